What follows belongs to an exercise in optimizing a design on an open flow for small area; a production flow would make more cautious choices.
At most, simulation tests tie the RTL to the original design; equivalence was not proved.
Order is by start time. A run may have started before the one above it ended, and the first run may already hold edits.
Some runs may be left out. An edit can pass the tests and still lose a function that they never use.
Function not checked in runs 1 and 11: the RTL went through the layout flow alone.

File: flow/run.sh
#!/bin/bash
# synth_recipe.tcl (not shown) runs the flow's synth.tcl, then flattens the netlist and writes it again
# the make line also repeats each setting of config.mk as NAME=value (left out here)
make -C /OpenROAD-flow-scripts/flow DESIGN_CONFIG=/design/flow/config.mk WORK_HOME=/design/flow/orfs CLKGATE_MAP_FILE= SYNTH_SCRIPT=/design/flow/synth_recipe.tcl finish
File: flow/config.mk
export PLATFORM = sky130hd
export DESIGN_NAME = ex_stage
export DESIGN_NICKNAME = ex_stage
export VERILOG_FILES = /design/flow/design.v
export SDC_FILE = /design/flow/constraint.sdc
export NUM_CORES = 4
export LEC_CHECK = 0
export CAP_MARGIN = 20
export CORE_MARGIN = 2
export CORE_UTILIZATION = 40
export SLEW_MARGIN = 20
File: flow/constraint.sdc
create_clock -name core_clock -period 10.0 [get_ports {clock}]
set_input_delay 2.0000 -clock core_clock [delete_from_list [all_inputs] [get_ports {clock}]]
set_output_delay 2.0000 -clock core_clock [all_outputs]
set_load 0.01 [all_outputs]
File: flow/design.v
package isa_pkg;
	typedef struct packed {
		logic [6:0] funct7;
		logic [4:0] rs2;
		logic [4:0] rs1;
		logic [2:0] funct3;
		logic [4:0] rd;
		logic [6:0] opcode;
	} r_fmt_t;
	typedef struct packed {
		logic [11:0] imm;
		logic [4:0]  rs1;
		logic [2:0]  funct3;
		logic [4:0]  rd;
		logic [6:0]  opcode;
	} i_fmt_t;
	typedef struct packed {
		logic [6:0] imm_hi;
		logic [4:0] rs2;
		logic [4:0] rs1;
		logic [2:0] funct3;
		logic [4:0] imm_lo;
		logic [6:0] opcode;
	} s_fmt_t;
	typedef struct packed {
		logic       imm12;
		logic [5:0] imm10_5;
		logic [4:0] rs2;
		logic [4:0] rs1;
		logic [2:0] funct3;
		logic [3:0] imm4_1;
		logic       imm11;
		logic [6:0] opcode;
	} b_fmt_t;
	typedef struct packed {
		logic [19:0] imm;
		logic [4:0]  rd;
		logic [6:0]  opcode;
	} u_fmt_t;
	typedef struct packed {
		logic       imm20;
		logic [9:0] imm10_1;
		logic       imm11;
		logic [7:0] imm19_12;
		logic [4:0] rd;
		logic [6:0] opcode;
	} j_fmt_t;
	typedef union packed {
		r_fmt_t r;
		i_fmt_t i;
		s_fmt_t s;
		b_fmt_t b;
		u_fmt_t u;
		j_fmt_t j;
	} inst_t;
	typedef enum logic [3:0] {
		ALU_ADD    = 4'h0,
		ALU_SUB    = 4'h1,
		ALU_AND    = 4'h2,
		ALU_OR     = 4'h3,
		ALU_XOR    = 4'h4,
		ALU_SLT    = 4'h5,
		ALU_SLTU   = 4'h6,
		ALU_SLL    = 4'h7,
		ALU_SRL    = 4'h8,
		ALU_SRA    = 4'h9,
		ALU_MUL    = 4'ha,
		ALU_MULH   = 4'hb,
		ALU_MULHSU = 4'hc,
		ALU_MULHU  = 4'hd
	} alu_func_t;
	typedef enum logic [1:0] {
		OPA_IS_RS1  = 2'h0,
		OPA_IS_NPC  = 2'h1,
		OPA_IS_PC   = 2'h2,
		OPA_IS_ZERO = 2'h3
	} opa_sel_t;
	typedef enum logic [2:0] {
		OPB_IS_RS2   = 3'h0,
		OPB_IS_I_IMM = 3'h1,
		OPB_IS_S_IMM = 3'h2,
		OPB_IS_B_IMM = 3'h3,
		OPB_IS_U_IMM = 3'h4,
		OPB_IS_J_IMM = 3'h5
	} opb_sel_t;
	localparam logic [2:0] BR_BEQ  = 3'b000;
	localparam logic [2:0] BR_BNE  = 3'b001;
	localparam logic [2:0] BR_BLT  = 3'b100;
	localparam logic [2:0] BR_BGE  = 3'b101;
	localparam logic [2:0] BR_BLTU = 3'b110;
	localparam logic [2:0] BR_BGEU = 3'b111;
endpackage
package ex_pkg;
	localparam int XLEN        = 32;
	localparam int SHAMT_W     = 5;
	localparam int TAG_W       = 6;
	localparam int MULT_STAGES = 4;
	localparam int MULT_CHUNK  = (2 * XLEN) / MULT_STAGES;
	localparam int BUF_DEPTH   = 8;
	localparam int BUS_CREDITS = 2;
	localparam int CNT_W       = 4;
	typedef struct packed {
		logic [TAG_W-1:0]    tag;
		logic [XLEN-1:0]     rs1_value;
		logic [XLEN-1:0]     rs2_value;
		logic [XLEN-1:0]     pc;
		logic [XLEN-1:0]     npc;
		logic [31:0]         inst;       
		logic [3:0]          alu_func;   
		logic [1:0]          opa_sel;    
		logic [2:0]          opb_sel;    
		logic                cond_branch;
		logic                uncond_branch;
		logic                predicted_taken;
		logic [XLEN-1:0]     predicted_target;
	} issue_pkt_t;
	typedef struct packed {
		logic [TAG_W-1:0] tag;
		logic [XLEN-1:0]  value;
	} result_t;
	typedef struct packed {
		logic [TAG_W-1:0] tag;
		logic             taken;
		logic             mispredict;
		logic [XLEN-1:0]  target;
	} branch_rec_t;
endpackage
module operand_select (
	input  ex_pkg::issue_pkt_t          issue_pkt,
	output logic [ex_pkg::XLEN-1:0]     opa,
	output logic [ex_pkg::XLEN-1:0]     opb
);
	isa_pkg::inst_t           inst;
	logic [ex_pkg::XLEN-1:0] i_imm;
	logic [ex_pkg::XLEN-1:0] s_imm;
	logic [ex_pkg::XLEN-1:0] b_imm;
	logic [ex_pkg::XLEN-1:0] u_imm;
	logic [ex_pkg::XLEN-1:0] j_imm;
	assign inst = issue_pkt.inst;
	assign i_imm = {{(ex_pkg::XLEN-12){inst.i.imm[11]}}, inst.i.imm};
	assign s_imm = {{(ex_pkg::XLEN-12){inst.s.imm_hi[6]}}, inst.s.imm_hi, inst.s.imm_lo};
	assign b_imm = {{(ex_pkg::XLEN-13){inst.b.imm12}}, inst.b.imm12, inst.b.imm11,
		inst.b.imm10_5, inst.b.imm4_1, 1'b0};
	assign u_imm = {inst.u.imm, {(ex_pkg::XLEN-20){1'b0}}};
	assign j_imm = {{(ex_pkg::XLEN-21){inst.j.imm20}}, inst.j.imm20, inst.j.imm19_12,
		inst.j.imm11, inst.j.imm10_1, 1'b0};
	always_comb begin
		case (issue_pkt.opa_sel)
			isa_pkg::OPA_IS_RS1: opa = issue_pkt.rs1_value;
			isa_pkg::OPA_IS_NPC: opa = issue_pkt.npc;
			isa_pkg::OPA_IS_PC:  opa = issue_pkt.pc;
			default:    opa = '0;
		endcase
	end
	always_comb begin
		case (issue_pkt.opb_sel)
			isa_pkg::OPB_IS_RS2:   opb = issue_pkt.rs2_value;
			isa_pkg::OPB_IS_I_IMM: opb = i_imm;
			isa_pkg::OPB_IS_S_IMM: opb = s_imm;
			isa_pkg::OPB_IS_B_IMM: opb = b_imm;
			isa_pkg::OPB_IS_U_IMM: opb = u_imm;
			isa_pkg::OPB_IS_J_IMM: opb = j_imm;
			default:      opb = '0;
		endcase
	end
endmodule
module int_alu (
	input  logic [ex_pkg::XLEN-1:0] opa,
	input  logic [ex_pkg::XLEN-1:0] opb,
	input  isa_pkg::alu_func_t      func,
	output logic [ex_pkg::XLEN-1:0] result
);
	logic signed [ex_pkg::XLEN-1:0] sopa;
	logic signed [ex_pkg::XLEN-1:0] sopb;
	logic [ex_pkg::SHAMT_W-1:0]     shamt;
	assign sopa  = opa;
	assign sopb  = opb;
	assign shamt = opb[ex_pkg::SHAMT_W-1:0];
	always_comb begin
		case (func)
			isa_pkg::ALU_ADD:  result = opa + opb;
			isa_pkg::ALU_SUB:  result = opa - opb;
			isa_pkg::ALU_AND:  result = opa & opb;
			isa_pkg::ALU_OR:   result = opa | opb;
			isa_pkg::ALU_XOR:  result = opa ^ opb;
			isa_pkg::ALU_SLT:  result = {{(ex_pkg::XLEN-1){1'b0}}, sopa < sopb};
			isa_pkg::ALU_SLTU: result = {{(ex_pkg::XLEN-1){1'b0}}, opa < opb};
			isa_pkg::ALU_SLL:  result = opa << shamt;
			isa_pkg::ALU_SRL:  result = opa >> shamt;
			isa_pkg::ALU_SRA:  result = sopa >>> shamt;
			default:  result = '0;
		endcase
	end
endmodule
module branch_resolve (
	input  ex_pkg::issue_pkt_t       issue_pkt,
	input  logic [ex_pkg::XLEN-1:0]  alu_result,
	output ex_pkg::branch_rec_t      branch
);
	logic signed [ex_pkg::XLEN-1:0] srs1;
	logic signed [ex_pkg::XLEN-1:0] srs2;
	logic                   cond;
	isa_pkg::inst_t                  inst;
	assign inst = issue_pkt.inst;
	assign srs1 = issue_pkt.rs1_value;
	assign srs2 = issue_pkt.rs2_value;
	always_comb begin
		case (inst.b.funct3)
			isa_pkg::BR_BEQ:  cond = issue_pkt.rs1_value == issue_pkt.rs2_value;
			isa_pkg::BR_BNE:  cond = issue_pkt.rs1_value != issue_pkt.rs2_value;
			isa_pkg::BR_BLT:  cond = srs1 < srs2;
			isa_pkg::BR_BGE:  cond = srs1 >= srs2;
			isa_pkg::BR_BLTU: cond = issue_pkt.rs1_value < issue_pkt.rs2_value;
			isa_pkg::BR_BGEU: cond = issue_pkt.rs1_value >= issue_pkt.rs2_value;
			default: cond = 1'b0;
		endcase
	end
	always_comb begin
		branch.tag = issue_pkt.tag;
		if (issue_pkt.uncond_branch) begin
			branch.taken      = 1'b1;
			branch.target     = alu_result;
			branch.mispredict = alu_result != issue_pkt.predicted_target;
		end else begin
			branch.taken      = cond;
			branch.target     = cond ? alu_result : issue_pkt.npc;
			branch.mispredict = issue_pkt.predicted_taken ^ cond;
		end
	end
endmodule
module mult_pipeline (
	input  logic                     clock,
	input  logic                     rst_n,
	input  logic                     start,
	input  logic [ex_pkg::XLEN-1:0]  mcand,
	input  logic [ex_pkg::XLEN-1:0]  mplier,
	input  logic [3:0]               func,
	input  logic [ex_pkg::TAG_W-1:0] tag,
	output logic                     done,
	output ex_pkg::result_t          result
);
	localparam int XLEN   = ex_pkg::XLEN;
	localparam int TAG_W  = ex_pkg::TAG_W;
	localparam int STAGES = ex_pkg::MULT_STAGES;
	localparam int CHUNK  = ex_pkg::MULT_CHUNK;
	logic [STAGES:0][TAG_W-1:0]  stg_tag;
	logic [STAGES:0][3:0]        stg_func;
	logic [STAGES:0][2*XLEN-1:0] stg_product;
	logic [STAGES:0][2*XLEN-1:0] stg_mcand;
	logic [STAGES:0][2*XLEN-1:0] stg_mplier;
	logic [STAGES:0]             vld;
	logic                        mcand_signed;
	logic                        mplier_signed;
	assign mcand_signed  = func != isa_pkg::ALU_MULHU;
	assign mplier_signed = (func == isa_pkg::ALU_MUL) || (func == isa_pkg::ALU_MULH);
	assign vld[0]         = start;
	assign stg_tag[0]     = tag;
	assign stg_func[0]    = func;
	assign stg_product[0] = '0;
	assign stg_mcand[0]   = {{XLEN{mcand_signed & mcand[XLEN-1]}}, mcand};
	assign stg_mplier[0]  = {{XLEN{mplier_signed & mplier[XLEN-1]}}, mplier};
	for (genvar s = 0; s < STAGES; s++) begin : g_stage
		logic [2*XLEN-1:0] partial;
		assign partial = stg_mplier[s][CHUNK-1:0] * stg_mcand[s];
		always_ff @(posedge clock or negedge rst_n) begin
			if (!rst_n) begin
				vld[s+1] <= 1'b0;
			end else begin
				vld[s+1] <= vld[s];
			end
		end
		always_ff @(posedge clock) begin
			stg_tag[s+1]     <= stg_tag[s];
			stg_func[s+1]    <= stg_func[s];
			stg_product[s+1] <= stg_product[s] + partial;
			stg_mcand[s+1]   <= stg_mcand[s] << CHUNK;
			stg_mplier[s+1]  <= stg_mplier[s] >> CHUNK;
		end
	end
	assign done       = vld[STAGES];
	assign result.tag = stg_tag[STAGES];
	assign result.value = (stg_func[STAGES] == isa_pkg::ALU_MUL) ?
		stg_product[STAGES][XLEN-1:0] : stg_product[STAGES][2*XLEN-1:XLEN];
endmodule
module completion_buffer (
	input  logic            clock,
	input  logic            rst_n,
	input  logic            wr_a,
	input  ex_pkg::result_t data_a,
	input  logic            wr_b,
	input  ex_pkg::result_t data_b,
	input  logic            pop,
	output logic            head_valid,
	output ex_pkg::result_t head
);
	logic [ex_pkg::TAG_W+ex_pkg::XLEN-1:0] mem [ex_pkg::BUF_DEPTH];
	logic [$clog2(ex_pkg::BUF_DEPTH)-1:0] wr_ptr;
	logic [$clog2(ex_pkg::BUF_DEPTH)-1:0] rd_ptr;
	logic [$clog2(ex_pkg::BUF_DEPTH)-1:0] wr_ptr_b;
	logic [ex_pkg::CNT_W-1:0]             count;
	assign wr_ptr_b = wr_ptr + {{($clog2(ex_pkg::BUF_DEPTH)-1){1'b0}}, wr_a};
	always_ff @(posedge clock) begin
		if (wr_a) begin
			mem[wr_ptr] <= data_a;
		end
		if (wr_b) begin
			mem[wr_ptr_b] <= data_b;
		end
	end
	always_ff @(posedge clock or negedge rst_n) begin
		if (!rst_n) begin
			wr_ptr <= '0;
			rd_ptr <= '0;
			count  <= '0;
		end else begin
			wr_ptr <= wr_ptr + {{($clog2(ex_pkg::BUF_DEPTH)-2){1'b0}}, {1'b0, wr_a} + {1'b0, wr_b}};
			if (pop) begin
				rd_ptr <= rd_ptr + 1'b1;
			end
			count <= count + {{(ex_pkg::CNT_W-1){1'b0}}, wr_a} + {{(ex_pkg::CNT_W-1){1'b0}}, wr_b}
				- {{(ex_pkg::CNT_W-1){1'b0}}, pop};
		end
	end
	assign head_valid = count != '0;
	assign head       = mem[rd_ptr];
endmodule
module ex_control (
	input  logic            clock,
	input  logic            rst_n,
	input  logic            issue_valid,
	input  logic            issue_is_mult,
	input  logic            alu_done,
	input  ex_pkg::result_t alu_result,
	input  logic            mult_done,
	input  ex_pkg::result_t mult_result,
	input  logic            head_valid,
	input  logic            bus_credit,
	output logic            wr_a,
	output ex_pkg::result_t data_a,
	output logic            wr_b,
	output ex_pkg::result_t data_b,
	output logic            pop,
	output logic            issue_credit,
	output logic            complete_valid
);
	logic             alu_q_valid;
	ex_pkg::result_t          alu_q;
	logic [ex_pkg::CNT_W-1:0] bus_cnt;
	always_ff @(posedge clock or negedge rst_n) begin
		if (!rst_n) begin
			alu_q_valid <= 1'b0;
		end else begin
			alu_q_valid <= issue_valid && !issue_is_mult;
		end
	end
	always_ff @(posedge clock) begin
		alu_q <= {alu_result.tag, alu_done ? alu_result.value : {ex_pkg::XLEN{1'b0}}};
	end
	assign wr_a   = mult_done || alu_q_valid;
	assign data_a = mult_done ? mult_result : alu_q;
	assign wr_b   = mult_done && alu_q_valid;
	assign data_b = alu_q;
	assign pop = head_valid && (bus_cnt != '0);
	always_ff @(posedge clock or negedge rst_n) begin
		if (!rst_n) begin
			bus_cnt <= ex_pkg::CNT_W'(ex_pkg::BUS_CREDITS);
		end else begin
			bus_cnt <= bus_cnt + {{(ex_pkg::CNT_W-1){1'b0}}, bus_credit}
				- {{(ex_pkg::CNT_W-1){1'b0}}, pop};
		end
	end
	assign issue_credit   = pop;
	assign complete_valid = pop;
endmodule
module ex_stage (
	input  logic                clock,
	input  logic                rst_n,
	input  logic                issue_valid,
	input  logic [209:0]        issue_pkt,
	output logic                issue_credit,
	output logic                complete_valid,
	output logic [37:0]         complete,
	input  logic                bus_credit,
	output logic                branch_valid,
	output logic [39:0]         branch
);
	ex_pkg::issue_pkt_t      pkt;
	ex_pkg::result_t         head;
	assign pkt      = issue_pkt;
	assign complete = head;
	logic [ex_pkg::XLEN-1:0] opa;
	logic [ex_pkg::XLEN-1:0] opb;
	logic [ex_pkg::XLEN-1:0] alu_out;
	logic            is_mult;
	logic            alu_done;
	ex_pkg::result_t         alu_result;
	logic            mult_done;
	ex_pkg::result_t         mult_result;
	ex_pkg::branch_rec_t     branch_next;
	logic            wr_a;
	logic            wr_b;
	ex_pkg::result_t         data_a;
	ex_pkg::result_t         data_b;
	logic            pop;
	logic            head_valid;
	assign is_mult = (pkt.alu_func == isa_pkg::ALU_MUL) || (pkt.alu_func == isa_pkg::ALU_MULH)
		|| (pkt.alu_func == isa_pkg::ALU_MULHSU) || (pkt.alu_func == isa_pkg::ALU_MULHU);
	assign alu_done = pkt.alu_func <= isa_pkg::ALU_SRA;
	operand_select u_operand_select (
		.issue_pkt (pkt),
		.opa       (opa),
		.opb       (opb)
	);
	int_alu u_int_alu (
		.opa    (opa),
		.opb    (opb),
		.func   (pkt.alu_func),
		.result (alu_out)
	);
	assign alu_result.tag   = pkt.tag;
	assign alu_result.value = pkt.uncond_branch ? pkt.npc : alu_out;
	branch_resolve u_branch_resolve (
		.issue_pkt  (pkt),
		.alu_result (alu_out),
		.branch     (branch_next)
	);
	mult_pipeline u_mult_pipeline (
		.clock  (clock),
		.rst_n  (rst_n),
		.start  (issue_valid && is_mult),
		.mcand  (pkt.rs1_value),
		.mplier (pkt.rs2_value),
		.func   (pkt.alu_func),
		.tag    (pkt.tag),
		.done   (mult_done),
		.result (mult_result)
	);
	ex_control u_ex_control (
		.clock          (clock),
		.rst_n          (rst_n),
		.issue_valid    (issue_valid),
		.issue_is_mult  (is_mult),
		.alu_done       (alu_done),
		.alu_result     (alu_result),
		.mult_done      (mult_done),
		.mult_result    (mult_result),
		.head_valid     (head_valid),
		.bus_credit     (bus_credit),
		.wr_a           (wr_a),
		.data_a         (data_a),
		.wr_b           (wr_b),
		.data_b         (data_b),
		.pop            (pop),
		.issue_credit   (issue_credit),
		.complete_valid (complete_valid)
	);
	completion_buffer u_completion_buffer (
		.clock      (clock),
		.rst_n      (rst_n),
		.wr_a       (wr_a),
		.data_a     (data_a),
		.wr_b       (wr_b),
		.data_b     (data_b),
		.pop        (pop),
		.head_valid (head_valid),
		.head       (head)
	);
	always_ff @(posedge clock or negedge rst_n) begin
		if (!rst_n) begin
			branch_valid <= 1'b0;
		end else begin
			branch_valid <= issue_valid && (pkt.cond_branch || pkt.uncond_branch);
		end
	end
	always_ff @(posedge clock) begin
		branch <= branch_next;
	end
endmodule
==> run summary, run 1 <==
* Critical path launch point type: input pin
* Vias per std cell at 5.53
* Area of the multi-input gates at 0.0595 mm2
* DR pass1 iterations at 7
* Yosys top cell by area: fa_1
* Top fanout value on the critical path at 6
* Metal-1 WL at 131,000 um
* Number of DRC markers after the initial detailed-route iteration at 5,686
* Relative slew slack at 0.174
* CP max stage delay at 0.80 ns
* Worst slack after detailed placement at -0.176 ns
* Slew Viols, Final at 0
* Clk root buf: clkbuf_16
* Max-cap violations at 0
* CTS buffer count at 90
* Setup CP Type: input pin to flop
* Insertion delay to the later sink of the worst-skew pair at 0.74 ns
* Maximum clock skew at final layout at 0.0805 ns
* Top routing layer in use: met5
* Final TNS setup at 0 ns
* Most prevalent standard cell on the critical path: fa_1
* Drc violations at 0
* Detailed placer's ending HPWL at 257,000 um
* Starting utilization of the core area at 0.403
* Port Buf Inserts at 287
* Synthesis Warnings at 7
* R2r worst-path depth at 37
* Boundary pin count at 295
* Total number of vias at 68.0k
* Core Region at 0.212 mm2
* Overall Global Routing Usage at 0.290
* Mean instance size in the synthesized netlist at 9.42 um2
* Die ar. at 0.218 mm2
* Total met2 wirelength after detailed routing at 145,000 um
* Number of nets at the end of the flow at 11.3k
* Number of filler cells placed in the layout at 20.3k
* Clock sink total at 786
* Signed area change from the synthesized netlist to the final layout at 12.7%
* Slowest cell on the critical path: clkdlybuf4s50_1
* Register-to-Register Setup Slack at 0.54 ns
* Sum of overflow across all layers after global routing at 0
* Pin count of the biggest net entering global routing at 65
* Critical register-to-register path endpoint: u_mult_pipeline.stg_product[191]
* Number of gates given a new drive strength after cts at 0
* Worst hold slack at 0.287 ns
* Number of antenna violations at the first check in global routing at 34
* Class of the tightest hold or removal check: flop to flop
* Number of cells traversed by the worst hold path at 0
* Wire length of the first global-routing pass at 467,000 um
* Startpoint of the most critical register-to-register path: u_mult_pipeline.stg_mcand[87]
* Number of buffers inserted by post-CTS setup repair at 0
* Overall die height at 466 um
* Count of placed standard cells including taps at 12.1k
* Top cells by area in the synthesized netlist: fa_1 (29%), dfxtp_1 (11%), edfxtp_1 (11%)
* Total routed wirelength at 316,000 um
* RSZ-0062 raised after global routing: no
* Top flip-flop cell by instance count after synthesis: dfxtp_1
* Number of nets still failing antenna checks after routing at 0
* Final critical-path required period at 9.54 ns
* Seq cells post-synth at 786
* Num rows at 169
* Layout cell share with drive strength beyond 1 at 0.0894
* Endpoint arrival time on the critical path at 10.15 ns
* Mapped Cells at 9,085
* Number of global-route vias before repair at 70.6k
* Portion of the post-synthesis area used by sequential elements at 0.221
* Horiz. Die Dim at 466 um
* Mapped Area at 0.0855 mm2
* Share of the clock period used by the worst path at 0.954
* Deepest level of the CTS H-tree at 3
* Worst min-delay path endpoint: u_mult_pipeline.stg_product[139]
* Clock tree from TritonCTS: built
* Worst-case clock buffer depth at 3
* Number of standard cells in the final layout excluding fillers at 12.3k
* Share of the synthesized area in the top cell type at 0.287
* Routability congestion estimate from global placement at 1.03
* Run status: finished clean
* Final setup violation count at 0
* Critical path capture point type: flop
* Origin of the worst min-delay path: u_mult_pipeline.stg_product[75]
* FFs w/ async S/R, synth at 0.0254
* Required time of the worst setup path at 10.61 ns
* Least-Margin Pin Slew at 1.23 ns
* Met3 layer wire length in the routed design at 23,000 um
* Number of enable-type register cells in the synthesized netlist at 304
* Max frequency at 0.105 GHz
* DR WL/cell at 25.7 um
* Final Hold Vio Count at 0
* Number of different library cells in the post-synthesis netlist at 118
* Post-layout worst setup margin at 0.457 ns
* Seq. cell area at 0.0189 mm2
* Clock slew at the register clock pins of the worst setup and hold paths at 0.06 ns
* Hold_buf cts at 0
-- synthesized netlist by cell type (38+ instances only) --
| master | n |
|---|---|
| o22ai_1 | 65 |
| nand2_1 | 1190 |
| o21ai_0 | 436 |
| ha_1 | 481 |
| and2_1 | 406 |
| xnor2_1 | 197 |
| mux2_2 | 65 |
| a31oi_1 | 44 |
| a21oi_1 | 378 |
| nand3_1 | 96 |
| edfxtp_1 | 304 |
| mux2i_1 | 147 |
| o21a_1 | 78 |
| and3_1 | 38 |
| nor3_1 | 112 |
| mux4_2 | 77 |
| a211oi_1 | 57 |
| a21o_1 | 133 |
| nor2_1 | 399 |
| dfxtp_1 | 462 |
| xor2_1 | 82 |
| inv_1 | 1396 |
| clkbuf_1 | 363 |
| fa_1 | 1225 |
| o21ai_1 | 47 |
| o21bai_1 | 41 |
| nand2b_1 | 52 |
-- worst max-delay path, delay by kind of cell --
family,cells,cell delay [ns]
and+or+nand+nor,2,0.81
adders and majority gates,8,3.70
AOI/OAI and AO/OA,9,2.24
buffers and inverters,6,1.15
xor gates and xnor gates,1,0.22
-- cell usage in the layout (no fill, tap or decap), types with 36 or more instances in the layout --
cell type / instances
clkdlybuf4s50_1: 282
xnor2_1: 197
dfxtp_1: 449
nand2_1: 1188
ha_1: 481
edfxtp_1: 304
mux2_2: 65
a21o_1: 133
fa_1: 1225
nand2b_1: 52
nor3_1: 107
xor2_1: 82
o21bai_1: 41
a21oi_1: 378
nand3_1: 96
o21ai_1: 47
nor2b_1: 36
mux2i_1: 147
mux4_2: 77
clkbuf_16: 93
buf_4: 358
and2_1: 406
a211oi_1: 57
inv_1: 1396
o21ai_0: 429
a31oi_1: 43
o22ai_1: 65
nor2_1: 392
o21a_1: 78
and3_1: 36
-- sequential cells by signal, summed over array words and instances, names as in the netlist --
name / flops
u_mult_pipeline.stg_mplier: 19
u_mult_pipeline.vld: 4
u_ex_control.alu_q_valid: 1
u_completion_buffer.wr_ptr: 3
branch_valid: 1
u_completion_buffer.rd_ptr: 3
u_mult_pipeline.stg_tag: 23
u_completion_buffer.mem: 304
u_completion_buffer.count: 4
branch: 35
u_mult_pipeline.stg_product: 256
u_ex_control.alu_q: 32
u_ex_control.bus_cnt: 4
u_mult_pipeline.stg_mcand: 81
u_mult_pipeline.stg_func: 16
-- worst max-delay path by stage --
stage          cells after the start  slack, ns                                to                           from
2_1_floorplan                     34       1.36  u_mult_pipeline.stg_product[191]  u_mult_pipeline.stg_mcand[90]
3_3_place_gp                      26      -0.11  u_mult_pipeline.stg_product[119]                 issue_pkt[179]
3_5_place_dp                      26      -0.18  u_mult_pipeline.stg_product[117]                 issue_pkt[181]
4_1_cts                           35       0.15  u_mult_pipeline.stg_product[191]  u_mult_pipeline.stg_mcand[87]
5_1_grt                           36       0.08  u_mult_pipeline.stg_product[191]  u_mult_pipeline.stg_mcand[91]
6_report                          26       0.46  u_mult_pipeline.stg_product[117]                 issue_pkt[179]
-- layout make-up --
class,instances,share of cell area
multi-input combinational,6420,0.618
sequential,786,0.196
timing repair buffer,665,0.0614
inverter,1410,0.0550
tap,2821,0.0366
clock buffer,125,0.0272
clock inverter,41,0.00513
antenna,34,0.000883
-- logic make-up (layout without fill, tap and decap cells) --
group / count (synthesis) / count (layout) / synth area share
AND/OR/NAND/NOR: 2485 / 2485 / 0.134
buffers and inverters: 1879 / 2241 / 0.0862
adder cells (fa/ha/maj): 1706 / 1706 / 0.357
other: 0 / 34 / 0
AO/OA/AOI/OAI: 1651 / 1651 / 0.125
multiplexers: 298 / 298 / 0.0480
XOR/XNOR: 280 / 280 / 0.0288
flip-flops: 786 / 786 / 0.221
-- metal layers --
layer	track usage	up-vias
li1	-	30200
met1	0.381	34300
met2	0.465	2912
met3	0.0483	605
met4	0.142	10
met5	0	-
-- through the flow --
step / instance area [um2] / utilization
after floorplan: 85500 / -
final: 96400 / 0.454
after detailed placement: 93100 / 0.439
after CTS: 96300 / 0.453
after global placement: 93100 / 0.439
after global routing: 96400 / 0.454
Power of run 1 is not shown: default switching activity piles up to over one toggle a cycle in this logic, so the estimate is an artifact.
==> run 2: too many edits to list; what changed since run 1 <==
flow/design.v: 478 -> 2828 lines; modules unchanged: 0
  operand_select: edited, 39 -> 44 lines
  int_alu: edited, 28 -> 98 lines
  branch_resolve: edited, 36 -> 70 lines
  ex_mac: new, 2223 lines, shown in part
  ex_fa: new, 10 lines
  ex_ha: new, 9 lines
  completion_buffer: edited, 42 -> 71 lines
  ex_control: edited, 48 -> 49 lines
  ex_stage: edited, 104 -> 127 lines
  removed: mult_pipeline
==> module operand_select as of run 2 <==
module operand_select (
	input  ex_pkg::issue_pkt_t          issue_pkt,
	input  logic                        is_mult,
	output logic [ex_pkg::XLEN-1:0]     opa,
	output logic [ex_pkg::XLEN-1:0]     opb
);
	isa_pkg::inst_t          inst;
	logic [ex_pkg::XLEN-1:0] i_imm;
	logic [ex_pkg::XLEN-1:0] s_imm;
	logic [ex_pkg::XLEN-1:0] b_imm;
	logic [ex_pkg::XLEN-1:0] u_imm;
	logic [ex_pkg::XLEN-1:0] j_imm;
	assign inst = issue_pkt.inst;
	assign i_imm = {{(ex_pkg::XLEN-12){inst.i.imm[11]}}, inst.i.imm};
	assign s_imm = {{(ex_pkg::XLEN-12){inst.s.imm_hi[6]}}, inst.s.imm_hi, inst.s.imm_lo};
	assign b_imm = {{(ex_pkg::XLEN-13){inst.b.imm12}}, inst.b.imm12, inst.b.imm11,
		inst.b.imm10_5, inst.b.imm4_1, 1'b0};
	assign u_imm = {inst.u.imm, {(ex_pkg::XLEN-20){1'b0}}};
	assign j_imm = {{(ex_pkg::XLEN-21){inst.j.imm20}}, inst.j.imm20, inst.j.imm19_12,
		inst.j.imm11, inst.j.imm10_1, 1'b0};
	always_comb begin
		if (is_mult) begin
			opa = issue_pkt.rs1_value;
		end else begin
			case (issue_pkt.opa_sel)
				2'd0:    opa = issue_pkt.rs1_value;
				2'd1:    opa = issue_pkt.npc;
				2'd2:    opa = issue_pkt.pc;
				default: opa = '0;
			endcase
		end
	end
	always_comb begin
		case (issue_pkt.opb_sel)
			3'd0:    opb = issue_pkt.rs2_value;
			3'd1:    opb = i_imm;
			3'd2:    opb = s_imm;
			3'd3:    opb = b_imm;
			3'd4:    opb = u_imm;
			3'd5:    opb = j_imm;
			default: opb = '0;
		endcase
	end
endmodule
==> module int_alu as of run 2 <==
module int_alu (
	input  logic [ex_pkg::XLEN-1:0] opa,       
	input  logic [ex_pkg::XLEN-1:0] opb,
	input  logic [ex_pkg::XLEN-1:0] rs2,
	input  logic [3:0]              func,
	output logic [63:0]             p,          
	output logic [ex_pkg::XLEN-1:0] logic_out   
);
	localparam int ND = 17;
	logic [32:0]   ma;
	logic [ND-1:0] one;
	logic [ND-1:0] two;
	logic [ND-1:0] neg;
	logic [ND-2:0] two_m;
	logic [ND-2:0] neg_m;
	logic [33:0]   mc;
	logic          mcin;
	logic [4:0]    shamt;
	logic [35:0]   mb;
	logic          is_mult;
	logic          is_shift;
	logic          a_signed;
	logic          b_signed;
	logic          arith;
	logic          negate;
	logic          c_ext;
	assign shamt    = opb[4:0];
	assign is_mult  = func[3] && (func[2] != func[1]);
	assign is_shift = (func == 4'd7) || (func == 4'd8) || (func == 4'd9);
	assign a_signed = (func == 4'd10) || (func == 4'd11) || (func == 4'd12)
		|| (func == 4'd9) || (func == 4'd5);
	assign b_signed = (func == 4'd10) || (func == 4'd11);
	assign ma = {a_signed & opa[31], opa};
	assign arith  = (func == 4'd0) || (func == 4'd1) || (func == 4'd5) || (func == 4'd6);
	assign negate = (func == 4'd1) || (func == 4'd5) || (func == 4'd6);
	assign c_ext  = (func == 4'd5) & opb[31];
	assign mc     = arith ? ({c_ext, c_ext, opb} ^ {34{negate}}) : '0;
	assign mcin   = negate;
	logic [ND-1:0] sh_one;
	logic [ND-1:0] sh_two;
	always_comb begin
		for (int i = 0; i < ND; i++) begin
			if (func == 4'd7) begin
				sh_one[i] = (shamt == 5'(2*i)) || (shamt == 5'(2*i-1));
				sh_two[i] = shamt == 5'(2*i+1);
			end else begin
				sh_one[i] = (shamt == 5'(32-2*i)) || (shamt == 5'(33-2*i));
				sh_two[i] = shamt == 5'(31-2*i);
			end
		end
		if (func == 4'd7) begin
			sh_one[0] = shamt == 5'd0;
			sh_one[16] = shamt == 5'd31;
			sh_two[16] = 1'b0;
		end else begin
			sh_one[0] = 1'b0;
			sh_one[16] = (shamt == 5'd0) || (shamt == 5'd1);
			sh_two[16] = 1'b0;
		end
	end
	assign mb = {{4{b_signed & rs2[31]}}, rs2};
	always_comb begin
		for (int i = 0; i < ND; i++) begin
			if (is_mult) begin
				one[i] = mb[2*i] ^ ((i > 0) ? mb[2*i-1] : 1'b0);
				two[i] = (mb[2*i+1] & !mb[2*i] & !((i > 0) ? mb[2*i-1] : 1'b0))
					| (!mb[2*i+1] & mb[2*i] & ((i > 0) ? mb[2*i-1] : 1'b0));
				neg[i] = mb[2*i+1];
			end else if (is_shift) begin
				one[i] = sh_one[i];
				two[i] = sh_two[i];
				neg[i] = sh_two[i];
			end else begin
				one[i] = arith && (i == 0);
				two[i] = 1'b0;
				neg[i] = 1'b0;
			end
		end
	end
	assign two_m = two[ND-2:0];
	assign neg_m = neg[ND-2:0];
	ex_mac u_mac (
		.a   (ma),
		.one (one),
		.two (two_m),
		.neg (neg_m),
		.c   (mc),
		.cin (mcin),
		.p   (p)
	);
	always_comb begin
		case (func)
			4'd2:    logic_out = opa & opb;
			4'd3:    logic_out = opa | opb;
			default: logic_out = opa ^ opb;
		endcase
	end
endmodule
==> module branch_resolve as of run 2 <==
module branch_resolve (
	input  ex_pkg::issue_pkt_t       issue_pkt,
	input  logic [63:0]              p,           
	input  logic [ex_pkg::XLEN-1:0]  logic_out,   
	output ex_pkg::branch_rec_t      branch
);
	logic [2:0]  funct3;
	logic        eq;
	logic        lt;
	logic        ltu;
	logic        cond;
	assign funct3 = issue_pkt.inst[14:12];
	logic [31:0] lvl_lt [6];
	logic [31:0] lvl_eq [6];
	always_comb begin
		for (int i = 0; i < 32; i++) begin
			lvl_lt[0][i] = !issue_pkt.rs1_value[i] && issue_pkt.rs2_value[i];
			lvl_eq[0][i] = issue_pkt.rs1_value[i] == issue_pkt.rs2_value[i];
		end
		for (int l = 1; l < 6; l++) begin
			lvl_lt[l] = '0;
			lvl_eq[l] = '0;
			for (int i = 0; i < (32 >> l); i++) begin
				lvl_lt[l][i] = lvl_lt[l-1][2*i+1] || (lvl_eq[l-1][2*i+1] && lvl_lt[l-1][2*i]);
				lvl_eq[l][i] = lvl_eq[l-1][2*i+1] && lvl_eq[l-1][2*i];
			end
		end
	end
	assign eq  = lvl_eq[5][0];
	assign ltu = lvl_lt[5][0];
	assign lt  = ltu ^ issue_pkt.rs1_value[31] ^ issue_pkt.rs2_value[31];
	always_comb begin
		case (funct3)
			3'b000:  cond = eq;
			3'b001:  cond = !eq;
			3'b100:  cond = lt;
			3'b101:  cond = !lt;
			3'b110:  cond = ltu;
			3'b111:  cond = !ltu;
			default: cond = 1'b0;
		endcase
	end
	logic [3:0]              func;
	logic                    take_alu;
	logic                    sel_lo;
	logic                    sel_hi;
	logic                    sel_slt;
	logic [ex_pkg::XLEN-1:0] early;
	assign func     = issue_pkt.alu_func;
	assign take_alu = issue_pkt.uncond_branch || cond;
	assign sel_lo   = take_alu && ((func == 4'd0) || (func == 4'd1) || (func == 4'd7));
	assign sel_hi   = take_alu && ((func == 4'd8) || (func == 4'd9));
	assign sel_slt  = take_alu && ((func == 4'd5) || (func == 4'd6));
	always_comb begin
		if (!take_alu) begin
			early = issue_pkt.npc;
		end else if ((func == 4'd2) || (func == 4'd3) || (func == 4'd4)) begin
			early = logic_out;
		end else begin
			early = '0;
		end
	end
	always_comb begin
		branch.tag        = issue_pkt.tag;
		branch.taken      = take_alu;
		branch.mispredict = !issue_pkt.uncond_branch && (issue_pkt.predicted_taken ^ cond);
		branch.target     = ({32{sel_lo}} & p[31:0]) | ({32{sel_hi}} & p[63:32]) | early;
		branch.target[0]  = branch.target[0] | (sel_slt & p[33]);
	end
endmodule
==> module ex_mac as of run 2, first 34 of 2223 lines <==
module ex_mac (
	input  logic [32:0] a,
	input  logic [16:0] one,
	input  logic [15:0] two,
	input  logic [15:0] neg,
	input  logic [33:0] c,
	input  logic        cin,
	output logic [63:0] p
);
	wire pp0_0 = ((one[0] & a[0]) ^ neg[0]);
	wire pp0_1 = (((one[0] & a[1]) | (two[0] & a[0])) ^ neg[0]);
	wire pp0_2 = (((one[0] & a[2]) | (two[0] & a[1])) ^ neg[0]);
	wire pp0_3 = (((one[0] & a[3]) | (two[0] & a[2])) ^ neg[0]);
	wire pp0_4 = (((one[0] & a[4]) | (two[0] & a[3])) ^ neg[0]);
	wire pp0_5 = (((one[0] & a[5]) | (two[0] & a[4])) ^ neg[0]);
	wire pp0_6 = (((one[0] & a[6]) | (two[0] & a[5])) ^ neg[0]);
	wire pp0_7 = (((one[0] & a[7]) | (two[0] & a[6])) ^ neg[0]);
	wire pp0_8 = (((one[0] & a[8]) | (two[0] & a[7])) ^ neg[0]);
	wire pp0_9 = (((one[0] & a[9]) | (two[0] & a[8])) ^ neg[0]);
	wire pp0_10 = (((one[0] & a[10]) | (two[0] & a[9])) ^ neg[0]);
	wire pp0_11 = (((one[0] & a[11]) | (two[0] & a[10])) ^ neg[0]);
	wire pp0_12 = (((one[0] & a[12]) | (two[0] & a[11])) ^ neg[0]);
	wire pp0_13 = (((one[0] & a[13]) | (two[0] & a[12])) ^ neg[0]);
	wire pp0_14 = (((one[0] & a[14]) | (two[0] & a[13])) ^ neg[0]);
	wire pp0_15 = (((one[0] & a[15]) | (two[0] & a[14])) ^ neg[0]);
	wire pp0_16 = (((one[0] & a[16]) | (two[0] & a[15])) ^ neg[0]);
	wire pp0_17 = (((one[0] & a[17]) | (two[0] & a[16])) ^ neg[0]);
	wire pp0_18 = (((one[0] & a[18]) | (two[0] & a[17])) ^ neg[0]);
	wire pp0_19 = (((one[0] & a[19]) | (two[0] & a[18])) ^ neg[0]);
	wire pp0_20 = (((one[0] & a[20]) | (two[0] & a[19])) ^ neg[0]);
	wire pp0_21 = (((one[0] & a[21]) | (two[0] & a[20])) ^ neg[0]);
	wire pp0_22 = (((one[0] & a[22]) | (two[0] & a[21])) ^ neg[0]);
	wire pp0_23 = (((one[0] & a[23]) | (two[0] & a[22])) ^ neg[0]);
	wire pp0_24 = (((one[0] & a[24]) | (two[0] & a[23])) ^ neg[0]);
==> module ex_fa as of run 2 <==
module ex_fa (
	input  logic x,
	input  logic y,
	input  logic z,
	output logic s,
	output logic c
);
	assign s = x ^ y ^ z;
	assign c = (x & y) | (x & z) | (y & z);
endmodule
==> module ex_ha as of run 2 <==
module ex_ha (
	input  logic x,
	input  logic y,
	output logic s,
	output logic c
);
	assign s = x ^ y;
	assign c = x & y;
endmodule
==> module completion_buffer as of run 2 <==
module completion_buffer (
	input  logic            clock,
	input  logic            rst_n,
	input  logic            wr,
	input  ex_pkg::result_t wr_data,
	output logic [2:0]      wr_slot,
	input  logic            wr_a,
	input  logic [2:0]      slot_a,
	input  logic            wr_b,
	input  logic [2:0]      slot_b,
	input  logic            pop,
	output logic            head_valid,
	output ex_pkg::result_t head
);
	logic [ex_pkg::TAG_W+ex_pkg::XLEN-1:0] mem [ex_pkg::BUF_DEPTH];
	logic [ex_pkg::BUF_DEPTH-1:0] busy;
	logic [2:0]                   order [ex_pkg::BUF_DEPTH];
	logic [3:0]                   wr_ptr;
	logic [3:0]                   rd_ptr;
	logic [2:0]                   wr_ptr_b;
	logic [2:0]                   head_slot;
	always_comb begin
		wr_slot = '0;
		for (int i = ex_pkg::BUF_DEPTH - 1; i >= 0; i--) begin
			if (!busy[i]) begin
				wr_slot = 3'(i);
			end
		end
	end
	always_ff @(posedge clock) begin
		if (wr) begin
			mem[wr_slot] <= wr_data;
		end
	end
	always_ff @(posedge clock or negedge rst_n) begin
		if (!rst_n) begin
			busy <= '0;
		end else begin
			for (int i = 0; i < ex_pkg::BUF_DEPTH; i++) begin
				if (wr && wr_slot == 3'(i)) begin
					busy[i] <= 1'b1;
				end else if (pop && head_slot == 3'(i)) begin
					busy[i] <= 1'b0;
				end
			end
		end
	end
	assign wr_ptr_b = wr_ptr[2:0] + {2'b0, wr_a};
	always_ff @(posedge clock) begin
		if (wr_a) begin
			order[wr_ptr[2:0]] <= slot_a;
		end
		if (wr_b) begin
			order[wr_ptr_b] <= slot_b;
		end
	end
	always_ff @(posedge clock or negedge rst_n) begin
		if (!rst_n) begin
			wr_ptr <= '0;
			rd_ptr <= '0;
		end else begin
			wr_ptr <= wr_ptr + {3'b0, wr_a} + {3'b0, wr_b};
			if (pop) begin
				rd_ptr <= rd_ptr + 1'b1;
			end
		end
	end
	assign head_slot  = order[rd_ptr[2:0]];
	assign head_valid = wr_ptr != rd_ptr;
	assign head       = mem[head_slot];
endmodule
==> module ex_control as of run 2 <==
module ex_control (
	input  logic       clock,
	input  logic       rst_n,
	input  logic       issue_valid,
	input  logic       issue_is_mult,
	input  logic [2:0] issue_slot,
	input  logic       head_valid,
	input  logic       bus_credit,
	output logic       wr_a,
	output logic [2:0] slot_a,
	output logic       wr_b,
	output logic [2:0] slot_b,
	output logic       pop,
	output logic       issue_credit,
	output logic       complete_valid
);
	logic                             alu_v;
	logic [2:0]                       slot_q;
	logic [ex_pkg::MULT_STAGES-1:0]   mul_v;
	logic [ex_pkg::MULT_STAGES-2:0][2:0] mul_s;
	logic [1:0]                       bus_cnt;
	always_ff @(posedge clock or negedge rst_n) begin
		if (!rst_n) begin
			alu_v <= 1'b0;
			mul_v <= '0;
		end else begin
			alu_v <= issue_valid && !issue_is_mult;
			mul_v <= {mul_v[ex_pkg::MULT_STAGES-2:0], issue_valid && issue_is_mult};
		end
	end
	always_ff @(posedge clock) begin
		slot_q <= issue_slot;
		mul_s  <= {mul_s[ex_pkg::MULT_STAGES-3:0], slot_q};
	end
	assign wr_a   = mul_v[ex_pkg::MULT_STAGES-1] || alu_v;
	assign slot_a = mul_v[ex_pkg::MULT_STAGES-1] ? mul_s[ex_pkg::MULT_STAGES-2] : slot_q;
	assign wr_b   = mul_v[ex_pkg::MULT_STAGES-1] && alu_v;
	assign slot_b = slot_q;
	assign pop = head_valid && (bus_cnt != '0);
	always_ff @(posedge clock or negedge rst_n) begin
		if (!rst_n) begin
			bus_cnt <= 2'(ex_pkg::BUS_CREDITS);
		end else begin
			bus_cnt <= bus_cnt + {1'b0, bus_credit} - {1'b0, pop};
		end
	end
	assign issue_credit   = pop;
	assign complete_valid = pop;
endmodule
==> module ex_stage as of run 2 <==
module ex_stage (
	input  logic                clock,
	input  logic                rst_n,
	input  logic                issue_valid,
	input  logic [209:0]        issue_pkt,
	output logic                issue_credit,
	output logic                complete_valid,
	output logic [37:0]         complete,
	input  logic                bus_credit,
	output logic                branch_valid,
	output logic [39:0]         branch
);
	ex_pkg::issue_pkt_t      pkt;
	ex_pkg::result_t         head;
	assign pkt      = issue_pkt;
	assign complete = head;
	logic [ex_pkg::XLEN-1:0] opa;
	logic [ex_pkg::XLEN-1:0] opb;
	logic [63:0]             prod;
	logic [ex_pkg::XLEN-1:0] logic_out;
	logic                    is_mult;
	ex_pkg::result_t         result;
	ex_pkg::branch_rec_t     branch_next;
	logic [2:0]              issue_slot;
	logic                    wr_a;
	logic [2:0]              slot_a;
	logic                    wr_b;
	logic [2:0]              slot_b;
	logic                    pop;
	logic                    head_valid;
	assign is_mult = pkt.alu_func[3] && (pkt.alu_func[2] != pkt.alu_func[1]);
	operand_select u_operand_select (
		.issue_pkt (pkt),
		.is_mult   (is_mult),
		.opa       (opa),
		.opb       (opb)
	);
	int_alu u_int_alu (
		.opa     (opa),
		.opb     (opb),
		.rs2     (pkt.rs2_value),
		.func    (pkt.alu_func),
		.p         (prod),
		.logic_out (logic_out)
	);
	logic [3:0]              func;
	logic                    alu_op;
	logic                    res_lo;
	logic                    res_hi;
	logic                    res_slt;
	logic [ex_pkg::XLEN-1:0] res_early;
	assign func    = pkt.alu_func;
	assign alu_op  = (func <= 4'd9) && !pkt.uncond_branch;
	assign res_lo  = (func == 4'd10) || (alu_op && ((func == 4'd0) || (func == 4'd1) || (func == 4'd7)));
	assign res_hi  = (func == 4'd11) || (func == 4'd12) || (func == 4'd13)
		|| (alu_op && ((func == 4'd8) || (func == 4'd9)));
	assign res_slt = alu_op && ((func == 4'd5) || (func == 4'd6));
	always_comb begin
		if ((func <= 4'd9) && pkt.uncond_branch) begin
			res_early = pkt.npc;
		end else if (alu_op && ((func == 4'd2) || (func == 4'd3) || (func == 4'd4))) begin
			res_early = logic_out;
		end else begin
			res_early = '0;
		end
	end
	assign result.tag   = pkt.tag;
	assign result.value = ({32{res_lo}} & prod[31:0]) | ({32{res_hi}} & prod[63:32])
		| res_early | {31'b0, res_slt & prod[33]};
	branch_resolve u_branch_resolve (
		.issue_pkt  (pkt),
		.p          (prod),
		.logic_out  (logic_out),
		.branch     (branch_next)
	);
	ex_control u_ex_control (
		.clock          (clock),
		.rst_n          (rst_n),
		.issue_valid    (issue_valid),
		.issue_is_mult  (is_mult),
		.issue_slot     (issue_slot),
		.head_valid     (head_valid),
		.bus_credit     (bus_credit),
		.wr_a           (wr_a),
		.slot_a         (slot_a),
		.wr_b           (wr_b),
		.slot_b         (slot_b),
		.pop            (pop),
		.issue_credit   (issue_credit),
		.complete_valid (complete_valid)
	);
	completion_buffer u_completion_buffer (
		.clock      (clock),
		.rst_n      (rst_n),
		.wr         (issue_valid),
		.wr_data    (result),
		.wr_slot    (issue_slot),
		.wr_a       (wr_a),
		.slot_a     (slot_a),
		.wr_b       (wr_b),
		.slot_b     (slot_b),
		.pop        (pop),
		.head_valid (head_valid),
		.head       (head)
	);
	always_ff @(posedge clock or negedge rst_n) begin
		if (!rst_n) begin
			branch_valid <= 1'b0;
		end else begin
			branch_valid <= issue_valid && (pkt.cond_branch || pkt.uncond_branch);
		end
	end
	ex_pkg::branch_rec_t     branch_q;
	logic                    jump_q;
	logic [ex_pkg::XLEN-1:0] predicted_target_q;
	always_ff @(posedge clock) begin
		branch_q           <= branch_next;
		jump_q             <= pkt.uncond_branch;
		predicted_target_q <= pkt.predicted_target;
	end
	always_comb begin
		branch = branch_q;
		if (jump_q) begin
			branch[32] = branch_q.target != predicted_target_q;
		end
	end
endmodule
--- a/flow/config.mk
+++ b/flow/config.mk
@@ -5,7 +5,9 @@
 export SDC_FILE = /design/flow/constraint.sdc
 export NUM_CORES = 4
 export LEC_CHECK = 0
+export ABC_AREA = 1
 export CAP_MARGIN = 20
 export CORE_MARGIN = 2
-export CORE_UTILIZATION = 40
+export CORE_UTILIZATION = 50
 export SLEW_MARGIN = 20
+export SYNTH_HIERARCHICAL = 1
==> run summary, run 2 <==
* Least-Margin Pin Slew at 1.19 ns
* Buffer and inverter count on the worst path at 10
* DR WL/cell at 25.3 um
* Routability congestion estimate from global placement at 1.03
* Required time of the worst setup path at 10.29 ns
* Flip-flop count of the largest register after layout at 304
* Clock tree from TritonCTS: built
* Family with the most delay on the worst path: adder cells
* Num rows at 117
* Top flip-flop cell by instance count after synthesis: edfxtp_1
* Detailed placer's ending HPWL at 167,000 um
* Horiz. Die Dim at 323 um
* Die ar. at 0.104 mm2
* Maximum clock skew at final layout at 0.0198 ns
* Overall die height at 323 um
* Synthesis Warnings at 14
* Seq cells post-synth at 437
* Yosys top cell by area: fa_1
* Max frequency at 0.103 GHz
* Seq. cell area at 0.0122 mm2
* Most common cell in the synthesized netlist: nand2_1
* Max-cap violations at 0
* Wire length of the first global-routing pass at 303,000 um
* Number of filler cells placed in the layout at 9,211
* Mapped Cells at 6,315
* Critical path capture point type: flop
* Total routed wirelength at 211,000 um
* Share of the clock period used by the worst path at 0.971
* Run status: finished clean
* Number of DRC markers after the initial detailed-route iteration at 5,410
* Hold_buf cts at 0
* Number of nets at the end of the flow at 7,895
* Mean instance size in the synthesized netlist at 8.06 um2
* Register-to-Register Setup Slack at 6.35 ns
* Number of nets still failing antenna checks after routing at 0
* CTS buffer count at 36
* Portion of the post-synthesis area used by sequential elements at 0.239
* Deepest level of the CTS H-tree at 2
* Final Hold Vio Count at 0
* Boundary pin count at 295
* Endpoint arrival time on the critical path at 10.00 ns
* Slowest cell on the critical path: fa_1
* Number of global-route vias before repair at 44.9k
* Setup CP Type: input pin to flop
* Clock slew at the register clock pins of the worst setup and hold paths at 0.07 ns
* Top library cells by usage in the layout, fill and taps aside: nand2_1 (1,769), buf_4 (696), inv_1 (590)
* Signed area change from the synthesized netlist to the final layout at 21.0%
* Ranking of synthesized cells by instance count: nand2_1 (1,793), inv_1 (605), xor2_1 (547), fa_1 (514), o22ai_1 (512)
* Starting utilization of the core area at 0.502
* Drc violations at 0
* Area of the multi-input gates at 0.0346 mm2
* Layout cell share with drive strength beyond 1 at 0.147
* DR pass1 iterations at 6
* Port Buf Inserts at 287
* Relative slew slack at 0.201
* Share of the synthesized area in the top cell type at 0.202
* Clk root buf: clkbuf_16
* Total number of vias at 47.3k
* Top fanout value on the critical path at 19
* Critical path launch point type: input pin
* Sum of overflow across all layers after global routing at 0
* Mapped Area at 0.0509 mm2
* Core Region at 0.101 mm2
* Final setup violation count at 0
* Class of the tightest hold or removal check: flop to flop
* FFs w/ async S/R, synth at 0.0549
* Vias per std cell at 5.66
* Clock sink total at 437
* Most prevalent standard cell on the critical path: nand2_1
* Largest registers ranked by flip-flop count: u_completion_buffer.mem: 304 flops, branch_q: 40 flops, predicted_target_q: 32 flops
* CP max stage delay at 0.57 ns
* Number of enable-type register cells in the synthesized netlist at 328
* Largest reg by FF count: u_completion_buffer.mem
* Slew Viols, Final at 0
* Pin count of the biggest net entering global routing at 98
* Overall Global Routing Usage at 0.400
* Final core utilization at 0.607
* Number of different library cells in the post-synthesis netlist at 50
* Insertion delay to the later sink of the worst-skew pair at 0.54 ns
* Number of antenna violations at the first check in global routing at 8
* Worst-case clock buffer depth at 3
* Most common library cell in the layout ignoring fill and taps: nand2_1
* Final critical-path required period at 9.71 ns
* Top cells by area in the synthesized netlist: fa_1 (20%), edfxtp_1 (19%), nand2_1 (13%)
-- run 2: cell types whose count changed in the layout (fill, tap and decap cells not counted), sizes merged, moves of 287 or more --
cell,change
a21oi,-287
and2,-405
buf,+394
dfxtp,-377
fa,-711
inv,-802
nand2,+633
nand3,+371
o21ai,-308
o22ai,+447
xor2,+465
-- run 2: through the flow --
step	instances	setup slack, ns	TNS (ns)	area (um2)	hold WS [ns]
floorplan	6329	0.706	0	51000	0.310
global placement	8266	-0.521	-108.63	60000	0.310
detailed placement	8267	-0.507	-106.47	60000	0.313
CTS	8331	0.0313	0	61200	0.325
global route	8344	-0.0177	-0.232	61600	0.340
finish	8347	0.289	0	61600	0.320
-- run 2: logic make-up (layout without fill, tap and decap cells) --
kind of cell,after synthesis,in the layout,synth area share
xor gates and xnor gates,584,584,0.100
AOI/OAI and AO/OA,856,856,0.101
other,1,20,0.0000737
and+or+nand+nor,2600,2600,0.209
DFF,437,437,0.239
buffers and inverters,1104,1749,0.0942
adders and majority gates,733,733,0.256
-- run 2: final cells by class --
type / instances / share of cell area
flip-flops and latches: 437 / 0.197
multi-input cells: 4788 / 0.561
diodes: 5 / 0.000203
clock inverters: 10 / 0.00221
inverters: 621 / 0.0381
well taps: 1368 / 0.0278
clock buffers: 54 / 0.0167
repair buffers: 1064 / 0.157
-- run 2: what timing repair did --
item	in CTS	in global routing
hold endpoints to repair	0	0
gates resized for setup	0	91
setup endpoints to repair	0	282
setup buffers	0	11
-- run 2: worst register-to-register path, stage by stage, from the launching register on --
cell and delay, ns:
dfrtp_1 0.62, inv_2 0.31, nand2_1 0.08, nand3_1 0.12, nand3_4 0.46, nand2_8 0.75
buf_4 0.70, inv_2 0.11, nor2_1 0.17, nand2_1 0.08, nand2_1 0.07, o21ai_1 0.06
-- run 2: per-layer routing --
layer / track usage / part of all wire / vias to the layer above
met5: 0 / 0.00022 / -
met4: 0.250 / 0.076 / 8
met3: 0.0946 / 0.096 / 580
met2: 0.626 / 0.44 / 2403
met1: 0.499 / 0.38 / 22600
li1: - / - / 21700
-- run 2: path summary, 6_finish.rpt --
path / startpoint / endpoint / depth (start not counted)
worst min-delay path: u_ex_control.mul_s[4] / u_ex_control.mul_s[7] / 0
worst max register to register: u_completion_buffer.rd_ptr[0] / u_completion_buffer.busy[4] / 11
min in group asynchronous: rst_n / branch_valid / 2
max in group asynchronous: rst_n / u_ex_control.bus_cnt[1] / 2
worst max-delay path: issue_pkt[36] / u_completion_buffer.mem[4][12] / 39
worst min register to register: u_ex_control.mul_s[4] / u_ex_control.mul_s[7] / 0
-- run 2: Yosys stat by module (local to each module, per instance) --
module | cells | flip-flops and latches
branch_resolve | 411 | 0
completion_buffer | 1471 | 344
ex_control | 52 | 19
ex_fa | 1 | 0
ex_ha | 1 | 0
ex_mac | 2112 | 0
ex_stage | 607 | 74
int_alu | 697 | 0
operand_select | 341 | 0
Power of run 2 is left out for the same reason.
==> run 3: changes to the inputs <==
==> flow/flow/run.sh (new file) <==
#!/bin/bash
# The standard layout, with plain buffers (not delay cells) on the ports.
set -euo pipefail
export BUFFER_PORTS_ARGS="-buffer_cell sky130_fd_sc_hd__buf_2"
bash standard.sh > standard.log 2>&1
==> flow/standard.sh (new file) <==
#!/bin/bash
# synth_recipe.tcl (not shown) runs the flow's synth.tcl, then flattens the netlist and writes it again
# the make line also repeats each setting of config.mk as NAME=value (left out here)
make -C /OpenROAD-flow-scripts/flow DESIGN_CONFIG=/design/flow/config.mk WORK_HOME=/design/flow/orfs CLKGATE_MAP_FILE= SYNTH_SCRIPT=/design/flow/synth_recipe.tcl "${@:-finish}"
removed: flow/run.sh
==> run summary, run 3 <==
* Clock sink total at 437
* Port Buf Inserts at 287
* Mapped Area at 0.0509 mm2
* Number of nets still failing antenna checks after routing at 0
* Largest registers ranked by flip-flop count: u_completion_buffer.mem: 304 flops, branch_q: 40 flops, predicted_target_q: 32 flops
* CP max stage delay at 0.54 ns
* Critical path launch point type: input pin
* Number of antenna violations at the first check in global routing at 8
* Num rows at 117
* Core Region at 0.101 mm2
* Ranking of synthesized cells by instance count: nand2_1 (1,793), inv_1 (605), xor2_1 (547), fa_1 (514), o22ai_1 (512)
* Starting utilization of the core area at 0.502
* Run status: finished clean
* Required time of the worst setup path at 10.20 ns
* Clock slew at the register clock pins of the worst setup and hold paths at 0.07 ns
* Share of the synthesized area in the top cell type at 0.202
* CTS buffer count at 37
* Top cells by area in the synthesized netlist: fa_1 (20%), edfxtp_1 (19%), nand2_1 (13%)
* Least-Margin Pin Slew at 1.24 ns
* DR WL/cell at 25.3 um
* Die ar. at 0.104 mm2
* Number of global-route vias before repair at 44.4k
* Final critical-path required period at 9.64 ns
* Slew Viols, Final at 0
* RSZ-0062 raised after global routing: no
* Layout cell share with drive strength beyond 1 at 0.145
* Total number of vias at 46.3k
* Pin count of the biggest net entering global routing at 98
* Portion of the post-synthesis area used by sequential elements at 0.239
* Most common library cell in the layout ignoring fill and taps: nand2_1
* Boundary pin count at 295
* Count of placed standard cells including taps at 7,995
* Setup CP Type: input pin to flop
* Flip-flop count of the largest register after layout at 304
* Wire length of the first global-routing pass at 296,000 um
* FFs w/ async S/R, synth at 0.0549
* Most prevalent standard cell on the critical path: nand2_1
* Class of the tightest hold or removal check: flop to flop
* Share of the clock period used by the worst path at 0.964
* Routability congestion estimate from global placement at 1.05
* Slowest cell on the critical path: fa_1
* Largest reg by FF count: u_completion_buffer.mem
* Yosys top cell by area: fa_1
* Hold_buf cts at 0
* Final Hold Vio Count at 0
* Synthesis Warnings at 14
* Endpoint arrival time on the critical path at 9.84 ns
* Most common cell in the synthesized netlist: nand2_1
* Mean instance size in the synthesized netlist at 8.06 um2
* Max frequency at 0.104 GHz
* Overall die height at 323 um
* Number of DRC markers after the initial detailed-route iteration at 5,239
* Detailed placer's ending HPWL at 158,000 um
* Top flip-flop cell by instance count after synthesis: edfxtp_1
* Clk root buf: clkbuf_16
* Signed area change from the synthesized netlist to the final layout at 13.6%
* Seq cells post-synth at 437
* Number of enable-type register cells in the synthesized netlist at 328
* Sum of overflow across all layers after global routing at 0
* Insertion delay to the later sink of the worst-skew pair at 0.56 ns
* Number of nets at the end of the flow at 7,616
* DR pass1 iterations at 8
* Horiz. Die Dim at 323 um
* Top library cells by usage in the layout, fill and taps aside: nand2_1 (1,787), inv_1 (598), xor2_1 (547)
* Critical path capture point type: flop
* Vias per std cell at 5.74
* Drc violations at 0
* Mapped Cells at 6,315
* Overall Global Routing Usage at 0.388
* Top fanout value on the critical path at 15
* Number of standard cells in the final layout excluding fillers at 8,066
* Relative slew slack at 0.165
* Final setup violation count at 0
* Worst-case clock buffer depth at 3
* Maximum clock skew at final layout at 0.0224 ns
* Number of different library cells in the post-synthesis netlist at 50
* Clock tree from TritonCTS: built
* Max-cap violations at 0
* Number of filler cells placed in the layout at 9,419
* Total routed wirelength at 204,000 um
* Deepest level of the CTS H-tree at 2
==> run 3: cell counts after synthesis <==
Identical to the previous run, type by type.
==> run 3: path summary, 6_finish.rpt <==
check                                         startpoint                        endpoint  slack, ns  cells past startpoint
max                                        issue_pkt[36]  u_completion_buffer.mem[3][29]       0.36                     38
min                                u_ex_control.mul_s[3]           u_ex_control.mul_s[6]       0.33                      0
max reg2reg                u_completion_buffer.rd_ptr[0]     u_completion_buffer.busy[3]       6.70                     12
min reg2reg                        u_ex_control.mul_s[3]           u_ex_control.mul_s[6]       0.33                      0
max in group asynchronous                          rst_n     u_completion_buffer.busy[3]       8.18                      1
min in group asynchronous                          rst_n                    branch_valid       1.44                      1
==> run 3: repair_timing <==
item / CTS / global route
endpoints found under the setup margin: 0 / 195
gates resized for setup: 0 / 9
setup buffers: 0 / 3
==> run 3: Yosys stat by module, one instance, submodules excluded <==
| module | flops+latches | cell area, um2 | cells inside | copies in the design |
|---|---|---|---|---|
| ex_mac | 0 | 12600 | 2112 | 1 |
| ex_stage | 74 | 3800 | 607 | 1 |
| ex_fa | 0 | 20.0 | 1 | 513 |
| operand_select | 0 | 1360 | 341 | 1 |
| ex_ha | 0 | 12.5 | 1 | 111 |
| int_alu | 0 | 3640 | 697 | 1 |
| ex_control | 19 | 576 | 52 | 1 |
| branch_resolve | 0 | 2210 | 411 | 1 |
| completion_buffer | 344 | 15100 | 1471 | 1 |
==> run 3: final cells by class <==
type                    instances  area, um2  share of cell area
repair buffers                784       6110               0.106
inverters                     621       2330              0.0404
clock buffers                  49       1050              0.0182
multi-input cells            4788      34300               0.593
flip-flops and latches        437      12200               0.210
well taps                    1368       1710              0.0296
clock inverters                16        151             0.00262
diodes                          3       7.51            0.000130
==> run 3: per-layer routing <==
metal | routed length, um | vias to the layer above | part of all wire | global-route usage
li1 | - | 21100 | - | -
met1 | 79000 | 22200 | 0.39 | 0.495
met2 | 91500 | 2483 | 0.45 | 0.617
met3 | 19500 | 514 | 0.096 | 0.0760
met4 | 13600 | 12 | 0.067 | 0.219
met5 | 108 | - | 0.00053 | 0.00324
==> run 3: cell families (layout without fill, tap and decap cells) <==
family,count (synthesis),in the layout,share of synthesized area
AND/OR/NAND/NOR,2600,2600,0.209
XOR/XNOR,584,584,0.100
AO/OA/AOI/OAI,856,856,0.101
buffers and inverters,1104,1470,0.0942
other,1,18,0.0000737
flip-flops,437,437,0.239
adder cells (fa/ha/maj),733,733,0.256
==> run 3: worst max-delay path, delay by kind of cell <==
kind,cells,cell delay [ns]
xor gates and xnor gates,1,0.13
AOI/OAI and AO/OA,4,0.77
buffers and inverters,9,1.47
and+or+nand+nor,17,2.12
adders and majority gates,7,3.31
==> run 3: metrics by stage <==
stage	area (um2)	utilization	setup TNS [ns]	worst slack [ns]	hold WS [ns]
global placement	56600	0.557	-8.94	-0.138	0.310
CTS	57800	0.569	0	0.360	0.331
floorplan	51000	-	0	0.706	0.310
global route	57800	0.570	0	0.00170	0.338
finish	57800	0.570	0	0.362	0.328
detailed placement	56600	0.557	-16.39	-0.169	0.314
Power of run 3 is left out for the same reason.
## Run 4: large edit since run 3, in outline
flow/design.v: 2828 -> 2769 lines; modules unchanged: 7
  int_alu: edited, 98 -> 101 lines
  ex_mac: edited, 2223 -> 2161 lines, shown in part
==> module int_alu, changes in run 4 <==
@@ -13,7 +13,8 @@
 	logic [ND-1:0] neg;
 	logic [ND-2:0] two_m;
 	logic [ND-2:0] neg_m;
-	logic [33:0]   mc;
+	logic [32:0]   ma1;
+	logic [1:0]    mc;
 	logic          mcin;
 	logic [4:0]    shamt;
 	logic [35:0]   mb;
@@ -34,7 +35,8 @@
 	assign arith  = (func == 4'd0) || (func == 4'd1) || (func == 4'd5) || (func == 4'd6);
 	assign negate = (func == 4'd1) || (func == 4'd5) || (func == 4'd6);
 	assign c_ext  = (func == 4'd5) & opb[31];
-	assign mc     = arith ? ({c_ext, c_ext, opb} ^ {34{negate}}) : '0;
+	assign ma1    = arith ? ({{3{c_ext}}, opb[31:2]} ^ {33{negate}}) : ma;
+	assign mc     = arith ? (opb[1:0] ^ {2{negate}}) : 2'b0;
 	assign mcin   = negate;
 	logic [ND-1:0] sh_one;
 	logic [ND-1:0] sh_two;
@@ -71,7 +73,7 @@
 				two[i] = sh_two[i];
 				neg[i] = sh_two[i];
 			end else begin
-				one[i] = arith && (i == 0);
+				one[i] = arith && (i <= 1);
 				two[i] = 1'b0;
 				neg[i] = 1'b0;
 			end
@@ -81,6 +83,7 @@
 	assign neg_m = neg[ND-2:0];
 	ex_mac u_mac (
 		.a   (ma),
+		.a1  (ma1),
 		.one (one),
 		.two (two_m),
 		.neg (neg_m),
==> module ex_mac as of run 4, first 35 of 2161 lines <==
module ex_mac (
	input  logic [32:0] a,
	input  logic [16:0] one,
	input  logic [15:0] two,
	input  logic [15:0] neg,
	input  logic [32:0] a1,
	input  logic [1:0]  c,
	input  logic        cin,
	output logic [63:0] p
);
	wire pp0_0 = ((one[0] & a[0]) ^ neg[0]);
	wire pp0_1 = (((one[0] & a[1]) | (two[0] & a[0])) ^ neg[0]);
	wire pp0_2 = (((one[0] & a[2]) | (two[0] & a[1])) ^ neg[0]);
	wire pp0_3 = (((one[0] & a[3]) | (two[0] & a[2])) ^ neg[0]);
	wire pp0_4 = (((one[0] & a[4]) | (two[0] & a[3])) ^ neg[0]);
	wire pp0_5 = (((one[0] & a[5]) | (two[0] & a[4])) ^ neg[0]);
	wire pp0_6 = (((one[0] & a[6]) | (two[0] & a[5])) ^ neg[0]);
	wire pp0_7 = (((one[0] & a[7]) | (two[0] & a[6])) ^ neg[0]);
	wire pp0_8 = (((one[0] & a[8]) | (two[0] & a[7])) ^ neg[0]);
	wire pp0_9 = (((one[0] & a[9]) | (two[0] & a[8])) ^ neg[0]);
	wire pp0_10 = (((one[0] & a[10]) | (two[0] & a[9])) ^ neg[0]);
	wire pp0_11 = (((one[0] & a[11]) | (two[0] & a[10])) ^ neg[0]);
	wire pp0_12 = (((one[0] & a[12]) | (two[0] & a[11])) ^ neg[0]);
	wire pp0_13 = (((one[0] & a[13]) | (two[0] & a[12])) ^ neg[0]);
	wire pp0_14 = (((one[0] & a[14]) | (two[0] & a[13])) ^ neg[0]);
	wire pp0_15 = (((one[0] & a[15]) | (two[0] & a[14])) ^ neg[0]);
	wire pp0_16 = (((one[0] & a[16]) | (two[0] & a[15])) ^ neg[0]);
	wire pp0_17 = (((one[0] & a[17]) | (two[0] & a[16])) ^ neg[0]);
	wire pp0_18 = (((one[0] & a[18]) | (two[0] & a[17])) ^ neg[0]);
	wire pp0_19 = (((one[0] & a[19]) | (two[0] & a[18])) ^ neg[0]);
	wire pp0_20 = (((one[0] & a[20]) | (two[0] & a[19])) ^ neg[0]);
	wire pp0_21 = (((one[0] & a[21]) | (two[0] & a[20])) ^ neg[0]);
	wire pp0_22 = (((one[0] & a[22]) | (two[0] & a[21])) ^ neg[0]);
	wire pp0_23 = (((one[0] & a[23]) | (two[0] & a[22])) ^ neg[0]);
	wire pp0_24 = (((one[0] & a[24]) | (two[0] & a[23])) ^ neg[0]);
==> run summary, run 4 <==
* Flip-flop count of the largest register after layout at 304
* Mapped Area at 0.0506 mm2
* Die ar. at 0.104 mm2
* Starting utilization of the core area at 0.505
* Setup CP Type: input pin to flop
* Routability congestion estimate from global placement at 1.03
* Top flip-flop cell by instance count after synthesis: edfxtp_1
* Clock slew at the register clock pins of the worst setup and hold paths at 0.07 ns
* Clk root buf: clkbuf_16
* Layout cell share with drive strength beyond 1 at 0.149
* Required time of the worst setup path at 10.30 ns
* Number of antenna violations at the first check in global routing at 3
* CP max stage delay at 0.62 ns
* Final setup violation count at 0
* Largest registers ranked by flip-flop count: u_completion_buffer.mem: 304 flops, branch_q: 40 flops, predicted_target_q: 32 flops
* Overall die height at 322 um
* Max-cap violations at 0
* Yosys top cell by area: edfxtp_1
* Endpoint arrival time on the critical path at 9.94 ns
* Mean instance size in the synthesized netlist at 7.95 um2
* Seq cells post-synth at 437
* Number of global-route vias before repair at 44.3k
* Family with the most delay on the worst path: adder cells
* Num rows at 116
* Least-Margin Pin Slew at 1.12 ns
* Slew Viols, Final at 0
* DR pass1 iterations at 6
* Overall Global Routing Usage at 0.376
* CP Depth at 39
* Portion of the post-synthesis area used by sequential elements at 0.240
* DR WL/cell at 24.2 um
* Most common library cell in the layout ignoring fill and taps: nand2_1
* Vias per std cell at 5.72
* Number of DRC markers after the initial detailed-route iteration at 5,034
* Total number of vias at 46.5k
* Ranking of synthesized cells by instance count: nand2_1 (1,865), inv_1 (608), xor2_1 (546), o22ai_1 (510), fa_1 (483)
* Detailed placer's ending HPWL at 153,000 um
* Max frequency at 0.104 GHz
* Number of nets at the end of the flow at 7,650
* Most common cell in the synthesized netlist: nand2_1
* Number of different library cells in the post-synthesis netlist at 52
* Seq. cell area at 0.0122 mm2
* Clock sink total at 437
* Critical path capture point type: flop
* Maximum clock skew at final layout at 0.0139 ns
* Pin count of the biggest net entering global routing at 94
* Clock tree from TritonCTS: built
* Number of nets still failing antenna checks after routing at 0
* Signed area change from the synthesized netlist to the final layout at 13.4%
* Largest reg by FF count: u_completion_buffer.mem
* FFs w/ async S/R, synth at 0.0549
* Number of filler cells placed in the layout at 9,392
* Number of enable-type register cells in the synthesized netlist at 328
* CTS buffer count at 38
* Drc violations at 0
* Number of cells traversed by the worst hold path at 0
* Wire length of the first global-routing pass at 288,000 um
* Top cells by area in the synthesized netlist: edfxtp_1 (19%), fa_1 (19%), nand2_1 (14%)
* Share of the synthesized area in the top cell type at 0.194
* R2r worst-path depth at 10
* Share of the clock period used by the worst path at 0.965
* Worst-case clock buffer depth at 3
* Top fanout value on the critical path at 10
* Number of standard cells in the final layout excluding fillers at 8,126
* Deepest level of the CTS H-tree at 2
* Class of the tightest hold or removal check: flop to flop
* Mapped Cells at 6,370
* RSZ-0062 raised after global routing: no
* Slowest cell on the critical path: fa_1
* Port Buf Inserts at 287
* Total routed wirelength at 197,000 um
* Hold_buf cts at 0
* Horiz. Die Dim at 322 um
* Sum of overflow across all layers after global routing at 0
* Insertion delay to the later sink of the worst-skew pair at 0.55 ns
* Synthesis Warnings at 14
* Final critical-path required period at 9.65 ns
* Top library cells by usage in the layout, fill and taps aside: nand2_1 (1,856), inv_1 (600), xor2_1 (546)
* Area of the multi-input gates at 0.0340 mm2
* Core Region at 0.100 mm2
* Critical path launch point type: input pin
* Relative slew slack at 0.251
* Buffer and inverter count on the worst path at 9
* Run status: finished clean
* Final Hold Vio Count at 0
* Boundary pin count at 295
* Count of placed standard cells including taps at 8,046
[run 4: cell count changes after synthesis, sizes merged, moves of 3 or more]
cell    delta
nand2     +72
fa        -31
buf        +9
inv        +7
clkbuf     -4
nand3      +4
nor2       +3
o21ai      -3
[run 4: final cells by class]
| class | count | share of cell area |
|---|---|---|
| Clock inverter | 24 | 0.00403 |
| Tap cell | 1357 | 0.0296 |
| Antenna cell | 5 | 0.000218 |
| Sequential cell | 437 | 0.212 |
| Timing Repair Buffer | 797 | 0.103 |
| Inverter | 628 | 0.0412 |
| Multi-Input combinational cell | 4832 | 0.592 |
| Clock buffer | 46 | 0.0182 |
[run 4: what timing repair did]
action	CTS	global route
endpoints found under the hold margin	0	0
endpoints found under the setup margin	0	187
setup buffers	0	5
resized for setup	0	20
[run 4: Yosys stat by module (local to each module, per instance)]
module	copies in the design	flops+latches	cells	area, um2
branch_resolve	1	0	411	2210
operand_select	1	0	341	1360
ex_fa	482	0	1	20.0
completion_buffer	1	344	1471	15100
ex_mac	1	0	2144	12700
int_alu	1	0	751	3880
ex_ha	111	0	1	12.5
ex_control	1	19	52	576
ex_stage	1	74	607	3800
[run 4: metal layers]
metal	part of all wire	vias up	track usage	wire length [um]
met5	0	-	0	0
met4	0.075	0	0.237	14800
met3	0.078	470	0.0433	15400
met2	0.45	2301	0.596	88400
met1	0.40	22400	0.493	78300
li1	-	21300	-	-
[run 4: worst paths after layout]
| check | to | slack, ns | startpoint |
|---|---|---|---|
| worst max-delay path | u_completion_buffer.mem[7][0] | 0.35 | issue_pkt[36] |
| worst min-delay path | u_ex_control.mul_s[3] | 0.33 | u_ex_control.mul_s[0] |
| worst max register to register | u_completion_buffer.busy[2] | 6.53 | u_completion_buffer.rd_ptr[0] |
| worst min register to register | u_ex_control.mul_s[3] | 0.33 | u_ex_control.mul_s[0] |
| max in group asynchronous | u_completion_buffer.busy[2] | 8.16 | rst_n |
| min in group asynchronous | u_ex_control.bus_cnt[0] | 1.44 | rst_n |
[run 4: cells by family after synthesis]
family	synth area share
AO/OA/AOI/OAI	0.102
XOR/XNOR	0.101
adder cells (fa/ha/maj)	0.245
buffers and inverters	0.0957
flip-flops	0.240
other	0.0000740
AND/OR/NAND/NOR	0.217
[run 4: worst reg2reg max path, stage by stage, from the launching register on]
cell     delay, ns
dfrtp_1       0.61
inv_2         0.29
nand2_1       0.08
nand3_1       0.12
nand3_4       0.63
nand2_4       1.19
inv_2         0.08
nor2_1        0.17
nand2_1       0.07
nand2_1       0.07
nand2_1       0.05
[run 4: stage by stage]
step           setup TNS (ns)  area, um2  utilization  hold WS, ns  setup WS, ns
4_1_cts                     0      57300        0.571        0.331         0.310
3_5_place_dp           -26.17      56000        0.559        0.313        -0.228
6_report                    0      57400        0.573        0.330         0.355
2_1_floorplan               0      50700            -        0.310         0.848
3_3_place_gp           -17.95      56000        0.559        0.310        -0.227
5_1_grt                     0      57400        0.573        0.340        0.0120
Power of run 4 is left out for the same reason.
==> run 5: changes to the inputs <==
==> flow/flow/run.sh (replaced) <==
#!/bin/bash
# The standard layout, with plain buffers (not delay cells) on the ports.
set -euo pipefail
export BUFFER_PORTS_ARGS="-buffer_cell sky130_fd_sc_hd__buf_1"
bash standard.sh > standard.log 2>&1
--- a/flow/config.mk
+++ b/flow/config.mk
@@ -8,6 +8,7 @@
 export ABC_AREA = 1
 export CAP_MARGIN = 20
 export CORE_MARGIN = 2
-export CORE_UTILIZATION = 50
+export CORE_UTILIZATION = 55
+export CTS_BUF_LIST = sky130_fd_sc_hd__clkbuf_8
 export SLEW_MARGIN = 20
 export SYNTH_HIERARCHICAL = 1
==> run summary, run 5 <==
* Run status: finished clean
* Worst-case clock buffer depth at 3
* Number of enable-type register cells in the synthesized netlist at 328
* CP max stage delay at 0.57 ns
* CTS buffer count at 55
* Routability congestion estimate from global placement at 1.07
* Count of placed standard cells including taps at 7,835
* Setup CP Type: input pin to flop
* Slew Viols, Final at 0
* Wire length of the first global-routing pass at 283,000 um
* RSZ-0062 raised after global routing: no
* Class of the tightest hold or removal check: flop to flop
* DR WL/cell at 24.3 um
* Max-cap violations at 0
* Register-to-Register Setup Slack at 6.52 ns
* Number of global-route vias before repair at 44.3k
* Deepest level of the CTS H-tree at 2
* Top flip-flop cell by instance count after synthesis: edfxtp_1
* Number of antenna violations at the first check in global routing at 4
* Share of the clock period used by the worst path at 0.973
* Number of nets still failing antenna checks after routing at 0
* Detailed placer's ending HPWL at 150,000 um
* Critical path launch point type: input pin
* Die ar. at 0.0945 mm2
* FFs w/ async S/R, synth at 0.0549
* Clock tree from TritonCTS: built
* Insertion delay to the later sink of the worst-skew pair at 0.62 ns
* Sum of overflow across all layers after global routing at 0
* Mean instance size in the synthesized netlist at 7.95 um2
* Boundary pin count at 295
* Top fanout value on the critical path at 22
* Flip-flop count of the largest register after layout at 304
* Maximum clock skew at final layout at 0.0233 ns
* Overall Global Routing Usage at 0.405
* Vias per std cell at 5.87
* Mapped Cells at 6,370
* Required time of the worst setup path at 10.41 ns
* Overall die height at 307 um
* Worst hold slack at 0.326 ns
* Layout cell share with drive strength beyond 1 at 0.103
* Starting utilization of the core area at 0.553
* Largest registers ranked by flip-flop count: u_completion_buffer.mem: 304 flops, branch_q: 40 flops, predicted_target_q: 32 flops
* Most common cell in the synthesized netlist: nand2_1
* Clock slew at the register clock pins of the worst setup and hold paths at 0.08 ns
* Total number of vias at 46.7k
* Total routed wirelength at 193,000 um
* Final Hold Vio Count at 0
* Drc violations at 0
* Seq cells post-synth at 437
* Most prevalent standard cell on the critical path: nand2_1
* Number of nets at the end of the flow at 7,630
* Final core utilization at 0.615
* Relative slew slack at 0.265
* Yosys top cell by area: edfxtp_1
* Most common library cell in the layout ignoring fill and taps: nand2_1
* Pin count of the biggest net entering global routing at 97
* Ranking of synthesized cells by instance count: nand2_1 (1,865), inv_1 (608), xor2_1 (546), o22ai_1 (510), fa_1 (483)
* Final setup violation count at 0
* Largest reg by FF count: u_completion_buffer.mem
* Mapped Area at 0.0506 mm2
* Share of the synthesized area in the top cell type at 0.194
* Hold_buf cts at 0
* Endpoint arrival time on the critical path at 10.15 ns
* Portion of the post-synthesis area used by sequential elements at 0.240
* Critical path capture point type: flop
* Max frequency at 0.103 GHz
* Port Buf Inserts at 287
* Horiz. Die Dim at 307 um
* Final TNS setup at 0 ns
* Core Region at 0.0915 mm2
* Number of standard cells in the final layout excluding fillers at 7,951
* Top library cells by usage in the layout, fill and taps aside: nand2_1 (1,862), inv_1 (616), xor2_1 (546)
* Signed area change from the synthesized netlist to the final layout at 11.1%
* Slowest cell on the critical path: inv_1
* Clock sink total at 437
* Num rows at 111
* DR pass1 iterations at 6
* Number of DRC markers after the initial detailed-route iteration at 5,466
* Number of different library cells in the post-synthesis netlist at 52
* Synthesis Warnings at 14
* Clk root buf: clkbuf_8
* Top cells by area in the synthesized netlist: edfxtp_1 (19%), fa_1 (19%), nand2_1 (14%)
* Least-Margin Pin Slew at 1.10 ns
* Final critical-path required period at 9.73 ns
run 5: through the flow:
| step | setup WS (ns) | instance area (um2) |
|---|---|---|
| 4_1_cts | 0.481 | 56200 |
| 5_1_grt | 0.0279 | 56300 |
| 6_report | 0.267 | 56300 |
| 3_5_place_dp | -0.176 | 55000 |
| 3_3_place_gp | -0.131 | 55000 |
| 2_1_floorplan | 0.848 | 50700 |
run 5: cell type report:
cell class	instances	area (um2)
diodes	4	10.0
clock inverters	42	305
inverters	628	2360
repair buffers	760	5130
well taps	1186	1480
fillers	8416	35300
flip-flops and latches	437	12200
multi-input cells	4832	34000
clock buffers	62	853
run 5: per-layer routing:
layer | vias to the layer above | share of wire | GRT usage
met2 | 2503 | 0.45 | 0.639
met3 | 569 | 0.088 | 0.0538
li1 | 21300 | - | -
met1 | 22300 | 0.38 | 0.524
met4 | 4 | 0.080 | 0.269
met5 | - | 0.00011 | 0
run 5: worst max-delay path: cells and delay by family:
family / cells / cell delay [ns]
and+or+nand+nor: 13 / 1.81
AOI/OAI and AO/OA: 4 / 0.98
xor gates and xnor gates: 1 / 0.24
adders and majority gates: 6 / 2.86
buffers and inverters: 9 / 2.18
run 5: path summary, 6_finish.rpt:
path                                            endpoint                           from  cells past startpoint
hold / removal                     u_ex_control.mul_s[3]          u_ex_control.mul_s[0]                      0
setup reg to reg             u_completion_buffer.busy[4]  u_completion_buffer.rd_ptr[0]                     10
min in group asynchronous                   branch_valid                          rst_n                      2
setup / recovery           u_completion_buffer.mem[4][6]                  issue_pkt[41]                     33
hold reg to reg                    u_ex_control.mul_s[3]          u_ex_control.mul_s[0]                      0
max in group asynchronous        u_ex_control.bus_cnt[1]                          rst_n                      2
run 5: timing repair:
action                     CTS  global route
setup buffers                0             7
setup endpoints to repair    0            60
resized for setup            0             4
run 5: logic make-up after synthesis:
family	share of synthesized area
xor+xnor	0.101
other cells	0.0000740
buf+inv	0.0957
compound gates	0.102
fa+ha+maj	0.245
flops	0.240
simple gates	0.217
run 5: per-module statistics from Yosys (local to each module, per instance):
module,copies in the design,cells inside,flip-flops and latches
branch_resolve,1,411,0
completion_buffer,1,1471,344
ex_control,1,52,19
ex_fa,482,1,0
ex_ha,111,1,0
ex_mac,1,2144,0
ex_stage,1,607,74
int_alu,1,751,0
operand_select,1,341,0
Power of run 5 is left out for the same reason.
==> run 6: changes to the inputs <==
==> flow/flow/run.sh (replaced) <==
#!/bin/bash
# The standard layout, with plain buffers (not delay cells) on the ports,
# and non-critical gates downsized after global routing.
set -euo pipefail
export BUFFER_PORTS_ARGS="-buffer_cell sky130_fd_sc_hd__buf_1"
export RECOVER_POWER=100
bash standard.sh > standard.log 2>&1
==> run summary, run 6 <==
* Top cells by area in the synthesized netlist: edfxtp_1 (19%), fa_1 (19%), nand2_1 (14%)
* R2r worst-path depth at 11
* Die ar. at 0.0945 mm2
* Boundary pin count at 295
* Startpoint of the most critical register-to-register path: u_completion_buffer.rd_ptr[0]
* Required time of the worst setup path at 10.32 ns
* Top fanout value on the critical path at 22
* Largest reg by FF count: u_completion_buffer.mem
* Final TNS setup at 0 ns
* Clock slew at the register clock pins of the worst setup and hold paths at 0.08 ns
* Overall die height at 307 um
* Number of nets at the end of the flow at 7,630
* Top library cells by usage in the layout, fill and taps aside: nand2_1 (1,870), inv_1 (620), xor2_1 (546)
* Mux contribution to synthesized area at 0
* DR pass1 iterations at 6
* Share of the clock period used by the worst path at 0.984
* Final critical-path required period at 9.84 ns
* Beginning of the critical path: issue_pkt[41]
* Detailed placer's ending HPWL at 150,000 um
* Flip-flop count of the largest register after layout at 304
* Most common library cell in the layout ignoring fill and taps: nand2_1
* Critical path launch point type: input pin
* Final setup violation count at 0
* Total routed wirelength at 194,000 um
* Top flip-flop cell by instance count after synthesis: edfxtp_1
* Mapped Cells at 6,370
* Max-cap violations at 11
* Clock sink total at 437
* Class of the tightest hold or removal check: flop to flop
* Endpoint arrival time on the critical path at 10.17 ns
* Largest registers ranked by flip-flop count: u_completion_buffer.mem: 304 flops, branch_q: 40 flops, predicted_target_q: 32 flops
* Number of different library cells in the post-synthesis netlist at 52
* Starting utilization of the core area at 0.553
* Num rows at 111
* Sum of overflow across all layers after global routing at 0
* Layout cell share with drive strength beyond 1 at 0.0964
* Compound-gate portion of the synthesized area at 0.102
* Top routing layer in use: met5
* Most common cell in the synthesized netlist: nand2_1
* Routability congestion estimate from global placement at 1.07
* Portion of the post-synthesis area used by sequential elements at 0.240
* Final Hold Vio Count at 0
* Xor-xnor portion of the synthesized cell area at 0.101
* CP max stage delay at 0.61 ns
* CTS buffer count at 55
* Worst-case clock buffer depth at 3
* Dominant combinational cell family by area after synthesis: adder cells
* Maximum clock skew at final layout at 0.0214 ns
* Number of enable-type register cells in the synthesized netlist at 328
* Clock tree from TritonCTS: built
* Total met2 wirelength after detailed routing at 86,600 um
* Mean instance size in the synthesized netlist at 7.95 um2
* Horiz. Die Dim at 307 um
* Total number of vias at 46.7k
* Metal-1 WL at 74,000 um
* Vias per std cell at 5.88
* FFs w/ async S/R, synth at 0.0549
* Number of filler cells placed in the layout at 8,459
* Number of cells traversed by the worst hold path at 0
* Pin count of the biggest net entering global routing at 97
* Critical path capture point type: flop
* Synthesized-area fraction occupied by and/or/nand/nor cells at 0.217
* Run status: failed layout checks
* Port Buf Inserts at 287
* DR WL/cell at 24.4 um
* Core Region at 0.0915 mm2
* Relative slew slack at -1.55
* Share of the synthesized area in the top cell type at 0.194
* Drc violations at 0
* Max frequency at 0.102 GHz
* Slew Viols, Final at 564
* Ranking of synthesized cells by instance count: nand2_1 (1,865), inv_1 (608), xor2_1 (546), o22ai_1 (510), fa_1 (483)
* Overall Global Routing Usage at 0.405
* Most prevalent standard cell on the critical path: nand2_1
* Number of global-route vias before repair at 44.3k
* Least-Margin Pin Slew at 3.83 ns
* Mapped Area at 0.0506 mm2
* Met3 layer wire length in the routed design at 17,400 um
* Number of nets still failing antenna checks after routing at 0
* Origin of the worst min-delay path: u_ex_control.mul_s[0]
* Seq cells post-synth at 437
* Slowest cell on the critical path: fa_1
* Arithmetic-cell share of the synthesized area counting full adders, half adders and majority gates at 0.245
* Setup CP Type: input pin to flop
* Wire length of the first global-routing pass at 283,000 um
* Signed area change from the synthesized netlist to the final layout at 10.4%
* Clk root buf: clkbuf_8
* Deepest level of the CTS H-tree at 2
* Number of antenna violations at the first check in global routing at 4
* Number of DRC markers after the initial detailed-route iteration at 5,436
* RSZ-0062 raised after global routing: no
* Yosys top cell by area: edfxtp_1
* Failed Checks: capacitance limit, slew limit
* Synthesis Warnings at 14
* Insertion delay to the later sink of the worst-skew pair at 0.63 ns
run 6: cell families (layout without fill, tap and decap cells):
family / after synthesis / in the layout
AOI/OAI and AO/OA: 851 / 851
xor gates and xnor gates: 583 / 583
adders and majority gates: 702 / 702
buffers and inverters: 1116 / 1492
DFF: 437 / 437
other: 1 / 17
and+or+nand+nor: 2680 / 2680
run 6: repair_timing:
item	in CTS	in global routing
setup buffers	0	7
gates resized for setup	0	4
setup endpoints to repair	0	60
hold buffers	0	0
run 6: metal layers:
layer	global-route usage	vias to the layer above
met1	0.524	22300
met5	0	-
met2	0.639	2596
li1	-	21300
met4	0.269	6
met3	0.0538	576
run 6: final timing paths:
path / endpoint / slack [ns]
hold reg to reg: u_ex_control.mul_s[3] / 0.33
hold / removal: u_ex_control.mul_s[3] / 0.33
setup / recovery: u_completion_buffer.mem[7][25] / 0.16
setup reg to reg: u_completion_buffer.busy[2] / 3.85
min in group asynchronous: branch_valid / 1.76
max in group asynchronous: u_completion_buffer.busy[2] / 7.41
run 6: metrics by stage:
stage / hold slack (ns) / utilization / std cells / worst slack [ns] / instance area (um2)
3_5_place_dp: 0.312 / 0.601 / 7835 / -0.176 / 55000
3_3_place_gp: 0.311 / 0.601 / 7834 / -0.131 / 55000
5_1_grt: 0.337 / 0.611 / 7948 / 0.0148 / 55900
2_1_floorplan: 0.310 / - / 6385 / 0.848 / 50700
4_1_cts: 0.327 / 0.614 / 7939 / 0.481 / 56200
6_report: 0.325 / 0.611 / 7948 / 0.156 / 55900
run 6: modules after synthesis (local to each module, per instance):
module | flip-flops and latches | area [um2] | cells
branch_resolve | 0 | 2210 | 411
completion_buffer | 344 | 15100 | 1471
ex_control | 19 | 576 | 52
ex_fa | 0 | 20.0 | 1
ex_ha | 0 | 12.5 | 1
ex_mac | 0 | 12700 | 2144
ex_stage | 74 | 3800 | 607
int_alu | 0 | 3880 | 751
operand_select | 0 | 1360 | 341
run 6: layout make-up:
cell class | count | area (um2) | area share
Tap cell | 1186 | 1480 | 0.0265
Sequential cell | 437 | 12200 | 0.217
Antenna cell | 1 | 2.50 | 0.0000447
Inverter | 628 | 2360 | 0.0423
Timing Repair Buffer | 760 | 4860 | 0.0868
Clock inverter | 42 | 305 | 0.00546
Multi-Input combinational cell | 4832 | 33900 | 0.606
Clock buffer | 62 | 853 | 0.0153
run 6: worst max-delay path: cells and delay by family:
kind	cells	cell delay (ns)
fa+ha+maj	6	2.89
buf+inv	9	2.26
simple gates	15	1.94
compound gates	3	0.67
xor+xnor	1	0.40
Power of run 6 is left out for the same reason.
==> run 7: changes to the inputs <==
--- a/flow/design.v
+++ b/flow/design.v
@@ -2587,9 +2587,44 @@
 			end
 		end
 	end
-	assign head_slot  = order[rd_ptr[2:0]];
+	logic [ex_pkg::BUF_DEPTH-1:0] rd_sel;
+	logic [ex_pkg::BUF_DEPTH-1:0] head_sel;
+	always_comb begin
+		for (int i = 0; i < ex_pkg::BUF_DEPTH; i++) begin
+			rd_sel[i]   = rd_ptr[2:0] == 3'(i);
+			head_sel[i] = head_slot == 3'(i);
+		end
+	end
+	for (genvar b = 0; b < 3; b++) begin : g_order_rd
+		logic [ex_pkg::BUF_DEPTH-1:0] col;
+		for (genvar i = 0; i < ex_pkg::BUF_DEPTH; i++) begin : g_col
+			assign col[i] = order[i][b];
+		end
+		ex_rd8 u_rd (
+			.d (col),
+			.s (rd_sel),
+			.y (head_slot[b])
+		);
+	end
+	for (genvar b = 0; b < ex_pkg::TAG_W + ex_pkg::XLEN; b++) begin : g_head_rd
+		logic [ex_pkg::BUF_DEPTH-1:0] col;
+		for (genvar i = 0; i < ex_pkg::BUF_DEPTH; i++) begin : g_col
+			assign col[i] = mem[i][b];
+		end
+		ex_rd8 u_rd (
+			.d (col),
+			.s (head_sel),
+			.y (head[b])
+		);
+	end
 	assign head_valid = wr_ptr != rd_ptr;
-	assign head       = mem[head_slot];
+endmodule
+module ex_rd8 (
+	input  logic [7:0] d,
+	input  logic [7:0] s,
+	output logic       y
+);
+	assign y = |(d & s);
 endmodule
 module ex_control (
 	input  logic       clock,
==> flow/flow/run.sh (replaced) <==
#!/bin/bash
# The standard layout, with plain buffers (not delay cells) on the ports.
set -euo pipefail
export BUFFER_PORTS_ARGS="-buffer_cell sky130_fd_sc_hd__buf_1"
bash standard.sh > standard.log 2>&1
--- a/flow/config.mk
+++ b/flow/config.mk
@@ -10,5 +10,7 @@
 export CORE_MARGIN = 2
 export CORE_UTILIZATION = 55
 export CTS_BUF_LIST = sky130_fd_sc_hd__clkbuf_8
+export CTS_CLUSTER_DIAMETER = 45
+export CTS_CLUSTER_SIZE = 18
 export SLEW_MARGIN = 20
 export SYNTH_HIERARCHICAL = 1
==> run summary, run 7 <==
* Synthesis Warnings at 14
* Post-layout worst setup margin at 0.334 ns
* Final Hold Vio Count at 0
* Number of standard cells in the final layout excluding fillers at 7,623
* Drc violations at 0
* Vias per std cell at 5.91
* Horiz. Die Dim at 303 um
* Port Buf Inserts at 287
* Routability congestion estimate from global placement at 1.06
* Signed area change from the synthesized netlist to the final layout at 11.2%
* Clock tree from TritonCTS: built
* Num rows at 109
* Top library cells by usage in the layout, fill and taps aside: nand2_1 (1,726), inv_1 (612), xor2_1 (545)
* Class of the tightest hold or removal check: flop to flop
* Worst-case clock buffer depth at 3
* Share of the clock period used by the worst path at 0.967
* Critical path capture point type: flop
* Slowest cell on the critical path: fa_1
* Flip-flop count of the largest register after layout at 304
* Final setup violation count at 0
* Critical path launch point type: input pin
* Finished layout cell area at 0.0547 mm2
* Insertion delay to the later sink of the worst-skew pair at 0.62 ns
* Max frequency at 0.103 GHz
* Register-to-Register Setup Slack at 7.39 ns
* Total routed wirelength at 191,000 um
* Starting utilization of the core area at 0.556
* Hold_buf cts at 0
* Mean instance size in the synthesized netlist at 8.10 um2
* DR WL/cell at 25.0 um
* Boundary pin count at 295
* Least-Margin Pin Slew at 1.10 ns
* Total number of vias at 45.1k
* Number of antenna violations at the first check in global routing at 5
* Number of nets still failing antenna checks after routing at 0
* Worst hold slack at 0.339 ns
* Portion of the post-synthesis area used by sequential elements at 0.247
* Number of DRC markers after the initial detailed-route iteration at 5,175
* Number of nets at the end of the flow at 7,355
* Most prevalent standard cell on the critical path: nand2_1
* RSZ-0062 raised after global routing: no
* DR pass1 iterations at 7
* Count of placed standard cells including taps at 7,557
* Largest reg by FF count: u_completion_buffer.mem
* Die ar. at 0.0918 mm2
* Overall die height at 303 um
* Seq cells post-synth at 437
* Deepest level of the CTS H-tree at 1
* Worst slack after detailed placement at -0.184 ns
* Clk root buf: clkbuf_8
* Pin count of the biggest net entering global routing at 103
* Required time of the worst setup path at 10.37 ns
* Top flip-flop cell by instance count after synthesis: edfxtp_1
* Relative slew slack at 0.265
* Number of global-route vias before repair at 42.8k
* Mapped Cells at 6,069
* Layout cell share with drive strength beyond 1 at 0.0980
* Core Region at 0.0885 mm2
* Sum of overflow across all layers after global routing at 0
* Slew Viols, Final at 0
* Clock slew at the register clock pins of the worst setup and hold paths at 0.11 ns
* Endpoint arrival time on the critical path at 10.03 ns
* Overall Global Routing Usage at 0.412
* CTS buffer count at 30
* Number of enable-type register cells in the synthesized netlist at 328
* Share of the synthesized area in the top cell type at 0.200
* Detailed placer's ending HPWL at 148,000 um
* Number of different library cells in the post-synthesis netlist at 52
* Most common cell in the synthesized netlist: nand2_1
* Final critical-path required period at 9.67 ns
* Placed inst area at 0.0539 mm2
* Wire length of the first global-routing pass at 277,000 um
* Yosys top cell by area: edfxtp_1
* Run status: finished clean
* Most common library cell in the layout ignoring fill and taps: nand2_1
* Ranking of synthesized cells by instance count: nand2_1 (1,728), inv_1 (608), xor2_1 (545), o22ai_1 (510), fa_1 (483)
* Top fanout value on the critical path at 13
* Largest registers ranked by flip-flop count: u_completion_buffer.mem: 304 flops, branch_q: 40 flops, predicted_target_q: 32 flops
* CP max stage delay at 0.59 ns
* Max-cap violations at 0
* Setup CP Type: input pin to flop
* Top cells by area in the synthesized netlist: edfxtp_1 (20%), fa_1 (20%), nand2_1 (13%)
* Maximum clock skew at final layout at 0.0201 ns
* Clock sink total at 437
* Mapped Area at 0.0492 mm2
* FFs w/ async S/R, synth at 0.0549
run 7: modules after synthesis, one instance, submodules excluded:
module	cells inside	area (um2)	flip-flops and latches	times used
ex_mac	2144	12700	0	1
completion_buffer	555	11300	344	1
int_alu	751	3880	0	1
ex_stage	607	3800	74	1
branch_resolve	411	2210	0	1
operand_select	341	1360	0	1
ex_control	52	576	19	1
ex_rd8	15	56.3	0	41
ex_fa	1	20.0	0	482
ex_ha	1	12.5	0	111
run 7: cells by family after synthesis:
kind of cell / after synthesis / synth area share
AOI/OAI and AO/OA: 842 / 0.104
other: 1 / 0.0000762
adders and majority gates: 707 / 0.254
buffers and inverters: 1037 / 0.0886
DFF: 437 / 0.247
xor gates and xnor gates: 582 / 0.104
and+or+nand+nor: 2463 / 0.203
run 7: worst paths after layout:
check                                               from                             to  cells past startpoint
setup reg to reg           u_completion_buffer.rd_ptr[0]    u_completion_buffer.busy[7]                     14
setup / recovery                           issue_pkt[36]  u_completion_buffer.mem[2][0]                     41
hold / removal                     u_ex_control.mul_s[1]          u_ex_control.mul_s[4]                      0
hold reg to reg                    u_ex_control.mul_s[1]          u_ex_control.mul_s[4]                      0
min in group asynchronous                          rst_n                   branch_valid                      2
max in group asynchronous                          rst_n        u_ex_control.bus_cnt[1]                      2
run 7: per-layer routing:
layer | GRT usage | part of all wire | wire [um] | up-vias
met4 | 0.288 | 0.085 | 16100 | 6
met5 | 0 | 0.00021 | 41 | -
met1 | 0.524 | 0.38 | 72500 | 21300
li1 | - | - | - | 20300
met3 | 0.0719 | 0.098 | 18700 | 677
met2 | 0.640 | 0.44 | 83400 | 2786
run 7: layout make-up:
class	count	area [um2]
Antenna cell	1	2.50
Clock buffer	31	427
Clock inverter	24	174
Fill cell	8062	33800
Inverter	625	2360
Multi-Input combinational cell	4610	33000
Sequential cell	437	12200
Tap cell	1165	1460
Timing Repair Buffer	730	5150
run 7: metrics by stage:
step                TNS, ns  utilization
global route              0        0.618
global placement      -2.92        0.609
detailed placement    -9.54        0.609
CTS                       0        0.616
finish                    0        0.618
floorplan                 0            -
run 7: critical path: cells and delay by family:
kind            cells  cell delay (ns)
compound gates      4             0.51
xor+xnor            2             0.31
fa+ha+maj           7             3.07
buf+inv            11             2.18
simple gates       17             1.92
run 7: repair_timing:
item                       CTS  global route
setup buffers                0             9
setup endpoints to repair    0            25
gates resized for setup      0             8
Power of run 7 is left out for the same reason.
==> run 8: changes to the inputs <==
--- a/flow/config.mk
+++ b/flow/config.mk
@@ -10,7 +10,5 @@
 export CORE_MARGIN = 2
 export CORE_UTILIZATION = 55
 export CTS_BUF_LIST = sky130_fd_sc_hd__clkbuf_8
-export CTS_CLUSTER_DIAMETER = 45
-export CTS_CLUSTER_SIZE = 18
 export SLEW_MARGIN = 20
 export SYNTH_HIERARCHICAL = 1
==> run summary, run 8 <==
* Run status: finished clean
* CTS buffer count at 54
* Least-Margin Pin Slew at 1.11 ns
* Most common library cell in the layout ignoring fill and taps: nand2_1
* Count of placed standard cells including taps at 7,557
* Required time of the worst setup path at 10.35 ns
* Max-cap violations at 0
* Number of standard cells in the final layout excluding fillers at 7,668
* Most common cell in the synthesized netlist: nand2_1
* Clk root buf: clkbuf_8
* Starting utilization of the core area at 0.556
* Routability congestion estimate from global placement at 1.06
* Max frequency at 0.103 GHz
* Flip-flop count of the largest register after layout at 304
* Register-to-Register Setup Slack at 7.39 ns
* CP max stage delay at 0.56 ns
* Mean instance size in the synthesized netlist at 8.10 um2
* Number of filler cells placed in the layout at 8,002
* Largest reg by FF count: u_completion_buffer.mem
* DR pass1 iterations at 6
* Slew Viols, Final at 0
* Overall Global Routing Usage at 0.413
* Number of nets still failing antenna checks after routing at 0
* Yosys top cell by area: edfxtp_1
* Hold_buf cts at 0
* Worst-case clock buffer depth at 3
* Share of the synthesized area in the top cell type at 0.200
* Top library cells by usage in the layout, fill and taps aside: nand2_1 (1,726), inv_1 (608), xor2_1 (545)
* Detailed placer's ending HPWL at 148,000 um
* FFs w/ async S/R, synth at 0.0549
* Critical path capture point type: flop
* Number of cells traversed by the worst hold path at 0
* Synthesis Warnings at 14
* Mapped Cells at 6,069
* Total routed wirelength at 191,000 um
* Number of enable-type register cells in the synthesized netlist at 328
* Layout cell share with drive strength beyond 1 at 0.104
* Sum of overflow across all layers after global routing at 0
* Endpoint arrival time on the critical path at 10.02 ns
* Total number of vias at 45.2k
* Overall die height at 303 um
* DR WL/cell at 25.0 um
* Num rows at 109
* Top flip-flop cell by instance count after synthesis: edfxtp_1
* Slowest cell on the critical path: fa_1
* Final Hold Vio Count at 0
* Clock tree from TritonCTS: built
* Top cells by area in the synthesized netlist: edfxtp_1 (20%), fa_1 (20%), nand2_1 (13%)
* Top fanout value on the critical path at 8
* Most prevalent standard cell on the critical path: nand2_1
* Mapped Area at 0.0492 mm2
* Number of DRC markers after the initial detailed-route iteration at 5,102
* Port Buf Inserts at 287
* Portion of the post-synthesis area used by sequential elements at 0.247
* Wire length of the first global-routing pass at 277,000 um
* Horiz. Die Dim at 303 um
* Deepest level of the CTS H-tree at 2
* Boundary pin count at 295
* Ranking of synthesized cells by instance count: nand2_1 (1,728), inv_1 (608), xor2_1 (545), o22ai_1 (510), fa_1 (483)
* Maximum clock skew at final layout at 0.0247 ns
* Origin of the worst min-delay path: u_ex_control.mul_s[1]
* Setup CP Type: input pin to flop
* Clock sink total at 437
* Insertion delay to the later sink of the worst-skew pair at 0.62 ns
* Post-layout worst setup margin at 0.334 ns
* RSZ-0062 raised after global routing: no
* Number of different library cells in the post-synthesis netlist at 52
* Beginning of the critical path: issue_pkt[36]
* Drc violations at 0
* Relative slew slack at 0.257
* Number of global-route vias before repair at 43.0k
* Startpoint of the most critical register-to-register path: u_completion_buffer.rd_ptr[0]
* Class of the tightest hold or removal check: flop to flop
* R2r worst-path depth at 14
* Number of nets at the end of the flow at 7,380
* Clock slew at the register clock pins of the worst setup and hold paths at 0.07 ns
* Vias per std cell at 5.89
* Final critical-path required period at 9.67 ns
* Worst hold slack at 0.328 ns
* Signed area change from the synthesized netlist to the final layout at 12.4%
* Die ar. at 0.0918 mm2
* Critical path launch point type: input pin
* Final setup violation count at 0
* Seq cells post-synth at 437
* Largest registers ranked by flip-flop count: u_completion_buffer.mem: 304 flops, branch_q: 40 flops, predicted_target_q: 32 flops
* Worst slack after detailed placement at -0.184 ns
* Number of antenna violations at the first check in global routing at 5
* Core Region at 0.0885 mm2
* Share of the clock period used by the worst path at 0.967
* Pin count of the biggest net entering global routing at 103
run 8: cell count changes in the layout (fill, tap and decap cells not counted), moves of 2 or more:
cell       previous run  this run
clkbuf_8             31        63
bufinv_16             2         4
inv_8                 0         2
clkinv_2              0         6
inv_1               612       608
clkinv_1              3        10
run 8: metal layers:
| layer | wire length, um | vias up | GRT usage |
|---|---|---|---|
| met2 | 83800 | 2742 | 0.641 |
| met5 | 41 | - | 0 |
| met1 | 72500 | 21300 | 0.523 |
| met4 | 16200 | 6 | 0.292 |
| met3 | 18800 | 716 | 0.0743 |
| li1 | - | 20400 | - |
run 8: final cells by class:
type,count,area (um2),area share
multi-input combinational,4610,33000,0.597
antenna,1,2.50,0.0000453
clock buffer,63,867,0.0157
tap,1165,1460,0.0264
sequential,437,12200,0.220
timing repair buffer,731,5160,0.0933
clock inverter,36,273,0.00494
inverter,625,2370,0.0429
run 8: kinds of logic after synthesis:
logic type | after synthesis | share of synthesized area
compound gates | 842 | 0.104
xor+xnor | 582 | 0.104
fa+ha+maj | 707 | 0.254
buf+inv | 1037 | 0.0886
flops | 437 | 0.247
other cells | 1 | 0.0000762
simple gates | 2463 | 0.203
run 8: timing repair:
item | in CTS | in global routing
endpoints found under the setup margin | 0 | 72
setup buffers | 0 | 10
gates resized for setup | 0 | 10
run 8: critical path: cells and delay by family:
| family | cells | cell delay, ns |
|---|---|---|
| AOI/OAI and AO/OA | 4 | 0.63 |
| xor gates and xnor gates | 2 | 0.42 |
| and+or+nand+nor | 17 | 2.16 |
| buffers and inverters | 8 | 1.42 |
| adders and majority gates | 8 | 3.36 |
run 8: final timing paths:
path / to
max in group asynchronous: u_ex_control.bus_cnt[1]
worst max register to register: u_completion_buffer.busy[3]
worst max-delay path: u_completion_buffer.mem[4][0]
min in group asynchronous: u_completion_buffer.rd_ptr[3]
worst min register to register: u_ex_control.mul_s[4]
worst min-delay path: u_ex_control.mul_s[4]
run 8: per-module statistics from Yosys (local to each module, per instance), excerpt:
module | cell area, um2 | flip-flops and latches
int_alu | 3880 | 0
ex_control | 576 | 19
ex_stage | 3800 | 74
ex_fa | 20.0 | 0
completion_buffer | 11300 | 344
ex_rd8 | 56.3 | 0
ex_ha | 12.5 | 0
branch_resolve | 2210 | 0
ex_mac | 12700 | 0
run 8: metrics by stage:
stage / TNS [ns] / area, um2 / utilization
after detailed placement: -9.54 / 53900 / 0.609
after global routing: 0 / 55300 / 0.624
after global placement: -2.92 / 53900 / 0.609
after CTS: 0 / 55100 / 0.622
final: 0 / 55300 / 0.624
after floorplan: 0 / 49200 / -
Power of run 8 is left out for the same reason.
==> run 9: changes to the inputs <==
--- a/flow/design.v
+++ b/flow/design.v
@@ -173,6 +173,8 @@
 	input  logic [ex_pkg::XLEN-1:0] opa,       
 	input  logic [ex_pkg::XLEN-1:0] opb,
 	input  logic [ex_pkg::XLEN-1:0] rs2,
+	input  logic [2:0]              opb_sel,
+	input  logic [31:0]             inst,
 	input  logic [3:0]              func,
 	output logic [63:0]             p,          
 	output logic [ex_pkg::XLEN-1:0] logic_out   
@@ -187,7 +189,6 @@
 	logic [32:0]   ma1;
 	logic [1:0]    mc;
 	logic          mcin;
-	logic [4:0]    shamt;
 	logic [35:0]   mb;
 	logic          is_mult;
 	logic          is_shift;
@@ -196,7 +197,6 @@
 	logic          arith;
 	logic          negate;
 	logic          c_ext;
-	assign shamt    = opb[4:0];
 	assign is_mult  = func[3] && (func[2] != func[1]);
 	assign is_shift = (func == 4'd7) || (func == 4'd8) || (func == 4'd9);
 	assign a_signed = (func == 4'd10) || (func == 4'd11) || (func == 4'd12)
@@ -211,25 +211,35 @@
 	assign mcin   = negate;
 	logic [ND-1:0] sh_one;
 	logic [ND-1:0] sh_two;
+	logic [16:0]   hdec;     
+	logic          sh_l;
+	logic          g_rs2;
+	logic          g_i;
+	logic          g_s;
+	logic          g_z;
+	assign g_rs2 = opb_sel == 3'd0;
+	assign g_i   = (opb_sel == 3'd1) || (opb_sel == 3'd5);
+	assign g_s   = (opb_sel == 3'd2) || (opb_sel == 3'd3);
+	assign g_z   = !(g_rs2 || g_i || g_s);
+	assign sh_l  = (g_rs2 && rs2[0]) || ((opb_sel == 3'd1) && inst[20])
+		|| ((opb_sel == 3'd2) && inst[7]);
+	always_comb begin
+		hdec = '0;
+		for (int k = 0; k < 16; k++) begin
+			hdec[k] = (g_rs2 && (rs2[4:1] == 4'(k))) || (g_i && (inst[24:21] == 4'(k)))
+				|| (g_s && (inst[11:8] == 4'(k))) || (g_z && (k == 0));
+		end
+	end
 	always_comb begin
 		for (int i = 0; i < ND; i++) begin
 			if (func == 4'd7) begin
-				sh_one[i] = (shamt == 5'(2*i)) || (shamt == 5'(2*i-1));
-				sh_two[i] = shamt == 5'(2*i+1);
+				sh_one[i] = (hdec[i] && !sh_l) || ((i > 0) && hdec[(i > 0) ? i - 1 : 0] && sh_l);
+				sh_two[i] = hdec[i] && sh_l;
 			end else begin
-				sh_one[i] = (shamt == 5'(32-2*i)) || (shamt == 5'(33-2*i));
-				sh_two[i] = shamt == 5'(31-2*i);
+				sh_one[i] = (i > 0) && hdec[16 - i];
+				sh_two[i] = (i < 16) && hdec[(i < 16) ? 15 - i : 0] && sh_l;
 			end
 		end
-		if (func == 4'd7) begin
-			sh_one[0] = shamt == 5'd0;
-			sh_one[16] = shamt == 5'd31;
-			sh_two[16] = 1'b0;
-		end else begin
-			sh_one[0] = 1'b0;
-			sh_one[16] = (shamt == 5'd0) || (shamt == 5'd1);
-			sh_two[16] = 1'b0;
-		end
 	end
 	assign mb = {{4{b_signed & rs2[31]}}, rs2};
 	always_comb begin
@@ -975,7 +985,8 @@
 	wire fs15, fc15;
 	ex_fa u_fa15 (.x(pp9_14), .y(pp10_12), .z(pp11_10), .s(fs15), .c(fc15));
 	wire fs16, fc16;
-	ex_fa u_fa16 (.x(1'b1), .y(pp0_33), .z(pp1_31), .s(fs16), .c(fc16));
+	assign fs16 = !(pp0_33 ^ pp1_31);
+	assign fc16 = pp0_33 | pp1_31;
 	wire fs17, fc17;
 	ex_fa u_fa17 (.x(pp2_29), .y(pp3_27), .z(pp4_25), .s(fs17), .c(fc17));
 	wire fs18, fc18;
@@ -985,7 +996,8 @@
 	wire hs8, hc8;
 	ex_ha u_ha8 (.x(pp11_11), .y(pp12_9), .s(hs8), .c(hc8));
 	wire fs20, fc20;
-	ex_fa u_fa20 (.x(1'b1), .y(pp1_32), .z(pp2_30), .s(fs20), .c(fc20));
+	assign fs20 = !(pp1_32 ^ pp2_30);
+	assign fc20 = pp1_32 | pp2_30;
 	wire fs21, fc21;
 	ex_fa u_fa21 (.x(pp3_28), .y(pp4_26), .z(pp5_24), .s(fs21), .c(fc21));
 	wire fs22, fc22;
@@ -1003,7 +1015,8 @@
 	wire fs27, fc27;
 	ex_fa u_fa27 (.x(pp10_15), .y(pp11_13), .z(pp12_11), .s(fs27), .c(fc27));
 	wire fs28, fc28;
-	ex_fa u_fa28 (.x(1'b1), .y(pp2_32), .z(pp3_30), .s(fs28), .c(fc28));
+	assign fs28 = !(pp2_32 ^ pp3_30);
+	assign fc28 = pp2_32 | pp3_30;
 	wire fs29, fc29;
 	ex_fa u_fa29 (.x(pp4_28), .y(pp5_26), .z(pp6_24), .s(fs29), .c(fc29));
 	wire fs30, fc30;
@@ -1017,7 +1030,8 @@
 	wire fs33, fc33;
 	ex_fa u_fa33 (.x(pp8_21), .y(pp9_19), .z(pp10_17), .s(fs33), .c(fc33));
 	wire fs34, fc34;
-	ex_fa u_fa34 (.x(1'b1), .y(pp3_32), .z(pp4_30), .s(fs34), .c(fc34));
+	assign fs34 = !(pp3_32 ^ pp4_30);
+	assign fc34 = pp3_32 | pp4_30;
 	wire fs35, fc35;
 	ex_fa u_fa35 (.x(pp5_28), .y(pp6_26), .z(pp7_24), .s(fs35), .c(fc35));
 	wire hs11, hc11;
@@ -1027,13 +1041,15 @@
 	wire fs37, fc37;
 	ex_fa u_fa37 (.x(pp6_27), .y(pp7_25), .z(pp8_23), .s(fs37), .c(fc37));
 	wire fs38, fc38;
-	ex_fa u_fa38 (.x(1'b1), .y(pp4_32), .z(pp5_30), .s(fs38), .c(fc38));
+	assign fs38 = !(pp4_32 ^ pp5_30);
+	assign fc38 = pp4_32 | pp5_30;
 	wire hs12, hc12;
 	ex_ha u_ha12 (.x(pp6_28), .y(pp7_26), .s(hs12), .c(hc12));
 	wire fs39, fc39;
 	ex_fa u_fa39 (.x(pp4_33), .y(pp5_31), .z(pp6_29), .s(fs39), .c(fc39));
 	wire hs13, hc13;
-	ex_ha u_ha13 (.x(1'b1), .y(pp5_32), .s(hs13), .c(hc13));
+	assign hs13 = !pp5_32;
+	assign hc13 = pp5_32;
 	wire hs14, hc14;
 	ex_ha u_ha14 (.x(neg[8]), .y(pp0_16), .s(hs14), .c(hc14));
 	wire hs15, hc15;
@@ -1235,7 +1251,8 @@
 	wire fs131, fc131;
 	ex_fa u_fa131 (.x(pp14_15), .y(pp15_13), .z(pp16_11), .s(fs131), .c(fc131));
 	wire fs132, fc132;
-	ex_fa u_fa132 (.x(1'b1), .y(pp6_32), .z(pp7_30), .s(fs132), .c(fc132));
+	assign fs132 = !(pp6_32 ^ pp7_30);
+	assign fc132 = pp6_32 | pp7_30;
 	wire fs133, fc133;
 	ex_fa u_fa133 (.x(pp8_28), .y(pp9_26), .z(pp10_24), .s(fs133), .c(fc133));
 	wire fs134, fc134;
@@ -1249,7 +1266,8 @@
 	wire fs137, fc137;
 	ex_fa u_fa137 (.x(pp12_21), .y(pp13_19), .z(pp14_17), .s(fs137), .c(fc137));
 	wire fs138, fc138;
-	ex_fa u_fa138 (.x(1'b1), .y(pp7_32), .z(pp8_30), .s(fs138), .c(fc138));
+	assign fs138 = !(pp7_32 ^ pp8_30);
+	assign fc138 = pp7_32 | pp8_30;
 	wire fs139, fc139;
 	ex_fa u_fa139 (.x(pp9_28), .y(pp10_26), .z(pp11_24), .s(fs139), .c(fc139));
 	wire hs23, hc23;
@@ -1259,13 +1277,15 @@
 	wire fs141, fc141;
 	ex_fa u_fa141 (.x(pp10_27), .y(pp11_25), .z(pp12_23), .s(fs141), .c(fc141));
 	wire fs142, fc142;
-	ex_fa u_fa142 (.x(1'b1), .y(pp8_32), .z(pp9_30), .s(fs142), .c(fc142));
+	assign fs142 = !(pp8_32 ^ pp9_30);
+	assign fc142 = pp8_32 | pp9_30;
 	wire hs24, hc24;
 	ex_ha u_ha24 (.x(pp10_28), .y(pp11_26), .s(hs24), .c(hc24));
 	wire fs143, fc143;
 	ex_fa u_fa143 (.x(pp8_33), .y(pp9_31), .z(pp10_29), .s(fs143), .c(fc143));
 	wire hs25, hc25;
-	ex_ha u_ha25 (.x(1'b1), .y(pp9_32), .s(hs25), .c(hc25));
+	assign hs25 = !pp9_32;
+	assign hc25 = pp9_32;
 	wire hs26, hc26;
 	ex_ha u_ha26 (.x(neg[5]), .y(pp0_10), .s(hs26), .c(hc26));
 	wire hs27, hc27;
@@ -1507,7 +1527,8 @@
 	wire fs257, fc257;
 	ex_fa u_fa257 (.x(pp15_21), .y(pp16_19), .z(hc25), .s(fs257), .c(fc257));
 	wire fs258, fc258;
-	ex_fa u_fa258 (.x(1'b1), .y(pp10_32), .z(pp11_30), .s(fs258), .c(fc258));
+	assign fs258 = !(pp10_32 ^ pp11_30);
+	assign fc258 = pp10_32 | pp11_30;
 	wire fs259, fc259;
 	ex_fa u_fa259 (.x(pp12_28), .y(pp13_26), .z(pp14_24), .s(fs259), .c(fc259));
 	wire hs32, hc32;
@@ -1517,13 +1538,15 @@
 	wire fs261, fc261;
 	ex_fa u_fa261 (.x(pp13_27), .y(pp14_25), .z(pp15_23), .s(fs261), .c(fc261));
 	wire fs262, fc262;
-	ex_fa u_fa262 (.x(1'b1), .y(pp11_32), .z(pp12_30), .s(fs262), .c(fc262));
+	assign fs262 = !(pp11_32 ^ pp12_30);
+	assign fc262 = pp11_32 | pp12_30;
 	wire hs33, hc33;
 	ex_ha u_ha33 (.x(pp13_28), .y(pp14_26), .s(hs33), .c(hc33));
 	wire fs263, fc263;
 	ex_fa u_fa263 (.x(pp11_33), .y(pp12_31), .z(pp13_29), .s(fs263), .c(fc263));
 	wire hs34, hc34;
-	ex_ha u_ha34 (.x(1'b1), .y(pp12_32), .s(hs34), .c(hc34));
+	assign hs34 = !pp12_32;
+	assign hc34 = pp12_32;
 	wire hs35, hc35;
 	ex_ha u_ha35 (.x(neg[3]), .y(pp0_6), .s(hs35), .c(hc35));
 	wire hs36, hc36;
@@ -1729,13 +1752,15 @@
 	wire fs361, fc361;
 	ex_fa u_fa361 (.x(pp15_27), .y(pp16_25), .z(hc34), .s(fs361), .c(fc361));
 	wire fs362, fc362;
-	ex_fa u_fa362 (.x(1'b1), .y(pp13_32), .z(pp14_30), .s(fs362), .c(fc362));
+	assign fs362 = !(pp13_32 ^ pp14_30);
+	assign fc362 = pp13_32 | pp14_30;
 	wire hs39, hc39;
 	ex_ha u_ha39 (.x(pp15_28), .y(pp16_26), .s(hs39), .c(hc39));
 	wire fs363, fc363;
 	ex_fa u_fa363 (.x(pp13_33), .y(pp14_31), .z(pp15_29), .s(fs363), .c(fc363));
 	wire hs40, hc40;
-	ex_ha u_ha40 (.x(1'b1), .y(pp14_32), .s(hs40), .c(hc40));
+	assign hs40 = !pp14_32;
+	assign hc40 = pp14_32;
 	wire hs41, hc41;
 	ex_ha u_ha41 (.x(c[0]), .y(cin), .s(hs41), .c(hc41));
 	wire hs42, hc42;
@@ -1855,7 +1880,8 @@
 	wire fs419, fc419;
 	ex_fa u_fa419 (.x(pp14_33), .y(pp15_31), .z(pp16_29), .s(fs419), .c(fc419));
 	wire hs44, hc44;
-	ex_ha u_ha44 (.x(1'b1), .y(pp15_32), .s(hs44), .c(hc44));
+	assign hs44 = !pp15_32;
+	assign hc44 = pp15_32;
 	wire hs45, hc45;
 	ex_ha u_ha45 (.x(neg[0]), .y(hs41), .s(hs45), .c(hc45));
 	wire fs420, fc420;
@@ -2716,6 +2742,8 @@
 		.opa     (opa),
 		.opb     (opb),
 		.rs2     (pkt.rs2_value),
+		.opb_sel (pkt.opb_sel),
+		.inst    (pkt.inst),
 		.func    (pkt.alu_func),
 		.p         (prod),
 		.logic_out (logic_out)
--- a/flow/config.mk
+++ b/flow/config.mk
@@ -10,5 +10,8 @@
 export CORE_MARGIN = 2
 export CORE_UTILIZATION = 55
 export CTS_BUF_LIST = sky130_fd_sc_hd__clkbuf_8
+export CTS_CLUSTER_DIAMETER = 45
+export CTS_CLUSTER_SIZE = 18
+export GPL_ROUTABILITY_DRIVEN = 0
 export SLEW_MARGIN = 20
 export SYNTH_HIERARCHICAL = 1
==> run summary, run 9 <==
* Deepest level of the CTS H-tree at 1
* Share of the clock period used by the worst path at 0.969
* Total number of vias at 45.6k
* Startpoint of the most critical register-to-register path: u_completion_buffer.rd_ptr[0]
* Endpoint arrival time on the critical path at 10.10 ns
* FFs w/ async S/R, synth at 0.0549
* Origin of the worst min-delay path: u_ex_control.mul_s[5]
* Least-Margin Pin Slew at 1.08 ns
* Most common library cell in the layout ignoring fill and taps: nand2_1
* Class of the tightest hold or removal check: flop to flop
* Synthesis Warnings at 14
* Port Buf Inserts at 287
* Share of the synthesized area in the top cell type at 0.198
* Worst hold slack at 0.336 ns
* Number of gates given a new drive strength after cts at 0
* Drc violations at 0
* Relative slew slack at 0.273
* Max-cap violations at 0
* Num rows at 110
* Number of enable-type register cells in the synthesized netlist at 328
* Number of DRC markers after the initial detailed-route iteration at 5,561
* Final setup violation count at 0
* Required time of the worst setup path at 10.41 ns
* Seq cells post-synth at 437
* Top flip-flop cell by instance count after synthesis: edfxtp_1
* RSZ-0062 raised after global routing: no
* Pin count of the biggest net entering global routing at 106
* Horiz. Die Dim at 304 um
* Run status: finished clean
* Worst min-delay path endpoint: u_ex_control.mul_s[8]
* DR WL/cell at 25.2 um
* Number of antenna violations at the first check in global routing at 6
* Top library cells by usage in the layout, fill and taps aside: nand2_1 (1,747), inv_1 (681), xor2_1 (561)
* Number of nets at the end of the flow at 7,409
* Hold_buf cts at 0
* Top fanout value on the critical path at 16
* R2r worst-path depth at 14
* Starting utilization of the core area at 0.553
* CP max stage delay at 0.68 ns
* Core Region at 0.0897 mm2
* Number of buffers inserted by post-CTS setup repair at 0
* Vias per std cell at 5.93
* Final TNS setup at 0 ns
* Largest reg by FF count: u_completion_buffer.mem
* Slowest cell on the critical path: fa_1
* Top cells by area in the synthesized netlist: edfxtp_1 (20%), fa_1 (19%), nand2_1 (13%)
* Number of nets still failing antenna checks after routing at 0
* Clk root buf: clkbuf_8
* Most common cell in the synthesized netlist: nand2_1
* CTS buffer count at 29
* Number of cells traversed by the worst hold path at 0
* Detailed placer's ending HPWL at 149,000 um
* Total routed wirelength at 194,000 um
* Mapped Area at 0.0497 mm2
* Number of different library cells in the post-synthesis netlist at 51
* Final critical-path required period at 9.69 ns
* Slew Viols, Final at 0
* Clock sink total at 437
* Setup CP Type: input pin to flop
* Sum of overflow across all layers after global routing at 0
* Critical path capture point type: flop
* Overall Global Routing Usage at 0.411
* Signed area change from the synthesized netlist to the final layout at 8.48%
* Yosys top cell by area: edfxtp_1
* Layout cell share with drive strength beyond 1 at 0.0802
* Portion of the post-synthesis area used by sequential elements at 0.245
* Register-to-Register Setup Slack at 7.29 ns
* Maximum clock skew at final layout at 0.0319 ns
* Die ar. at 0.0927 mm2
* DR pass1 iterations at 8
* Wire length of the first global-routing pass at 281,000 um
* Mapped Cells at 6,221
* Insertion delay to the later sink of the worst-skew pair at 0.63 ns
* Ranking of synthesized cells by instance count: nand2_1 (1,763), inv_1 (668), xor2_1 (561), o22ai_1 (510), fa_1 (472)
* Max frequency at 0.103 GHz
* Mean instance size in the synthesized netlist at 7.98 um2
* Clock tree from TritonCTS: built
* Worst-case clock buffer depth at 3
* Clock slew at the register clock pins of the worst setup and hold paths at 0.11 ns
* Boundary pin count at 295
* Critical register-to-register path endpoint: u_completion_buffer.busy[7]
* Overall die height at 304 um
* Final Hold Vio Count at 0
* Number of global-route vias before repair at 43.0k
* Critical path launch point type: input pin
* Flip-flop count of the largest register after layout at 304
* Largest registers ranked by flip-flop count: u_completion_buffer.mem: 304 flops, branch_q: 40 flops, predicted_target_q: 32 flops
[run 9: worst max-delay path by stage]
stage,depth (start not counted),start,to
global placement,34,issue_pkt[42],u_completion_buffer.mem[7][25]
finish,35,issue_pkt[42],u_completion_buffer.mem[7][1]
CTS,36,issue_pkt[42],u_completion_buffer.mem[7][25]
floorplan,33,issue_pkt[143],u_completion_buffer.mem[0][0]
global route,35,issue_pkt[42],u_completion_buffer.mem[0][1]
detailed placement,35,issue_pkt[42],u_completion_buffer.mem[5][25]
[run 9: through the flow]
step,util,area (um2),setup WS [ns],cells
final,0.600,53900,0.314,7688
after global routing,0.600,53900,0.00588,7684
after CTS,0.600,53900,0.591,7683
after detailed placement,0.594,53300,-0.0623,7630
after global placement,0.594,53300,0.0255,7629
after floorplan,-,49700,1.32,6221
[run 9: worst max-delay path: cells and delay by family]
kind | cells | cell delay, ns
adder cells (fa/ha/maj) | 8 | 3.51
buffers and inverters | 9 | 1.70
AO/OA/AOI/OAI | 4 | 0.53
XOR/XNOR | 2 | 0.43
AND/OR/NAND/NOR | 12 | 1.89
[run 9: metal layers]
metal	GRT usage	wire length, um
met3	0.0751	20000
met2	0.633	84200
met5	0	44
met1	0.535	74500
met4	0.261	14800
[run 9: layout make-up]
class | instances | area, um2
Antenna cell | 5 | 12.5
Clock inverter | 24 | 135
Fill cell | 8410 | 35900
Clock buffer | 29 | 399
Timing Repair Buffer | 645 | 4050
Inverter | 682 | 2560
Tap cell | 1176 | 1470
Sequential cell | 437 | 12200
Multi-Input combinational cell | 4690 | 33100
[run 9: cells by family (layout without fill, tap and decap cells)]
group	count (synthesis)	count (layout)	share of synthesized area
AND/OR/NAND/NOR	2541	2541	0.206
buffers and inverters	1094	1380	0.0918
AO/OA/AOI/OAI	857	857	0.104
adder cells (fa/ha/maj)	710	710	0.250
XOR/XNOR	582	582	0.103
flip-flops	437	437	0.245
other	0	5	0
[run 9: Yosys stat by module, one instance, submodules excluded]
module | cells | flip-flops and latches | area (um2) | copies in the design
ex_ha | 1 | 0 | 12.5 | 106
int_alu | 859 | 0 | 4410 | 1
ex_control | 52 | 19 | 576 | 1
branch_resolve | 411 | 0 | 2210 | 1
completion_buffer | 555 | 344 | 11300 | 1
operand_select | 341 | 0 | 1360 | 1
ex_rd8 | 15 | 0 | 56.3 | 41
ex_fa | 1 | 0 | 20.0 | 471
ex_mac | 2204 | 0 | 13000 | 1
ex_stage | 607 | 74 | 3800 | 1
Power of run 9 is left out for the same reason.
==> run 10: changes to the inputs <==
==> flow/design.v: back to that of run 7 <==
==> run summary, run 10 <==
* Ranking of synthesized cells by instance count: nand2_1 (1,728), inv_1 (608), xor2_1 (545), o22ai_1 (510), fa_1 (483)
* Horiz. Die Dim at 303 um
* Critical path launch point type: input pin
* Layout cell share with drive strength beyond 1 at 0.0817
* Total routed wirelength at 187,000 um
* Required time of the worst setup path at 10.37 ns
* Most prevalent standard cell on the critical path: nand2_1
* Run status: finished clean
* Class of the tightest hold or removal check: flop to flop
* Pin count of the biggest net entering global routing at 104
* Number of antenna violations at the first check in global routing at 3
* Most common library cell in the layout ignoring fill and taps: nand2_1
* Deepest level of the CTS H-tree at 1
* Share of the synthesized area in the top cell type at 0.200
* Clock tree from TritonCTS: built
* Signed area change from the synthesized netlist to the final layout at 9.52%
* Largest registers ranked by flip-flop count: u_completion_buffer.mem: 304 flops, branch_q: 40 flops, predicted_target_q: 32 flops
* Top library cells by usage in the layout, fill and taps aside: nand2_1 (1,722), inv_1 (607), xor2_1 (545)
* Slowest cell on the critical path: fa_1
* Clk root buf: clkbuf_8
* Share of the clock period used by the worst path at 0.968
* DR pass1 iterations at 6
* Starting utilization of the core area at 0.556
* Overall die height at 303 um
* Port Buf Inserts at 287
* Family with the most delay on the worst path: adder cells
* Flip-flop count of the largest register after layout at 304
* Relative slew slack at 0.210
* Detailed placer's ending HPWL at 143,000 um
* Setup CP Type: input pin to flop
* Top cells by area in the synthesized netlist: edfxtp_1 (20%), fa_1 (20%), nand2_1 (13%)
* Buffer and inverter count on the worst path at 10
* Top fanout value on the critical path at 19
* Clock slew at the register clock pins of the worst setup and hold paths at 0.12 ns
* Final Hold Vio Count at 0
* Clock sink total at 437
* Synthesis Warnings at 14
* Final critical-path required period at 9.68 ns
* Die ar. at 0.0918 mm2
* Number of nets still failing antenna checks after routing at 0
* Max-cap violations at 0
* Wire length of the first global-routing pass at 271,000 um
* Insertion delay to the later sink of the worst-skew pair at 0.63 ns
* Sum of overflow across all layers after global routing at 0
* Endpoint arrival time on the critical path at 10.06 ns
* Number of DRC markers after the initial detailed-route iteration at 5,109
* Seq cells post-synth at 437
* CTS buffer count at 29
* Yosys top cell by area: edfxtp_1
* Critical path capture point type: flop
* Final setup violation count at 0
* Portion of the post-synthesis area used by sequential elements at 0.247
* FFs w/ async S/R, synth at 0.0549
* Overall Global Routing Usage at 0.403
* Mapped Cells at 6,069
* Most common cell in the synthesized netlist: nand2_1
* Register-to-Register Setup Slack at 7.36 ns
* Total number of vias at 44.3k
* Least-Margin Pin Slew at 1.18 ns
* Placed inst area at 0.0530 mm2
* Drc violations at 0
* Num rows at 109
* Finished layout cell area at 0.0539 mm2
* Number of different library cells in the post-synthesis netlist at 52
* Number of global-route vias before repair at 41.4k
* CP max stage delay at 0.57 ns
* Top flip-flop cell by instance count after synthesis: edfxtp_1
* Worst-case clock buffer depth at 3
* Hold_buf cts at 0
* Vias per std cell at 5.91
* Mapped Area at 0.0492 mm2
* Number of enable-type register cells in the synthesized netlist at 328
* Number of nets at the end of the flow at 7,228
* Maximum clock skew at final layout at 0.0357 ns
* Number of filler cells placed in the layout at 8,213
* Core Region at 0.0885 mm2
* Slew Viols, Final at 0
* DR WL/cell at 24.9 um
* Boundary pin count at 295
* Max frequency at 0.103 GHz
* Mean instance size in the synthesized netlist at 8.10 um2
* Largest reg by FF count: u_completion_buffer.mem
-- run 10: cell types whose count changed after synthesis, moves of 16 or more --
cell and delta:
buf_2 +21, nor2_1 -55, nand2_1 -35, o21ai_0 -26, xnor2_1 +16, nand3_1 +22
clkbuf_1 -17, inv_1 -60, xor2_1 -16
-- run 10: Yosys stat by module (local to each module, per instance), excerpt --
| module | copies in the design | area [um2] |
|---|---|---|
| ex_stage | 1 | 3800 |
| ex_mac | 1 | 12700 |
| ex_ha | 111 | 12.5 |
| ex_control | 1 | 576 |
| ex_fa | 482 | 20.0 |
| completion_buffer | 1 | 11300 |
| int_alu | 1 | 3880 |
-- run 10: final timing paths --
path | startpoint | endpoint | cells past startpoint
min | u_ex_control.mul_s[4] | u_ex_control.mul_s[7] | 0
min in group asynchronous | rst_n | u_completion_buffer.wr_ptr[3] | 2
min reg2reg | u_ex_control.mul_s[4] | u_ex_control.mul_s[7] | 0
max in group asynchronous | rst_n | u_ex_control.bus_cnt[1] | 2
max | issue_pkt[36] | u_completion_buffer.mem[1][0] | 40
max reg2reg | u_completion_buffer.rd_ptr[0] | u_completion_buffer.busy[6] | 14
-- run 10: final cells by class --
type                       instances  area, um2  area share
multi-input combinational       4610      33000       0.613
sequential                       437      12200       0.226
timing repair buffer             604       4260      0.0790
inverter                         625       2370      0.0439
tap                             1165       1460      0.0271
clock buffer                      31        427     0.00792
clock inverter                    20        161     0.00300
antenna                            4       10.0    0.000186
-- run 10: kinds of logic after synthesis --
| family | Yosys count | share of synthesized area |
|---|---|---|
| AND/OR/NAND/NOR | 2463 | 0.203 |
| adder cells (fa/ha/maj) | 707 | 0.254 |
| flip-flops | 437 | 0.247 |
| XOR/XNOR | 582 | 0.104 |
| AO/OA/AOI/OAI | 842 | 0.104 |
| other | 1 | 0.0000762 |
| buffers and inverters | 1037 | 0.0886 |
-- run 10: metal layers --
layer / wire length, um / global-route usage / up-vias
met5: 0 / 0 / -
met1: 70700 / 0.512 / 21000
met2: 82600 / 0.629 / 2615
met4: 16300 / 0.286 / 0
li1: - / - / 20100
met3: 17400 / 0.0671 / 610
-- run 10: timing repair --
| action | 4_1_cts | 5_1_grt |
|---|---|---|
| setup endpoints to repair | 0 | 176 |
| setup buffers | 0 | 13 |
| gates resized for setup | 0 | 21 |
-- run 10: per-stage QoR --
stage / hold slack (ns) / setup TNS (ns) / utilization / std cells / setup WS [ns]
2_1_floorplan: 0.310 / 0 / - / 6084 / 0.848
3_3_place_gp: 0.311 / -6.33 / 0.599 / 7427 / -0.158
3_5_place_dp: 0.312 / -15.52 / 0.599 / 7427 / -0.230
4_1_cts: 0.326 / 0 / 0.606 / 7478 / 0.406
5_1_grt: 0.338 / -0.0640 / 0.609 / 7493 / -0.00473
6_report: 0.322 / 0 / 0.609 / 7496 / 0.318
Power of run 10 is left out for the same reason.
==> run 11: changes to the inputs <==
--- a/flow/design.v
+++ b/flow/design.v
@@ -173,6 +173,8 @@
 	input  logic [ex_pkg::XLEN-1:0] opa,       
 	input  logic [ex_pkg::XLEN-1:0] opb,
 	input  logic [ex_pkg::XLEN-1:0] rs2,
+	input  logic [2:0]              opb_sel,
+	input  logic [31:0]             inst,
 	input  logic [3:0]              func,
 	output logic [63:0]             p,          
 	output logic [ex_pkg::XLEN-1:0] logic_out   
@@ -187,7 +189,6 @@
 	logic [32:0]   ma1;
 	logic [1:0]    mc;
 	logic          mcin;
-	logic [4:0]    shamt;
 	logic [35:0]   mb;
 	logic          is_mult;
 	logic          is_shift;
@@ -196,7 +197,6 @@
 	logic          arith;
 	logic          negate;
 	logic          c_ext;
-	assign shamt    = opb[4:0];
 	assign is_mult  = func[3] && (func[2] != func[1]);
 	assign is_shift = (func == 4'd7) || (func == 4'd8) || (func == 4'd9);
 	assign a_signed = (func == 4'd10) || (func == 4'd11) || (func == 4'd12)
@@ -211,25 +211,35 @@
 	assign mcin   = negate;
 	logic [ND-1:0] sh_one;
 	logic [ND-1:0] sh_two;
+	logic [16:0]   hdec;     
+	logic          sh_l;
+	logic          g_rs2;
+	logic          g_i;
+	logic          g_s;
+	logic          g_z;
+	assign g_rs2 = opb_sel == 3'd0;
+	assign g_i   = (opb_sel == 3'd1) || (opb_sel == 3'd5);
+	assign g_s   = (opb_sel == 3'd2) || (opb_sel == 3'd3);
+	assign g_z   = !(g_rs2 || g_i || g_s);
+	assign sh_l  = (g_rs2 && rs2[0]) || ((opb_sel == 3'd1) && inst[20])
+		|| ((opb_sel == 3'd2) && inst[7]);
+	always_comb begin
+		hdec = '0;
+		for (int k = 0; k < 16; k++) begin
+			hdec[k] = (g_rs2 && (rs2[4:1] == 4'(k))) || (g_i && (inst[24:21] == 4'(k)))
+				|| (g_s && (inst[11:8] == 4'(k))) || (g_z && (k == 0));
+		end
+	end
 	always_comb begin
 		for (int i = 0; i < ND; i++) begin
 			if (func == 4'd7) begin
-				sh_one[i] = (shamt == 5'(2*i)) || (shamt == 5'(2*i-1));
-				sh_two[i] = shamt == 5'(2*i+1);
+				sh_one[i] = (hdec[i] && !sh_l) || ((i > 0) && hdec[(i > 0) ? i - 1 : 0] && sh_l);
+				sh_two[i] = hdec[i] && sh_l;
 			end else begin
-				sh_one[i] = (shamt == 5'(32-2*i)) || (shamt == 5'(33-2*i));
-				sh_two[i] = shamt == 5'(31-2*i);
+				sh_one[i] = (i > 0) && hdec[16 - i];
+				sh_two[i] = (i < 16) && hdec[(i < 16) ? 15 - i : 0] && sh_l;
 			end
 		end
-		if (func == 4'd7) begin
-			sh_one[0] = shamt == 5'd0;
-			sh_one[16] = shamt == 5'd31;
-			sh_two[16] = 1'b0;
-		end else begin
-			sh_one[0] = 1'b0;
-			sh_one[16] = (shamt == 5'd0) || (shamt == 5'd1);
-			sh_two[16] = 1'b0;
-		end
 	end
 	assign mb = {{4{b_signed & rs2[31]}}, rs2};
 	always_comb begin
@@ -975,7 +985,8 @@
 	wire fs15, fc15;
 	ex_fa u_fa15 (.x(pp9_14), .y(pp10_12), .z(pp11_10), .s(fs15), .c(fc15));
 	wire fs16, fc16;
-	ex_fa u_fa16 (.x(1'b1), .y(pp0_33), .z(pp1_31), .s(fs16), .c(fc16));
+	assign fs16 = !(pp0_33 ^ pp1_31);
+	assign fc16 = pp0_33 | pp1_31;
 	wire fs17, fc17;
 	ex_fa u_fa17 (.x(pp2_29), .y(pp3_27), .z(pp4_25), .s(fs17), .c(fc17));
 	wire fs18, fc18;
@@ -985,7 +996,8 @@
 	wire hs8, hc8;
 	ex_ha u_ha8 (.x(pp11_11), .y(pp12_9), .s(hs8), .c(hc8));
 	wire fs20, fc20;
-	ex_fa u_fa20 (.x(1'b1), .y(pp1_32), .z(pp2_30), .s(fs20), .c(fc20));
+	assign fs20 = !(pp1_32 ^ pp2_30);
+	assign fc20 = pp1_32 | pp2_30;
 	wire fs21, fc21;
 	ex_fa u_fa21 (.x(pp3_28), .y(pp4_26), .z(pp5_24), .s(fs21), .c(fc21));
 	wire fs22, fc22;
@@ -1003,7 +1015,8 @@
 	wire fs27, fc27;
 	ex_fa u_fa27 (.x(pp10_15), .y(pp11_13), .z(pp12_11), .s(fs27), .c(fc27));
 	wire fs28, fc28;
-	ex_fa u_fa28 (.x(1'b1), .y(pp2_32), .z(pp3_30), .s(fs28), .c(fc28));
+	assign fs28 = !(pp2_32 ^ pp3_30);
+	assign fc28 = pp2_32 | pp3_30;
 	wire fs29, fc29;
 	ex_fa u_fa29 (.x(pp4_28), .y(pp5_26), .z(pp6_24), .s(fs29), .c(fc29));
 	wire fs30, fc30;
@@ -1017,7 +1030,8 @@
 	wire fs33, fc33;
 	ex_fa u_fa33 (.x(pp8_21), .y(pp9_19), .z(pp10_17), .s(fs33), .c(fc33));
 	wire fs34, fc34;
-	ex_fa u_fa34 (.x(1'b1), .y(pp3_32), .z(pp4_30), .s(fs34), .c(fc34));
+	assign fs34 = !(pp3_32 ^ pp4_30);
+	assign fc34 = pp3_32 | pp4_30;
 	wire fs35, fc35;
 	ex_fa u_fa35 (.x(pp5_28), .y(pp6_26), .z(pp7_24), .s(fs35), .c(fc35));
 	wire hs11, hc11;
@@ -1027,13 +1041,15 @@
 	wire fs37, fc37;
 	ex_fa u_fa37 (.x(pp6_27), .y(pp7_25), .z(pp8_23), .s(fs37), .c(fc37));
 	wire fs38, fc38;
-	ex_fa u_fa38 (.x(1'b1), .y(pp4_32), .z(pp5_30), .s(fs38), .c(fc38));
+	assign fs38 = !(pp4_32 ^ pp5_30);
+	assign fc38 = pp4_32 | pp5_30;
 	wire hs12, hc12;
 	ex_ha u_ha12 (.x(pp6_28), .y(pp7_26), .s(hs12), .c(hc12));
 	wire fs39, fc39;
 	ex_fa u_fa39 (.x(pp4_33), .y(pp5_31), .z(pp6_29), .s(fs39), .c(fc39));
 	wire hs13, hc13;
-	ex_ha u_ha13 (.x(1'b1), .y(pp5_32), .s(hs13), .c(hc13));
+	assign hs13 = !pp5_32;
+	assign hc13 = pp5_32;
 	wire hs14, hc14;
 	ex_ha u_ha14 (.x(neg[8]), .y(pp0_16), .s(hs14), .c(hc14));
 	wire hs15, hc15;
@@ -1235,7 +1251,8 @@
 	wire fs131, fc131;
 	ex_fa u_fa131 (.x(pp14_15), .y(pp15_13), .z(pp16_11), .s(fs131), .c(fc131));
 	wire fs132, fc132;
-	ex_fa u_fa132 (.x(1'b1), .y(pp6_32), .z(pp7_30), .s(fs132), .c(fc132));
+	assign fs132 = !(pp6_32 ^ pp7_30);
+	assign fc132 = pp6_32 | pp7_30;
 	wire fs133, fc133;
 	ex_fa u_fa133 (.x(pp8_28), .y(pp9_26), .z(pp10_24), .s(fs133), .c(fc133));
 	wire fs134, fc134;
@@ -1249,7 +1266,8 @@
 	wire fs137, fc137;
 	ex_fa u_fa137 (.x(pp12_21), .y(pp13_19), .z(pp14_17), .s(fs137), .c(fc137));
 	wire fs138, fc138;
-	ex_fa u_fa138 (.x(1'b1), .y(pp7_32), .z(pp8_30), .s(fs138), .c(fc138));
+	assign fs138 = !(pp7_32 ^ pp8_30);
+	assign fc138 = pp7_32 | pp8_30;
 	wire fs139, fc139;
 	ex_fa u_fa139 (.x(pp9_28), .y(pp10_26), .z(pp11_24), .s(fs139), .c(fc139));
 	wire hs23, hc23;
@@ -1259,13 +1277,15 @@
 	wire fs141, fc141;
 	ex_fa u_fa141 (.x(pp10_27), .y(pp11_25), .z(pp12_23), .s(fs141), .c(fc141));
 	wire fs142, fc142;
-	ex_fa u_fa142 (.x(1'b1), .y(pp8_32), .z(pp9_30), .s(fs142), .c(fc142));
+	assign fs142 = !(pp8_32 ^ pp9_30);
+	assign fc142 = pp8_32 | pp9_30;
 	wire hs24, hc24;
 	ex_ha u_ha24 (.x(pp10_28), .y(pp11_26), .s(hs24), .c(hc24));
 	wire fs143, fc143;
 	ex_fa u_fa143 (.x(pp8_33), .y(pp9_31), .z(pp10_29), .s(fs143), .c(fc143));
 	wire hs25, hc25;
-	ex_ha u_ha25 (.x(1'b1), .y(pp9_32), .s(hs25), .c(hc25));
+	assign hs25 = !pp9_32;
+	assign hc25 = pp9_32;
 	wire hs26, hc26;
 	ex_ha u_ha26 (.x(neg[5]), .y(pp0_10), .s(hs26), .c(hc26));
 	wire hs27, hc27;
@@ -1507,7 +1527,8 @@
 	wire fs257, fc257;
 	ex_fa u_fa257 (.x(pp15_21), .y(pp16_19), .z(hc25), .s(fs257), .c(fc257));
 	wire fs258, fc258;
-	ex_fa u_fa258 (.x(1'b1), .y(pp10_32), .z(pp11_30), .s(fs258), .c(fc258));
+	assign fs258 = !(pp10_32 ^ pp11_30);
+	assign fc258 = pp10_32 | pp11_30;
 	wire fs259, fc259;
 	ex_fa u_fa259 (.x(pp12_28), .y(pp13_26), .z(pp14_24), .s(fs259), .c(fc259));
 	wire hs32, hc32;
@@ -1517,13 +1538,15 @@
 	wire fs261, fc261;
 	ex_fa u_fa261 (.x(pp13_27), .y(pp14_25), .z(pp15_23), .s(fs261), .c(fc261));
 	wire fs262, fc262;
-	ex_fa u_fa262 (.x(1'b1), .y(pp11_32), .z(pp12_30), .s(fs262), .c(fc262));
+	assign fs262 = !(pp11_32 ^ pp12_30);
+	assign fc262 = pp11_32 | pp12_30;
 	wire hs33, hc33;
 	ex_ha u_ha33 (.x(pp13_28), .y(pp14_26), .s(hs33), .c(hc33));
 	wire fs263, fc263;
 	ex_fa u_fa263 (.x(pp11_33), .y(pp12_31), .z(pp13_29), .s(fs263), .c(fc263));
 	wire hs34, hc34;
-	ex_ha u_ha34 (.x(1'b1), .y(pp12_32), .s(hs34), .c(hc34));
+	assign hs34 = !pp12_32;
+	assign hc34 = pp12_32;
 	wire hs35, hc35;
 	ex_ha u_ha35 (.x(neg[3]), .y(pp0_6), .s(hs35), .c(hc35));
 	wire hs36, hc36;
@@ -1729,13 +1752,15 @@
 	wire fs361, fc361;
 	ex_fa u_fa361 (.x(pp15_27), .y(pp16_25), .z(hc34), .s(fs361), .c(fc361));
 	wire fs362, fc362;
-	ex_fa u_fa362 (.x(1'b1), .y(pp13_32), .z(pp14_30), .s(fs362), .c(fc362));
+	assign fs362 = !(pp13_32 ^ pp14_30);
+	assign fc362 = pp13_32 | pp14_30;
 	wire hs39, hc39;
 	ex_ha u_ha39 (.x(pp15_28), .y(pp16_26), .s(hs39), .c(hc39));
 	wire fs363, fc363;
 	ex_fa u_fa363 (.x(pp13_33), .y(pp14_31), .z(pp15_29), .s(fs363), .c(fc363));
 	wire hs40, hc40;
-	ex_ha u_ha40 (.x(1'b1), .y(pp14_32), .s(hs40), .c(hc40));
+	assign hs40 = !pp14_32;
+	assign hc40 = pp14_32;
 	wire hs41, hc41;
 	ex_ha u_ha41 (.x(c[0]), .y(cin), .s(hs41), .c(hc41));
 	wire hs42, hc42;
@@ -1855,7 +1880,8 @@
 	wire fs419, fc419;
 	ex_fa u_fa419 (.x(pp14_33), .y(pp15_31), .z(pp16_29), .s(fs419), .c(fc419));
 	wire hs44, hc44;
-	ex_ha u_ha44 (.x(1'b1), .y(pp15_32), .s(hs44), .c(hc44));
+	assign hs44 = !pp15_32;
+	assign hc44 = pp15_32;
 	wire hs45, hc45;
 	ex_ha u_ha45 (.x(neg[0]), .y(hs41), .s(hs45), .c(hc45));
 	wire fs420, fc420;
@@ -2116,390 +2142,246 @@
 	wire bp30 = hp[61] & hp[60];
 	wire bg31 = hg[63] | (hp[63] & hg[62]);
 	wire bp31 = hp[63] & hp[62];
-	wire bg32 = hg[2] | (hp[2] & bg0);
-	wire bp32 = hp[2] & bp0;
-	wire bg33 = bg1 | (bp1 & bg0);
-	wire bp33 = bp1 & bp0;
-	wire bg34 = hg[6] | (hp[6] & bg2);
-	wire bp34 = hp[6] & bp2;
-	wire bg35 = bg3 | (bp3 & bg2);
-	wire bp35 = bp3 & bp2;
-	wire bg36 = hg[10] | (hp[10] & bg4);
-	wire bp36 = hp[10] & bp4;
-	wire bg37 = bg5 | (bp5 & bg4);
-	wire bp37 = bp5 & bp4;
-	wire bg38 = hg[14] | (hp[14] & bg6);
-	wire bp38 = hp[14] & bp6;
-	wire bg39 = bg7 | (bp7 & bg6);
-	wire bp39 = bp7 & bp6;
-	wire bg40 = hg[18] | (hp[18] & bg8);
-	wire bp40 = hp[18] & bp8;
-	wire bg41 = bg9 | (bp9 & bg8);
-	wire bp41 = bp9 & bp8;
-	wire bg42 = hg[22] | (hp[22] & bg10);
-	wire bp42 = hp[22] & bp10;
-	wire bg43 = bg11 | (bp11 & bg10);
-	wire bp43 = bp11 & bp10;
-	wire bg44 = hg[26] | (hp[26] & bg12);
-	wire bp44 = hp[26] & bp12;
-	wire bg45 = bg13 | (bp13 & bg12);
-	wire bp45 = bp13 & bp12;
-	wire bg46 = hg[30] | (hp[30] & bg14);
-	wire bp46 = hp[30] & bp14;
-	wire bg47 = bg15 | (bp15 & bg14);
-	wire bp47 = bp15 & bp14;
-	wire bg48 = hg[34] | (hp[34] & bg16);
-	wire bp48 = hp[34] & bp16;
-	wire bg49 = bg17 | (bp17 & bg16);
-	wire bp49 = bp17 & bp16;
-	wire bg50 = hg[38] | (hp[38] & bg18);
-	wire bp50 = hp[38] & bp18;
-	wire bg51 = bg19 | (bp19 & bg18);
-	wire bp51 = bp19 & bp18;
-	wire bg52 = hg[42] | (hp[42] & bg20);
-	wire bp52 = hp[42] & bp20;
-	wire bg53 = bg21 | (bp21 & bg20);
-	wire bp53 = bp21 & bp20;
-	wire bg54 = hg[46] | (hp[46] & bg22);
-	wire bp54 = hp[46] & bp22;
-	wire bg55 = bg23 | (bp23 & bg22);
-	wire bp55 = bp23 & bp22;
-	wire bg56 = hg[50] | (hp[50] & bg24);
-	wire bp56 = hp[50] & bp24;
-	wire bg57 = bg25 | (bp25 & bg24);
-	wire bp57 = bp25 & bp24;
-	wire bg58 = hg[54] | (hp[54] & bg26);
-	wire bp58 = hp[54] & bp26;
-	wire bg59 = bg27 | (bp27 & bg26);
-	wire bp59 = bp27 & bp26;
-	wire bg60 = hg[58] | (hp[58] & bg28);
-	wire bp60 = hp[58] & bp28;
-	wire bg61 = bg29 | (bp29 & bg28);
-	wire bp61 = bp29 & bp28;
-	wire bg62 = hg[62] | (hp[62] & bg30);
-	wire bp62 = hp[62] & bp30;
-	wire bg63 = bg31 | (bp31 & bg30);
-	wire bp63 = bp31 & bp30;
-	wire bg64 = hg[4] | (hp[4] & bg33);
-	wire bp64 = hp[4] & bp33;
-	wire bg65 = bg2 | (bp2 & bg33);
-	wire bp65 = bp2 & bp33;
-	wire bg66 = bg34 | (bp34 & bg33);
-	wire bp66 = bp34 & bp33;
-	wire bg67 = bg35 | (bp35 & bg33);
-	wire bp67 = bp35 & bp33;
-	wire bg68 = hg[12] | (hp[12] & bg37);
-	wire bp68 = hp[12] & bp37;
-	wire bg69 = bg6 | (bp6 & bg37);
-	wire bp69 = bp6 & bp37;
-	wire bg70 = bg38 | (bp38 & bg37);
-	wire bp70 = bp38 & bp37;
-	wire bg71 = bg39 | (bp39 & bg37);
-	wire bp71 = bp39 & bp37;
-	wire bg72 = hg[20] | (hp[20] & bg41);
-	wire bp72 = hp[20] & bp41;
-	wire bg73 = bg10 | (bp10 & bg41);
-	wire bp73 = bp10 & bp41;
-	wire bg74 = bg42 | (bp42 & bg41);
-	wire bp74 = bp42 & bp41;
-	wire bg75 = bg43 | (bp43 & bg41);
-	wire bp75 = bp43 & bp41;
-	wire bg76 = hg[28] | (hp[28] & bg45);
-	wire bp76 = hp[28] & bp45;
-	wire bg77 = bg14 | (bp14 & bg45);
-	wire bp77 = bp14 & bp45;
-	wire bg78 = bg46 | (bp46 & bg45);
-	wire bp78 = bp46 & bp45;
-	wire bg79 = bg47 | (bp47 & bg45);
-	wire bp79 = bp47 & bp45;
-	wire bg80 = hg[36] | (hp[36] & bg49);
-	wire bp80 = hp[36] & bp49;
-	wire bg81 = bg18 | (bp18 & bg49);
-	wire bp81 = bp18 & bp49;
-	wire bg82 = bg50 | (bp50 & bg49);
-	wire bp82 = bp50 & bp49;
-	wire bg83 = bg51 | (bp51 & bg49);
-	wire bp83 = bp51 & bp49;
-	wire bg84 = hg[44] | (hp[44] & bg53);
-	wire bp84 = hp[44] & bp53;
-	wire bg85 = bg22 | (bp22 & bg53);
-	wire bp85 = bp22 & bp53;
-	wire bg86 = bg54 | (bp54 & bg53);
-	wire bp86 = bp54 & bp53;
-	wire bg87 = bg55 | (bp55 & bg53);
-	wire bp87 = bp55 & bp53;
-	wire bg88 = hg[52] | (hp[52] & bg57);
-	wire bp88 = hp[52] & bp57;
-	wire bg89 = bg26 | (bp26 & bg57);
-	wire bp89 = bp26 & bp57;
-	wire bg90 = bg58 | (bp58 & bg57);
-	wire bp90 = bp58 & bp57;
-	wire bg91 = bg59 | (bp59 & bg57);
-	wire bp91 = bp59 & bp57;
-	wire bg92 = hg[60] | (hp[60] & bg61);
-	wire bp92 = hp[60] & bp61;
-	wire bg93 = bg30 | (bp30 & bg61);
-	wire bp93 = bp30 & bp61;
-	wire bg94 = bg62 | (bp62 & bg61);
-	wire bp94 = bp62 & bp61;
-	wire bg95 = bg63 | (bp63 & bg61);
-	wire bp95 = bp63 & bp61;
-	wire bg96 = hg[8] | (hp[8] & bg67);
-	wire bp96 = hp[8] & bp67;
-	wire bg97 = bg4 | (bp4 & bg67);
-	wire bp97 = bp4 & bp67;
-	wire bg98 = bg36 | (bp36 & bg67);
-	wire bp98 = bp36 & bp67;
-	wire bg99 = bg37 | (bp37 & bg67);
-	wire bp99 = bp37 & bp67;
-	wire bg100 = bg68 | (bp68 & bg67);
-	wire bp100 = bp68 & bp67;
-	wire bg101 = bg69 | (bp69 & bg67);
-	wire bp101 = bp69 & bp67;
-	wire bg102 = bg70 | (bp70 & bg67);
-	wire bp102 = bp70 & bp67;
-	wire bg103 = bg71 | (bp71 & bg67);
-	wire bp103 = bp71 & bp67;
-	wire bg104 = hg[24] | (hp[24] & bg75);
-	wire bp104 = hp[24] & bp75;
-	wire bg105 = bg12 | (bp12 & bg75);
-	wire bp105 = bp12 & bp75;
-	wire bg106 = bg44 | (bp44 & bg75);
-	wire bp106 = bp44 & bp75;
-	wire bg107 = bg45 | (bp45 & bg75);
-	wire bp107 = bp45 & bp75;
-	wire bg108 = bg76 | (bp76 & bg75);
-	wire bp108 = bp76 & bp75;
-	wire bg109 = bg77 | (bp77 & bg75);
-	wire bp109 = bp77 & bp75;
-	wire bg110 = bg78 | (bp78 & bg75);
-	wire bp110 = bp78 & bp75;
-	wire bg111 = bg79 | (bp79 & bg75);
-	wire bp111 = bp79 & bp75;
-	wire bg112 = hg[40] | (hp[40] & bg83);
-	wire bp112 = hp[40] & bp83;
-	wire bg113 = bg20 | (bp20 & bg83);
-	wire bp113 = bp20 & bp83;
-	wire bg114 = bg52 | (bp52 & bg83);
-	wire bp114 = bp52 & bp83;
-	wire bg115 = bg53 | (bp53 & bg83);
-	wire bp115 = bp53 & bp83;
-	wire bg116 = bg84 | (bp84 & bg83);
-	wire bp116 = bp84 & bp83;
-	wire bg117 = bg85 | (bp85 & bg83);
-	wire bp117 = bp85 & bp83;
-	wire bg118 = bg86 | (bp86 & bg83);
-	wire bp118 = bp86 & bp83;
-	wire bg119 = bg87 | (bp87 & bg83);
-	wire bp119 = bp87 & bp83;
-	wire bg120 = hg[56] | (hp[56] & bg91);
-	wire bp120 = hp[56] & bp91;
-	wire bg121 = bg28 | (bp28 & bg91);
-	wire bp121 = bp28 & bp91;
-	wire bg122 = bg60 | (bp60 & bg91);
-	wire bp122 = bp60 & bp91;
-	wire bg123 = bg61 | (bp61 & bg91);
-	wire bp123 = bp61 & bp91;
-	wire bg124 = bg92 | (bp92 & bg91);
-	wire bp124 = bp92 & bp91;
-	wire bg125 = bg93 | (bp93 & bg91);
-	wire bp125 = bp93 & bp91;
-	wire bg126 = bg94 | (bp94 & bg91);
-	wire bp126 = bp94 & bp91;
-	wire bg127 = bg95 | (bp95 & bg91);
-	wire bp127 = bp95 & bp91;
-	wire bg128 = hg[16] | (hp[16] & bg103);
-	wire bp128 = hp[16] & bp103;
-	wire bg129 = bg8 | (bp8 & bg103);
-	wire bp129 = bp8 & bp103;
-	wire bg130 = bg40 | (bp40 & bg103);
-	wire bp130 = bp40 & bp103;
-	wire bg131 = bg41 | (bp41 & bg103);
-	wire bp131 = bp41 & bp103;
-	wire bg132 = bg72 | (bp72 & bg103);
-	wire bp132 = bp72 & bp103;
-	wire bg133 = bg73 | (bp73 & bg103);
-	wire bp133 = bp73 & bp103;
-	wire bg134 = bg74 | (bp74 & bg103);
-	wire bp134 = bp74 & bp103;
-	wire bg135 = bg75 | (bp75 & bg103);
-	wire bp135 = bp75 & bp103;
-	wire bg136 = bg104 | (bp104 & bg103);
-	wire bp136 = bp104 & bp103;
-	wire bg137 = bg105 | (bp105 & bg103);
-	wire bp137 = bp105 & bp103;
-	wire bg138 = bg106 | (bp106 & bg103);
-	wire bp138 = bp106 & bp103;
-	wire bg139 = bg107 | (bp107 & bg103);
-	wire bp139 = bp107 & bp103;
-	wire bg140 = bg108 | (bp108 & bg103);
-	wire bp140 = bp108 & bp103;
-	wire bg141 = bg109 | (bp109 & bg103);
-	wire bp141 = bp109 & bp103;
-	wire bg142 = bg110 | (bp110 & bg103);
-	wire bp142 = bp110 & bp103;
-	wire bg143 = bg111 | (bp111 & bg103);
-	wire bp143 = bp111 & bp103;
-	wire bg144 = hg[48] | (hp[48] & bg119);
-	wire bp144 = hp[48] & bp119;
-	wire bg145 = bg24 | (bp24 & bg119);
-	wire bp145 = bp24 & bp119;
-	wire bg146 = bg56 | (bp56 & bg119);
-	wire bp146 = bp56 & bp119;
-	wire bg147 = bg57 | (bp57 & bg119);
-	wire bp147 = bp57 & bp119;
-	wire bg148 = bg88 | (bp88 & bg119);
-	wire bp148 = bp88 & bp119;
-	wire bg149 = bg89 | (bp89 & bg119);
-	wire bp149 = bp89 & bp119;
-	wire bg150 = bg90 | (bp90 & bg119);
-	wire bp150 = bp90 & bp119;
-	wire bg151 = bg91 | (bp91 & bg119);
-	wire bp151 = bp91 & bp119;
-	wire bg152 = bg120 | (bp120 & bg119);
-	wire bp152 = bp120 & bp119;
-	wire bg153 = bg121 | (bp121 & bg119);
-	wire bp153 = bp121 & bp119;
-	wire bg154 = bg122 | (bp122 & bg119);
-	wire bp154 = bp122 & bp119;
-	wire bg155 = bg123 | (bp123 & bg119);
-	wire bp155 = bp123 & bp119;
-	wire bg156 = bg124 | (bp124 & bg119);
-	wire bp156 = bp124 & bp119;
-	wire bg157 = bg125 | (bp125 & bg119);
-	wire bp157 = bp125 & bp119;
-	wire bg158 = bg126 | (bp126 & bg119);
-	wire bp158 = bp126 & bp119;
-	wire bg159 = bg127 | (bp127 & bg119);
-	wire bp159 = bp127 & bp119;
-	wire bg160 = hg[32] | (hp[32] & bg143);
-	wire bp160 = hp[32] & bp143;
-	wire bg161 = bg16 | (bp16 & bg143);
-	wire bp161 = bp16 & bp143;
-	wire bg162 = bg48 | (bp48 & bg143);
-	wire bp162 = bp48 & bp143;
-	wire bg163 = bg49 | (bp49 & bg143);
-	wire bp163 = bp49 & bp143;
-	wire bg164 = bg80 | (bp80 & bg143);
-	wire bp164 = bp80 & bp143;
-	wire bg165 = bg81 | (bp81 & bg143);
-	wire bp165 = bp81 & bp143;
-	wire bg166 = bg82 | (bp82 & bg143);
-	wire bp166 = bp82 & bp143;
-	wire bg167 = bg83 | (bp83 & bg143);
-	wire bp167 = bp83 & bp143;
-	wire bg168 = bg112 | (bp112 & bg143);
-	wire bp168 = bp112 & bp143;
-	wire bg169 = bg113 | (bp113 & bg143);
-	wire bp169 = bp113 & bp143;
-	wire bg170 = bg114 | (bp114 & bg143);
-	wire bp170 = bp114 & bp143;
-	wire bg171 = bg115 | (bp115 & bg143);
-	wire bp171 = bp115 & bp143;
-	wire bg172 = bg116 | (bp116 & bg143);
-	wire bp172 = bp116 & bp143;
-	wire bg173 = bg117 | (bp117 & bg143);
-	wire bp173 = bp117 & bp143;
-	wire bg174 = bg118 | (bp118 & bg143);
-	wire bp174 = bp118 & bp143;
-	wire bg175 = bg119 | (bp119 & bg143);
-	wire bp175 = bp119 & bp143;
-	wire bg176 = bg144 | (bp144 & bg143);
-	wire bp176 = bp144 & bp143;
-	wire bg177 = bg145 | (bp145 & bg143);
-	wire bp177 = bp145 & bp143;
-	wire bg178 = bg146 | (bp146 & bg143);
-	wire bp178 = bp146 & bp143;
-	wire bg179 = bg147 | (bp147 & bg143);
-	wire bp179 = bp147 & bp143;
-	wire bg180 = bg148 | (bp148 & bg143);
-	wire bp180 = bp148 & bp143;
-	wire bg181 = bg149 | (bp149 & bg143);
-	wire bp181 = bp149 & bp143;
-	wire bg182 = bg150 | (bp150 & bg143);
-	wire bp182 = bp150 & bp143;
-	wire bg183 = bg151 | (bp151 & bg143);
-	wire bp183 = bp151 & bp143;
-	wire bg184 = bg152 | (bp152 & bg143);
-	wire bp184 = bp152 & bp143;
-	wire bg185 = bg153 | (bp153 & bg143);
-	wire bp185 = bp153 & bp143;
-	wire bg186 = bg154 | (bp154 & bg143);
-	wire bp186 = bp154 & bp143;
-	wire bg187 = bg155 | (bp155 & bg143);
-	wire bp187 = bp155 & bp143;
-	wire bg188 = bg156 | (bp156 & bg143);
-	wire bp188 = bp156 & bp143;
-	wire bg189 = bg157 | (bp157 & bg143);
-	wire bp189 = bp157 & bp143;
-	wire bg190 = bg158 | (bp158 & bg143);
-	wire bp190 = bp158 & bp143;
-	wire bg191 = bg159 | (bp159 & bg143);
-	wire bp191 = bp159 & bp143;
+	wire bg32 = bg1 | (bp1 & bg0);
+	wire bp32 = bp1 & bp0;
+	wire bg33 = bg3 | (bp3 & bg2);
+	wire bp33 = bp3 & bp2;
+	wire bg34 = bg5 | (bp5 & bg4);
+	wire bp34 = bp5 & bp4;
+	wire bg35 = bg7 | (bp7 & bg6);
+	wire bp35 = bp7 & bp6;
+	wire bg36 = bg9 | (bp9 & bg8);
+	wire bp36 = bp9 & bp8;
+	wire bg37 = bg11 | (bp11 & bg10);
+	wire bp37 = bp11 & bp10;
+	wire bg38 = bg13 | (bp13 & bg12);
+	wire bp38 = bp13 & bp12;
+	wire bg39 = bg15 | (bp15 & bg14);
+	wire bp39 = bp15 & bp14;
+	wire bg40 = bg17 | (bp17 & bg16);
+	wire bp40 = bp17 & bp16;
+	wire bg41 = bg19 | (bp19 & bg18);
+	wire bp41 = bp19 & bp18;
+	wire bg42 = bg21 | (bp21 & bg20);
+	wire bp42 = bp21 & bp20;
+	wire bg43 = bg23 | (bp23 & bg22);
+	wire bp43 = bp23 & bp22;
+	wire bg44 = bg25 | (bp25 & bg24);
+	wire bp44 = bp25 & bp24;
+	wire bg45 = bg27 | (bp27 & bg26);
+	wire bp45 = bp27 & bp26;
+	wire bg46 = bg29 | (bp29 & bg28);
+	wire bp46 = bp29 & bp28;
+	wire bg47 = bg31 | (bp31 & bg30);
+	wire bp47 = bp31 & bp30;
+	wire bg48 = bg33 | (bp33 & bg32);
+	wire bp48 = bp33 & bp32;
+	wire bg49 = bg35 | (bp35 & bg34);
+	wire bp49 = bp35 & bp34;
+	wire bg50 = bg37 | (bp37 & bg36);
+	wire bp50 = bp37 & bp36;
+	wire bg51 = bg39 | (bp39 & bg38);
+	wire bp51 = bp39 & bp38;
+	wire bg52 = bg41 | (bp41 & bg40);
+	wire bp52 = bp41 & bp40;
+	wire bg53 = bg43 | (bp43 & bg42);
+	wire bp53 = bp43 & bp42;
+	wire bg54 = bg45 | (bp45 & bg44);
+	wire bp54 = bp45 & bp44;
+	wire bg55 = bg47 | (bp47 & bg46);
+	wire bp55 = bp47 & bp46;
+	wire bg56 = bg49 | (bp49 & bg48);
+	wire bp56 = bp49 & bp48;
+	wire bg57 = bg51 | (bp51 & bg50);
+	wire bp57 = bp51 & bp50;
+	wire bg58 = bg53 | (bp53 & bg52);
+	wire bp58 = bp53 & bp52;
+	wire bg59 = bg55 | (bp55 & bg54);
+	wire bp59 = bp55 & bp54;
+	wire bg60 = bg57 | (bp57 & bg56);
+	wire bp60 = bp57 & bp56;
+	wire bg61 = bg59 | (bp59 & bg58);
+	wire bp61 = bp59 & bp58;
+	wire bg62 = bg61 | (bp61 & bg60);
+	wire bp62 = bp61 & bp60;
+	wire bg63 = bg58 | (bp58 & bg60);
+	wire bp63 = bp58 & bp60;
+	wire bg64 = bg50 | (bp50 & bg56);
+	wire bp64 = bp50 & bp56;
+	wire bg65 = bg52 | (bp52 & bg60);
+	wire bp65 = bp52 & bp60;
+	wire bg66 = bg54 | (bp54 & bg63);
+	wire bp66 = bp54 & bp63;
+	wire bg67 = bg34 | (bp34 & bg48);
+	wire bp67 = bp34 & bp48;
+	wire bg68 = bg36 | (bp36 & bg56);
+	wire bp68 = bp36 & bp56;
+	wire bg69 = bg38 | (bp38 & bg64);
+	wire bp69 = bp38 & bp64;
+	wire bg70 = bg40 | (bp40 & bg60);
+	wire bp70 = bp40 & bp60;
+	wire bg71 = bg42 | (bp42 & bg65);
+	wire bp71 = bp42 & bp65;
+	wire bg72 = bg44 | (bp44 & bg63);
+	wire bp72 = bp44 & bp63;
+	wire bg73 = bg46 | (bp46 & bg66);
+	wire bp73 = bp46 & bp66;
+	wire bg74 = bg2 | (bp2 & bg32);
+	wire bp74 = bp2 & bp32;
+	wire bg75 = bg4 | (bp4 & bg48);
+	wire bp75 = bp4 & bp48;
+	wire bg76 = bg6 | (bp6 & bg67);
+	wire bp76 = bp6 & bp67;
+	wire bg77 = bg8 | (bp8 & bg56);
+	wire bp77 = bp8 & bp56;
+	wire bg78 = bg10 | (bp10 & bg68);
+	wire bp78 = bp10 & bp68;
+	wire bg79 = bg12 | (bp12 & bg64);
+	wire bp79 = bp12 & bp64;
+	wire bg80 = bg14 | (bp14 & bg69);
+	wire bp80 = bp14 & bp69;
+	wire bg81 = bg16 | (bp16 & bg60);
+	wire bp81 = bp16 & bp60;
+	wire bg82 = bg18 | (bp18 & bg70);
+	wire bp82 = bp18 & bp70;
+	wire bg83 = bg20 | (bp20 & bg65);
+	wire bp83 = bp20 & bp65;
+	wire bg84 = bg22 | (bp22 & bg71);
+	wire bp84 = bp22 & bp71;
+	wire bg85 = bg24 | (bp24 & bg63);
+	wire bp85 = bp24 & bp63;
+	wire bg86 = bg26 | (bp26 & bg72);
+	wire bp86 = bp26 & bp72;
+	wire bg87 = bg28 | (bp28 & bg66);
+	wire bp87 = bp28 & bp66;
+	wire bg88 = bg30 | (bp30 & bg73);
+	wire bp88 = bp30 & bp73;
+	wire bg89 = hg[2] | (hp[2] & bg0);
+	wire bp89 = hp[2] & bp0;
+	wire bg90 = hg[4] | (hp[4] & bg32);
+	wire bp90 = hp[4] & bp32;
+	wire bg91 = hg[6] | (hp[6] & bg74);
+	wire bp91 = hp[6] & bp74;
+	wire bg92 = hg[8] | (hp[8] & bg48);
+	wire bp92 = hp[8] & bp48;
+	wire bg93 = hg[10] | (hp[10] & bg75);
+	wire bp93 = hp[10] & bp75;
+	wire bg94 = hg[12] | (hp[12] & bg67);
+	wire bp94 = hp[12] & bp67;
+	wire bg95 = hg[14] | (hp[14] & bg76);
+	wire bp95 = hp[14] & bp76;
+	wire bg96 = hg[16] | (hp[16] & bg56);
+	wire bp96 = hp[16] & bp56;
+	wire bg97 = hg[18] | (hp[18] & bg77);
+	wire bp97 = hp[18] & bp77;
+	wire bg98 = hg[20] | (hp[20] & bg68);
+	wire bp98 = hp[20] & bp68;
+	wire bg99 = hg[22] | (hp[22] & bg78);
+	wire bp99 = hp[22] & bp78;
+	wire bg100 = hg[24] | (hp[24] & bg64);
+	wire bp100 = hp[24] & bp64;
+	wire bg101 = hg[26] | (hp[26] & bg79);
+	wire bp101 = hp[26] & bp79;
+	wire bg102 = hg[28] | (hp[28] & bg69);
+	wire bp102 = hp[28] & bp69;
+	wire bg103 = hg[30] | (hp[30] & bg80);
+	wire bp103 = hp[30] & bp80;
+	wire bg104 = hg[32] | (hp[32] & bg60);
+	wire bp104 = hp[32] & bp60;
+	wire bg105 = hg[34] | (hp[34] & bg81);
+	wire bp105 = hp[34] & bp81;
+	wire bg106 = hg[36] | (hp[36] & bg70);
+	wire bp106 = hp[36] & bp70;
+	wire bg107 = hg[38] | (hp[38] & bg82);
+	wire bp107 = hp[38] & bp82;
+	wire bg108 = hg[40] | (hp[40] & bg65);
+	wire bp108 = hp[40] & bp65;
+	wire bg109 = hg[42] | (hp[42] & bg83);
+	wire bp109 = hp[42] & bp83;
+	wire bg110 = hg[44] | (hp[44] & bg71);
+	wire bp110 = hp[44] & bp71;
+	wire bg111 = hg[46] | (hp[46] & bg84);
+	wire bp111 = hp[46] & bp84;
+	wire bg112 = hg[48] | (hp[48] & bg63);
+	wire bp112 = hp[48] & bp63;
+	wire bg113 = hg[50] | (hp[50] & bg85);
+	wire bp113 = hp[50] & bp85;
+	wire bg114 = hg[52] | (hp[52] & bg72);
+	wire bp114 = hp[52] & bp72;
+	wire bg115 = hg[54] | (hp[54] & bg86);
+	wire bp115 = hp[54] & bp86;
+	wire bg116 = hg[56] | (hp[56] & bg66);
+	wire bp116 = hp[56] & bp66;
+	wire bg117 = hg[58] | (hp[58] & bg87);
+	wire bp117 = hp[58] & bp87;
+	wire bg118 = hg[60] | (hp[60] & bg73);
+	wire bp118 = hp[60] & bp73;
+	wire bg119 = hg[62] | (hp[62] & bg88);
+	wire bp119 = hp[62] & bp88;
 	assign p[0] = hp[0];
 	assign p[1] = hp[1] ^ hg[0];
 	assign p[2] = hp[2] ^ bg0;
-	assign p[3] = hp[3] ^ bg32;
-	assign p[4] = hp[4] ^ bg33;
-	assign p[5] = hp[5] ^ bg64;
-	assign p[6] = hp[6] ^ bg65;
-	assign p[7] = hp[7] ^ bg66;
-	assign p[8] = hp[8] ^ bg67;
-	assign p[9] = hp[9] ^ bg96;
-	assign p[10] = hp[10] ^ bg97;
-	assign p[11] = hp[11] ^ bg98;
-	assign p[12] = hp[12] ^ bg99;
-	assign p[13] = hp[13] ^ bg100;
-	assign p[14] = hp[14] ^ bg101;
-	assign p[15] = hp[15] ^ bg102;
-	assign p[16] = hp[16] ^ bg103;
-	assign p[17] = hp[17] ^ bg128;
-	assign p[18] = hp[18] ^ bg129;
-	assign p[19] = hp[19] ^ bg130;
-	assign p[20] = hp[20] ^ bg131;
-	assign p[21] = hp[21] ^ bg132;
-	assign p[22] = hp[22] ^ bg133;
-	assign p[23] = hp[23] ^ bg134;
-	assign p[24] = hp[24] ^ bg135;
-	assign p[25] = hp[25] ^ bg136;
-	assign p[26] = hp[26] ^ bg137;
-	assign p[27] = hp[27] ^ bg138;
-	assign p[28] = hp[28] ^ bg139;
-	assign p[29] = hp[29] ^ bg140;
-	assign p[30] = hp[30] ^ bg141;
-	assign p[31] = hp[31] ^ bg142;
-	assign p[32] = hp[32] ^ bg143;
-	assign p[33] = hp[33] ^ bg160;
-	assign p[34] = hp[34] ^ bg161;
-	assign p[35] = hp[35] ^ bg162;
-	assign p[36] = hp[36] ^ bg163;
-	assign p[37] = hp[37] ^ bg164;
-	assign p[38] = hp[38] ^ bg165;
-	assign p[39] = hp[39] ^ bg166;
-	assign p[40] = hp[40] ^ bg167;
-	assign p[41] = hp[41] ^ bg168;
-	assign p[42] = hp[42] ^ bg169;
-	assign p[43] = hp[43] ^ bg170;
-	assign p[44] = hp[44] ^ bg171;
-	assign p[45] = hp[45] ^ bg172;
-	assign p[46] = hp[46] ^ bg173;
-	assign p[47] = hp[47] ^ bg174;
-	assign p[48] = hp[48] ^ bg175;
-	assign p[49] = hp[49] ^ bg176;
-	assign p[50] = hp[50] ^ bg177;
-	assign p[51] = hp[51] ^ bg178;
-	assign p[52] = hp[52] ^ bg179;
-	assign p[53] = hp[53] ^ bg180;
-	assign p[54] = hp[54] ^ bg181;
-	assign p[55] = hp[55] ^ bg182;
-	assign p[56] = hp[56] ^ bg183;
-	assign p[57] = hp[57] ^ bg184;
-	assign p[58] = hp[58] ^ bg185;
-	assign p[59] = hp[59] ^ bg186;
-	assign p[60] = hp[60] ^ bg187;
-	assign p[61] = hp[61] ^ bg188;
-	assign p[62] = hp[62] ^ bg189;
-	assign p[63] = hp[63] ^ bg190;
+	assign p[3] = hp[3] ^ bg89;
+	assign p[4] = hp[4] ^ bg32;
+	assign p[5] = hp[5] ^ bg90;
+	assign p[6] = hp[6] ^ bg74;
+	assign p[7] = hp[7] ^ bg91;
+	assign p[8] = hp[8] ^ bg48;
+	assign p[9] = hp[9] ^ bg92;
+	assign p[10] = hp[10] ^ bg75;
+	assign p[11] = hp[11] ^ bg93;
+	assign p[12] = hp[12] ^ bg67;
+	assign p[13] = hp[13] ^ bg94;
+	assign p[14] = hp[14] ^ bg76;
+	assign p[15] = hp[15] ^ bg95;
+	assign p[16] = hp[16] ^ bg56;
+	assign p[17] = hp[17] ^ bg96;
+	assign p[18] = hp[18] ^ bg77;
+	assign p[19] = hp[19] ^ bg97;
+	assign p[20] = hp[20] ^ bg68;
+	assign p[21] = hp[21] ^ bg98;
+	assign p[22] = hp[22] ^ bg78;
+	assign p[23] = hp[23] ^ bg99;
+	assign p[24] = hp[24] ^ bg64;
+	assign p[25] = hp[25] ^ bg100;
+	assign p[26] = hp[26] ^ bg79;
+	assign p[27] = hp[27] ^ bg101;
+	assign p[28] = hp[28] ^ bg69;
+	assign p[29] = hp[29] ^ bg102;
+	assign p[30] = hp[30] ^ bg80;
+	assign p[31] = hp[31] ^ bg103;
+	assign p[32] = hp[32] ^ bg60;
+	assign p[33] = hp[33] ^ bg104;
+	assign p[34] = hp[34] ^ bg81;
+	assign p[35] = hp[35] ^ bg105;
+	assign p[36] = hp[36] ^ bg70;
+	assign p[37] = hp[37] ^ bg106;
+	assign p[38] = hp[38] ^ bg82;
+	assign p[39] = hp[39] ^ bg107;
+	assign p[40] = hp[40] ^ bg65;
+	assign p[41] = hp[41] ^ bg108;
+	assign p[42] = hp[42] ^ bg83;
+	assign p[43] = hp[43] ^ bg109;
+	assign p[44] = hp[44] ^ bg71;
+	assign p[45] = hp[45] ^ bg110;
+	assign p[46] = hp[46] ^ bg84;
+	assign p[47] = hp[47] ^ bg111;
+	assign p[48] = hp[48] ^ bg63;
+	assign p[49] = hp[49] ^ bg112;
+	assign p[50] = hp[50] ^ bg85;
+	assign p[51] = hp[51] ^ bg113;
+	assign p[52] = hp[52] ^ bg72;
+	assign p[53] = hp[53] ^ bg114;
+	assign p[54] = hp[54] ^ bg86;
+	assign p[55] = hp[55] ^ bg115;
+	assign p[56] = hp[56] ^ bg66;
+	assign p[57] = hp[57] ^ bg116;
+	assign p[58] = hp[58] ^ bg87;
+	assign p[59] = hp[59] ^ bg117;
+	assign p[60] = hp[60] ^ bg73;
+	assign p[61] = hp[61] ^ bg118;
+	assign p[62] = hp[62] ^ bg88;
+	assign p[63] = hp[63] ^ bg119;
 endmodule
 module ex_fa (
 	input  logic x,
@@ -2716,6 +2598,8 @@
 		.opa     (opa),
 		.opb     (opb),
 		.rs2     (pkt.rs2_value),
+		.opb_sel (pkt.opb_sel),
+		.inst    (pkt.inst),
 		.func    (pkt.alu_func),
 		.p         (prod),
 		.logic_out (logic_out)
==> run summary, run 11 <==
* Run status: finished clean
* Top flip-flop cell by instance count after synthesis: edfxtp_1
* Share of the clock period used by the worst path at 0.975
* Ranking of synthesized cells by instance count: nand2_1 (1,550), inv_1 (583), xor2_1 (551), o22ai_1 (510), fa_1 (472)
* Num rows at 108
* Final core utilization at 0.627
* Sum of overflow across all layers after global routing at 0
* Detailed placer's ending HPWL at 145,000 um
* Number of filler cells placed in the layout at 7,816
* Critical path launch point type: input pin
* Top routing layer in use: met5
* Clock slew at the register clock pins of the worst setup and hold paths at 0.11 ns
* FFs w/ async S/R, synth at 0.0549
* Starting utilization of the core area at 0.557
* Beginning of the critical path: issue_pkt[143]
* Startpoint of the most critical register-to-register path: u_completion_buffer.rd_ptr[0]
* Largest reg by FF count: u_completion_buffer.mem
* CTS buffer count at 30
* Signed area change from the synthesized netlist to the final layout at 12.6%
* Top cells by area in the synthesized netlist: edfxtp_1 (20%), fa_1 (19%), nand2_1 (12%)
* Mapped Cells at 5,864
* Setup CP Type: input pin to flop
* DR WL/cell at 24.2 um
* Most common cell in the synthesized netlist: nand2_1
* DR pass1 iterations at 7
* Overall Global Routing Usage at 0.398
* Layout cell share with drive strength beyond 1 at 0.113
* Maximum clock skew at final layout at 0.0327 ns
* Endpoint arrival time on the critical path at 10.23 ns
* Mapped Area at 0.0485 mm2
* Slew Viols, Final at 0
* Origin of the worst min-delay path: u_ex_control.mul_s[2]
* Portion of the post-synthesis area used by sequential elements at 0.250
* Final Hold Vio Count at 0
* Number of different library cells in the post-synthesis netlist at 52
* Top library cells by usage in the layout, fill and taps aside: nand2_1 (1,534), inv_1 (591), xor2_1 (551)
* Clk root buf: clkbuf_8
* Flip-flop count of the largest register after layout at 304
* Final setup violation count at 0
* Most common library cell in the layout ignoring fill and taps: nand2_1
* Wire length of the first global-routing pass at 266,000 um
* Total met2 wirelength after detailed routing at 79,900 um
* Number of enable-type register cells in the synthesized netlist at 328
* Worst-case clock buffer depth at 3
* Core Region at 0.0872 mm2
* Least-Margin Pin Slew at 1.07 ns
* Number of nets still failing antenna checks after routing at 0
* Boundary pin count at 295
* Class of the tightest hold or removal check: flop to flop
* Total routed wirelength at 182,000 um
* Final TNS setup at 0 ns
* Clock tree from TritonCTS: built
* Vias per std cell at 5.81
* Total number of vias at 43.5k
* Metal-1 WL at 71,000 um
* Final critical-path required period at 9.75 ns
* Most prevalent standard cell on the critical path: nand2_1
* Top fanout value on the critical path at 8
* Yosys top cell by area: edfxtp_1
* Critical path capture point type: flop
* Share of the synthesized area in the top cell type at 0.203
* Die ar. at 0.0907 mm2
* Relative slew slack at 0.285
* Overall die height at 301 um
* Insertion delay to the later sink of the worst-skew pair at 0.63 ns
* Deepest level of the CTS H-tree at 1
* Required time of the worst setup path at 10.48 ns
* Slowest cell on the critical path: fa_1
* Max-cap violations at 0
* CP max stage delay at 0.60 ns
* Number of antenna violations at the first check in global routing at 4
* Horiz. Die Dim at 301 um
* RSZ-0062 raised after global routing: no
* Number of nets at the end of the flow at 7,268
* Clock sink total at 437
* Seq cells post-synth at 437
* Port Buf Inserts at 287
* Number of global-route vias before repair at 41.3k
* Worst hold slack at 0.328 ns
* Mean instance size in the synthesized netlist at 8.28 um2
* Met3 layer wire length in the routed design at 16,400 um
* Largest registers ranked by flip-flop count: u_completion_buffer.mem: 304 flops, branch_q: 40 flops, predicted_target_q: 32 flops
* Pin count of the biggest net entering global routing at 116
* Max frequency at 0.103 GHz
* Drc violations at 0
* Number of DRC markers after the initial detailed-route iteration at 5,015
* Synthesis Warnings at 14
run 11: cell count changes after synthesis, moves of 11 or more:
cell	before	now
nand2_1	1728	1550
nand3_1	316	260
ha_1	224	264
nor2_1	314	348
a21oi_1	86	57
o21ai_0	78	104
inv_1	608	583
buf_2	110	86
clkbuf_1	223	243
nand4_1	14	29
nand2_2	28	16
fa_1	483	472
run 11: layer usage:
layer,GRT usage,up-vias
li1,-,19900
met4,0.263,4
met2,0.619,2311
met3,0.0582,446
met5,0,-
met1,0.520,20900
run 11: final timing paths:
| path | endpoint | slack (ns) | cells past startpoint |
|---|---|---|---|
| setup / recovery | u_completion_buffer.mem[4][31] | 0.25 | 41 |
| hold / removal | u_ex_control.mul_s[5] | 0.33 | 0 |
| setup reg to reg | u_completion_buffer.busy[6] | 7.41 | 14 |
| hold reg to reg | u_ex_control.mul_s[5] | 0.33 | 0 |
| max in group asynchronous | u_ex_control.bus_cnt[1] | 8.38 | 2 |
| min in group asynchronous | u_completion_buffer.rd_ptr[3] | 1.32 | 2 |
run 11: stage by stage:
step                      worst slack (ns)  instance area, um2  instances
after floorplan                       1.09               48500       5864
after global placement             -0.0959               54000       7435
after detailed placement            -0.180               54000       7435
after CTS                            0.502               54600       7491
after global routing                0.0159               54700       7498
final                                0.255               54700       7500
run 11: repair_timing:
action	4_1_cts	5_1_grt
setup endpoints to repair	0	24
hold buffers	0	0
setup buffers	0	5
gates resized for setup	0	4
run 11: kinds of logic after synthesis:
kind of cell,count (synthesis),share of synthesized area
AOI/OAI and AO/OA,830,0.104
xor gates and xnor gates,595,0.108
DFF,437,0.250
buffers and inverters,1003,0.0861
and+or+nand+nor,2263,0.189
adders and majority gates,736,0.263
run 11: per-module statistics from Yosys, one instance, submodules excluded:
module | cells | times used
branch_resolve | 411 | 1
completion_buffer | 555 | 1
ex_control | 52 | 1
ex_fa | 1 | 471
ex_ha | 1 | 106
ex_mac | 1847 | 1
ex_rd8 | 15 | 41
ex_stage | 607 | 1
int_alu | 859 | 1
operand_select | 341 | 1
run 11: layout make-up:
cell class                 count  area, um2  area share
multi-input combinational   4424      32400       0.592
sequential                   437      12200       0.222
timing repair buffer         828       5840       0.107
inverter                     597       2240      0.0411
tap                         1155       1450      0.0264
clock buffer                  32        440     0.00806
clock inverter                24        188     0.00343
antenna                        3       7.51    0.000137
run 11: worst max-delay path: cells and delay by family:
| family | cells | cell delay, ns |
|---|---|---|
| fa+ha+maj | 9 | 3.76 |
| simple gates | 23 | 2.56 |
| compound gates | 2 | 0.35 |
| xor+xnor | 2 | 0.70 |
| buf+inv | 5 | 0.82 |
Power of run 11 is left out for the same reason.
==> run 12: changes to the inputs <==
==> flow/design.v: back to that of run 9 <==
==> flow/flow/run.sh (replaced) <==
#!/bin/bash
# The standard layout, with plain buffers (not delay cells) on the ports;
# timing-driven placement only steers placement, its trial buffering is
# not kept.
set -euo pipefail
export BUFFER_PORTS_ARGS="-buffer_cell sky130_fd_sc_hd__buf_1"
export GPL_KEEP_OVERFLOW=0
bash standard.sh > standard.log 2>&1
--- a/flow/config.mk
+++ b/flow/config.mk
@@ -13,5 +13,6 @@
 export CTS_CLUSTER_DIAMETER = 45
 export CTS_CLUSTER_SIZE = 18
 export GPL_ROUTABILITY_DRIVEN = 0
+export SETUP_SLACK_MARGIN = 0.1
 export SLEW_MARGIN = 20
 export SYNTH_HIERARCHICAL = 1
==> run summary, run 12 <==
* Beginning of the critical path: issue_pkt[42]
* CP max stage delay at 0.64 ns
* Yosys top cell by area: edfxtp_1
* Largest reg by FF count: u_completion_buffer.mem
* Clock sink total at 437
* Final setup violation count at 0
* Post-layout worst setup margin at 0.222 ns
* Final critical-path required period at 9.78 ns
* Seq cells post-synth at 437
* Mapped Area at 0.0497 mm2
* Deepest level of the CTS H-tree at 1
* Seq. cell area at 0.0122 mm2
* CTS buffer count at 31
* Sum of overflow across all layers after global routing at 0
* Most common cell in the synthesized netlist: nand2_1
* FFs w/ async S/R, synth at 0.0549
* Number of filler cells placed in the layout at 8,330
* Critical register-to-register path endpoint: u_completion_buffer.busy[7]
* Clock tree from TritonCTS: built
* Layout cell share with drive strength beyond 1 at 0.0662
* Core Region at 0.0897 mm2
* Class of the tightest hold or removal check: flop to flop
* Placed inst area at 0.0521 mm2
* Wire length of the first global-routing pass at 286,000 um
* Top cells by area in the synthesized netlist: edfxtp_1 (20%), fa_1 (19%), nand2_1 (13%)
* Ranking of synthesized cells by instance count: nand2_1 (1,763), inv_1 (668), xor2_1 (561), o22ai_1 (510), fa_1 (472)
* Number of nets still failing antenna checks after routing at 0
* Share of the clock period used by the worst path at 0.978
* Signed area change from the synthesized netlist to the final layout at 7.49%
* Detailed placer's ending HPWL at 145,000 um
* R2r worst-path depth at 14
* Total number of vias at 45.1k
* Horiz. Die Dim at 304 um
* Insertion delay to the later sink of the worst-skew pair at 0.66 ns
* Starting utilization of the core area at 0.553
* Number of nets at the end of the flow at 7,183
* Run status: finished clean
* Finished layout cell area at 0.0534 mm2
* Top library cells by usage in the layout, fill and taps aside: nand2_1 (1,730), inv_1 (612), xor2_1 (560)
* Slew Viols, Final at 0
* Worst-case clock buffer depth at 3
* Portion of the post-synthesis area used by sequential elements at 0.245
* Endpoint arrival time on the critical path at 10.19 ns
* Port Buf Inserts at 287
* RSZ-0062 raised after global routing: yes
* Synthesis Warnings at 14
* Critical Path End: u_completion_buffer.mem[0][6]
* Startpoint of the most critical register-to-register path: u_completion_buffer.rd_ptr[0]
* Number of enable-type register cells in the synthesized netlist at 328
* Flip-flop count of the largest register after layout at 304
* Vias per std cell at 6.04
* Number of global-route vias before repair at 42.8k
* Final Hold Vio Count at 0
* Setup CP Type: input pin to flop
* Pin count of the biggest net entering global routing at 56
* Hold_buf cts at 0
* Die ar. at 0.0927 mm2
* Slowest cell on the critical path: nand2_4
* Number of different library cells in the post-synthesis netlist at 51
* Total routed wirelength at 195,000 um
* Critical path capture point type: flop
* DR WL/cell at 26.2 um
* Max-cap violations at 0
* DR pass1 iterations at 7
* Top fanout value on the critical path at 34
* Clk root buf: clkbuf_8
* Share of the synthesized area in the top cell type at 0.198
* Register-to-Register Setup Slack at 7.31 ns
* Mapped Cells at 6,221
* Critical path launch point type: input pin
* Overall die height at 304 um
* Maximum clock skew at final layout at 0.0372 ns
* Overall Global Routing Usage at 0.416
* Max frequency at 0.102 GHz
* Least-Margin Pin Slew at 1.14 ns
* Mean instance size in the synthesized netlist at 7.98 um2
* Top flip-flop cell by instance count after synthesis: edfxtp_1
* Worst slack after detailed placement at -2.84 ns
* Most common library cell in the layout ignoring fill and taps: nand2_1
* Largest registers ranked by flip-flop count: u_completion_buffer.mem: 304 flops, branch_q: 40 flops, predicted_target_q: 32 flops
* Drc violations at 0
* Num rows at 110
* Required time of the worst setup path at 10.41 ns
* Relative slew slack at 0.234
* Number of antenna violations at the first check in global routing at 4
* Boundary pin count at 295
* Clock slew at the register clock pins of the worst setup and hold paths at 0.11 ns
* Area of the multi-input gates at 0.0335 mm2
* Number of DRC markers after the initial detailed-route iteration at 5,283
## run 12: cell count changes in the layout (fill, tap and decap cells not counted), moves of 14 or more
cell	change
a21oi_1	+31
buf_12	-24
buf_16	+26
buf_4	-430
ha_1	-27
inv_1	+21
inv_2	+36
inv_4	+23
nand2_1	+196
nand3_1	+29
nor2_1	+14
nor2_4	+14
xnor2_1	-24
## run 12: critical path, delay by kind of cell
family / cells / cell delay (ns)
compound gates: 3 / 0.28
xor+xnor: 1 / 0.60
fa+ha+maj: 6 / 3.03
buf+inv: 7 / 1.18
simple gates: 13 / 3.01
## run 12: logic make-up (layout without fill, tap and decap cells)
group           Yosys count  count (layout)  share of synthesized area
compound gates          857             858                      0.104
xor+xnor                582             582                      0.103
fa+ha+maj               710             710                      0.250
buf+inv                1094            1152                     0.0918
flops                   437             437                      0.245
other cells               0               6                          0
simple gates           2541            2544                      0.206
## run 12: Yosys stat by module, one instance, submodules excluded
module	area, um2	cells inside	flip-flops and latches
branch_resolve	2210	411	0
ex_stage	3800	607	74
ex_rd8	56.3	15	0
ex_mac	13000	2204	0
ex_control	576	52	19
int_alu	4410	859	0
ex_fa	20.0	1	0
ex_ha	12.5	1	0
completion_buffer	11300	555	344
operand_select	1360	341	0
## run 12: worst min path at each step
stage | start | to | slack, ns | cells after the start
global route | u_ex_control.mul_s[3] | u_ex_control.mul_s[6] | 0.34 | 0
finish | u_ex_control.mul_s[3] | u_ex_control.mul_s[6] | 0.34 | 0
floorplan | u_ex_control.mul_s[0] | u_ex_control.mul_s[3] | 0.31 | 0
global placement | u_ex_control.mul_s[5] | u_ex_control.mul_s[8] | 0.31 | 0
detailed placement | u_ex_control.mul_s[1] | u_ex_control.mul_s[4] | 0.31 | 0
CTS | u_ex_control.mul_s[3] | u_ex_control.mul_s[6] | 0.34 | 0
## run 12: layout make-up
cell class | count | share of cell area
timing repair inverter | 3 | 0.000398
tap | 1176 | 0.0276
antenna | 6 | 0.000281
clock inverter | 25 | 0.00274
inverter | 682 | 0.0499
timing repair buffer | 410 | 0.0559
multi-input combinational | 4694 | 0.627
sequential | 437 | 0.228
clock buffer | 32 | 0.00825
## run 12: stage by stage
stage | instances | util | hold slack [ns] | setup TNS, ns
6_report | 7465 | 0.595 | 0.337 | 0
3_5_place_dp | 7366 | 0.581 | 0.312 | -536.17
5_1_grt | 7460 | 0.595 | 0.342 | 0
2_1_floorplan | 6221 | - | 0.310 | 0
3_3_place_gp | 7272 | 0.560 | 0.310 | -955.28
4_1_cts | 7443 | 0.591 | 0.336 | 0
## run 12: timing repair
action                     in CTS  in global routing
gates resized for setup        45                 78
setup buffers                  13                 15
pin swaps                       3                  8
setup endpoints to repair     288                279
gates cloned                    7                  0
## run 12: metal layers
metal / vias to the layer above / global-route usage / part of all wire
met5: - / 0 / 0.00011
li1: 20100 / - / -
met2: 2814 / 0.639 / 0.43
met1: 21500 / 0.533 / 0.38
met3: 692 / 0.0996 / 0.11
met4: 4 / 0.251 / 0.077
Power of run 12 is left out for the same reason.
==> run 13: changes to the inputs <==
--- a/flow/config.mk
+++ b/flow/config.mk
@@ -8,7 +8,7 @@
 export ABC_AREA = 1
 export CAP_MARGIN = 20
 export CORE_MARGIN = 2
-export CORE_UTILIZATION = 55
+export CORE_UTILIZATION = 58
 export CTS_BUF_LIST = sky130_fd_sc_hd__clkbuf_8
 export CTS_CLUSTER_DIAMETER = 45
 export CTS_CLUSTER_SIZE = 18
==> run summary, run 13 <==
* Number of nets still failing antenna checks after routing at 0
* Signed area change from the synthesized netlist to the final layout at 7.06%
* Number of cells traversed by the worst hold path at 0
* Starting utilization of the core area at 0.584
* Most prevalent standard cell on the critical path: nand2_1
* Class of the tightest hold or removal check: flop to flop
* Number of standard cells in the final layout excluding fillers at 7,421
* Boundary pin count at 295
* Mapped Area at 0.0497 mm2
* CP max stage delay at 0.58 ns
* Worst-case clock buffer depth at 3
* Number of enable-type register cells in the synthesized netlist at 328
* Port Buf Inserts at 287
* Synthesis Warnings at 14
* Top fanout value on the critical path at 26
* Finished layout cell area at 0.0532 mm2
* Mean instance size in the synthesized netlist at 7.98 um2
* Hold_buf cts at 0
* Beginning of the critical path: issue_pkt[41]
* Least-Margin Pin Slew at 1.10 ns
* Critical register-to-register path endpoint: u_completion_buffer.busy[7]
* Most common cell in the synthesized netlist: nand2_1
* Area of the multi-input gates at 0.0335 mm2
* FFs w/ async S/R, synth at 0.0549
* Register-to-Register Setup Slack at 7.34 ns
* Number of filler cells placed in the layout at 7,587
* Num rows at 107
* Share of the clock period used by the worst path at 0.976
* Drc violations at 0
* RSZ-0062 raised after global routing: no
* CTS buffer count at 30
* Most Used Layer, Global Route: met2
* Sum of overflow across all layers after global routing at 0
* Insertion delay to the later sink of the worst-skew pair at 0.64 ns
* Final Hold Vio Count at 0
* Layout cell share with drive strength beyond 1 at 0.0622
* Clock slew at the register clock pins of the worst setup and hold paths at 0.12 ns
* Horiz. Die Dim at 297 um
* Worst min-delay path endpoint: u_ex_control.mul_v[2]
* Slew Viols, Final at 0
* Number of DRC markers after the initial detailed-route iteration at 5,125
* Critical path launch point type: input pin
* Relative slew slack at 0.262
* Yosys top cell by area: edfxtp_1
* Portion of the post-synthesis area used by sequential elements at 0.245
* Seq. cell area at 0.0122 mm2
* Number of antenna violations at the first check in global routing at 2
* Maximum clock skew at final layout at 0.0324 ns
* Met2 track demand over resource in global routing at 0.680
* Placed inst area at 0.0519 mm2
* Met1 capacity usage during global routing at 0.529
* Overall die height at 297 um
* Max-cap violations at 0
* Routing usage on met3 at 0.0927
* Final TNS setup at 0 ns
* Top library cells by usage in the layout, fill and taps aside: nand2_1 (1,735), inv_1 (612), xor2_1 (559)
* Max frequency at 0.102 GHz
* Number of global-route vias before repair at 43.3k
* Overall Global Routing Usage at 0.431
* Wire length of the first global-routing pass at 278,000 um
* Top flip-flop cell by instance count after synthesis: edfxtp_1
* Clk root buf: clkbuf_8
* Seq cells post-synth at 437
* Count of placed standard cells including taps at 7,325
* Flip-flop count of the largest register after layout at 304
* Mapped Cells at 6,221
* Final setup violation count at 0
* Pin count of the biggest net entering global routing at 55
* Origin of the worst min-delay path: u_ex_control.mul_v[1]
* Total number of vias at 45.5k
* Setup CP Type: input pin to flop
* Run status: finished clean
* Largest registers ranked by flip-flop count: u_completion_buffer.mem: 304 flops, branch_q: 40 flops, predicted_target_q: 32 flops
* Final critical-path required period at 9.76 ns
* Endpoint arrival time on the critical path at 10.07 ns
* Clock sink total at 437
* Number of nets at the end of the flow at 7,172
* Ranking of synthesized cells by instance count: nand2_1 (1,763), inv_1 (668), xor2_1 (561), o22ai_1 (510), fa_1 (472)
* DR pass1 iterations at 6
* Most common library cell in the layout ignoring fill and taps: nand2_1
* DR WL/cell at 25.8 um
* Number of different library cells in the post-synthesis netlist at 51
* R2r worst-path depth at 13
* Top cells by area in the synthesized netlist: edfxtp_1 (20%), fa_1 (19%), nand2_1 (13%)
* Die ar. at 0.0880 mm2
* Total routed wirelength at 192,000 um
* Core Region at 0.0850 mm2
* Required time of the worst setup path at 10.30 ns
* Detailed placer's ending HPWL at 142,000 um
* Largest reg by FF count: u_completion_buffer.mem
* Deepest level of the CTS H-tree at 1
* Critical path capture point type: flop
* Clock tree from TritonCTS: built
* Final core utilization at 0.625
* Vias per std cell at 6.13
* Slowest cell on the critical path: xor2_1
* Startpoint of the most critical register-to-register path: u_completion_buffer.rd_ptr[0]
* Share of the synthesized area in the top cell type at 0.198
==> run 13: modules after synthesis, one instance, submodules excluded <==
module	flip-flops and latches	area, um2
ex_rd8	0	56.3
ex_fa	0	20.0
ex_stage	74	3800
ex_mac	0	13000
ex_ha	0	12.5
operand_select	0	1360
int_alu	0	4410
ex_control	19	576
completion_buffer	344	11300
branch_resolve	0	2210
==> run 13: per-layer routing <==
layer | vias up | share of wire
met2 | 3077 | 0.44
met5 | - | 0.000078
met4 | 2 | 0.087
li1 | 20100 | -
met3 | 831 | 0.11
met1 | 21500 | 0.36
==> run 13: cell type report <==
type	count	share of cell area
diodes	5	0.000235
clock buffers	32	0.00828
clock inverters	24	0.00266
inverters	682	0.0499
multi-input cells	4694	0.630
flip-flops and latches	437	0.229
well taps	1144	0.0269
repair buffers	400	0.0533
repair inverters	3	0.000400
==> run 13: logic make-up (layout without fill, tap and decap cells) <==
| family | count (synthesis) | count (layout) | synth area share |
|---|---|---|---|
| flip-flops | 437 | 437 | 0.245 |
| other | 0 | 5 | 0 |
| adder cells (fa/ha/maj) | 710 | 710 | 0.250 |
| XOR/XNOR | 582 | 582 | 0.103 |
| buffers and inverters | 1094 | 1141 | 0.0918 |
| AND/OR/NAND/NOR | 2541 | 2544 | 0.206 |
| AO/OA/AOI/OAI | 857 | 858 | 0.104 |
==> run 13: how the worst max path moves through the flow <==
stage                                                end  slack [ns]  depth (start not counted)
final                     u_completion_buffer.mem[1][17]        0.24                         33
after floorplan            u_completion_buffer.mem[0][0]        1.32                         33
after global routing       u_completion_buffer.mem[3][0]        0.08                         33
after CTS                  u_completion_buffer.mem[6][0]        0.13                         34
after global placement     u_completion_buffer.mem[2][0]       -4.14                         26
after detailed placement   u_completion_buffer.mem[6][0]       -2.27                         31
==> run 13: per-stage QoR <==
step | hold slack, ns | setup WS (ns)
4_1_cts | 0.339 | 0.127
2_1_floorplan | 0.310 | 1.32
3_5_place_dp | 0.312 | -2.27
5_1_grt | 0.349 | 0.0774
3_3_place_gp | 0.311 | -4.14
6_report | 0.336 | 0.235
==> run 13: timing repair <==
action,CTS,global route
cloned,7,0
setup endpoints to repair,288,274
gates resized for setup,49,45
pin swaps,4,4
setup buffers,11,15
endpoints found under the hold margin,0,0
==> run 13: worst max-delay path, delay by kind of cell <==
family | cells | cell delay [ns]
XOR/XNOR | 1 | 0.58
adder cells (fa/ha/maj) | 7 | 3.07
AO/OA/AOI/OAI | 6 | 1.39
buffers and inverters | 7 | 1.12
AND/OR/NAND/NOR | 12 | 1.88
Power of run 13 is left out for the same reason.
==> run 14: changes to the inputs <==
--- a/flow/config.mk
+++ b/flow/config.mk
@@ -8,7 +8,7 @@
 export ABC_AREA = 1
 export CAP_MARGIN = 20
 export CORE_MARGIN = 2
-export CORE_UTILIZATION = 58
+export CORE_UTILIZATION = 61
 export CTS_BUF_LIST = sky130_fd_sc_hd__clkbuf_8
 export CTS_CLUSTER_DIAMETER = 45
 export CTS_CLUSTER_SIZE = 18
==> run summary, run 14 <==
* Slew Viols, Final at 0
* Worst hold slack at 0.337 ns
* Detailed placer's ending HPWL at 136,000 um
* Pin count of the biggest net entering global routing at 61
* Num rows at 104
* Mean instance size in the synthesized netlist at 7.98 um2
* Most prevalent standard cell on the critical path: nand2_1
* Clock sink total at 437
* Drc violations at 0
* Starting utilization of the core area at 0.617
* Overall Global Routing Usage at 0.438
* Synthesis Warnings at 14
* Port Buf Inserts at 287
* DR WL/cell at 25.2 um
* Deepest level of the CTS H-tree at 1
* Insertion delay to the later sink of the worst-skew pair at 0.61 ns
* CP max stage delay at 0.62 ns
* Vias per std cell at 6.22
* Relative slew slack at 0.261
* Final TNS setup at 0 ns
* Required time of the worst setup path at 10.36 ns
* Run status: finished clean
* Yosys top cell by area: edfxtp_1
* Mapped Area at 0.0497 mm2
* DR pass1 iterations at 7
* Wire length of the first global-routing pass at 271,000 um
* Flip-flop count of the largest register after layout at 304
* Most common library cell in the layout ignoring fill and taps: nand2_1
* Worst-case clock buffer depth at 3
* Share of the clock period used by the worst path at 0.975
* Top flip-flop cell by instance count after synthesis: edfxtp_1
* Most common cell in the synthesized netlist: nand2_1
* Largest registers ranked by flip-flop count: u_completion_buffer.mem: 304 flops, branch_q: 40 flops, predicted_target_q: 32 flops
* Overall die height at 289 um
* RSZ-0062 raised after global routing: no
* Portion of the post-synthesis area used by sequential elements at 0.245
* Class of the tightest hold or removal check: flop to flop
* Total routed wirelength at 185,000 um
* Setup CP Type: input pin to flop
* Largest reg by FF count: u_completion_buffer.mem
* Seq cells post-synth at 437
* Critical path launch point type: input pin
* Signed area change from the synthesized netlist to the final layout at 6.91%
* Total number of vias at 45.7k
* Max frequency at 0.103 GHz
* Endpoint arrival time on the critical path at 10.12 ns
* Slowest cell on the critical path: inv_2
* Final setup violation count at 0
* Horiz. Die Dim at 289 um
* Number of nets at the end of the flow at 7,194
* Die ar. at 0.0837 mm2
* Final critical-path required period at 9.75 ns
* Number of antenna violations at the first check in global routing at 10
* Share of the synthesized area in the top cell type at 0.198
* Clock slew at the register clock pins of the worst setup and hold paths at 0.10 ns
* Top cells by area in the synthesized netlist: edfxtp_1 (20%), fa_1 (19%), nand2_1 (13%)
* Sum of overflow across all layers after global routing at 0
* Least-Margin Pin Slew at 1.10 ns
* Top fanout value on the critical path at 30
* Critical path capture point type: flop
* Number of different library cells in the post-synthesis netlist at 51
* Max-cap violations at 0
* CTS buffer count at 29
* Core Region at 0.0805 mm2
* Layout cell share with drive strength beyond 1 at 0.0669
* Final Hold Vio Count at 0
* Mapped Cells at 6,221
* FFs w/ async S/R, synth at 0.0549
* Clk root buf: clkbuf_8
* Number of nets still failing antenna checks after routing at 0
* Clock tree from TritonCTS: built
* Number of enable-type register cells in the synthesized netlist at 328
* Boundary pin count at 295
* Hold_buf cts at 0
* Top library cells by usage in the layout, fill and taps aside: nand2_1 (1,731), inv_1 (616), xor2_1 (557)
* Maximum clock skew at final layout at 0.0182 ns
* Ranking of synthesized cells by instance count: nand2_1 (1,763), inv_1 (668), xor2_1 (561), o22ai_1 (510), fa_1 (472)
* Number of DRC markers after the initial detailed-route iteration at 5,636
* Number of global-route vias before repair at 42.9k
## run 14: path summary, 6_finish.rpt
check / startpoint / end / slack, ns / cells after the start
min in group asynchronous: rst_n / branch_valid / 1.37 / 1
worst max register to register: u_completion_buffer.rd_ptr[0] / u_completion_buffer.busy[3] / 7.35 / 13
worst min register to register: u_ex_control.mul_s[4] / u_ex_control.mul_s[7] / 0.34 / 0
worst max-delay path: issue_pkt[38] / u_completion_buffer.mem[1][6] / 0.25 / 31
worst min-delay path: u_ex_control.mul_s[4] / u_ex_control.mul_s[7] / 0.34 / 0
max in group asynchronous: rst_n / u_ex_control.bus_cnt[1] / 8.25 / 1
## run 14: through the flow
step	setup slack, ns	instance area, um2	utilization	std cells
global route	0.0827	53100	0.659	7353
finish	0.247	53100	0.659	7356
detailed placement	-2.84	51600	0.641	7236
floorplan	1.32	49700	-	6221
global placement	-3.91	50100	0.622	7156
CTS	0.0808	52600	0.653	7331
## run 14: cells by family (layout without fill, tap and decap cells)
group,Yosys count,after routing,synth area share
flops,437,437,0.245
other cells,0,4,0
buf+inv,1094,1159,0.0918
fa+ha+maj,710,710,0.250
xor+xnor,582,582,0.103
compound gates,857,859,0.104
simple gates,2541,2545,0.206
## run 14: worst max-delay path, delay by kind of cell
kind	cells	cell delay (ns)
adder cells (fa/ha/maj)	7	3.58
AND/OR/NAND/NOR	14	2.31
buffers and inverters	6	1.47
AO/OA/AOI/OAI	3	0.44
XOR/XNOR	1	0.21
## run 14: layout make-up
class                           count  area (um2)
Timing Repair inverter              5        31.3
Multi-Input combinational cell   4696       33600
Clock buffer                       29         399
Sequential cell                   437       12200
Clock inverter                     24         131
Fill cell                        7030       27500
Timing Repair Buffer              419        2830
Tap cell                         1060        1330
Antenna cell                        4        10.0
Inverter                          682        2660
## run 14: per-module statistics from Yosys, one instance, submodules excluded
| module | times used | cell area (um2) | flip-flops and latches | cells inside |
|---|---|---|---|---|
| branch_resolve | 1 | 2210 | 0 | 411 |
| completion_buffer | 1 | 11300 | 344 | 555 |
| ex_control | 1 | 576 | 19 | 52 |
| ex_fa | 471 | 20.0 | 0 | 1 |
| ex_ha | 106 | 12.5 | 0 | 1 |
| ex_mac | 1 | 13000 | 0 | 2204 |
| ex_rd8 | 41 | 56.3 | 0 | 15 |
| ex_stage | 1 | 3800 | 74 | 607 |
| int_alu | 1 | 4410 | 0 | 859 |
| operand_select | 1 | 1360 | 0 | 341 |
## run 14: layer usage
metal,global-route usage,vias to the layer above,share of wire
li1,-,20200,-
met4,0.313,10,0.090
met1,0.540,21400,0.35
met5,0.00682,-,0.00064
met2,0.666,3273,0.43
met3,0.115,854,0.13
## run 14: timing repair
item | in CTS | in global routing
cloned | 9 | 2
resized for setup | 52 | 82
pin swaps | 3 | 8
setup buffers | 33 | 17
setup endpoints to repair | 288 | 277
Power of run 14 is left out for the same reason.
==> run 15: changes to the inputs <==
--- a/flow/config.mk
+++ b/flow/config.mk
@@ -8,11 +8,11 @@
 export ABC_AREA = 1
 export CAP_MARGIN = 20
 export CORE_MARGIN = 2
-export CORE_UTILIZATION = 61
+export CORE_UTILIZATION = 58
 export CTS_BUF_LIST = sky130_fd_sc_hd__clkbuf_8
 export CTS_CLUSTER_DIAMETER = 45
 export CTS_CLUSTER_SIZE = 18
 export GPL_ROUTABILITY_DRIVEN = 0
-export SETUP_SLACK_MARGIN = 0.1
+export SETUP_SLACK_MARGIN = 0.05
 export SLEW_MARGIN = 20
 export SYNTH_HIERARCHICAL = 1
==> run summary, run 15 <==
* Run status: finished clean
* Endpoint arrival time on the critical path at 10.14 ns
* Port Buf Inserts at 287
* Most common cell in the synthesized netlist: nand2_1
* Max-cap violations at 0
* Maximum clock skew at final layout at 0.0323 ns
* Sum of overflow across all layers after global routing at 0
* Number of standard cells in the final layout excluding fillers at 7,425
* Most common library cell in the layout ignoring fill and taps: nand2_1
* Clock slew at the register clock pins of the worst setup and hold paths at 0.12 ns
* Required time of the worst setup path at 10.38 ns
* Relative slew slack at 0.264
* Final setup violation count at 0
* Number of antenna violations at the first check in global routing at 2
* Top fanout value on the critical path at 30
* Clk root buf: clkbuf_8
* Die ar. at 0.0880 mm2
* Hold_buf cts at 0
* Pin count of the biggest net entering global routing at 55
* Boundary pin count at 295
* Setup CP Type: input pin to flop
* Slowest cell on the critical path: inv_2
* Top library cells by usage in the layout, fill and taps aside: nand2_1 (1,735), inv_1 (612), xor2_1 (559)
* Signed area change from the synthesized netlist to the final layout at 7.12%
* DR pass1 iterations at 8
* Top cells by area in the synthesized netlist: edfxtp_1 (20%), fa_1 (19%), nand2_1 (13%)
* Final Hold Vio Count at 0
* Max frequency at 0.102 GHz
* Number of DRC markers after the initial detailed-route iteration at 5,262
* Number of enable-type register cells in the synthesized netlist at 328
* Number of different library cells in the post-synthesis netlist at 51
* DR WL/cell at 25.8 um
* Portion of the post-synthesis area used by sequential elements at 0.245
* Total routed wirelength at 192,000 um
* Count of placed standard cells including taps at 7,325
* Wire length of the first global-routing pass at 278,000 um
* Vias per std cell at 6.14
* Seq cells post-synth at 437
* Most prevalent standard cell on the critical path: nand2_1
* Placed inst area at 0.0519 mm2
* Slew Viols, Final at 0
* RSZ-0062 raised after global routing: no
* Critical path launch point type: input pin
* Number of nets at the end of the flow at 7,174
* Core Region at 0.0850 mm2
* Layout cell share with drive strength beyond 1 at 0.0626
* Mapped Cells at 6,221
* Final critical-path required period at 9.76 ns
* Class of the tightest hold or removal check: flop to flop
* Insertion delay to the later sink of the worst-skew pair at 0.64 ns
* Least-Margin Pin Slew at 1.10 ns
* Number of nets still failing antenna checks after routing at 0
* CP max stage delay at 0.68 ns
* Number of global-route vias before repair at 43.3k
* CTS buffer count at 30
* Final TNS setup at 0 ns
* Detailed placer's ending HPWL at 142,000 um
* Share of the synthesized area in the top cell type at 0.198
* Ranking of synthesized cells by instance count: nand2_1 (1,763), inv_1 (668), xor2_1 (561), o22ai_1 (510), fa_1 (472)
* Top flip-flop cell by instance count after synthesis: edfxtp_1
* Share of the clock period used by the worst path at 0.976
* Starting utilization of the core area at 0.584
* Deepest level of the CTS H-tree at 1
* Clock sink total at 437
* Total number of vias at 45.6k
* Num rows at 107
* Synthesis Warnings at 14
* Flip-flop count of the largest register after layout at 304
* Finished layout cell area at 0.0532 mm2
* Largest registers ranked by flip-flop count: u_completion_buffer.mem: 304 flops, branch_q: 40 flops, predicted_target_q: 32 flops
* Mean instance size in the synthesized netlist at 7.98 um2
* FFs w/ async S/R, synth at 0.0549
* Drc violations at 0
* Largest reg by FF count: u_completion_buffer.mem
* Overall Global Routing Usage at 0.431
* Overall die height at 297 um
* Worst-case clock buffer depth at 3
* Yosys top cell by area: edfxtp_1
* Critical path capture point type: flop
* Mapped Area at 0.0497 mm2
* Horiz. Die Dim at 297 um
* Clock tree from TritonCTS: built
## run 15: kinds of logic after synthesis
kind of cell,Yosys count,share of synthesized area
buf+inv,1094,0.0918
compound gates,857,0.104
simple gates,2541,0.206
xor+xnor,582,0.103
fa+ha+maj,710,0.250
flops,437,0.245
## run 15: metrics by stage
stage	hold WS (ns)	setup slack [ns]	utilization
4_1_cts	0.339	0.0451	0.621
3_5_place_dp	0.312	-2.27	0.611
3_3_place_gp	0.311	-4.14	0.590
5_1_grt	0.349	0.0491	0.626
2_1_floorplan	0.310	1.32	-
6_report	0.337	0.242	0.626
## run 15: final timing paths
path                            slack [ns]                             end                     startpoint  cells past startpoint
worst max-delay path                  0.24  u_completion_buffer.mem[0][16]                  issue_pkt[41]                     31
worst min-delay path                  0.34           u_ex_control.mul_v[2]          u_ex_control.mul_v[1]                      0
worst max register to register        7.32     u_completion_buffer.busy[7]  u_completion_buffer.rd_ptr[0]                     13
worst min register to register        0.34           u_ex_control.mul_v[2]          u_ex_control.mul_v[1]                      0
max in group asynchronous             8.24           u_ex_control.mul_v[1]                          rst_n                      1
min in group asynchronous             1.35         u_ex_control.bus_cnt[0]                          rst_n                      1
## run 15: critical path: cells and delay by family
kind	cells	cell delay, ns
compound gates	4	0.52
xor+xnor	1	0.20
fa+ha+maj	7	3.46
buf+inv	5	1.35
simple gates	14	2.53
## run 15: layout make-up
| class | count | area [um2] |
|---|---|---|
| antenna | 7 | 17.5 |
| tap | 1144 | 1430 |
| inverter | 682 | 2660 |
| multi-input combinational | 4694 | 33500 |
| timing repair buffer | 402 | 2860 |
| timing repair inverter | 3 | 21.3 |
| fill | 7591 | 31800 |
| clock inverter | 24 | 141 |
| clock buffer | 32 | 440 |
| sequential | 437 | 12200 |
## run 15: metal layers
metal	part of all wire	global-route usage	vias to the layer above
met5	0.000084	0	-
met4	0.087	0.304	2
met3	0.11	0.0946	823
met2	0.44	0.677	3073
met1	0.36	0.530	21600
li1	-	-	20100
## run 15: modules after synthesis, one instance, submodules excluded, a selection
module / flops+latches / area (um2) / cells
ex_mac: 0 / 13000 / 2204
completion_buffer: 344 / 11300 / 555
int_alu: 0 / 4410 / 859
ex_stage: 74 / 3800 / 607
branch_resolve: 0 / 2210 / 411
ex_control: 19 / 576 / 52
ex_rd8: 0 / 56.3 / 15
ex_fa: 0 / 20.0 / 1
ex_ha: 0 / 12.5 / 1
## run 15: what timing repair did
item / 4_1_cts / 5_1_grt
endpoints found under the setup margin: 288 / 273
gates cloned: 7 / 0
setup buffers: 11 / 17
pin swaps: 4 / 6
resized for setup: 47 / 51
Power of run 15 is left out for the same reason.

==> port drivers added, routing unchanged <==
The results above use ideal ports. As a check the final layouts listed here were re-extracted and re-timed, cells and wires unchanged. Step 1 (the two cells are an assumption about what drives the block):
set clk [get_ports {clock}]
set_driving_cell -lib_cell sky130_fd_sc_hd__clkbuf_16 $clk
set_driving_cell -lib_cell sky130_fd_sc_hd__buf_2 [delete_from_list [all_inputs] $clk]
Step 2 also shifts input and output timing later by t, the mid clock arrival at the registers, as if the neighbouring blocks saw the same clock. Slacks: no drivers / after step 1 / after step 2; pairs: no drivers / after step 1.
run	t, ns	setup slack, ns	worst slew at a driven data input, ns
run 1	0.806	0.457 / 0.521 / -0.285	0.17
run 2	0.596	0.289 / 0.296 / -0.300	0.13
run 3	0.607	0.362 / 0.322 / -0.284	0.14
run 4	0.597	0.355 / 0.359 / -0.238	0.11
run 5	0.662	0.267 / 0.289 / -0.373	0.14
run 6	0.665	0.156 / 0.176 / -0.489	0.12
run 7	0.664	0.334 / 0.330 / -0.334	0.11
run 8	0.649	0.334 / 0.311 / -0.338	0.11
run 9	0.670	0.314 / 0.309 / -0.361	0.11
run 10	0.664	0.318 / 0.343 / -0.321	0.11
run 11	0.669	0.255 / 0.277 / -0.391	0.12
run 12	0.700	0.222 / 0.229 / -0.470	0.13
run 13	0.671	0.235 / 0.252 / -0.419	0.13
run 14	0.653	0.247 / 0.259 / -0.394	0.13
run 15	0.670	0.242 / 0.250 / -0.420	0.12
The setup slack of run 1, which loses most, moves by +0.064 ns with the drivers and by -0.742 ns with both steps.
